What follows belongs to an exercise in optimizing a design on an open flow for small area; a production flow would make more cautious choices. RTL that was checked went through simulation tests only; none was proved equivalent to the original. The runs stand in the order in which they began. Some may have run side by side, so a run need not build on the results above it, and the first need not be the original design. Some runs may be left out. An edit can pass the tests and still lose a function that they never use. No functional check of the RTL was part of runs 3, 4 and 14. Power and IR drop assume default switching activity.

==> run.sh <==
#!/bin/bash
# synth_recipe.tcl (not shown) runs the flow's synth.tcl, then flattens the netlist and writes it again
# the make line also repeats each setting of config.mk as NAME=value (left out here)
make -C /OpenROAD-flow-scripts/flow DESIGN_CONFIG=/design/flow/config.mk WORK_HOME=/design/flow/orfs CLKGATE_MAP_FILE= SYNTH_SCRIPT=/design/flow/synth_recipe.tcl finish
==> config.mk <==
export PLATFORM = sky130hd
export DESIGN_NAME = normalized_iir_section_filter
export DESIGN_NICKNAME = normalized_iir_section_filter
export VERILOG_FILES = /design/flow/design.v
export SDC_FILE = /design/flow/constraint.sdc
export NUM_CORES = 4
export LEC_CHECK = 0
export CAP_MARGIN = 20
export CORE_MARGIN = 2
export CORE_UTILIZATION = 40
export SLEW_MARGIN = 20
==> design.v <==
`default_nettype none
package nisf_pkg;
   localparam int SAMPLE_W = 16;
   localparam int COEF_BITS_DEF      = 24;
   localparam int COEF_FRAC_BITS_DEF = 16;
   localparam int CSR_INDEX_BITS = 3;
   localparam logic [CSR_INDEX_BITS-1:0] REG_DEN_LEAD   = 3'd0;
   localparam logic [CSR_INDEX_BITS-1:0] REG_DEN_FIRST  = 3'd1;
   localparam logic [CSR_INDEX_BITS-1:0] REG_DEN_SECOND = 3'd2;
   localparam logic [CSR_INDEX_BITS-1:0] REG_NUM_NOW    = 3'd3;
   localparam logic [CSR_INDEX_BITS-1:0] REG_NUM_FIRST  = 3'd4;
   localparam logic [CSR_INDEX_BITS-1:0] REG_NUM_SECOND = 3'd5;
   localparam logic OP_FILTER = 1'b0;
   localparam logic OP_FLUSH  = 1'b1;
   localparam int TERM_BITS = 3;
   localparam logic [TERM_BITS-1:0] TERM_NUM_NOW    = 3'd0;
   localparam logic [TERM_BITS-1:0] TERM_NUM_FIRST  = 3'd1;
   localparam logic [TERM_BITS-1:0] TERM_NUM_SECOND = 3'd2;
   localparam logic [TERM_BITS-1:0] TERM_DEN_FIRST  = 3'd3;
   localparam logic [TERM_BITS-1:0] TERM_DEN_SECOND = 3'd4;
   localparam logic [TERM_BITS-1:0] TERM_LAST       = TERM_DEN_SECOND;
   typedef struct packed {
      logic                       opcode;
      logic signed [SAMPLE_W-1:0] sample_in;
   } req_type;
   typedef struct packed {
      logic signed [SAMPLE_W-1:0] sample_out;
      logic                       saturated;
      logic                       div_error;
   } rsp_type;
   typedef struct packed {
      logic                 load;       
      logic                 mul_en;     
      logic [TERM_BITS-1:0] term;
      logic                 acc_en;     
      logic                 div_init;   
      logic                 div_step;   
      logic                 commit;     
      logic                 flush;      
   } dp_cmd_type;
   typedef struct packed {
      logic div_zero;
   } dp_status_type;
endpackage
`default_nettype wire
`default_nettype none
module normalized_iir_section_filter #(
   parameter int COEF_BITS      = nisf_pkg::COEF_BITS_DEF,
   parameter int COEF_FRAC_BITS = nisf_pkg::COEF_FRAC_BITS_DEF
) (
   input  wire logic                      clock,
   input  wire logic                      reset,
   input  wire logic                      req_valid,
   output logic                           req_stall,
   input  wire logic [16:0]                         req_data,    
   output logic                           rsp_valid,
   input  wire logic                      rsp_stall,
   output logic [17:0]                              rsp_data,    
   input  wire logic                      csr_we,
   input  wire logic [nisf_pkg::CSR_INDEX_BITS-1:0] csr_index,
   input  wire logic [COEF_BITS-1:0]      csr_wdata
);
   localparam int W = 30;    
   logic [23:0] a1_ff, a2_ff, a3_ff, b1_ff, b2_ff, b3_ff;
   logic [23:0] wd, wd_one;
   assign wd     = csr_wdata[23:0] & {24{~reset}};
   assign wd_one = {wd[23:17], wd[16] | reset, wd[15:0]};
   always_ff @(posedge clock) begin
      if (reset | (csr_we & (csr_index == 3'd0))) a1_ff <= wd_one;
      if (reset | (csr_we & (csr_index == 3'd1))) a2_ff <= wd;
      if (reset | (csr_we & (csr_index == 3'd2))) a3_ff <= wd;
      if (reset | (csr_we & (csr_index == 3'd3))) b1_ff <= wd_one;
      if (reset | (csr_we & (csr_index == 3'd4))) b2_ff <= wd;
      if (reset | (csr_we & (csr_index == 3'd5))) b3_ff <= wd;
   end
   logic       act_ff, dv_ff;
   logic [4:0] pi_ff;
   logic [1:0] pg_ff;
   logic [1:0] hcnt_ff;    
   logic       rsp_valid_ff;
   logic start, run, mac, d1, d2, dg, d9, d10, cmt, gend, rsp_free, take_f, take_fl;
   assign start    = ~act_ff & req_valid & ~req_data[16];
   assign run      = act_ff | start;
   assign mac      = ~dv_ff;
   assign gend     = ~dv_ff & pi_ff[4];
   assign d1       = dv_ff & ~pg_ff[1] & ~pg_ff[0] & pi_ff[0];
   assign d2       = dv_ff & ~pg_ff[1] & ~pg_ff[0] & pi_ff[1];
   assign dg       = dv_ff & ~pg_ff[1] & ((~pg_ff[0] & (pi_ff[2] | pi_ff[3] | pi_ff[4]))
                                         | (pg_ff[0] & ~pi_ff[4]));
   assign d9       = dv_ff & pg_ff[0] & pi_ff[3];
   assign d10      = dv_ff & pg_ff[0] & pi_ff[4];
   assign cmt      = dv_ff & pg_ff[1];
   assign rsp_free = ~rsp_valid_ff | ~rsp_stall;
   assign take_f   = cmt & rsp_free;
   assign take_fl  = ~act_ff & req_valid & req_data[16];
   assign req_stall = ~((~act_ff & req_data[16]) | (cmt & rsp_free));
   assign rsp_valid = rsp_valid_ff;
   always_ff @(posedge clock) begin
      if (reset | take_f) begin
         act_ff <= 1'b0;
         dv_ff  <= 1'b0;
         pi_ff  <= 5'b00001;
         pg_ff  <= 2'd0;
      end else if (run & ~cmt) begin
         act_ff <= 1'b1;
         pi_ff  <= {pi_ff[3:0], pi_ff[4]};
         if (pi_ff[4]) begin
            if (~dv_ff & (pg_ff == 2'd3)) begin
               dv_ff <= 1'b1;
               pg_ff <= 2'd0;
            end else begin
               pg_ff <= pg_ff + 2'd1;
            end
         end
      end
   end
   logic [15:0] x1_ff, x2_ff, y1_ff, y2_ff;
   logic        sat_ff, err_ff;
   logic        h1, h2;
   assign h1 = |hcnt_ff;
   assign h2 = hcnt_ff[1];
   logic signed [W-1:0] z_ff;      
   logic [15:0]         lo_ff;     
   logic                s_ff;      
   logic                q0_ff;     
   logic                corr_ff;   
   logic [4:0]          win_ff;    
   logic [15:0] snext;
   logic [16:0] sext;
   logic [1:0]  gnext;
   logic        first;    
   assign first = (~act_ff & ~start) | dv_ff;
   assign gnext = (~first & pi_ff[4]) ? pg_ff + 2'd1 : (first ? 2'd0 : pg_ff);
   always_comb begin
      if (first) begin
         if (cmt)
            snext = req_data[15:0];
         else
            snext = x1_ff & {16{h1 & ~take_fl & ~reset}};
      end else begin
         snext = ({16{pi_ff[4] & h1}} & x1_ff)
               | ({16{pi_ff[0] & h2}} & x2_ff)
               | ({16{pi_ff[1] & h1}} & y1_ff)
               | ({16{pi_ff[2] & h2}} & y2_ff)
               | ({16{pi_ff[3]}}      & req_data[15:0]);
      end
      sext = {snext, 1'b0};
   end
   always_ff @(posedge clock) begin
      case (gnext)
         2'd0:    win_ff <= sext[4:0];
         2'd1:    win_ff <= sext[8:4];
         2'd2:    win_ff <= sext[12:8];
         default: win_ff <= sext[16:12];
      endcase
   end
   logic [23:0] coef;
   logic        negprod;
   logic        sgn_a;
   assign negprod = pi_ff[2] | pi_ff[3];
   assign sgn_a   = a1_ff[23];
   assign coef = ({24{mac & pi_ff[0]}} & b2_ff)
               | ({24{mac & pi_ff[1]}} & b3_ff)
               | ({24{mac & pi_ff[2]}} & a2_ff)
               | ({24{mac & pi_ff[3]}} & a3_ff)
               | ({24{mac & pi_ff[4]}} & b1_ff)
               | ({24{dv_ff & ~pg_ff[1]}} & a1_ff)
               | ({24{cmt}} & {8'd0, lo_ff[14:0], q0_ff});
   logic          one_h, two_h, neg_h, one_l, two_l, four_l, neg_l, cin_l;
   logic [24:0]   pph;
   logic [25:0]   ppl;
   logic [W-1:0]  bh, bl;
   logic signed [W-1:0] x1s, x2s;
   logic          n_res;
   assign n_res = s_ff ^ sgn_a;
   always_comb begin
      one_h = 1'b0;
      two_h = 1'b0;
      neg_h = 1'b0;
      if (mac) begin
         one_h = win_ff[3] ^ win_ff[2];
         two_h = (win_ff[4] & ~win_ff[3] & ~win_ff[2]) | (~win_ff[4] & win_ff[3] & win_ff[2]);
         neg_h = win_ff[4] ^ negprod;
      end else if (dg | d10) begin
         one_h = 1'b1;
         neg_h = ~(z_ff[W-1] ^ sgn_a);
      end
   end
   assign pph = ({25{one_h}} & {coef[23], coef}) | ({25{two_h}} & {coef, 1'b0});
   assign bh  = {{(W-25){pph[24]}}, pph} ^ {W{neg_h}};
   assign x1s = z_ff + {bh[W-3:0], neg_h, neg_h} + W'(neg_h);
   always_comb begin
      one_l  = 1'b0;
      two_l  = 1'b0;
      four_l = 1'b0;
      neg_l  = 1'b0;
      cin_l  = 1'b0;
      if (mac) begin
         one_l = win_ff[1] ^ win_ff[0];
         two_l = (win_ff[2] & ~win_ff[1] & ~win_ff[0]) | (~win_ff[2] & win_ff[1] & win_ff[0]);
         neg_l = win_ff[2] ^ negprod;
         cin_l = neg_l;
      end else if (d1) begin
         one_l = 1'b1;
         neg_l = ~(x1s[W-1] ^ sgn_a);
         cin_l = neg_l;
      end else if (d2 | dg) begin
         two_l = 1'b1;
         neg_l = ~(x1s[W-1] ^ sgn_a);
         cin_l = neg_l;
      end else if (d10) begin
         four_l = ~(x1s[W-1] ^ s_ff);
         neg_l  = ~(x1s[W-1] ^ sgn_a);
         cin_l  = neg_l;
      end else if (cmt) begin
         one_l = 1'b1;
         neg_l = n_res;
         cin_l = n_res ^ (s_ff & corr_ff);
      end
   end
   assign ppl = ({26{one_l}} & {{2{coef[23]}}, coef}) | ({26{two_l}} & {coef[23], coef, 1'b0})
              | ({26{four_l}} & {coef, 2'b00});
   assign bl  = {{(W-26){ppl[25]}}, ppl} ^ {W{neg_l}};
   assign x2s = x1s + bl + W'(cin_l);
   logic qa, qb, dba, dbb;
   assign qa  = ~(x1s[W-1] ^ s_ff);
   assign qb  = ~(x2s[W-1] ^ s_ff);
   assign dba = lo_ff[15] & ~d9;
   assign dbb = lo_ff[14] & ~d9;
   always_ff @(posedge clock) begin
      if (reset | ~run | d10 | cmt) begin
         z_ff <= '0;
      end else if (mac) begin
         if (pi_ff[4]) z_ff <= x2s >>> 4;
         else          z_ff <= x2s;
      end else begin
         z_ff <= {x2s[W-3:0], dba, dbb};
      end
   end
   always_ff @(posedge clock) begin
      if (gend) begin
         lo_ff <= {x2s[3:0], lo_ff[15:4]};
      end else if (d1 | d2 | dg) begin
         lo_ff <= {lo_ff[13:0], qa, qb};
      end
   end
   always_ff @(posedge clock) begin
      if (gend & (pg_ff == 2'd3)) s_ff <= x2s[W-1];
      if (d10) begin
         q0_ff   <= qa;
         corr_ff <= (x2s == '0);
      end
   end
   logic        ovf, sat, err;
   logic [15:0] y_new;
   assign ovf = lo_ff[15];
   assign sat = ovf | ~((&x2s[W-1:15]) | ~(|x2s[W-1:15]));
   assign err = (a1_ff == 24'd0);
   always_comb begin
      if (err)      y_new = 16'h0000;
      else if (sat) y_new = n_res ? 16'h8000 : 16'h7fff;
      else          y_new = x2s[15:0];
   end
   always_ff @(posedge clock) begin
      if (take_f) begin
         y1_ff  <= y_new;
         y2_ff  <= y1_ff;
         x1_ff  <= req_data[15:0];
         x2_ff  <= x1_ff;
         sat_ff <= sat & ~err;
         err_ff <= err;
      end
   end
   always_ff @(posedge clock) begin
      if (reset) begin
         hcnt_ff      <= 2'd0;
         rsp_valid_ff <= 1'b0;
      end else begin
         if (take_fl)     hcnt_ff <= 2'd0;
         else if (take_f) hcnt_ff <= {hcnt_ff[1] | hcnt_ff[0], ~hcnt_ff[1] & ~hcnt_ff[0]};
         if (take_f)          rsp_valid_ff <= 1'b1;
         else if (~rsp_stall) rsp_valid_ff <= 1'b0;
      end
   end
   assign rsp_data = {y1_ff, sat_ff, err_ff};
endmodule
`default_nettype wire
==> constraint.sdc <==
create_clock -name core_clock -period 9.0 [get_ports {clock}]
set_input_delay 1.8000 -clock core_clock [delete_from_list [all_inputs] [get_ports {clock}]]
set_output_delay 1.8000 -clock core_clock [all_outputs]
set_load 0.01 [all_outputs]
==> results.sh, run 1 <==
export IMPL_drive_gt1_share_pct=10.2
export IMPL_coreArea_sq_um=37700
export IMPL_globalplace_congestion=0.949
export IMPL_worstSetupStartpointType="flop"
export IMPL_fmax_ghz=0.117
export IMPL_avgSynthCellArea_sq_um=10.9
export IMPL_maxCapViolations=0
export IMPL_crit_buf_inv=4
export IMPL_synthArstFlopShare_pct=0
export IMPL_skew_ns=0.0162
export IMPL_period_needed_ns=8.54
export IMPL_drt_iter0_markers=1103
export IMPL_syn_num_nets=1521
export IMPL_viasPerCell=5.90
export IMPL_cp_slowest_cell="or4b_1"
export IMPL_chipWidth_microns=200
export IMPL_hold_path_class="reg -> reg"
export IMPL_grt_max_degree=71
export IMPL_syn_inst=1408
export IMPL_grt_overflow=0
export IMPL_synth_ff_type="edfxtp_1"
export IMPL_arrival_ns=8.85
export IMPL_final_hold_viol_count=0
export IMPL_critPathMaxStageDelay_ns=0.51
export IMPL_slew_viol_final=0
export IMPL_ant_nets=0
export IMPL_yosysUniqueCellTypes=81
export IMPL_antenna_found_initial=0
export IMPL_yosysWarnings=1
export IMPL_vias=11900
export IMPL_drt_pass1_iter_count=6
export IMPL_antenna_cells=0
export IMPL_netlist_area_sq_um=15300
export IMPL_grt_pass1_wl_microns=68300
export IMPL_setup_viol=0
export IMPL_ys_seq_area_share_pct=51.0
export IMPL_cp_data_required_time_ns=9.31
export IMPL_synth_top_area_share_pct=44.9
export IMPL_die_h_microns=200
export IMPL_row_count=71
export IMPL_grt_use_total_pct=22.4
export IMPL_dpl_hpwl_microns=31900
export IMPL_initial_utilization_pct=40.7
export IMPL_cts_root_buf="clkbuf_16"
export IMPL_synth_edf_count=229
export IMPL_tightest_slew_ns=0.861
export IMPL_clock_latency_ns=0.59
export IMPL_dp_cells=1961
export IMPL_final_critical_path_setup_slack_ns=0.459
export IMPL_nets=1597
export IMPL_remaining_drc_errors=0
export IMPL_tns_ns=0
export IMPL_numClockSinks=276
export IMPL_final_instance_count_excl_fill=2017
export IMPL_ys_top_cells_by_area="edfxtp_1 (45%), dfxtp_1 (6.1%), ha_1 (5.0%)"
export IMPL_clkTransAtPathRegs_ns=0.07
export IMPL_outcome="no timing/DRC/antenna violations"
export IMPL_path_class="reg -> reg"
export IMPL_wl_per_cell_microns=22.3
export IMPL_fin_area_sq_um=17900
export IMPL_critPathMaxFanout=16
export IMPL_period_share_pct=94.9
export IMPL_synth_seq_cells=276
export IMPL_place_area_sq_um=16800
export IMPL_yosys_area_top_type="edfxtp_1"
export IMPL_timing_slew_headroom_pct=42.6
export IMPL_h_tree_depth=1
export IMPL_dieArea_sq_um=39900
export IMPL_grt_pass1_vias=11500
export IMPL_ir_drop_mv=0.159
export IMPL_ios=69
export IMPL_cellPowerDensity_nw_per_um2=299
export IMPL_port_buffers=68
export IMPL_cts_buffers=30
export IMPL_cp_end_kind="flop"
export IMPL_p_leak_nw=6.60
export IMPL_routed_wl_microns=44900
export IMPL_cts_max_path_buffers=3
export IMPL_cts_tree="done"
export IMPL_area_growth_pct=16.8
export IMPL_dp_slack_ns=0.0544
export IMPL_crit_family="simple AND/OR/NAND/NOR gates"
routing by layer:
metal | routed length (microns) | GRT usage, % | vias up
li1 | - | - | 5574
met1 | 20100 | 31.5 | 5856
met2 | 20900 | 36.5 | 397
met3 | 2720 | 2.75 | 76
met4 | 1200 | 6.17 | 0
met5 | 0 | 0 | -
through the flow:
stage,util (%),total power [W],hold WS (ns)
6_report,47.5,0.00535,0.459
5_1_grt,47.5,0.00563,0.457
2_1_floorplan,-,0.00322,0.426
3_5_place_dp,44.6,0.00401,0.439
3_3_place_gp,44.6,0.00400,0.432
4_1_cts,47.2,0.00525,0.457
worst register-to-register path, delay by kind of cell, from the launching register on:
kind / cells / cell delay (ns)
and+or+nand+nor: 12 / 2.80
AOI/OAI and AO/OA: 11 / 2.36
xor gates and xnor gates: 5 / 1.23
adders and majority gates: 2 / 0.74
buffers and inverters: 4 / 0.72
DFF: 1 / 0.41
worst paths after layout:
path	to	cells after the start	slack, ns	startpoint
max	y1_ff[13]$_SDFFCE_PP0P_	34	0.46	dv_ff$_SDFFE_PP0P_
min	x2_ff[15]$_DFFE_PP_	0	0.46	x1_ff[15]$_DFFE_PP_
max reg2reg	y1_ff[13]$_SDFFCE_PP0P_	34	0.46	dv_ff$_SDFFE_PP0P_
min reg2reg	x2_ff[15]$_DFFE_PP_	0	0.46	x1_ff[15]$_DFFE_PP_
Yosys cell counts (all sizes together), types with 5 or more instances:
| cell type | count |
|---|---|
| a211oi | 31 |
| a21o | 23 |
| a21oi | 77 |
| a221oi | 9 |
| a222oi | 31 |
| a22o | 22 |
| a22oi | 50 |
| a31oi | 10 |
| and2 | 5 |
| and3 | 28 |
| buf | 18 |
| clkbuf | 57 |
| dfxtp | 47 |
| edfxtp | 229 |
| ha | 61 |
| inv | 27 |
| mux2 | 5 |
| mux2i | 6 |
| nand2 | 120 |
| nand2b | 10 |
| nand3 | 27 |
| nand4 | 13 |
| nor2 | 102 |
| nor2b | 41 |
| nor3 | 23 |
| nor4 | 10 |
| o211ai | 8 |
| o21a | 6 |
| o21ai | 62 |
| o21bai | 8 |
| o22a | 15 |
| o22ai | 26 |
| o311a | 10 |
| or3 | 10 |
| xnor2 | 80 |
| xor2 | 38 |
final cells by class:
class / count / area, sq um
clock buffers: 33 / 762
clock inverters: 21 / 215
fillers: 3486 / 19800
inverters: 28 / 105
multi-input cells: 1029 / 7230
flip-flops and latches: 276 / 7820
well taps: 511 / 639
repair buffers: 119 / 1120
registers in the layout, summed over array words and instances, names as in the netlist, 5 cells and up:
register	count
z_ff	30
a1_ff	24
a2_ff	24
a3_ff	24
b1_ff	24
b2_ff	24
b3_ff	24
lo_ff	16
x1_ff	16
x2_ff	16
y1_ff	16
y2_ff	16
pi_ff	5
win_ff	5
cells by family (layout without fill, tap and decap cells):
family	after synthesis	in the layout	share of synthesized area, %
buffers and inverters	103	201	2.73
muxes	11	11	0.760
DFF	276	276	51.0
and+or+nand+nor	408	408	12.9
adders and majority gates	64	64	5.38
xor gates and xnor gates	120	120	7.04
AOI/OAI and AO/OA	426	426	20.1
placed cells by master, fill, tap and decap left out, types with 26 or more instances in the layout:
cell type and instances:
edfxtp_1 229, nand2_1 120, nor2_1 99, xnor2_1 79, a21oi_1 71, clkdlybuf4s50_1 68, ha_1 61, a22oi_1 50
o21ai_0 50, buf_4 45, dfxtp_1 44, nor2b_1 39, xor2_1 35, a222oi_1 31, a211oi_1 31, clkbuf_16 30
nand3_1 27, inv_1 26
power by group:
group | leakage, nW | switching [W] | internal [W]
Clock | 0.474 | 0.000523 | 0.000699
Combinational | 3.57 | 0.00164 | 0.000944
Sequential | 2.55 | 0.0000492 | 0.00150
timing repair:
action / 4_1_cts / 5_1_grt
setup buffers: 0 / 2
resized for setup: 0 / 27
hold buffers: 0 / 0
endpoints found under the setup margin: 0 / 18
==> inputs of run 2 (changes only) <==
--- a/config.mk
+++ b/config.mk
@@ -10,2 +10,3 @@
 export CORE_UTILIZATION = 40
+export CTS_BUF_LIST = sky130_fd_sc_hd__clkbuf_4
 export SLEW_MARGIN = 20
==> run 2 against run 1 <==
Sequential share of layout area increased by 0.10 points. Hold slack worse by 0.025 ns. Clock skew rose by 0.058 ns.
==> results.sh, run 2 <==
export IMPL_outcome="no timing/DRC/antenna violations"
export IMPL_numClockSinks=276
export IMPL_cellPowerDensity_nw_per_um2=293
export IMPL_clkTransAtPathRegs_ns=0.07
export IMPL_antenna_found_initial=1
export IMPL_nets=1641
export IMPL_fin_area_sq_um=17800
export IMPL_arrival_ns=9.03
export IMPL_drt_iter0_markers=1104
export IMPL_clock_latency_ns=0.77
export IMPL_cts_buffers=75
export IMPL_initial_utilization_pct=40.7
export IMPL_largest_reg_flops=30
export IMPL_vias=12200
export IMPL_dpl_hpwl_microns=31900
export IMPL_skew_ns=0.0746
export IMPL_cts_tree="done"
export IMPL_avgSynthCellArea_sq_um=10.9
export IMPL_cp_slowest_cell="nor4_1"
export IMPL_place_area_sq_um=16800
export IMPL_slew_viol_final=0
export IMPL_cts_root_buf="clkbuf_4"
export IMPL_cp_end_kind="flop"
export IMPL_wl_per_cell_microns=21.8
export IMPL_grt_pass1_wl_microns=69200
export IMPL_grt_use_total_pct=23.0
export IMPL_path_class="reg -> reg"
export IMPL_final_common_cell="edfxtp_1"
export IMPL_chipWidth_microns=200
export IMPL_final_cell_mix="edfxtp_1 (229), nand2_1 (120), clkbuf_4 (111)"
export IMPL_maxCapViolations=0
export IMPL_h_tree_depth=3
export IMPL_yosysMostFrequentCell="edfxtp_1"
export IMPL_synthArstFlopShare_pct=0
export IMPL_tightest_slew_ns=0.867
export IMPL_period_needed_ns=8.61
export IMPL_ios=69
export IMPL_final_hold_viol_count=0
export IMPL_cts_hold_buf=0
export IMPL_power_w=0.00523
export IMPL_netlist_area_sq_um=15300
export IMPL_drt_pass1_iter_count=8
export IMPL_yosysWarnings=1
export IMPL_row_count=71
export IMPL_synth_top_area_share_pct=44.9
export IMPL_ys_top_cells_by_area="edfxtp_1 (45%), dfxtp_1 (6.1%), ha_1 (5.0%)"
export IMPL_syn_num_nets=1521
export IMPL_grt_pass1_vias=11800
export IMPL_grt_max_degree=71
export IMPL_setup_viol=0
export IMPL_coreArea_sq_um=37700
export IMPL_area_growth_pct=16.5
export IMPL_ant_nets=0
export IMPL_port_buffers=68
export IMPL_yosys_area_top_type="edfxtp_1"
export IMPL_routed_wl_microns=45500
export IMPL_ys_seq_area_share_pct=51.0
export IMPL_syn_inst=1408
export IMPL_fmax_ghz=0.116
export IMPL_cp_data_required_time_ns=9.42
export IMPL_die_h_microns=200
export IMPL_hold_path_class="reg -> reg"
export IMPL_remaining_drc_errors=0
export IMPL_regMostFlops="z_ff"
export IMPL_synth_edf_count=229
export IMPL_viasPerCell=5.85
export IMPL_grt_overflow=0
export IMPL_worstSetupStartpointType="flop"
export IMPL_drive_gt1_share_pct=14.6
export IMPL_p_leak_nw=6.67
export IMPL_critPathMaxFanout=18
export IMPL_fin_util_pct=47.4
export IMPL_cts_max_path_buffers=3
export IMPL_yosysUniqueCellTypes=81
export IMPL_globalplace_congestion=0.949
export IMPL_dieArea_sq_um=39900
export IMPL_synth_common_cells="edfxtp_1 (229), nand2_1 (120), nor2_1 (102)"
export IMPL_hold_slack_ns=0.434
export IMPL_synth_ff_type="edfxtp_1"
export IMPL_timing_slew_headroom_pct=42.2
export IMPL_period_share_pct=95.7
export IMPL_critPathMaxStageDelay_ns=0.57
export IMPL_ir_drop_mv=0.138
export IMPL_synth_seq_cells=276
## run 2: kinds of logic after synthesis
group,share of synthesized area (%)
compound gates,20.1
xor+xnor,7.04
fa+ha+maj,5.38
buf+inv,2.73
flops,51.0
mux,0.760
simple gates,12.9
## run 2: final timing paths
path	start	cells past startpoint	slack, ns	end
hold reg to reg	x1_ff[15]$_DFFE_PP_	0	0.43	x2_ff[15]$_DFFE_PP_
setup / recovery	pg_ff[1]$_SDFFE_PP0P_	29	0.39	y1_ff[13]$_SDFFCE_PP0P_
setup reg to reg	pg_ff[1]$_SDFFE_PP0P_	29	0.39	y1_ff[13]$_SDFFCE_PP0P_
hold / removal	x1_ff[15]$_DFFE_PP_	0	0.43	x2_ff[15]$_DFFE_PP_
## run 2: routing by layer
metal / vias up / global-route usage [%] / routed length [microns]
met5: - / 0 / 0
met4: 0 / 8.50 / 1250
met3: 86 / 3.80 / 2780
met2: 457 / 36.5 / 21200
met1: 5993 / 31.5 / 20200
li1: 5698 / - / -
## run 2: power breakdown
part | total [W] | switching, W | internal, W | leakage [nW]
registers | 0.00155 | 0.0000488 | 0.00150 | 2.55
logic | 0.00259 | 0.00164 | 0.000949 | 3.58
clock network | 0.00109 | 0.000525 | 0.000562 | 0.545
## run 2: final cells by class
class	instances	area, sq um
diodes	1	2.50
clock buffers	111	833
clock inverters	16	71.3
fillers	3536	19800
inverters	28	105
multi-input cells	1029	7260
flip-flops and latches	276	7820
well taps	511	639
repair buffers	118	1110
## run 2: repair_timing
action,CTS,global route
setup buffers,0,1
setup endpoints to repair,0,21
gates resized for setup,0,32
endpoints found under the hold margin,0,0
## run 2: critical path, delay by kind of cell (launching register included)
| kind | cells | cell delay [ns] |
|---|---|---|
| AOI/OAI and AO/OA | 11 | 2.70 |
| xor gates and xnor gates | 3 | 0.69 |
| adders and majority gates | 2 | 0.83 |
| buffers and inverters | 4 | 0.92 |
| DFF | 1 | 0.55 |
| and+or+nand+nor | 9 | 2.54 |
## run 2: through the flow
stage | TNS [ns] | instances | setup slack [ns]
after floorplan | 0 | 1408 | 0.544
after global placement | 0 | 1961 | 0.226
after detailed placement | 0 | 1961 | 0.0544
after CTS | 0 | 2088 | 0.00123
after global routing | -0.0232 | 2090 | -0.0144
final | 0 | 2090 | 0.389
==> inputs of run 3 (changes only) <==
--- a/design.v
+++ b/design.v
@@ -190,3 +190,3 @@
    assign bh  = {{(W-25){pph[24]}}, pph} ^ {W{neg_h}};
-   assign x1s = z_ff + {bh[W-3:0], neg_h, neg_h} + W'(neg_h);
+   nisf_add #(.N(W)) u_add_h (.a(z_ff), .b({bh[W-3:0], neg_h, neg_h}), .ci(neg_h), .s(x1s));
    always_comb begin
@@ -217,3 +217,3 @@
          neg_l = n_res;
-         cin_l = n_res ^ (s_ff & corr_ff);
+         cin_l = n_res ^ cq;
       end
@@ -223,3 +223,3 @@
    assign bl  = {{(W-26){ppl[25]}}, ppl} ^ {W{neg_l}};
-   assign x2s = x1s + bl + W'(cin_l);
+   nisf_add #(.N(W)) u_add_l (.a(x1s), .b(bl), .ci(cin_l), .s(x2s));
    logic qa, qb, dba, dbb;
@@ -255,4 +255,7 @@
    logic [15:0] y_new;
+   logic        cq;
    assign ovf = lo_ff[15];
-   assign sat = ovf | ~((&x2s[W-1:15]) | ~(|x2s[W-1:15]));
+   assign cq  = s_ff & corr_ff;    
+   assign sat = ovf | (n_res ? (lo_ff[14] & (cq | (|{lo_ff[13:0], q0_ff})))
+                             : (lo_ff[14] | (cq & (&{lo_ff[13:0], q0_ff}))));
    assign err = (a1_ff == 24'd0);
@@ -286,2 +289,39 @@
 endmodule
+module nisf_add #(
+   parameter int N = 30
+) (
+   input  wire logic [N-1:0] a,
+   input  wire logic [N-1:0] b,
+   input  wire logic         ci,
+   output logic [N-1:0]      s
+);
+   localparam int L = $clog2(N);
+   logic [N-1:0] g [0:2*L];
+   logic [N-1:0] p [0:2*L];
+   assign p[0] = a ^ b;
+   assign g[0] = (a & b) | {{(N-1){1'b0}}, p[0][0] & ci};
+   for (genvar l = 0; l < L; l++) begin : g_up
+      for (genvar i = 0; i < N; i++) begin : g_bit
+         if ((i % (2 << l)) == ((2 << l) - 1)) begin : g_node
+            assign g[l+1][i] = g[l][i] | (p[l][i] & g[l][i-(1 << l)]);
+            assign p[l+1][i] = p[l][i] & p[l][i-(1 << l)];
+         end else begin : g_pass
+            assign g[l+1][i] = g[l][i];
+            assign p[l+1][i] = p[l][i];
+         end
+      end
+   end
+   for (genvar k = 0; k < L; k++) begin : g_dn
+      for (genvar i = 0; i < N; i++) begin : g_bit
+         if ((i >= 3 * (1 << (L-1-k)) - 1) && (((i - (3 * (1 << (L-1-k)) - 1)) % (2 << (L-1-k))) == 0)) begin : g_node
+            assign g[L+k+1][i] = g[L+k][i] | (p[L+k][i] & g[L+k][i-(1 << (L-1-k))]);
+            assign p[L+k+1][i] = p[L+k][i] & p[L+k][i-(1 << (L-1-k))];
+         end else begin : g_pass
+            assign g[L+k+1][i] = g[L+k][i];
+            assign p[L+k+1][i] = p[L+k][i];
+         end
+      end
+   end
+   assign s = p[0] ^ {g[2*L][N-2:0], ci};
+endmodule
 `default_nettype wire
--- a/config.mk
+++ b/config.mk
@@ -10,3 +10,2 @@
 export CORE_UTILIZATION = 40
-export CTS_BUF_LIST = sky130_fd_sc_hd__clkbuf_4
 export SLEW_MARGIN = 20
==> run 3 against run 2 <==
Hold slack gained 0.019 ns. Sequential share of layout area is 1.5 points lower. Sequential cell count unchanged. Combinational power is 66% lower. Clock power increased by 6%. First-iteration DRC count is 45% higher. Critical path depth is 11 higher. Synthesized cell count fell by 7.2%. Largest power group is now registers. Highest routed layer unchanged.
==> results.sh, run 3 <==
export IMPL_outcome="no timing/DRC/antenna violations"
export IMPL_hold_slack_ns=0.453
export IMPL_worstSetupStartpointType="flop"
export IMPL_initial_utilization_pct=40.8
export IMPL_cts_tree="done"
export IMPL_remaining_drc_errors=0
export IMPL_crit_family="compound AO/OA/AOI/OAI gates"
export IMPL_syn_num_nets=1441
export IMPL_vias=11500
export IMPL_die_h_microns=197
export IMPL_grt_max_degree=71
export IMPL_drive_gt1_share_pct=21.4
export IMPL_cts_root_buf="clkbuf_16"
export IMPL_cts_hold_buf=0
export IMPL_place_area_sq_um=17000
export IMPL_critPathMaxFanout=6
export IMPL_dieArea_sq_um=38900
export IMPL_cp_num_cells=40
export IMPL_ys_seq_area_share_pct=52.3
export IMPL_tightest_slew_ns=0.959
export IMPL_r2r_cells=40
export IMPL_avgSynthCellArea_sq_um=11.5
export IMPL_arrival_ns=9.11
export IMPL_ys_top_cells_by_area="edfxtp_1 (46%), dfxtp_1 (6.3%), ha_1 (4.6%)"
export IMPL_netlist_area_sq_um=15000
export IMPL_path_class="reg -> reg"
export IMPL_clock_latency_ns=0.57
export IMPL_ff2ff_setup_slack_ns=0.31
export IMPL_area_growth_pct=23.8
export IMPL_routed_wl_microns=42500
export IMPL_largest_reg_flops=30
export IMPL_h_tree_depth=1
export IMPL_row_count=70
export IMPL_synth_top_area_share_pct=46.0
export IMPL_sw_frac_of_total_pct=29.4
export IMPL_synth_edf_count=229
export IMPL_cp_data_required_time_ns=9.42
export IMPL_regMostFlops="z_ff"
export IMPL_rsz0062_at_grt="yes"
export IMPL_grt_use_total_pct=21.2
export IMPL_period_needed_ns=8.69
export IMPL_grt_overflow=0
export IMPL_period_share_pct=96.5
export IMPL_antenna_found_initial=0
export IMPL_synth_seq_cells=276
export IMPL_final_critical_path_setup_slack_ns=0.313
export IMPL_crit_buf_inv=3
export IMPL_p_clk_share_pct=32.4
export IMPL_hold_path_class="reg -> reg"
export IMPL_fin_util_pct=50.5
export IMPL_cp_end_kind="flop"
export IMPL_fmax_ghz=0.115
export IMPL_critPathMaxStageDelay_ns=0.52
export IMPL_wl_per_cell_microns=21.4
export IMPL_p_leak_nw=7.06
export IMPL_dpl_hpwl_microns=30100
export IMPL_yosysMostFrequentCell="edfxtp_1"
export IMPL_synth_ff_type="edfxtp_1"
export IMPL_clkTransAtPathRegs_ns=0.07
export IMPL_hold_depth=0
export IMPL_final_instance_count_excl_fill=1985
export IMPL_ant_nets=0
export IMPL_timing_slew_headroom_pct=35.7
export IMPL_antenna_cells=0
export IMPL_dp_cells=1889
export IMPL_power_frac_seq_pct=42.8
export IMPL_cp_slowest_cell="fa_1"
export IMPL_synth_common_cells="edfxtp_1 (229), nand2_1 (102), a21oi_1 (78)"
export IMPL_fin_area_sq_um=18500
export IMPL_drt_iter0_markers=1604
export IMPL_port_buffers=68
export IMPL_final_common_cell="edfxtp_1"
export IMPL_syn_inst=1306
export IMPL_numClockSinks=276
export IMPL_coreArea_sq_um=36700
export IMPL_ir_drop_mv=0.146
export IMPL_synthArstFlopShare_pct=0
export IMPL_final_cell_mix="edfxtp_1 (229), buf_4 (153), nand2_1 (102)"
export IMPL_dp_slack_ns=-0.203
export IMPL_cellPowerDensity_nw_per_um2=191
export IMPL_nFillCells=3247
export IMPL_cts_max_path_buffers=3
export IMPL_skew_ns=0.0141
export IMPL_p_comb_share_pct=24.7
export IMPL_slew_viol_final=0
export IMPL_setup_viol=0
export IMPL_drt_pass1_iter_count=9
export IMPL_final_hold_viol_count=0
export IMPL_yosysWarnings=4
export IMPL_switchingPower_w=0.00104
export IMPL_ios=69
export IMPL_globalplace_congestion=0.925
export IMPL_chipWidth_microns=197
export IMPL_p_int_w=0.00249
export IMPL_cts_buffers=30
export IMPL_grt_pass1_vias=11100
export IMPL_maxCapViolations=0
export IMPL_nets=1628
export IMPL_viasPerCell=5.77
export IMPL_yosys_area_top_type="edfxtp_1"
export IMPL_yosysUniqueCellTypes=61
export IMPL_grt_pass1_wl_microns=64000
run 3: cell type report:
class	count	area (sq um)	area share [%]
Tap cell	468	586	3.16
Multi-Input combinational cell	898	6940	37.5
Clock inverter	16	97.6	0.527
Inverter	50	188	1.01
Timing Repair Buffer	237	2070	11.2
Clock buffer	40	808	4.36
Sequential cell	276	7830	42.3
run 3: cell families (layout without fill, tap and decap cells):
| family | count (synthesis) | count (layout) | share of synthesized area (%) |
|---|---|---|---|
| XOR/XNOR | 92 | 92 | 5.59 |
| AO/OA/AOI/OAI | 339 | 339 | 16.5 |
| buffers and inverters | 132 | 343 | 3.51 |
| multiplexers | 20 | 20 | 1.46 |
| flip-flops | 276 | 276 | 52.3 |
| adder cells (fa/ha/maj) | 86 | 86 | 8.75 |
| AND/OR/NAND/NOR | 361 | 361 | 11.9 |
run 3: path summary, 6_finish.rpt:
check | start | endpoint
worst min-delay path | x1_ff[15]$_DFFE_PP_ | x2_ff[15]$_DFFE_PP_
worst max-delay path | pi_ff[2]$_SDFFE_PP0P_ | corr_ff$_DFFE_PP_
worst max register to register | pi_ff[2]$_SDFFE_PP0P_ | corr_ff$_DFFE_PP_
worst min register to register | x1_ff[15]$_DFFE_PP_ | x2_ff[15]$_DFFE_PP_
run 3: stage by stage:
step | total power, W | TNS, ns
after floorplan | 0.00201 | 0
after global placement | 0.00233 | 0
after detailed placement | 0.00234 | -0.917
after CTS | 0.00348 | 0
after global routing | 0.00368 | -1.70
final | 0.00353 | 0
run 3: power groups by stage:
stage,Sequential [W],Clock [W],Combinational (W)
6_report,0.00151,0.00115,0.000874
2_1_floorplan,0.00152,0,0.000494
4_1_cts,0.00151,0.00116,0.000812
5_1_grt,0.00152,0.00121,0.000950
3_5_place_dp,0.00154,0,0.000806
3_3_place_gp,0.00154,0,0.000797
run 3: what timing repair did:
item,in CTS,in global routing
cloned,0,2
pin swaps,2,60
endpoints found under the setup margin,9,24
gates resized for setup,5,77
setup buffers,0,39
run 3: routing by layer:
metal  GRT usage [%]  up-vias  share of wire (%)
met2            33.6      425                 46
met5               0        -                  0
li1                -     5340                  -
met3            2.66       68                6.4
met1            30.7     5630                 45
met4            5.88        0                2.8
==> inputs of run 4 (changes only) <==
--- a/design.v
+++ b/design.v
@@ -156,2 +156,3 @@
    end
+   logic qa, qb, dba, dbb;    
    logic [23:0] coef;
@@ -161,9 +162,24 @@
    assign sgn_a   = a1_ff[23];
-   assign coef = ({24{mac & pi_ff[0]}} & b2_ff)
-               | ({24{mac & pi_ff[1]}} & b3_ff)
-               | ({24{mac & pi_ff[2]}} & a2_ff)
-               | ({24{mac & pi_ff[3]}} & a3_ff)
-               | ({24{mac & pi_ff[4]}} & b1_ff)
-               | ({24{dv_ff & ~pg_ff[1]}} & a1_ff)
-               | ({24{cmt}} & {8'd0, lo_ff[14:0], q0_ff});
+   logic        adv, last_mac, nx_idle, nx_byp, nx_div, nx_cmt;
+   logic [4:0]  nx_mac;
+   logic [23:0] coef_nx, coef_ff;
+   assign coef     = coef_ff;
+   assign adv      = run & ~cmt;
+   assign last_mac = mac & pi_ff[4] & (pg_ff == 2'd3);
+   assign nx_idle  = reset | take_f | (~act_ff & ~start);
+   assign nx_byp   = ~reset & ~act_ff & csr_we & (csr_index == 3'd4);
+   assign nx_mac   = {5{adv & mac & ~last_mac}} & {pi_ff[3:0], pi_ff[4]};
+   assign nx_div   = ~reset & ((adv & last_mac) | (dv_ff & ~d10 & ~cmt));
+   assign nx_cmt   = ~reset & (d10 | (cmt & ~take_f));
+   assign coef_nx = ({24{(nx_idle & ~nx_byp) | nx_mac[0]}} & b2_ff)
+                  | ({24{nx_mac[1]}} & b3_ff)
+                  | ({24{nx_mac[2]}} & a2_ff)
+                  | ({24{nx_mac[3]}} & a3_ff)
+                  | ({24{nx_mac[4]}} & b1_ff)
+                  | ({24{nx_div}}    & a1_ff)
+                  | ({24{nx_byp}}    & wd)
+                  | ({24{nx_cmt}}    & {8'd0, lo_ff[14:0], d10 ? qa : q0_ff});
+   always_ff @(posedge clock) begin
+      coef_ff <= coef_nx;
+   end
    logic          one_h, two_h, neg_h, one_l, two_l, four_l, neg_l, cin_l;
@@ -211,3 +227,3 @@
       end else if (d10) begin
-         four_l = ~(x1s[W-1] ^ s_ff);
+         four_l = 1'b1;
          neg_l  = ~(x1s[W-1] ^ sgn_a);
@@ -224,3 +240,2 @@
    nisf_add #(.N(W)) u_add_l (.a(x1s), .b(bl), .ci(cin_l), .s(x2s));
-   logic qa, qb, dba, dbb;
    assign qa  = ~(x1s[W-1] ^ s_ff);
@@ -250,3 +265,3 @@
          q0_ff   <= qa;
-         corr_ff <= (x2s == '0);
+         corr_ff <= qa ? (x2s == '0) : (x1s == '0);
       end
==> run 4 against run 3 <==
Now fails the layout checks on setup timing. Wire length rose by 7.4%. Critical path depth rose by 1. Hold slack worse by 0.0020 ns. Design area up 2.0%. Synthesized cell count rose by 4.3%. Clock-buffer cell count is 7 higher. Critical endpoint unchanged. First-iteration DRC count down 17%. Critical path type unchanged. Sequential share of layout area grew 1.6 points. Highest routed layer unchanged. Register-to-register slack got worse by 0.45 ns.
==> results.sh, run 4 <==
export IMPL_outcome="finished with violations"
export IMPL_failed_checks="setup timing"
export IMPL_port_buffers=68
export IMPL_final_critical_path_setup_slack_ns=-0.141
export IMPL_seq_area_sq_um=8290
export IMPL_critPathMaxStageDelay_ns=0.55
export IMPL_p_comb_share_pct=24.6
export IMPL_worstHoldStart="x1_ff[4]$_DFFE_PP_"
export IMPL_synth_compound_area_share_pct=16.2
export IMPL_chipWidth_microns=201
export IMPL_period_share_pct=102
export IMPL_startpoint="pi_ff[4]$_SDFFE_PP0P_"
export IMPL_cp_end_kind="flop"
export IMPL_cts_buffers=34
export IMPL_final_common_cell="edfxtp_1"
export IMPL_remaining_drc_errors=0
export IMPL_synthArstFlopShare_pct=0
export IMPL_syn_inst=1362
export IMPL_path_class="reg -> reg"
export IMPL_coreArea_sq_um=38500
export IMPL_multi_input_area_sq_um=7120
export IMPL_ys_seq_area_share_pct=53.4
export IMPL_synth_ff_type="edfxtp_1"
export IMPL_synth_top_area_share_pct=44.1
export IMPL_drt_pass1_iter_count=10
export IMPL_netlist_area_sq_um=15500
export IMPL_synth_comb_area_leader="compound AO/OA/AOI/OAI gates"
export IMPL_worstSetupStartpointType="flop"
export IMPL_slew_viol_final=0
export IMPL_viasPerCell=5.75
export IMPL_yosysUniqueCellTypes=66
export IMPL_final_hold_viol_count=0
export IMPL_arrival_ns=9.52
export IMPL_setup_viol=1
export IMPL_h_tree_depth=2
export IMPL_ir_drop_mv=0.149
export IMPL_numClockSinks=300
export IMPL_tightest_slew_ns=1.02
export IMPL_synth_edf_count=228
export IMPL_die_h_microns=201
export IMPL_grt_overflow=0
export IMPL_cts_max_path_buffers=3
export IMPL_area_growth_pct=21.7
export IMPL_skew_ns=0.0217
export IMPL_yosys_area_share_adder_pct=8.43
export IMPL_crit_end="corr_ff$_DFFE_PP_"
export IMPL_fin_area_sq_um=18900
export IMPL_largest_reg_flops=30
export IMPL_ios=69
export IMPL_drt_iter0_markers=1334
export IMPL_r2r_cells=41
export IMPL_globalplace_congestion=0.898
export IMPL_dp_slack_ns=-0.422
export IMPL_yosysMostFrequentCell="edfxtp_1"
export IMPL_cts_hold_buf=0
export IMPL_cts_tree="done"
export IMPL_hold_path_class="reg -> reg"
export IMPL_rr_endpoint="corr_ff$_DFFE_PP_"
export IMPL_avgSynthCellArea_sq_um=11.4
export IMPL_final_cell_mix="edfxtp_1 (228), nand2_1 (160), buf_4 (117)"
export IMPL_grt_pass1_vias=11500
export IMPL_switchingPower_w=0.00119
export IMPL_maxCapViolations=0
export IMPL_place_area_sq_um=17600
export IMPL_ys_top_cells_by_area="edfxtp_1 (44%), dfxtp_1 (9.3%), a222oi_1 (5.0%)"
export IMPL_row_count=72
export IMPL_syn_num_nets=1497
export IMPL_clkTransAtPathRegs_ns=0.06
export IMPL_cp_data_required_time_ns=9.38
export IMPL_synth_simple_gate_area_share_pct=12.4
export IMPL_power_frac_seq_pct=42.5
export IMPL_tns_ns=-0.141
export IMPL_clock_latency_ns=0.53
export IMPL_grt_use_total_pct=22.3
export IMPL_muxShareOfSynthArea_pct=1.25
export IMPL_routed_wl_microns=45700
export IMPL_crit_top_cell="fa_2"
export IMPL_synth_seq_cells=300
export IMPL_antenna_found_initial=0
export IMPL_regMostFlops="z_ff"
export IMPL_p_clk_share_pct=32.9
export IMPL_initial_utilization_pct=40.4
export IMPL_timing_slew_headroom_pct=32.0
export IMPL_p_int_w=0.00275
export IMPL_wl_per_cell_microns=22.3
export IMPL_grt_pass1_wl_microns=69400
export IMPL_synth_xor_area_share_pct=5.34
export IMPL_dieArea_sq_um=40400
export IMPL_ff2ff_setup_slack_ns=-0.14
export IMPL_cts_root_buf="clkbuf_16"
export IMPL_r2r_start="pi_ff[4]$_SDFFE_PP0P_"
export IMPL_nets=1641
export IMPL_vias=11800
export IMPL_cp_slowest_cell="or4_4"
export IMPL_nFillCells=3463
export IMPL_antenna_cells=0
export IMPL_period_needed_ns=9.14
export IMPL_rsz0062_at_grt="yes"
export IMPL_p_leak_nw=7.25
export IMPL_ant_nets=0
export IMPL_grt_max_degree=71
export IMPL_yosys_area_top_type="edfxtp_1"
export IMPL_synth_common_cells="edfxtp_1 (228), nand2_1 (160), a21oi_1 (102)"
export IMPL_cellPowerDensity_nw_per_um2=209
export IMPL_critPathMaxFanout=10
export IMPL_drive_gt1_share_pct=17.0
export IMPL_fmax_ghz=0.109
export IMPL_yosysWarnings=4
export IMPL_sw_frac_of_total_pct=30.1
export IMPL_dpl_hpwl_microns=31700
## run 4: cell types whose count changed after synthesis, moves of 11 or more
cell | before | now
a211oi_1 | 36 | 22
a21oi_1 | 78 | 102
a222oi_1 | 59 | 78
a22o_1 | 21 | 0
a22oi_1 | 30 | 42
dfxtp_1 | 47 | 72
inv_1 | 49 | 32
mux2_2 | 14 | 3
nand2_1 | 102 | 160
nor2_1 | 71 | 86
o22ai_1 | 27 | 2
xnor2_1 | 43 | 60
xor2_1 | 47 | 32
## run 4: critical path, delay by kind of cell (launching register included)
kind / cells / cell delay [ns]
flip-flops: 1 / 0.31
adder cells (fa/ha/maj): 5 / 1.62
buffers and inverters: 4 / 0.54
multiplexers: 2 / 0.44
XOR/XNOR: 4 / 0.74
AO/OA/AOI/OAI: 17 / 3.27
AND/OR/NAND/NOR: 9 / 2.08
## run 4: logic make-up (layout without fill, tap and decap cells)
logic type / Yosys count / after routing
adders and majority gates: 86 / 86
and+or+nand+nor: 407 / 407
buffers and inverters: 116 / 285
muxes: 19 / 19
DFF: 300 / 300
xor gates and xnor gates: 93 / 93
AOI/OAI and AO/OA: 341 / 341
## run 4: how the worst min path moves through the flow
stage,to,slack (ns),cells past startpoint
after floorplan,x2_ff[7]$_DFFE_PP_,0.43,0
after global placement,x2_ff[6]$_DFFE_PP_,0.43,0
after detailed placement,x2_ff[6]$_DFFE_PP_,0.44,0
after CTS,x2_ff[6]$_DFFE_PP_,0.45,0
after global routing,x2_ff[6]$_DFFE_PP_,0.46,0
final,x2_ff[4]$_DFFE_PP_,0.45,0
## run 4: area by class of cell
type,instances,share of cell area (%)
Inverter,33,0.655
Multi-Input combinational cell,946,37.7
Timing Repair Buffer,191,8.88
Clock inverter,14,0.550
Sequential cell,300,43.9
Clock buffer,47,4.92
Tap cell,518,3.43
## run 4: layer usage
layer / GRT usage [%] / routed length [microns]
met3: 3.18 / 3240
met5: 0 / 0
met2: 36.2 / 21400
met4: 6.30 / 1090
met1: 31.1 / 20000
## run 4: power by group through the flow
stage	Clock [W]	Sequential, W	Combinational [W]
after floorplan	0	0.00167	0.000539
after global placement	0	0.00170	0.000914
after detailed placement	0	0.00170	0.000922
after CTS	0.00132	0.00167	0.000954
after global routing	0.00137	0.00168	0.00105
final	0.00130	0.00168	0.000971
## run 4: through the flow
step | power (W) | instances | hold slack [ns] | util (%)
6_report | 0.00394 | 2049 | 0.451 | 49.1
5_1_grt | 0.00411 | 2049 | 0.459 | 49.1
4_1_cts | 0.00394 | 2046 | 0.450 | 48.8
3_5_place_dp | 0.00262 | 1982 | 0.437 | 45.8
3_3_place_gp | 0.00261 | 1982 | 0.428 | 45.8
2_1_floorplan | 0.00221 | 1362 | 0.426 | -
## run 4: repair_timing
action / 4_1_cts / 5_1_grt
gates cloned: 1 / 0
setup buffers: 2 / 3
endpoints found under the setup margin: 5 / 9
resized for setup: 19 / 15
pin swaps: 19 / 19
==> inputs of run 5 (changes only) <==
--- a/design.v
+++ b/design.v
@@ -126,3 +126,2 @@
    logic                corr_ff;   
-   logic [4:0]          win_ff;    
    logic [15:0] snext;
@@ -148,8 +147,9 @@
    end
-   always_ff @(posedge clock) begin
+   logic [4:0] win;    
+   always_comb begin
       case (gnext)
-         2'd0:    win_ff <= sext[4:0];
-         2'd1:    win_ff <= sext[8:4];
-         2'd2:    win_ff <= sext[12:8];
-         default: win_ff <= sext[16:12];
+         2'd0:    win = sext[4:0];
+         2'd1:    win = sext[8:4];
+         2'd2:    win = sext[12:8];
+         default: win = sext[16:12];
       endcase
@@ -157,2 +157,3 @@
    logic qa, qb, dba, dbb;    
+   logic cq;                  
    logic [23:0] coef;
@@ -191,15 +192,33 @@
    assign n_res = s_ff ^ sgn_a;
+   logic one_h_ff, two_h_ff, neg_h_ff, one_l_ff, two_l_ff, four_l_ff, neg_l_ff;
+   logic nx_d1, nx_d2, nx_dg, nx_d10, nx_m, negprod_nx, negz_nx;
+   assign nx_d1      = ~reset & adv & last_mac;
+   assign nx_d2      = ~reset & d1;
+   assign nx_dg      = ~reset & (d2 | (dg & ~d9));
+   assign nx_d10     = ~reset & d9;
+   assign nx_m       = nx_idle | (|nx_mac);
+   assign negprod_nx = nx_mac[2] | nx_mac[3];
+   assign negz_nx    = ~(x2s[W-3] ^ sgn_a);    
+   always_ff @(posedge clock) begin
+      one_h_ff  <= (nx_m & (win[3] ^ win[2])) | nx_dg | nx_d10;
+      two_h_ff  <= nx_m & ((win[4] & ~win[3] & ~win[2]) | (~win[4] & win[3] & win[2]));
+      neg_h_ff  <= (nx_m & (win[4] ^ negprod_nx)) | ((nx_dg | nx_d10) & negz_nx);
+      one_l_ff  <= (nx_m & (win[1] ^ win[0])) | nx_d1 | nx_cmt;
+      two_l_ff  <= (nx_m & ((win[2] & ~win[1] & ~win[0]) | (~win[2] & win[1] & win[0])))
+                 | nx_d2 | nx_dg;
+      four_l_ff <= nx_d10;
+      neg_l_ff  <= nx_m & (win[2] ^ negprod_nx);
+   end
+   assign one_h  = one_h_ff;
+   assign two_h  = two_h_ff;
+   assign neg_h  = neg_h_ff;
+   assign one_l  = one_l_ff;
+   assign two_l  = two_l_ff;
+   assign four_l = four_l_ff;
    always_comb begin
-      one_h = 1'b0;
-      two_h = 1'b0;
-      neg_h = 1'b0;
-      if (mac) begin
-         one_h = win_ff[3] ^ win_ff[2];
-         two_h = (win_ff[4] & ~win_ff[3] & ~win_ff[2]) | (~win_ff[4] & win_ff[3] & win_ff[2]);
-         neg_h = win_ff[4] ^ negprod;
-      end else if (dg | d10) begin
-         one_h = 1'b1;
-         neg_h = ~(z_ff[W-1] ^ sgn_a);
-      end
+      if (mac)      neg_l = neg_l_ff;
+      else if (cmt) neg_l = n_res;
+      else          neg_l = ~(x1s[W-1] ^ sgn_a);
    end
+   assign cin_l = cmt ? (n_res ^ cq) : neg_l;
    assign pph = ({25{one_h}} & {coef[23], coef}) | ({25{two_h}} & {coef, 1'b0});
@@ -207,31 +226,2 @@
    nisf_add #(.N(W)) u_add_h (.a(z_ff), .b({bh[W-3:0], neg_h, neg_h}), .ci(neg_h), .s(x1s));
-   always_comb begin
-      one_l  = 1'b0;
-      two_l  = 1'b0;
-      four_l = 1'b0;
-      neg_l  = 1'b0;
-      cin_l  = 1'b0;
-      if (mac) begin
-         one_l = win_ff[1] ^ win_ff[0];
-         two_l = (win_ff[2] & ~win_ff[1] & ~win_ff[0]) | (~win_ff[2] & win_ff[1] & win_ff[0]);
-         neg_l = win_ff[2] ^ negprod;
-         cin_l = neg_l;
-      end else if (d1) begin
-         one_l = 1'b1;
-         neg_l = ~(x1s[W-1] ^ sgn_a);
-         cin_l = neg_l;
-      end else if (d2 | dg) begin
-         two_l = 1'b1;
-         neg_l = ~(x1s[W-1] ^ sgn_a);
-         cin_l = neg_l;
-      end else if (d10) begin
-         four_l = 1'b1;
-         neg_l  = ~(x1s[W-1] ^ sgn_a);
-         cin_l  = neg_l;
-      end else if (cmt) begin
-         one_l = 1'b1;
-         neg_l = n_res;
-         cin_l = n_res ^ cq;
-      end
-   end
    assign ppl = ({26{one_l}} & {{2{coef[23]}}, coef}) | ({26{two_l}} & {coef[23], coef, 1'b0})
@@ -270,3 +260,2 @@
    logic [15:0] y_new;
-   logic        cq;
    assign ovf = lo_ff[15];
==> run 5 against run 4 <==
The run now finishes clean. Wire length down 4.5%. Combinational power is 120% higher. Die area fell by 0.76%. Non-clock buffer count down 93.
==> results.sh, run 5 <==
export IMPL_crit_top_cell="a21oi_1"
export IMPL_synth_edf_count=228
export IMPL_yosysUniqueCellTypes=65
export IMPL_dieArea_sq_um=40100
export IMPL_final_critical_path_setup_slack_ns=0.582
export IMPL_final_instance_count_excl_fill=1893
export IMPL_final_common_cell="edfxtp_1"
export IMPL_cp_slowest_cell="xnor3_2"
export IMPL_numClockSinks=302
export IMPL_worstSetupStartpointType="flop"
export IMPL_netlist_area_sq_um=15400
export IMPL_grt_pass1_vias=11000
export IMPL_viasPerCell=5.89
export IMPL_ant_nets=0
export IMPL_remaining_drc_errors=0
export IMPL_hold_path_class="reg -> reg"
export IMPL_ir_drop_mv=0.176
export IMPL_cts_buffers=35
export IMPL_period_needed_ns=8.42
export IMPL_synth_ff_type="edfxtp_1"
export IMPL_startpoint="two_h_ff$_DFF_P_"
export IMPL_critPathMaxStageDelay_ns=0.44
export IMPL_arrival_ns=8.80
export IMPL_regMostFlops="z_ff"
export IMPL_place_area_sq_um=16700
export IMPL_drive_gt1_share_pct=9.70
export IMPL_critPathMaxFanout=24
export IMPL_nets=1487
export IMPL_row_count=71
export IMPL_path_class="reg -> reg"
export IMPL_ys_top_cells_by_area="edfxtp_1 (44%), dfxtp_1 (9.6%), ha_1 (4.3%)"
export IMPL_cts_root_buf="clkbuf_16"
export IMPL_initial_utilization_pct=40.8
export IMPL_wl_per_cell_microns=23.0
export IMPL_drt_pass1_iter_count=10
export IMPL_r2r_start="two_h_ff$_DFF_P_"
export IMPL_cellPowerDensity_nw_per_um2=293
export IMPL_fmax_ghz=0.119
export IMPL_yosys_area_top_type="edfxtp_1"
export IMPL_routed_wl_microns=43600
export IMPL_skew_ns=0.0242
export IMPL_grt_use_total_pct=21.4
export IMPL_synthArstFlopShare_pct=0
export IMPL_p_leak_nw=6.43
export IMPL_clkTransAtPathRegs_ns=0.07
export IMPL_outcome="no timing/DRC/antenna violations"
export IMPL_timing_slew_headroom_pct=28.6
export IMPL_tightest_slew_ns=1.06
export IMPL_coreArea_sq_um=37800
export IMPL_setup_viol=0
export IMPL_yosysWarnings=4
export IMPL_cts_tree="done"
export IMPL_chipWidth_microns=200
export IMPL_dpl_hpwl_microns=30000
export IMPL_hold_slack_ns=0.438
export IMPL_area_growth_pct=15.9
export IMPL_die_h_microns=200
export IMPL_final_cell_mix="edfxtp_1 (228), nor2_1 (89), nand2_1 (73)"
export IMPL_antenna_cells=0
export IMPL_slew_viol_final=0
export IMPL_globalplace_congestion=0.915
export IMPL_ios=69
export IMPL_tns_ns=0
export IMPL_synth_seq_cells=302
export IMPL_port_buffers=68
export IMPL_h_tree_depth=2
export IMPL_yosysMostFrequentCell="edfxtp_1"
export IMPL_avgSynthCellArea_sq_um=11.8
export IMPL_ys_seq_area_share_pct=54.1
export IMPL_worstHoldStart="b3_ff[23]$_DFFE_PP_"
export IMPL_maxCapViolations=0
export IMPL_synth_top_area_share_pct=44.4
export IMPL_grt_pass1_wl_microns=66600
export IMPL_dp_slack_ns=0.0726
export IMPL_syn_num_nets=1434
export IMPL_final_hold_viol_count=0
export IMPL_vias=11100
export IMPL_syn_inst=1302
export IMPL_synth_common_cells="edfxtp_1 (228), nor2_1 (89), dfxtp_1 (74)"
export IMPL_clock_latency_ns=0.53
export IMPL_grt_max_degree=71
export IMPL_post_cts_buffers=0
export IMPL_largest_reg_flops=30
export IMPL_cp_end_kind="flop"
export IMPL_period_share_pct=93.5
export IMPL_grt_overflow=0
export IMPL_cts_max_path_buffers=3
export IMPL_dp_cells=1829
export IMPL_cp_data_required_time_ns=9.38
export IMPL_drt_iter0_markers=1359
export IMPL_fin_area_sq_um=17800
export IMPL_antenna_found_initial=0
-- run 5: cell types whose count changed in the layout (fill, tap and decap cells not counted), sizes merged, moves of 11 or more --
cell,previous run,this run
o21ai,19,30
a222oi,78,61
a21oi,102,69
a221oi,7,20
nand2,160,73
nand3,23,46
xnor2,60,42
xor2,32,52
buf,123,31
a22o,0,16
-- run 5: final cells by class --
cell class | instances | area (sq um)
Timing Repair Buffer | 98 | 921
Tap cell | 511 | 639
Inverter | 32 | 120
Fill cell | 3435 | 19900
Multi-Input combinational cell | 886 | 6750
Clock buffer | 49 | 1000
Clock inverter | 15 | 91.3
Sequential cell | 302 | 8330
-- run 5: metal layers --
layer	up-vias	routed length, microns	share of wire [%]	track usage [%]
met5	-	0	0	0
met4	0	865	2.0	5.52
met3	59	3120	7.2	3.61
met2	430	20400	47	34.6
met1	5519	19200	44	29.8
li1	5137	-	-	-
-- run 5: through the flow --
| step | util [%] | power [W] |
|---|---|---|
| finish | 47.3 | 0.00522 |
| global route | 47.3 | 0.00552 |
| CTS | 47.0 | 0.00518 |
| detailed placement | 44.1 | 0.00383 |
| global placement | 44.1 | 0.00381 |
| floorplan | - | 0.00313 |
-- run 5: cells by family after synthesis --
logic type / after synthesis / synth area share [%]
AND/OR/NAND/NOR: 337 / 10.8
multiplexers: 28 / 1.92
XOR/XNOR: 96 / 5.65
AO/OA/AOI/OAI: 342 / 16.5
buffers and inverters: 114 / 2.88
flip-flops: 302 / 54.1
adder cells (fa/ha/maj): 83 / 8.20
-- run 5: what timing repair did --
action / in CTS / in global routing
setup endpoints to repair: 0 / 14
resized for setup: 0 / 17
hold buffers: 0 / 0
-- run 5: critical path, delay by kind of cell (launching register included) --
family          cells  cell delay, ns
compound gates     17            3.01
xor+xnor            5            1.23
fa+ha+maj           4            1.54
buf+inv             2            0.46
flops               1            0.41
simple gates        7            1.60
-- run 5: report_power, final --
group	switching (W)	internal [W]
sequential	0.0000935	0.00163
combinational	0.00132	0.000821
clock	0.000571	0.000782
-- run 5: worst paths after layout --
check	slack [ns]	cells past startpoint	endpoint
worst min-delay path	0.44	2	coef_ff[23]$_DFF_P_
worst min register to register	0.44	2	coef_ff[23]$_DFF_P_
worst max register to register	0.58	35	corr_ff$_DFFE_PP_
worst max-delay path	0.58	35	corr_ff$_DFFE_PP_
==> inputs of run 6 (changes only) <==
--- a/config.mk
+++ b/config.mk
@@ -9,3 +9,5 @@
 export CORE_MARGIN = 2
-export CORE_UTILIZATION = 40
+export CORE_UTILIZATION = 60
+export CTS_CLUSTER_DIAMETER = 80
+export CTS_CLUSTER_SIZE = 25
 export SLEW_MARGIN = 20
==> run 6 against run 5 <==
Non-clock buffer count decreased by 1. Design area shrank 4.3%. Synthesized area unchanged. Utilization grew 21 points. Cell count shrank 11%. Sequential power hardly changed. Via count increased by 0.89%. Synthesized cell count unchanged. Largest cell class unchanged. Largest power group unchanged.
==> results.sh, run 6 <==
export IMPL_hold_slack_ns=0.452
export IMPL_ant_nets=0
export IMPL_clock_latency_ns=0.52
export IMPL_final_cell_mix="edfxtp_1 (228), nor2_1 (88), nand2_1 (73)"
export IMPL_drt_iter0_markers=1562
export IMPL_ys_seq_area_share_pct=54.1
export IMPL_cts_tree="done"
export IMPL_maxCapViolations=0
export IMPL_viasPerCell=6.70
export IMPL_netlist_area_sq_um=15400
export IMPL_numClockSinks=302
export IMPL_synth_ff_type="edfxtp_1"
export IMPL_vias=11200
export IMPL_switchingPower_w=0.00185
export IMPL_nets=1468
export IMPL_drive_gt1_share_pct=8.10
export IMPL_initial_utilization_pct=61.2
export IMPL_grt_pass1_vias=10700
export IMPL_grt_use_total_pct=30.9
export IMPL_cts_buffers=17
export IMPL_final_critical_path_setup_slack_ns=0.521
export IMPL_yosys_area_top_type="edfxtp_1"
export IMPL_drt_pass1_iter_count=10
export IMPL_p_int_w=0.00284
export IMPL_nFillCells=1897
export IMPL_largest_reg_flops=30
export IMPL_grt_overflow=0
export IMPL_grt_max_degree=71
export IMPL_final_hold_viol_count=0
export IMPL_cp_end_kind="flop"
export IMPL_yosysMostFrequentCell="edfxtp_1"
export IMPL_coreArea_sq_um=25200
export IMPL_wl_per_cell_microns=24.6
export IMPL_chipWidth_microns=164
export IMPL_crit_buf_inv=3
export IMPL_ys_top_cells_by_area="edfxtp_1 (44%), dfxtp_1 (9.6%), ha_1 (4.3%)"
export IMPL_ir_drop_mv=0.224
export IMPL_power_frac_seq_pct=36.7
export IMPL_arrival_ns=8.84
export IMPL_outcome="no timing/DRC/antenna violations"
export IMPL_synth_seq_cells=302
export IMPL_slew_viol_final=0
export IMPL_worstSetupStartpointType="flop"
export IMPL_cts_hold_buf=0
export IMPL_crit_family="compound AO/OA/AOI/OAI gates"
export IMPL_synth_top_area_share_pct=44.4
export IMPL_avgSynthCellArea_sq_um=11.8
export IMPL_yosysWarnings=4
export IMPL_dieArea_sq_um=27000
export IMPL_syn_inst=1302
export IMPL_regMostFlops="z_ff"
export IMPL_final_common_cell="edfxtp_1"
export IMPL_sw_frac_of_total_pct=39.5
export IMPL_path_class="reg -> reg"
export IMPL_routed_wl_microns=41200
export IMPL_yosysUniqueCellTypes=65
export IMPL_die_h_microns=164
export IMPL_rsz0062_at_grt="no"
export IMPL_p_clk_share_pct=18.2
export IMPL_globalplace_congestion=0.911
export IMPL_ios=69
export IMPL_synthArstFlopShare_pct=0
export IMPL_cts_max_path_buffers=3
export IMPL_cts_root_buf="clkbuf_16"
export IMPL_critPathMaxStageDelay_ns=0.44
export IMPL_p_leak_nw=6.16
export IMPL_cellPowerDensity_nw_per_um2=275
export IMPL_port_buffers=68
export IMPL_fmax_ghz=0.118
export IMPL_syn_num_nets=1434
export IMPL_skew_ns=0.0180
export IMPL_dp_slack_ns=0.0576
export IMPL_synth_common_cells="edfxtp_1 (228), nor2_1 (89), dfxtp_1 (74)"
export IMPL_row_count=58
export IMPL_antenna_found_initial=0
export IMPL_crit_top_cell="a21oi_1"
export IMPL_clkTransAtPathRegs_ns=0.09
export IMPL_grt_pass1_wl_microns=63400
export IMPL_tightest_slew_ns=1.02
export IMPL_h_tree_depth=1
export IMPL_remaining_drc_errors=0
export IMPL_critPathMaxFanout=20
export IMPL_dpl_hpwl_microns=28200
export IMPL_timing_slew_headroom_pct=32.3
export IMPL_p_comb_share_pct=45.1
export IMPL_cp_data_required_time_ns=9.36
export IMPL_period_needed_ns=8.48
export IMPL_tns_ns=0
export IMPL_hold_path_class="reg -> reg"
export IMPL_synth_edf_count=228
export IMPL_cp_slowest_cell="dfxtp_1"
export IMPL_area_growth_pct=10.9
export IMPL_period_share_pct=94.2
export IMPL_setup_viol=0
==> run 6: area by class of cell <==
cell class                 count  area [sq um]  area share (%)
clock inverter                 8          93.8           0.549
timing repair buffer          97           921            5.39
inverter                      32           120           0.703
tap                          330           413            2.42
sequential                   302          8330            48.8
clock buffer                  21           440            2.58
antenna                        1          2.50          0.0146
multi-input combinational    886          6760            39.6
==> run 6: metal layers <==
layer  vias up  part of all wire, %  global-route usage, %  routed length (microns)
met1      5525                   42                   46.0                    17400
met5         -                    0                      0                        0
met3        63                  9.3                   3.46                     3820
li1       5091                    -                      -                        -
met4         0                  1.9                   7.34                      777
met2       565                   47                   49.0                    19200
==> run 6: per-stage QoR <==
stage	std cells	util, %	total power (W)	instance area, sq um
detailed placement	1647	65.3	0.00377	16400
floorplan	1302	-	0.00313	15400
CTS	1676	67.4	0.00461	17000
global placement	1647	65.3	0.00375	16400
global route	1676	67.8	0.00494	17100
finish	1677	67.8	0.00470	17100
==> run 6: worst register-to-register path: cells and delay by family, from the launching register on <==
kind                     cells  cell delay (ns)
AO/OA/AOI/OAI               18             3.46
buffers and inverters        3             0.65
XOR/XNOR                     6             1.44
adder cells (fa/ha/maj)      4             1.45
flip-flops                   1             0.44
AND/OR/NAND/NOR              3             0.89
==> run 6: path summary, 6_finish.rpt <==
check	from	slack, ns	depth (start not counted)	endpoint
worst max-delay path	one_h_ff$_DFF_P_	0.52	34	corr_ff$_DFFE_PP_
worst min-delay path	b3_ff[17]$_DFFE_PP_	0.45	2	coef_ff[17]$_DFF_P_
worst max register to register	one_h_ff$_DFF_P_	0.52	34	corr_ff$_DFFE_PP_
worst min register to register	b3_ff[17]$_DFFE_PP_	0.45	2	coef_ff[17]$_DFF_P_
==> run 6: power groups by stage <==
| stage | Sequential (W) | Combinational, W | Clock [W] |
|---|---|---|---|
| 2_1_floorplan | 0.00171 | 0.00143 | 0 |
| 4_1_cts | 0.00172 | 0.00204 | 0.000860 |
| 3_3_place_gp | 0.00175 | 0.00200 | 0 |
| 6_report | 0.00172 | 0.00212 | 0.000854 |
| 5_1_grt | 0.00173 | 0.00230 | 0.000908 |
| 3_5_place_dp | 0.00175 | 0.00202 | 0 |
==> run 6: timing repair <==
action	in CTS	in global routing
gates resized for setup	0	20
setup buffers	0	0
endpoints found under the setup margin	0	12
==> run 6: cell families after synthesis <==
| family | after synthesis | synth area share [%] |
|---|---|---|
| flops | 302 | 54.1 |
| compound gates | 342 | 16.5 |
| fa+ha+maj | 83 | 8.20 |
| buf+inv | 114 | 2.88 |
| simple gates | 337 | 10.8 |
| xor+xnor | 96 | 5.65 |
| mux | 28 | 1.92 |
==> inputs of run 7 (changes only) <==
==> flow/run.sh (new file) <==
#!/bin/bash
# Own layout flow: the standard flow (standard synthesis, floorplan, placement, CTS,
# routing) unchanged, except that the port buffers the placement step inserts on every
# input and output are sky130_fd_sc_hd__buf_1 cells instead of the resizer's default pick.
set -euo pipefail
export BUFFER_PORTS_ARGS="-buffer_cell sky130_fd_sc_hd__buf_1"
bash standard.sh > standard_flow.log 2>&1
==> standard.sh (new file) <==
#!/bin/bash
# synth_recipe.tcl (not shown) runs the flow's synth.tcl, then flattens the netlist and writes it again
# the make line also repeats each setting of config.mk as NAME=value (left out here)
make -C /OpenROAD-flow-scripts/flow DESIGN_CONFIG=/design/flow/config.mk WORK_HOME=/design/flow/orfs CLKGATE_MAP_FILE= SYNTH_SCRIPT=/design/flow/synth_recipe.tcl "${@:-finish}"
--- a/config.mk
+++ b/config.mk
@@ -9,5 +9,3 @@
 export CORE_MARGIN = 2
-export CORE_UTILIZATION = 60
-export CTS_CLUSTER_DIAMETER = 80
-export CTS_CLUSTER_SIZE = 25
+export CORE_UTILIZATION = 40
 export SLEW_MARGIN = 20
removed: run.sh
==> run 7 against run 6 <==
Die area grew 49%. Still clean. Utilization shrank 22 points. Combinational power is essentially flat. Clock power grew 55%. Critical path depth is the same.
==> results.sh, run 7 <==
export IMPL_grtUsageMet1_pct=30.0
export IMPL_cts_root_buf="clkbuf_16"
export IMPL_cp_slowest_cell="fa_1"
export IMPL_synth_ff_type="edfxtp_1"
export IMPL_yosysWarnings=4
export IMPL_p_leak_nw=6.24
export IMPL_rsz0062_at_grt="no"
export IMPL_p_comb_share_pct=41.2
export IMPL_final_hold_viol_count=0
export IMPL_vias=11200
export IMPL_area_growth_pct=13.3
export IMPL_setup_viol=0
export IMPL_yosys_area_top_type="edfxtp_1"
export IMPL_largest_reg_flops=30
export IMPL_final_common_cell="edfxtp_1"
export IMPL_globalplace_congestion=0.894
export IMPL_crit_buf_inv=2
export IMPL_synth_common_cells="edfxtp_1 (228), nor2_1 (89), dfxtp_1 (74)"
export IMPL_period_share_pct=93.6
export IMPL_antenna_found_initial=0
export IMPL_r2r_start="one_h_ff$_DFF_P_"
export IMPL_grt_use_total_pct=21.1
export IMPL_syn_num_nets=1434
export IMPL_tightest_slew_ns=1.05
export IMPL_crit_top_cell="fa_1"
export IMPL_fmax_ghz=0.119
export IMPL_final_cell_mix="edfxtp_1 (228), nor2_1 (89), nand2_1 (73)"
export IMPL_switchingPower_w=0.00198
export IMPL_hold_path_class="reg -> reg"
export IMPL_dieArea_sq_um=40100
export IMPL_hold_depth=2
export IMPL_critPathMaxStageDelay_ns=0.47
export IMPL_synthArstFlopShare_pct=0
export IMPL_worstSetupStartpointType="flop"
export IMPL_die_h_microns=200
export IMPL_top_usage_layer="met2"
export IMPL_wl_per_cell_microns=22.8
export IMPL_use_met3_pct=3.61
export IMPL_cts_hold_buf=0
export IMPL_ff2ff_setup_slack_ns=0.57
export IMPL_drt_pass1_iter_count=10
export IMPL_final_critical_path_setup_slack_ns=0.573
export IMPL_synth_seq_cells=302
export IMPL_clkTransAtPathRegs_ns=0.06
export IMPL_cts_max_path_buffers=3
export IMPL_path_class="reg -> reg"
export IMPL_regMostFlops="z_ff"
export IMPL_netlist_area_sq_um=15400
export IMPL_p_int_w=0.00320
export IMPL_dp_slack_ns=-0.00837
export IMPL_dpl_hpwl_microns=30000
export IMPL_cp_end_kind="flop"
export IMPL_drt_iter0_markers=1441
export IMPL_h_tree_depth=2
export IMPL_cp_data_required_time_ns=9.38
export IMPL_clock_latency_ns=0.54
export IMPL_cts_buffers=35
export IMPL_timing_slew_headroom_pct=29.9
export IMPL_slew_viol_final=0
export IMPL_r2r_cells=34
export IMPL_syn_inst=1302
export IMPL_chipWidth_microns=200
export IMPL_grt_pass1_vias=10800
export IMPL_tns_ns=0
export IMPL_remaining_drc_errors=0
export IMPL_initial_utilization_pct=40.8
export IMPL_ir_drop_mv=0.187
export IMPL_skew_ns=0.0164
export IMPL_coreArea_sq_um=37800
export IMPL_grt_pass1_wl_microns=65800
export IMPL_cp_num_cells=34
export IMPL_ios=69
export IMPL_grt_overflow=0
export IMPL_p_clk_share_pct=25.5
export IMPL_ys_seq_area_share_pct=54.1
export IMPL_yosysMostFrequentCell="edfxtp_1"
export IMPL_min_to="coef_ff[23]$_DFF_P_"
export IMPL_row_count=71
export IMPL_worstHoldStart="b3_ff[23]$_DFFE_PP_"
export IMPL_numClockSinks=302
export IMPL_ant_nets=0
export IMPL_rr_endpoint="corr_ff$_DFFE_PP_"
export IMPL_sw_frac_of_total_pct=38.3
export IMPL_synth_edf_count=228
export IMPL_cellPowerDensity_nw_per_um2=297
export IMPL_hold_slack_ns=0.452
export IMPL_period_needed_ns=8.43
export IMPL_yosysUniqueCellTypes=65
export IMPL_power_frac_seq_pct=33.3
export IMPL_grt_max_degree=71
export IMPL_crit_family="compound AO/OA/AOI/OAI gates"
export IMPL_cts_tree="done"
export IMPL_critPathMaxFanout=23
export IMPL_drive_gt1_share_pct=10.1
export IMPL_arrival_ns=8.81
export IMPL_port_buffers=68
export IMPL_antenna_cells=0
export IMPL_nFillCells=3471
export IMPL_ys_top_cells_by_area="edfxtp_1 (44%), dfxtp_1 (9.6%), ha_1 (4.3%)"
export IMPL_maxCapViolations=0
export IMPL_synth_top_area_share_pct=44.4
export IMPL_avgSynthCellArea_sq_um=11.8
export IMPL_power_w=0.00518
export IMPL_outcome="no timing/DRC/antenna violations"
export IMPL_viasPerCell=5.88
export IMPL_nets=1494
export IMPL_routed_wl_microns=43400
export IMPL_met2_usage_pct=33.2
run 7: kinds of logic after synthesis:
logic type | after synthesis | synth area share [%]
adder cells (fa/ha/maj) | 83 | 8.20
AND/OR/NAND/NOR | 337 | 10.8
multiplexers | 28 | 1.92
flip-flops | 302 | 54.1
XOR/XNOR | 96 | 5.65
buffers and inverters | 114 | 2.88
AO/OA/AOI/OAI | 342 | 16.5
run 7: layout make-up:
cell class	instances	area, sq um	area share (%)
clock inverter	18	140	0.803
timing repair buffer	105	566	3.24
tap	511	639	3.66
clock buffer	46	927	5.31
inverter	32	120	0.688
multi-input combinational	886	6720	38.5
sequential	302	8330	47.8
run 7: worst max path at each step:
stage	slack (ns)	startpoint	end
finish	0.57	one_h_ff$_DFF_P_	corr_ff$_DFFE_PP_
global route	0.008	one_h_ff$_DFF_P_	corr_ff$_DFFE_PP_
CTS	0.09	one_h_ff$_DFF_P_	corr_ff$_DFFE_PP_
detailed placement	-0.008	one_h_ff$_DFF_P_	corr_ff$_DFFE_PP_
global placement	0.17	neg_h_ff$_DFF_P_	corr_ff$_DFFE_PP_
floorplan	0.23	neg_h_ff$_DFF_P_	corr_ff$_DFFE_PP_
run 7: metrics by stage:
step / std cells / cell area (sq um) / utilization, %
detailed placement: 1834 / 16300 / 43.1
floorplan: 1302 / 15400 / -
global placement: 1834 / 16300 / 43.1
finish: 1900 / 17400 / 46.2
CTS: 1898 / 17400 / 46.0
global route: 1900 / 17400 / 46.2
run 7: timing repair:
action | CTS | global route
endpoints found under the setup margin | 1 | 10
setup buffers | 0 | 2
gates resized for setup | 3 | 15
endpoints found under the hold margin | 0 | 0
pin swaps | 0 | 3
run 7: power by group through the flow:
stage	clock [W]	sequential, W	combinational, W
2_1_floorplan	0	0.00171	0.00143
3_3_place_gp	0	0.00175	0.00207
3_5_place_dp	0	0.00175	0.00207
4_1_cts	0.00134	0.00172	0.00209
5_1_grt	0.00140	0.00174	0.00233
6_report	0.00132	0.00173	0.00213
run 7: worst reg2reg max path: cells and delay by family, from the launching register on:
| family | cells | cell delay, ns |
|---|---|---|
| AO/OA/AOI/OAI | 16 | 3.33 |
| XOR/XNOR | 4 | 0.99 |
| adder cells (fa/ha/maj) | 5 | 1.83 |
| buffers and inverters | 2 | 0.23 |
| flip-flops | 1 | 0.40 |
| AND/OR/NAND/NOR | 7 | 1.51 |
run 7: layer usage:
layer / vias up / routed length [microns]
li1: 5155 / -
met1: 5536 / 19400
met2: 401 / 20000
met3: 73 / 2910
met4: 0 / 1070
met5: - / 0
==> inputs of run 8 (changes only) <==
==> run.sh (new file) <==
#!/bin/bash
# synth_recipe.tcl (not shown) runs the flow's synth.tcl, then flattens the netlist and writes it again
# the make line also repeats each setting of config.mk as NAME=value (left out here)
make -C /OpenROAD-flow-scripts/flow DESIGN_CONFIG=/design/flow/config.mk WORK_HOME=/design/flow/orfs CLKGATE_MAP_FILE= SYNTH_SCRIPT=/design/flow/synth_recipe.tcl finish
--- a/config.mk
+++ b/config.mk
@@ -9,3 +9,5 @@
 export CORE_MARGIN = 2
-export CORE_UTILIZATION = 40
+export CORE_UTILIZATION = 70
+export CTS_CLUSTER_DIAMETER = 80
+export CTS_CLUSTER_SIZE = 30
 export SLEW_MARGIN = 20
removed: flow/run.sh
removed: standard.sh
==> run 8 against run 7 <==
Still clean on timing, DRC and antenna. Global-route usage up 13 points. Sequential share of layout area up 1.5 points. Sequential power about the same. Design area down 3.0%. Die area down 42%. Setup slack worse by 0.13 ns. First-iteration DRC count up 25%. Hold slack better by 0.0072 ns. Critical endpoint unchanged. Largest power group unchanged. Highest routed layer unchanged.
==> results.sh, run 8 <==
export IMPL_outcome="no timing/DRC/antenna violations"
export IMPL_ios=69
export IMPL_p_clk_share_pct=17.0
export IMPL_timing_slew_headroom_pct=25.2
export IMPL_cts_hold_buf=0
export IMPL_wl_per_cell_microns=25.0
export IMPL_synth_ff_type="edfxtp_1"
export IMPL_grt_max_degree=71
export IMPL_slew_viol_final=0
export IMPL_power_frac_seq_pct=37.4
export IMPL_synthArstFlopShare_pct=0
export IMPL_cts_max_path_buffers=3
export IMPL_numClockSinks=302
export IMPL_fin_util_pct=78.0
export IMPL_synth_common_cells="edfxtp_1 (228), nor2_1 (89), dfxtp_1 (74)"
export IMPL_grt_use_total_pct=34.6
export IMPL_cp_end_kind="flop"
export IMPL_switchingPower_w=0.00184
export IMPL_tns_ns=0
export IMPL_hold_path_class="reg -> reg"
export IMPL_grt_pass1_vias=11100
export IMPL_syn_inst=1302
export IMPL_p_comb_share_pct=45.6
export IMPL_clkTransAtPathRegs_ns=0.11
export IMPL_fmax_ghz=0.117
export IMPL_drive_gt1_share_pct=7.74
export IMPL_synth_top_area_share_pct=44.4
export IMPL_remaining_drc_errors=0
export IMPL_h_tree_depth=1
export IMPL_period_share_pct=95.1
export IMPL_dieArea_sq_um=23200
export IMPL_cp_slowest_cell="fa_1"
export IMPL_skew_ns=0.0243
export IMPL_period_needed_ns=8.56
export IMPL_largest_reg_flops=30
export IMPL_vias=11600
export IMPL_nets=1467
export IMPL_routed_wl_microns=40700
export IMPL_grt_overflow=0
export IMPL_yosysUniqueCellTypes=65
export IMPL_cellPowerDensity_nw_per_um2=272
export IMPL_port_buffers=68
export IMPL_cp_data_required_time_ns=9.38
export IMPL_grt_pass1_wl_microns=63100
export IMPL_die_h_microns=152
export IMPL_cts_buffers=15
export IMPL_antenna_found_initial=1
export IMPL_clock_latency_ns=0.52
export IMPL_yosysWarnings=4
export IMPL_ys_top_cells_by_area="edfxtp_1 (44%), dfxtp_1 (9.6%), ha_1 (4.3%)"
export IMPL_drt_iter0_markers=1799
export IMPL_ant_nets=0
export IMPL_initial_utilization_pct=71.0
export IMPL_area_growth_pct=9.89
export IMPL_worstSetupStartpointType="flop"
export IMPL_drt_pass1_iter_count=10
export IMPL_globalplace_congestion=0.937
export IMPL_critPathMaxFanout=20
export IMPL_cts_tree="done"
export IMPL_row_count=54
export IMPL_sw_frac_of_total_pct=39.9
export IMPL_chipWidth_microns=152
export IMPL_tightest_slew_ns=1.12
export IMPL_ir_drop_mv=0.195
export IMPL_viasPerCell=7.12
export IMPL_syn_num_nets=1434
export IMPL_ys_seq_area_share_pct=54.1
export IMPL_setup_viol=0
export IMPL_yosysMostFrequentCell="edfxtp_1"
export IMPL_coreArea_sq_um=21700
export IMPL_cts_root_buf="clkbuf_16"
export IMPL_crit_top_cell="fa_1"
export IMPL_p_int_w=0.00277
export IMPL_synth_seq_cells=302
export IMPL_final_hold_viol_count=0
export IMPL_arrival_ns=8.94
export IMPL_synth_edf_count=228
export IMPL_maxCapViolations=0
export IMPL_regMostFlops="z_ff"
export IMPL_dpl_hpwl_microns=27800
export IMPL_netlist_area_sq_um=15400
export IMPL_path_class="reg -> reg"
export IMPL_critPathMaxStageDelay_ns=0.49
export IMPL_p_leak_nw=6.08
export IMPL_final_common_cell="edfxtp_1"
export IMPL_avgSynthCellArea_sq_um=11.8
export IMPL_final_cell_mix="edfxtp_1 (228), nor2_1 (88), nand2_1 (73)"
export IMPL_yosys_area_top_type="edfxtp_1"
[run 8: path summary, 6_finish.rpt]
kind                  startpoint                  end  slack (ns)  cells after the start
max             one_h_ff$_DFF_P_    corr_ff$_DFFE_PP_        0.44                     35
max reg2reg     one_h_ff$_DFF_P_    corr_ff$_DFFE_PP_        0.44                     35
min          a2_ff[19]$_DFFE_PP_  coef_ff[19]$_DFF_P_        0.46                      2
min reg2reg  a2_ff[19]$_DFFE_PP_  coef_ff[19]$_DFF_P_        0.46                      2
[run 8: layout make-up]
class,count,area (sq um)
Sequential cell,302,8330
Multi-Input combinational cell,886,6710
Fill cell,1321,4760
Timing Repair Buffer,98,932
Clock buffer,19,390
Tap cell,280,350
Inverter,32,120
Clock inverter,7,85.1
Antenna cell,1,2.50
[run 8: what timing repair did]
action / 4_1_cts / 5_1_grt
endpoints found under the hold margin: 0 / 0
setup buffers: 0 / 5
gates resized for setup: 0 / 16
endpoints found under the setup margin: 0 / 14
[run 8: worst max-delay path: cells and delay by family (launching register included)]
family,cells,cell delay [ns]
buffers and inverters,4,0.64
AOI/OAI and AO/OA,14,2.86
DFF,1,0.41
adders and majority gates,5,1.82
and+or+nand+nor,8,1.61
xor gates and xnor gates,4,1.10
[run 8: power by group through the flow]
stage	Combinational [W]	Sequential, W	Clock, W
CTS	0.00202	0.00172	0.000785
finish	0.00210	0.00172	0.000783
floorplan	0.00143	0.00171	0
global placement	0.00198	0.00174	0
global route	0.00228	0.00173	0.000829
detailed placement	0.00200	0.00175	0
[run 8: per-stage QoR]
stage	setup WS (ns)	hold slack, ns	cells	cell area (sq um)	total power, W
floorplan	0.232	0.418	1302	15400	0.00313
global placement	0.229	0.422	1593	16300	0.00372
detailed placement	0.146	0.434	1593	16300	0.00375
CTS	0.00346	0.459	1619	16800	0.00452
global route	-0.0286	0.478	1624	16900	0.00484
finish	0.442	0.459	1625	16900	0.00461
[run 8: layer usage]
metal | part of all wire [%] | GRT usage [%]
met1 | 40 | 50.6
met2 | 47 | 55.1
met3 | 9.9 | 4.35
met4 | 3.3 | 10.7
met5 | 0 | 0
[run 8: logic make-up (layout without fill, tap and decap cells)]
family,Yosys count,after routing,share of synthesized area (%)
compound gates,342,342,16.5
simple gates,337,337,10.8
buf+inv,114,156,2.88
fa+ha+maj,83,83,8.20
other cells,0,1,0
flops,302,302,54.1
mux,28,28,1.92
xor+xnor,96,96,5.65
==> inputs of run 9 (changes only) <==
==> flow/run.sh (new file) <==
#!/bin/bash
# Own layout flow: the standard flow (standard synthesis, floorplan, placement, CTS,
# routing) unchanged, except that the port buffers the placement step inserts on every
# input and output are sky130_fd_sc_hd__buf_1 cells instead of the resizer's default pick.
set -euo pipefail
export BUFFER_PORTS_ARGS="-buffer_cell sky130_fd_sc_hd__buf_1"
bash standard.sh > standard_flow.log 2>&1
==> standard.sh (new file) <==
#!/bin/bash
# synth_recipe.tcl (not shown) runs the flow's synth.tcl, then flattens the netlist and writes it again
# the make line also repeats each setting of config.mk as NAME=value (left out here)
make -C /OpenROAD-flow-scripts/flow DESIGN_CONFIG=/design/flow/config.mk WORK_HOME=/design/flow/orfs CLKGATE_MAP_FILE= SYNTH_SCRIPT=/design/flow/synth_recipe.tcl "${@:-finish}"
--- a/config.mk
+++ b/config.mk
@@ -9,5 +9,5 @@
 export CORE_MARGIN = 2
-export CORE_UTILIZATION = 70
+export CORE_UTILIZATION = 60
 export CTS_CLUSTER_DIAMETER = 80
-export CTS_CLUSTER_SIZE = 30
+export CTS_CLUSTER_SIZE = 25
 export SLEW_MARGIN = 20
removed: run.sh
==> run 9 against run 8 <==
Die area rose by 16%. Wire length up 0.15%. Non-clock buffer count increased by 2. Design area is 1.6% lower. Cell count increased by 3.4%. Hold slack got worse by 0.0047 ns. Critical path type unchanged. Largest power group unchanged.
==> results.sh, run 9 <==
export IMPL_setup_viol=0
export IMPL_cp_data_required_time_ns=9.36
export IMPL_syn_num_nets=1434
export IMPL_drive_gt1_share_pct=7.85
export IMPL_netlist_area_sq_um=15400
export IMPL_r2r_cells=34
export IMPL_grt_overflow=0
export IMPL_viasPerCell=6.64
export IMPL_r2r_start="one_h_ff$_DFF_P_"
export IMPL_remaining_drc_errors=0
export IMPL_synth_ff_type="edfxtp_1"
export IMPL_grt_max_degree=71
export IMPL_skew_ns=0.0228
export IMPL_period_share_pct=95.0
export IMPL_hold_slack_ns=0.454
export IMPL_timing_slew_headroom_pct=33.0
export IMPL_slew_viol_final=0
export IMPL_largest_reg_flops=30
export IMPL_synth_common_cells="edfxtp_1 (228), nor2_1 (89), dfxtp_1 (74)"
export IMPL_outcome="no timing/DRC/antenna violations"
export IMPL_maxCapViolations=0
export IMPL_ys_top_cells_by_area="edfxtp_1 (44%), dfxtp_1 (9.6%), ha_1 (4.3%)"
export IMPL_cts_hold_buf=0
export IMPL_chipWidth_microns=164
export IMPL_antenna_cells=0
export IMPL_clock_latency_ns=0.52
export IMPL_p_leak_nw=5.96
export IMPL_hold_path_class="reg -> reg"
export IMPL_cts_buffers=17
export IMPL_drt_pass1_iter_count=8
export IMPL_dieArea_sq_um=27000
export IMPL_row_count=58
export IMPL_final_cell_mix="edfxtp_1 (228), nor2_1 (89), nand2_1 (73)"
export IMPL_synth_top_area_share_pct=44.4
export IMPL_coreArea_sq_um=25200
export IMPL_cts_tree="done"
export IMPL_final_hold_viol_count=0
export IMPL_regMostFlops="z_ff"
export IMPL_cp_end_kind="flop"
export IMPL_cellPowerDensity_nw_per_um2=280
export IMPL_yosysUniqueCellTypes=65
export IMPL_grt_pass1_vias=10500
export IMPL_fmax_ghz=0.117
export IMPL_ant_nets=0
export IMPL_cts_root_buf="clkbuf_16"
export IMPL_critPathMaxFanout=20
export IMPL_synth_seq_cells=302
export IMPL_port_buffers=68
export IMPL_final_instance_count_excl_fill=1680
export IMPL_arrival_ns=8.92
export IMPL_critPathMaxStageDelay_ns=0.50
export IMPL_nets=1471
export IMPL_fin_area_sq_um=16700
export IMPL_yosysMostFrequentCell="edfxtp_1"
export IMPL_cts_max_path_buffers=3
export IMPL_grt_pass1_wl_microns=61600
export IMPL_yosysWarnings=4
export IMPL_final_common_cell="edfxtp_1"
export IMPL_path_class="reg -> reg"
export IMPL_place_area_sq_um=16000
export IMPL_period_needed_ns=8.55
export IMPL_yosys_area_top_type="edfxtp_1"
export IMPL_wl_per_cell_microns=24.2
export IMPL_vias=11200
export IMPL_cp_slowest_cell="fa_1"
export IMPL_ys_seq_area_share_pct=54.1
export IMPL_hold_depth=2
export IMPL_dpl_hpwl_microns=27600
export IMPL_area_growth_pct=8.16
export IMPL_worstSetupStartpointType="flop"
export IMPL_grt_use_total_pct=30.3
export IMPL_numClockSinks=302
export IMPL_worstHoldStart="b3_ff[17]$_DFFE_PP_"
export IMPL_syn_inst=1302
export IMPL_drt_iter0_markers=1771
export IMPL_ff2ff_setup_slack_ns=0.45
export IMPL_synth_edf_count=228
export IMPL_startpoint="one_h_ff$_DFF_P_"
export IMPL_globalplace_congestion=0.882
export IMPL_dp_cells=1646
export IMPL_die_h_microns=164
export IMPL_initial_utilization_pct=61.2
export IMPL_h_tree_depth=1
export IMPL_ir_drop_mv=0.271
export IMPL_synthArstFlopShare_pct=0
export IMPL_ios=69
export IMPL_antenna_found_initial=0
export IMPL_clkTransAtPathRegs_ns=0.10
export IMPL_tightest_slew_ns=0.996
export IMPL_routed_wl_microns=40700
export IMPL_avgSynthCellArea_sq_um=11.8
-- run 9: changes by cell type in the layout (fill, tap and decap cells not counted), sizes merged --
cell           before  now
inv                33   35
diode               1    0
clkinv              4    1
clkdlybuf4s50      67    0
bufinv              0    1
buf                31   99
clkbuf             19   24
-- run 9: per-stage QoR --
step	utilization [%]	setup WS [ns]	setup TNS, ns	power, W
after global placement	63.6	0.255	0	0.00373
after CTS	65.8	0.0551	0	0.00460
final	66.2	0.446	0	0.00466
after global routing	66.2	-0.0191	-0.0191	0.00492
after detailed placement	63.6	0.0632	0	0.00373
after floorplan	-	0.232	0	0.00313
-- run 9: timing repair --
action	in CTS	in global routing
setup buffers	0	4
gates resized for setup	2	10
setup endpoints to repair	1	7
pin swaps	0	3
-- run 9: cell type report --
type	instances	area, sq um
clock inverter	7	92.6
tap	330	413
clock buffer	23	448
multi-input combinational	886	6720
timing repair buffer	100	538
inverter	32	120
sequential	302	8330
fill	1893	8520
-- run 9: power breakdown --
group	leakage, nW	total (W)	switching, W	internal, W
Sequential	2.77	0.00172	0.0000892	0.00163
Combinational	2.94	0.00207	0.00126	0.000803
Clock	0.255	0.000875	0.000478	0.000397
-- run 9: kinds of logic after synthesis --
group,count (synthesis),synth area share [%]
compound gates,342,16.5
buf+inv,114,2.88
fa+ha+maj,83,8.20
simple gates,337,10.8
flops,302,54.1
mux,28,1.92
xor+xnor,96,5.65
-- run 9: worst paths after layout --
kind / to
worst max register to register: corr_ff$_DFFE_PP_
worst max-delay path: corr_ff$_DFFE_PP_
worst min register to register: coef_ff[17]$_DFF_P_
worst min-delay path: coef_ff[17]$_DFF_P_
-- run 9: critical path: cells and delay by family, from the launching register on --
kind	cells	cell delay, ns
xor gates and xnor gates	4	0.93
DFF	1	0.43
and+or+nand+nor	7	1.72
AOI/OAI and AO/OA	15	2.97
adders and majority gates	5	1.87
buffers and inverters	3	0.45
-- run 9: per-layer routing --
layer	vias to the layer above	track usage, %	part of all wire [%]
met4	0	7.02	1.8
li1	5100	-	-
met1	5466	44.5	44
met2	538	48.0	46
met3	59	4.37	8.0
met5	-	0	0
==> inputs of run 10 (changes only) <==
==> flow/run.sh (replaced) <==
#!/bin/bash
# Own layout flow: the standard flow (standard synthesis, floorplan, placement, CTS,
# routing) unchanged, except that
#  * the port buffers the placement step inserts on every input and output are
#    sky130_fd_sc_hd__buf_1 cells instead of the resizer's default pick, and
#  * clock tree synthesis uses the same clustering as config.mk but inserts no dummy loads.
set -euo pipefail
export BUFFER_PORTS_ARGS="-buffer_cell sky130_fd_sc_hd__buf_1"
export CTS_ARGS="-sink_clustering_enable -repair_clock_nets -sink_clustering_size 25 -sink_clustering_max_diameter 80 -dont_use_dummy_load"
bash standard.sh > standard_flow.log 2>&1
==> run 10 against run 9 <==
Critical path type unchanged. Critical path depth up 1. Combinational power about the same. Maximum frequency up 0.72%. Die area unchanged. Critical endpoint unchanged. Still clean. Clock-buffer cell count down 6.
==> results.sh, run 10 <==
export IMPL_skew_ns=0.0614
export IMPL_synth_compound_area_share_pct=16.5
export IMPL_yosysMostFrequentCell="edfxtp_1"
export IMPL_synth_ff_type="edfxtp_1"
export IMPL_synth_xor_area_share_pct=5.65
export IMPL_cts_root_buf="clkbuf_16"
export IMPL_dp_slack_ns=0.0632
export IMPL_final_critical_path_setup_slack_ns=0.507
export IMPL_globalplace_congestion=0.882
export IMPL_path_class="reg -> reg"
export IMPL_p_leak_nw=5.93
export IMPL_netlist_area_sq_um=15400
export IMPL_outcome="no timing/DRC/antenna violations"
export IMPL_grt_use_total_pct=30.2
export IMPL_coreArea_sq_um=25200
export IMPL_syn_inst=1302
export IMPL_maxCapViolations=0
export IMPL_chipWidth_microns=164
export IMPL_final_hold_viol_count=0
export IMPL_critPathMaxFanout=20
export IMPL_period_needed_ns=8.49
export IMPL_cellPowerDensity_nw_per_um2=275
export IMPL_hold_depth=2
export IMPL_initial_utilization_pct=61.2
export IMPL_final_cell_mix="edfxtp_1 (228), nor2_1 (89), nand2_1 (73)"
export IMPL_synth_edf_count=228
export IMPL_synth_seq_cells=302
export IMPL_cp_data_required_time_ns=9.32
export IMPL_avgSynthCellArea_sq_um=11.8
export IMPL_critPathMaxStageDelay_ns=0.44
export IMPL_syn_num_nets=1434
export IMPL_cts_tree="done"
export IMPL_viasPerCell=6.69
export IMPL_timing_slew_headroom_pct=34.3
export IMPL_drt_iter0_markers=1705
export IMPL_cts_buffers=17
export IMPL_wl_per_cell_microns=24.4
export IMPL_nFillCells=1902
export IMPL_fmax_ghz=0.118
export IMPL_min_to="coef_ff[17]$_DFF_P_"
export IMPL_grt_pass1_vias=10400
export IMPL_routed_wl_microns=40700
export IMPL_place_area_sq_um=16000
export IMPL_regMostFlops="z_ff"
export IMPL_area_growth_pct=7.67
export IMPL_row_count=58
export IMPL_drt_pass1_iter_count=8
export IMPL_vias=11200
export IMPL_arrival_ns=8.81
export IMPL_clkTransAtPathRegs_ns=0.09
export IMPL_tightest_slew_ns=0.977
export IMPL_port_buffers=68
export IMPL_multi_input_area_sq_um=6720
export IMPL_ff2ff_setup_slack_ns=0.51
export IMPL_yosysUniqueCellTypes=65
export IMPL_h_tree_depth=1
export IMPL_fin_area_sq_um=16600
export IMPL_cp_slowest_cell="dfxtp_1"
export IMPL_yosys_area_top_type="edfxtp_1"
export IMPL_synthArstFlopShare_pct=0
export IMPL_r2r_cells=35
export IMPL_period_share_pct=94.4
export IMPL_crit_family="compound AO/OA/AOI/OAI gates"
export IMPL_ys_top_cells_by_area="edfxtp_1 (44%), dfxtp_1 (9.6%), ha_1 (4.3%)"
export IMPL_muxShareOfSynthArea_pct=1.92
export IMPL_drive_gt1_share_pct=7.47
export IMPL_seq_area_sq_um=8330
export IMPL_dpl_hpwl_microns=27600
export IMPL_slew_viol_final=0
export IMPL_synth_simple_gate_area_share_pct=10.8
export IMPL_grt_overflow=0
export IMPL_antenna_found_initial=0
export IMPL_worstHoldStart="b3_ff[17]$_DFFE_PP_"
export IMPL_nets=1473
export IMPL_grt_max_degree=71
export IMPL_numClockSinks=302
export IMPL_synth_top_area_share_pct=44.4
export IMPL_ios=69
export IMPL_final_common_cell="edfxtp_1"
export IMPL_largest_reg_flops=30
export IMPL_grt_pass1_wl_microns=61400
export IMPL_cts_max_path_buffers=3
export IMPL_setup_viol=0
export IMPL_yosys_area_share_adder_pct=8.20
export IMPL_worstSetupStartpointType="flop"
export IMPL_ys_seq_area_share_pct=54.1
export IMPL_remaining_drc_errors=0
export IMPL_r2r_start="one_h_ff$_DFF_P_"
export IMPL_ir_drop_mv=0.238
export IMPL_yosysWarnings=4
export IMPL_synth_common_cells="edfxtp_1 (228), nor2_1 (89), dfxtp_1 (74)"
export IMPL_rr_endpoint="corr_ff$_DFFE_PP_"
export IMPL_crit_buf_inv=3
export IMPL_dieArea_sq_um=27000
export IMPL_ant_nets=0
export IMPL_die_h_microns=164
export IMPL_hold_path_class="reg -> reg"
export IMPL_synth_comb_area_leader="compound AO/OA/AOI/OAI gates"
export IMPL_clock_latency_ns=0.53
export IMPL_cp_end_kind="flop"
[run 10: cells by family (layout without fill, tap and decap cells)]
group	count (synthesis)	count (layout)
adder cells (fa/ha/maj)	83	83
XOR/XNOR	96	96
flip-flops	302	302
buffers and inverters	114	151
AO/OA/AOI/OAI	342	342
other	0	1
multiplexers	28	28
AND/OR/NAND/NOR	337	337
[run 10: worst reg2reg max path, delay by kind of cell (launching register included)]
kind            cells  cell delay, ns
flops               1            0.44
buf+inv             3            0.53
compound gates     15            3.01
simple gates        8            1.80
fa+ha+maj           4            1.44
xor+xnor            5            1.07
[run 10: area by class of cell]
class	instances	area share, %
Inverter	32	0.724
Tap cell	330	2.49
Multi-Input combinational cell	886	40.5
Antenna cell	1	0.0151
Clock buffer	17	2.57
Timing Repair Buffer	102	3.44
Sequential cell	302	50.2
[run 10: power breakdown]
part	switching, W	internal, W	total (W)
Sequential	0.0000892	0.00163	0.00172
Clock	0.000432	0.000339	0.000771
Combinational	0.00126	0.000807	0.00207
Total	0.00178	0.00278	0.00456
[run 10: worst max path at each step]
stage                  startpoint                 to  slack [ns]  depth (start not counted)
2_1_floorplan    neg_h_ff$_DFF_P_  corr_ff$_DFFE_PP_        0.23                         37
3_3_place_gp     two_h_ff$_DFF_P_  corr_ff$_DFFE_PP_        0.26                         34
3_5_place_dp     one_h_ff$_DFF_P_  corr_ff$_DFFE_PP_        0.06                         34
4_1_cts        coef_ff[0]$_DFF_P_  corr_ff$_DFFE_PP_        0.07                         33
5_1_grt          two_h_ff$_DFF_P_  corr_ff$_DFFE_PP_       -0.05                         36
6_report         one_h_ff$_DFF_P_  corr_ff$_DFFE_PP_        0.51                         35
[run 10: per-layer routing]
layer | share of wire [%] | up-vias | wire length (microns) | track usage (%)
li1 | - | 5084 | - | -
met1 | 43 | 5498 | 17600 | 44.4
met2 | 46 | 542 | 18900 | 47.5
met3 | 8.3 | 55 | 3360 | 4.39
met4 | 2.2 | 0 | 890 | 7.58
met5 | 0 | - | 0 | 0
[run 10: metrics by stage]
stage	utilization (%)	std cells	total power [W]	hold WS (ns)	setup TNS, ns
6_report	65.9	1670	0.00456	0.455	0
5_1_grt	65.9	1669	0.00481	0.473	-0.0513
2_1_floorplan	-	1302	0.00313	0.418	0
3_3_place_gp	63.6	1646	0.00373	0.425	0
4_1_cts	65.4	1663	0.00450	0.455	0
3_5_place_dp	63.6	1646	0.00373	0.430	0
[run 10: repair_timing]
action	CTS	global route
setup buffers	0	5
gates cloned	0	1
pin swaps	0	4
endpoints found under the setup margin	1	6
gates resized for setup	3	9
hold buffers	0	0
==> inputs of run 11 (changes only) <==
--- a/config.mk
+++ b/config.mk
@@ -9,3 +9,3 @@
 export CORE_MARGIN = 2
-export CORE_UTILIZATION = 60
+export CORE_UTILIZATION = 70
 export CTS_CLUSTER_DIAMETER = 80
==> run 11 against run 10 <==
Largest cell class unchanged. Clock skew decreased by 0.015 ns. Maximum frequency decreased by 1.6%. Wire length decreased by 1.7%. Critical endpoint is now lo_ff[0]$_DFFE_PP_. Still clean. Synthesized area unchanged. Synthesized cell count unchanged. Register-to-register slack got worse by 0.14 ns. Die area decreased by 14%. Via count increased by 2.2%. Sequential power about the same. Utilization increased by 9.9 points.
==> results.sh, run 11 <==
export IMPL_setup_viol=0
export IMPL_final_common_cell="edfxtp_1"
export IMPL_final_cell_mix="edfxtp_1 (228), nor2_1 (88), nand2_1 (73)"
export IMPL_cellPowerDensity_nw_per_um2=279
export IMPL_timing_slew_headroom_pct=28.0
export IMPL_cts_hold_buf=0
export IMPL_dieArea_sq_um=23200
export IMPL_fmax_ghz=0.116
export IMPL_skew_ns=0.0463
export IMPL_largest_reg_flops=30
export IMPL_yosysWarnings=4
export IMPL_area_growth_pct=6.60
export IMPL_fin_util_pct=75.7
export IMPL_wl_per_cell_microns=24.9
export IMPL_routed_wl_microns=40000
export IMPL_critPathMaxStageDelay_ns=0.42
export IMPL_regMostFlops="z_ff"
export IMPL_period_share_pct=95.9
export IMPL_grt_pass1_vias=11000
export IMPL_cp_end_kind="flop"
export IMPL_globalplace_congestion=0.917
export IMPL_remaining_drc_errors=0
export IMPL_critPathMaxFanout=17
export IMPL_grt_use_total_pct=34.0
export IMPL_port_buffers=68
export IMPL_maxCapViolations=0
export IMPL_synth_edf_count=228
export IMPL_power_w=0.00458
export IMPL_cts_buffers=16
export IMPL_vias=11400
export IMPL_hold_path_class="reg -> reg"
export IMPL_nFillCells=1440
export IMPL_r2r_start="one_h_ff$_DFF_P_"
export IMPL_synth_top_area_share_pct=44.4
export IMPL_cp_slowest_cell="xnor2_1"
export IMPL_grt_overflow=0
export IMPL_worstHoldStart="a2_ff[19]$_DFFE_PP_"
export IMPL_drt_iter0_markers=1523
export IMPL_yosys_area_top_type="edfxtp_1"
export IMPL_tightest_slew_ns=1.08
export IMPL_grt_pass1_wl_microns=61700
export IMPL_grt_max_degree=71
export IMPL_arrival_ns=8.87
export IMPL_initial_utilization_pct=71.0
export IMPL_ant_nets=0
export IMPL_ys_seq_area_share_pct=54.1
export IMPL_final_hold_viol_count=0
export IMPL_rsz0062_at_grt="yes"
export IMPL_syn_inst=1302
export IMPL_period_needed_ns=8.63
export IMPL_coreArea_sq_um=21700
export IMPL_yosysMostFrequentCell="edfxtp_1"
export IMPL_synth_common_cells="edfxtp_1 (228), nor2_1 (89), dfxtp_1 (74)"
export IMPL_netlist_area_sq_um=15400
export IMPL_viasPerCell=7.10
export IMPL_startpoint="one_h_ff$_DFF_P_"
export IMPL_path_class="reg -> reg"
export IMPL_crit_family="compound AO/OA/AOI/OAI gates"
export IMPL_h_tree_depth=1
export IMPL_p_leak_nw=5.89
export IMPL_antenna_found_initial=0
export IMPL_seq_area_sq_um=8330
export IMPL_syn_num_nets=1434
export IMPL_ios=69
export IMPL_outcome="no timing/DRC/antenna violations"
export IMPL_ys_top_cells_by_area="edfxtp_1 (44%), dfxtp_1 (9.6%), ha_1 (4.3%)"
export IMPL_clock_latency_ns=0.51
export IMPL_synth_ff_type="edfxtp_1"
export IMPL_chipWidth_microns=152
export IMPL_avgSynthCellArea_sq_um=11.8
export IMPL_cts_root_buf="clkbuf_16"
export IMPL_row_count=54
export IMPL_crit_top_cell="a21oi_1"
export IMPL_dpl_hpwl_microns=27600
export IMPL_cts_max_path_buffers=3
export IMPL_clkTransAtPathRegs_ns=0.10
export IMPL_worstSetupStartpointType="flop"
export IMPL_yosysUniqueCellTypes=65
export IMPL_cp_data_required_time_ns=9.24
export IMPL_die_h_microns=152
export IMPL_antenna_cells=0
export IMPL_multi_input_area_sq_um=6740
export IMPL_drt_pass1_iter_count=9
export IMPL_synth_seq_cells=302
export IMPL_numClockSinks=302
export IMPL_drive_gt1_share_pct=7.14
export IMPL_crit_buf_inv=4
export IMPL_nets=1464
export IMPL_slew_viol_final=0
export IMPL_ir_drop_mv=0.212
export IMPL_synthArstFlopShare_pct=0
export IMPL_cts_tree="done"
-- run 11: worst paths after layout --
kind / to / slack [ns] / depth (start not counted)
setup / recovery: lo_ff[0]$_DFFE_PP_ / 0.37 / 34
hold / removal: coef_ff[19]$_DFF_P_ / 0.42 / 2
setup reg to reg: lo_ff[0]$_DFFE_PP_ / 0.37 / 34
hold reg to reg: coef_ff[19]$_DFF_P_ / 0.42 / 2
-- run 11: worst reg2reg max path, delay by kind of cell, from the launching register on --
kind | cells | cell delay (ns)
buf+inv | 4 | 0.78
compound gates | 17 | 3.47
flops | 1 | 0.33
xor+xnor | 7 | 1.85
simple gates | 2 | 0.55
fa+ha+maj | 4 | 1.39
-- run 11: layout make-up --
| class | instances | share of cell area (%) |
|---|---|---|
| sequential | 302 | 50.7 |
| multi-input combinational | 886 | 41.1 |
| timing repair buffer | 94 | 2.90 |
| clock buffer | 16 | 2.44 |
| tap | 280 | 2.13 |
| inverter | 32 | 0.731 |
-- run 11: timing repair --
action / in CTS / in global routing
endpoints found under the hold margin: 0 / 0
gates resized for setup: 2 / 14
endpoints found under the setup margin: 1 / 12
setup buffers: 0 / 1
pin swaps: 0 / 6
-- run 11: logic make-up (layout without fill, tap and decap cells) --
kind of cell | Yosys count | after routing | synth area share [%]
compound gates | 342 | 342 | 16.5
simple gates | 337 | 337 | 10.8
flops | 302 | 302 | 54.1
buf+inv | 114 | 142 | 2.88
xor+xnor | 96 | 96 | 5.65
fa+ha+maj | 83 | 83 | 8.20
mux | 28 | 28 | 1.92
-- run 11: stage by stage --
stage / setup TNS [ns] / hold slack [ns] / cell area [sq um] / worst slack [ns] / std cells
floorplan: 0 / 0.418 / 15400 / 0.232 / 1302
global placement: 0 / 0.426 / 15900 / 0.192 / 1593
detailed placement: -0.00463 / 0.436 / 15900 / -0.00463 / 1593
CTS: 0 / 0.431 / 16300 / 0.0705 / 1609
global route: -0.0775 / 0.480 / 16400 / -0.0393 / 1610
finish: 0 / 0.424 / 16400 / 0.367 / 1610
-- run 11: layer usage --
layer,global-route usage [%],vias up,part of all wire [%]
met4,11.4,0,3.3
met1,48.8,5545,40
met3,4.38,93,10
met2,54.7,725,47
met5,0,-,0
li1,-,5063,-
-- run 11: report_power, final --
group	switching (W)	total (W)	internal [W]
Combinational	0.00133	0.00213	0.000799
Clock	0.000407	0.000727	0.000320
Sequential	0.0000946	0.00173	0.00163
Total	0.00183	0.00458	0.00275
==> inputs of run 12 (changes only) <==
--- a/flow/run.sh
+++ b/flow/run.sh
@@ -8,3 +8,3 @@
 export BUFFER_PORTS_ARGS="-buffer_cell sky130_fd_sc_hd__buf_1"
-export CTS_ARGS="-sink_clustering_enable -repair_clock_nets -sink_clustering_size 25 -sink_clustering_max_diameter 80 -dont_use_dummy_load"
+export CTS_ARGS="-sink_clustering_enable -repair_clock_nets -sink_clustering_size 16 -sink_clustering_max_diameter 60 -dont_use_dummy_load -buf_list sky130_fd_sc_hd__clkbuf_8"
 bash standard.sh > standard_flow.log 2>&1
--- a/config.mk
+++ b/config.mk
@@ -9,5 +9,6 @@
 export CORE_MARGIN = 2
-export CORE_UTILIZATION = 70
-export CTS_CLUSTER_DIAMETER = 80
-export CTS_CLUSTER_SIZE = 25
+export CORE_UTILIZATION = 60
+export CTS_BUF_LIST = sky130_fd_sc_hd__clkbuf_8
+export CTS_CLUSTER_DIAMETER = 60
+export CTS_CLUSTER_SIZE = 16
 export SLEW_MARGIN = 20
==> run 12 against run 11 <==
Largest power group unchanged. Highest routed layer is now met5. Critical endpoint is now corr_ff$_DFFE_PP_. Clock power is 2% lower. Setup slack better by 0.063 ns. Hold slack better by 0.033 ns. Critical path depth unchanged. First-iteration DRC count rose by 13%. Largest cell class unchanged. Wire length grew 1.4%. Via count shrank 2.1%. Still clean on timing, DRC and antenna. Sequential power barely moved. Total power shrank 1.9%.
==> results.sh, run 12 <==
export IMPL_yosysMostFrequentCell="edfxtp_1"
export IMPL_antenna_cells=0
export IMPL_final_common_cell="edfxtp_1"
export IMPL_tns_ns=0
export IMPL_wl_per_cell_microns=24.2
export IMPL_synth_top_area_share_pct=44.4
export IMPL_p_int_w=0.00271
export IMPL_port_buffers=68
export IMPL_slew_viol_final=0
export IMPL_synthArstFlopShare_pct=0
export IMPL_final_cell_mix="edfxtp_1 (228), nor2_1 (89), nand2_1 (73)"
export IMPL_vias=11200
export IMPL_syn_inst=1302
export IMPL_outcome="no timing/DRC/antenna violations"
export IMPL_grt_pass1_vias=10500
export IMPL_h_tree_depth=1
export IMPL_area_growth_pct=7.12
export IMPL_place_area_sq_um=16000
export IMPL_grt_max_degree=71
export IMPL_row_count=58
export IMPL_period_share_pct=95.2
export IMPL_timing_slew_headroom_pct=32.5
export IMPL_netlist_area_sq_um=15400
export IMPL_nets=1482
export IMPL_remaining_drc_errors=0
export IMPL_globalplace_congestion=0.882
export IMPL_dpl_hpwl_microns=27600
export IMPL_setup_viol=0
export IMPL_synth_seq_cells=302
export IMPL_fin_area_sq_um=16500
export IMPL_drt_iter0_markers=1717
export IMPL_synth_edf_count=228
export IMPL_cp_data_required_time_ns=9.41
export IMPL_dieArea_sq_um=27000
export IMPL_fmax_ghz=0.117
export IMPL_p_clk_share_pct=15.9
export IMPL_viasPerCell=6.67
export IMPL_largest_reg_flops=30
export IMPL_p_comb_share_pct=45.9
export IMPL_clock_latency_ns=0.62
export IMPL_final_hold_viol_count=0
export IMPL_cts_root_buf="clkbuf_8"
export IMPL_maxCapViolations=0
export IMPL_power_frac_seq_pct=38.3
export IMPL_synth_ff_type="edfxtp_1"
export IMPL_yosysUniqueCellTypes=65
export IMPL_skew_ns=0.110
export IMPL_p_leak_nw=5.90
export IMPL_cts_hold_buf=0
export IMPL_period_needed_ns=8.57
export IMPL_initial_utilization_pct=61.2
export IMPL_cp_end_kind="flop"
export IMPL_drive_gt1_share_pct=8.16
export IMPL_tightest_slew_ns=1.00
export IMPL_routed_wl_microns=40600
export IMPL_regMostFlops="z_ff"
export IMPL_grt_use_total_pct=30.3
export IMPL_yosys_area_top_type="edfxtp_1"
export IMPL_worstSetupStartpointType="flop"
export IMPL_cellPowerDensity_nw_per_um2=272
export IMPL_die_h_microns=164
export IMPL_syn_num_nets=1434
export IMPL_critPathMaxStageDelay_ns=0.42
export IMPL_ios=69
export IMPL_hold_path_class="reg -> reg"
export IMPL_grt_pass1_wl_microns=62000
export IMPL_sw_frac_of_total_pct=39.7
export IMPL_grt_overflow=0
export IMPL_power_w=0.00449
export IMPL_cts_buffers=28
export IMPL_drt_pass1_iter_count=9
export IMPL_hold_slack_ns=0.458
export IMPL_cts_tree="done"
export IMPL_ys_seq_area_share_pct=54.1
export IMPL_synth_common_cells="edfxtp_1 (228), nor2_1 (89), dfxtp_1 (74)"
export IMPL_numClockSinks=302
export IMPL_yosysWarnings=4
export IMPL_clkTransAtPathRegs_ns=0.10
export IMPL_fin_util_pct=65.5
export IMPL_critPathMaxFanout=26
export IMPL_avgSynthCellArea_sq_um=11.8
export IMPL_coreArea_sq_um=25200
export IMPL_ir_drop_mv=0.202
export IMPL_cts_max_path_buffers=3
export IMPL_path_class="reg -> reg"
export IMPL_chipWidth_microns=164
export IMPL_ant_nets=0
export IMPL_switchingPower_w=0.00179
export IMPL_arrival_ns=8.98
export IMPL_cp_slowest_cell="dfxtp_1"
export IMPL_ys_top_cells_by_area="edfxtp_1 (44%), dfxtp_1 (9.6%), ha_1 (4.3%)"
export IMPL_antenna_found_initial=1
## run 12: cell counts after synthesis
Identical to the previous run, type by type.
## run 12: critical path, delay by kind of cell (launching register included)
kind / cells / cell delay, ns
AOI/OAI and AO/OA: 15 / 3.03
xor gates and xnor gates: 5 / 1.10
adders and majority gates: 4 / 1.44
buffers and inverters: 2 / 0.50
DFF: 1 / 0.42
and+or+nand+nor: 8 / 1.94
## run 12: what timing repair did
item | in CTS | in global routing
hold endpoints to repair | 0 | 0
pin swaps | 0 | 3
gates resized for setup | 2 | 9
setup endpoints to repair | 1 | 9
setup buffers | 0 | 4
## run 12: worst paths after layout
kind | from | end | cells past startpoint | slack [ns]
hold / removal | b3_ff[17]$_DFFE_PP_ | coef_ff[17]$_DFF_P_ | 2 | 0.46
hold reg to reg | b3_ff[17]$_DFFE_PP_ | coef_ff[17]$_DFF_P_ | 2 | 0.46
setup reg to reg | one_h_ff$_DFF_P_ | corr_ff$_DFFE_PP_ | 34 | 0.43
setup / recovery | one_h_ff$_DFF_P_ | corr_ff$_DFFE_PP_ | 34 | 0.43
## run 12: stage by stage
stage,setup slack (ns),instances
after floorplan,0.232,1302
after global placement,0.255,1646
after detailed placement,0.0632,1646
after CTS,0.0159,1674
after global routing,-0.00679,1678
final,0.430,1678
## run 12: kinds of logic after synthesis
| logic type | count (synthesis) | share of synthesized area, % |
|---|---|---|
| DFF | 302 | 54.1 |
| muxes | 28 | 1.92 |
| and+or+nand+nor | 337 | 10.8 |
| AOI/OAI and AO/OA | 342 | 16.5 |
| xor gates and xnor gates | 96 | 5.65 |
| adders and majority gates | 83 | 8.20 |
| buffers and inverters | 114 | 2.88 |
## run 12: final cells by class
type	count	area [sq um]
Inverter	32	120
Multi-Input combinational cell	886	6720
Sequential cell	302	8330
Fill cell	1911	8680
Timing Repair Buffer	100	534
Tap cell	330	413
Clock buffer	28	385
## run 12: layer usage
layer | wire [microns] | track usage (%)
met5 | 16 | 0
met4 | 791 | 6.94
met3 | 2950 | 3.91
met2 | 18800 | 48.1
met1 | 18000 | 44.7
## run 12: power groups by stage
| stage | registers (W) | logic (W) | clock network, W |
|---|---|---|---|
| 2_1_floorplan | 0.00171 | 0.00143 | 0 |
| 3_3_place_gp | 0.00174 | 0.00198 | 0 |
| 3_5_place_dp | 0.00175 | 0.00198 | 0 |
| 4_1_cts | 0.00172 | 0.00200 | 0.000722 |
| 5_1_grt | 0.00173 | 0.00225 | 0.000772 |
| 6_report | 0.00172 | 0.00206 | 0.000713 |
==> inputs of run 13 (changes only) <==
--- a/flow/run.sh
+++ b/flow/run.sh
@@ -8,3 +8,3 @@
 export BUFFER_PORTS_ARGS="-buffer_cell sky130_fd_sc_hd__buf_1"
-export CTS_ARGS="-sink_clustering_enable -repair_clock_nets -sink_clustering_size 16 -sink_clustering_max_diameter 60 -dont_use_dummy_load -buf_list sky130_fd_sc_hd__clkbuf_8"
+export CTS_ARGS="-sink_clustering_enable -repair_clock_nets -sink_clustering_size 25 -sink_clustering_max_diameter 80 -dont_use_dummy_load"
 bash standard.sh > standard_flow.log 2>&1
==> config.mk (replaced) <==
export PLATFORM = sky130hd
export DESIGN_NAME = normalized_iir_section_filter
export DESIGN_NICKNAME = normalized_iir_section_filter
export VERILOG_FILES = /design/flow/design.v
export SDC_FILE = /design/flow/constraint.sdc
export NUM_CORES = 4
export LEC_CHECK = 0
export CAP_MARGIN = 0
export CORE_MARGIN = 2
export CORE_UTILIZATION = 70
export CTS_CLUSTER_DIAMETER = 80
export CTS_CLUSTER_SIZE = 25
export SLEW_MARGIN = 0
==> run 13 against run 12 <==
Critical endpoint unchanged. Design area fell by 0.36%. Clock-buffer cell count is 12 lower. Wire length shrank 1.0%. Sequential power about the same. Cell count down 3.9%. Sequential share of layout area grew 0.19 points. Utilization grew 10 points. Highest routed layer is now met4. Non-clock buffer count shrank 3.
==> results.sh, run 13 <==
export IMPL_antenna_cells=0
export IMPL_hold_path_class="reg -> reg"
export IMPL_worstSetupStartpointType="flop"
export IMPL_avgSynthCellArea_sq_um=11.8
export IMPL_wl_per_cell_microns=24.9
export IMPL_crit_family="compound AO/OA/AOI/OAI gates"
export IMPL_drive_gt1_share_pct=7.13
export IMPL_cts_tree="done"
export IMPL_synthArstFlopShare_pct=0
export IMPL_cp_data_required_time_ns=9.35
export IMPL_p_leak_nw=5.91
export IMPL_final_common_cell="edfxtp_1"
export IMPL_synth_ff_type="edfxtp_1"
export IMPL_cts_root_buf="clkbuf_16"
export IMPL_critPathMaxFanout=17
export IMPL_period_share_pct=95.5
export IMPL_synth_seq_cells=302
export IMPL_cts_hold_buf=0
export IMPL_crit_buf_inv=4
export IMPL_grtUsageMet1_pct=49.4
export IMPL_cts_buffers=16
export IMPL_ios=69
export IMPL_power_frac_seq_pct=37.6
export IMPL_yosys_area_top_type="edfxtp_1"
export IMPL_hold_slack_ns=0.423
export IMPL_period_needed_ns=8.59
export IMPL_fmax_ghz=0.116
export IMPL_antenna_found_initial=0
export IMPL_clock_latency_ns=0.52
export IMPL_coreArea_sq_um=21700
export IMPL_grt_overflow=0
export IMPL_h_tree_depth=1
export IMPL_tightest_slew_ns=1.24
export IMPL_p_int_w=0.00276
export IMPL_ys_seq_area_share_pct=54.1
export IMPL_nets=1467
export IMPL_p_comb_share_pct=46.4
export IMPL_p_clk_share_pct=16.0
export IMPL_outcome="no timing/DRC/antenna violations"
export IMPL_area_growth_pct=6.74
export IMPL_final_cell_mix="edfxtp_1 (228), nor2_1 (89), nand2_1 (73)"
export IMPL_fin_util_pct=75.8
export IMPL_synth_top_area_share_pct=44.4
export IMPL_use_met3_pct=4.38
export IMPL_ant_nets=0
export IMPL_slew_viol_final=0
export IMPL_row_count=54
export IMPL_top_usage_layer="met2"
export IMPL_chipWidth_microns=152
export IMPL_maxCapViolations=0
export IMPL_port_buffers=68
export IMPL_regMostFlops="z_ff"
export IMPL_path_class="reg -> reg"
export IMPL_cellPowerDensity_nw_per_um2=279
export IMPL_largest_reg_flops=30
export IMPL_clkTransAtPathRegs_ns=0.10
export IMPL_yosysWarnings=4
export IMPL_cp_slowest_cell="o41a_1"
export IMPL_synth_edf_count=228
export IMPL_cts_max_path_buffers=3
export IMPL_grt_pass1_vias=10900
export IMPL_syn_num_nets=1434
export IMPL_vias=11400
export IMPL_initial_utilization_pct=71.0
export IMPL_grt_pass1_wl_microns=61700
export IMPL_met2_usage_pct=54.0
export IMPL_yosysUniqueCellTypes=65
export IMPL_drt_pass1_iter_count=10
export IMPL_switchingPower_w=0.00183
export IMPL_critPathMaxStageDelay_ns=0.41
export IMPL_tns_ns=0
export IMPL_viasPerCell=7.07
export IMPL_synth_common_cells="edfxtp_1 (228), nor2_1 (89), dfxtp_1 (74)"
export IMPL_grt_use_total_pct=34.1
export IMPL_skew_ns=0.0487
export IMPL_dieArea_sq_um=23200
export IMPL_syn_inst=1302
export IMPL_grt_max_degree=71
export IMPL_drt_iter0_markers=1691
export IMPL_timing_slew_headroom_pct=17.3
export IMPL_final_hold_viol_count=0
export IMPL_netlist_area_sq_um=15400
export IMPL_ir_drop_mv=0.211
export IMPL_numClockSinks=302
export IMPL_remaining_drc_errors=0
export IMPL_dpl_hpwl_microns=27600
export IMPL_crit_top_cell="a21oi_1"
export IMPL_globalplace_congestion=0.917
export IMPL_arrival_ns=8.94
export IMPL_sw_frac_of_total_pct=39.9
export IMPL_die_h_microns=152
export IMPL_nFillCells=1435
export IMPL_setup_viol=0
export IMPL_cp_end_kind="flop"
export IMPL_yosysMostFrequentCell="edfxtp_1"
export IMPL_routed_wl_microns=40200
export IMPL_ys_top_cells_by_area="edfxtp_1 (44%), dfxtp_1 (9.6%), ha_1 (4.3%)"
## run 13: area by class of cell
cell class | count | area (sq um) | share of cell area, %
sequential | 302 | 8330 | 50.7
multi-input combinational | 886 | 6740 | 41.0
timing repair buffer | 97 | 499 | 3.04
clock buffer | 16 | 400 | 2.44
tap | 280 | 350 | 2.13
inverter | 32 | 120 | 0.731
## run 13: per-layer routing
metal	up-vias	part of all wire, %
li1	5073	-
met2	701	47
met3	95	9.8
met4	0	3.3
met5	-	0
met1	5529	40
## run 13: path summary, 6_finish.rpt
kind	start	end	slack [ns]	depth (start not counted)
worst min register to register	a2_ff[19]$_DFFE_PP_	coef_ff[19]$_DFF_P_	0.42	2
worst max-delay path	one_h_ff$_DFF_P_	corr_ff$_DFFE_PP_	0.41	35
worst max register to register	one_h_ff$_DFF_P_	corr_ff$_DFFE_PP_	0.41	35
worst min-delay path	a2_ff[19]$_DFFE_PP_	coef_ff[19]$_DFF_P_	0.42	2
## run 13: cells by family after synthesis
family / after synthesis / share of synthesized area [%]
and+or+nand+nor: 337 / 10.8
buffers and inverters: 114 / 2.88
muxes: 28 / 1.92
adders and majority gates: 83 / 8.20
DFF: 302 / 54.1
xor gates and xnor gates: 96 / 5.65
AOI/OAI and AO/OA: 342 / 16.5
## run 13: repair_timing
item	4_1_cts	5_1_grt
pin swaps	0	3
setup buffers	0	3
cloned	0	0
resized for setup	2	15
endpoints found under the setup margin	1	12
hold endpoints to repair	0	0
## run 13: per-stage QoR
stage	instances	setup slack [ns]	power, W	area (sq um)
6_report	1613	0.409	0.00459	16400
5_1_grt	1613	-0.0453	0.00480	16400
2_1_floorplan	1302	0.232	0.00313	15400
3_3_place_gp	1593	0.192	0.00371	15900
3_5_place_dp	1593	-0.0289	0.00375	15900
4_1_cts	1609	0.0827	0.00447	16300
## run 13: tightest hold or removal path, cell delays in order, from the launching register on
cell and delay (ns):
edfxtp_1 0.32, nand2_1 0.05, nand3_1 0.05
## run 13: power groups by stage
stage               registers, W  logic (W)  clock network [W]
global route             0.00174    0.00229           0.000774
floorplan                0.00171    0.00143                  0
finish                   0.00173    0.00213           0.000732
global placement         0.00175    0.00197                  0
CTS                      0.00172    0.00201           0.000731
detailed placement       0.00175    0.00200                  0
==> inputs of run 14 (changes only) <==
--- a/design.v
+++ b/design.v
@@ -117,3 +117,3 @@
    logic [15:0] x1_ff, x2_ff, y1_ff, y2_ff;
-   logic        sat_ff, err_ff;
+   logic        sat_ff;
    logic        h1, h2;
@@ -125,3 +125,3 @@
    logic                q0_ff;     
-   logic                corr_ff;   
+   logic [3:0]          cz_ff;     
    logic [15:0] snext;
@@ -163,6 +163,4 @@
    assign sgn_a   = a1_ff[23];
-   logic        adv, last_mac, nx_idle, nx_byp, nx_div, nx_cmt;
+   logic        adv, last_mac, nx_idle, nx_div, nx_cmt;
    logic [4:0]  nx_mac;
-   logic [23:0] coef_nx, coef_ff;
-   assign coef     = coef_ff;
    assign adv      = run & ~cmt;
@@ -170,3 +168,2 @@
    assign nx_idle  = reset | take_f | (~act_ff & ~start);
-   assign nx_byp   = ~reset & ~act_ff & csr_we & (csr_index == 3'd4);
    assign nx_mac   = {5{adv & mac & ~last_mac}} & {pi_ff[3:0], pi_ff[4]};
@@ -174,13 +171,9 @@
    assign nx_cmt   = ~reset & (d10 | (cmt & ~take_f));
-   assign coef_nx = ({24{(nx_idle & ~nx_byp) | nx_mac[0]}} & b2_ff)
-                  | ({24{nx_mac[1]}} & b3_ff)
-                  | ({24{nx_mac[2]}} & a2_ff)
-                  | ({24{nx_mac[3]}} & a3_ff)
-                  | ({24{nx_mac[4]}} & b1_ff)
-                  | ({24{nx_div}}    & a1_ff)
-                  | ({24{nx_byp}}    & wd)
-                  | ({24{nx_cmt}}    & {8'd0, lo_ff[14:0], d10 ? qa : q0_ff});
-   always_ff @(posedge clock) begin
-      coef_ff <= coef_nx;
-   end
+   assign coef = ({24{mac & pi_ff[0]}} & b2_ff)
+               | ({24{mac & pi_ff[1]}} & b3_ff)
+               | ({24{mac & pi_ff[2]}} & a2_ff)
+               | ({24{mac & pi_ff[3]}} & a3_ff)
+               | ({24{mac & pi_ff[4]}} & b1_ff)
+               | ({24{dv_ff & ~pg_ff[1]}} & a1_ff)
+               | ({24{cmt}} & {8'd0, lo_ff[14:0], q0_ff});
    logic          one_h, two_h, neg_h, one_l, two_l, four_l, neg_l, cin_l;
@@ -255,3 +248,6 @@
          q0_ff   <= qa;
-         corr_ff <= qa ? (x2s == '0) : (x1s == '0);
+         cz_ff[0] <= qa ? ~(|x2s[7:0])   : ~(|x1s[7:0]);
+         cz_ff[1] <= qa ? ~(|x2s[15:8])  : ~(|x1s[15:8]);
+         cz_ff[2] <= qa ? ~(|x2s[22:16]) : ~(|x1s[22:16]);
+         cz_ff[3] <= qa ? ~(|x2s[29:23]) : ~(|x1s[29:23]);
       end
@@ -261,3 +257,3 @@
    assign ovf = lo_ff[15];
-   assign cq  = s_ff & corr_ff;    
+   assign cq  = s_ff & (&cz_ff);    
    assign sat = ovf | (n_res ? (lo_ff[14] & (cq | (|{lo_ff[13:0], q0_ff})))
@@ -277,3 +273,2 @@
          sat_ff <= sat & ~err;
-         err_ff <= err;
       end
@@ -291,3 +286,3 @@
    end
-   assign rsp_data = {y1_ff, sat_ff, err_ff};
+   assign rsp_data = {y1_ff, sat_ff, err};
 endmodule
--- a/config.mk
+++ b/config.mk
@@ -7,3 +7,3 @@
 export LEC_CHECK = 0
-export CAP_MARGIN = 0
+export CAP_MARGIN = 20
 export CORE_MARGIN = 2
@@ -12,2 +12,2 @@
 export CTS_CLUSTER_SIZE = 25
-export SLEW_MARGIN = 0
+export SLEW_MARGIN = 20
==> run 14 against run 13 <==
First-iteration DRC count down 17%. Hold slack better by 0.034 ns. Critical path depth up 7. Utilization up 1.4 points. Total power up 3.3%. Die area down 0.51%. Maximum frequency up 0.31%.
==> results.sh, run 14 <==
export IMPL_outcome="no timing/DRC/antenna violations"
export IMPL_coreArea_sq_um=21600
export IMPL_netlist_area_sq_um=15300
export IMPL_ff2ff_setup_slack_ns=0.44
export IMPL_vias=11600
export IMPL_row_count=54
export IMPL_ys_seq_area_share_pct=51.7
export IMPL_tightest_slew_ns=1.24
export IMPL_area_growth_pct=8.99
export IMPL_antenna_found_initial=1
export IMPL_cts_buffers=16
export IMPL_nets=1525
export IMPL_drive_gt1_share_pct=11.6
export IMPL_routed_wl_microns=40700
export IMPL_syn_num_nets=1469
export IMPL_synth_top_area_share_pct=45.3
export IMPL_grt_overflow=0
export IMPL_worstSetupStartpointType="flop"
export IMPL_syn_inst=1337
export IMPL_fmax_ghz=0.117
export IMPL_cts_tree="done"
export IMPL_r2r_cells=42
export IMPL_hold_slack_ns=0.457
export IMPL_critPathMaxFanout=18
export IMPL_remaining_drc_errors=0
export IMPL_final_common_cell="edfxtp_1"
export IMPL_grt_pass1_wl_microns=62600
export IMPL_synth_common_cells="edfxtp_1 (231), nand2_1 (102), a22oi_1 (85)"
export IMPL_cts_root_buf="clkbuf_16"
export IMPL_min_to="x2_ff[4]$_DFFE_PP_"
export IMPL_dieArea_sq_um=23100
export IMPL_final_critical_path_setup_slack_ns=0.436
export IMPL_critPathMaxStageDelay_ns=0.46
export IMPL_clock_latency_ns=0.53
export IMPL_setup_viol=0
export IMPL_antenna_cells=0
export IMPL_yosysUniqueCellTypes=71
export IMPL_drt_iter0_markers=1402
export IMPL_ir_drop_mv=0.200
export IMPL_cts_max_path_buffers=3
export IMPL_yosys_area_top_type="edfxtp_1"
export IMPL_ios=69
export IMPL_initial_utilization_pct=70.9
export IMPL_cp_slowest_cell="fa_2"
export IMPL_worstHoldStart="x1_ff[4]$_DFFE_PP_"
export IMPL_maxCapViolations=0
export IMPL_grt_pass1_vias=11000
export IMPL_timing_slew_headroom_pct=16.9
export IMPL_regMostFlops="z_ff"
export IMPL_h_tree_depth=1
export IMPL_yosysWarnings=4
export IMPL_drt_pass1_iter_count=8
export IMPL_numClockSinks=280
export IMPL_r2r_start="dv_ff$_SDFFE_PP0P_"
export IMPL_crit_top_cell="nand3_1"
export IMPL_grt_use_total_pct=34.5
export IMPL_dp_slack_ns=-0.390
export IMPL_hold_path_class="reg -> reg"
export IMPL_clkTransAtPathRegs_ns=0.10
export IMPL_slew_viol_final=0
export IMPL_period_needed_ns=8.56
export IMPL_ys_top_cells_by_area="edfxtp_1 (45%), dfxtp_1 (6.4%), ha_1 (4.3%)"
export IMPL_port_buffers=68
export IMPL_cp_end_kind="flop"
export IMPL_largest_reg_flops=30
export IMPL_synth_ff_type="edfxtp_1"
export IMPL_cp_data_required_time_ns=9.30
export IMPL_synthArstFlopShare_pct=0
export IMPL_wl_per_cell_microns=24.4
export IMPL_path_class="reg -> reg"
export IMPL_period_share_pct=95.2
export IMPL_hold_depth=0
export IMPL_dpl_hpwl_microns=28600
export IMPL_chipWidth_microns=152
export IMPL_skew_ns=0.0916
export IMPL_ant_nets=0
export IMPL_yosysMostFrequentCell="edfxtp_1"
export IMPL_die_h_microns=152
export IMPL_viasPerCell=6.96
export IMPL_cts_hold_buf=0
export IMPL_p_leak_nw=6.17
export IMPL_final_cell_mix="edfxtp_1 (231), nand2_1 (102), a22oi_1 (80)"
export IMPL_synth_edf_count=231
export IMPL_cellPowerDensity_nw_per_um2=284
export IMPL_final_hold_viol_count=0
export IMPL_arrival_ns=8.87
export IMPL_grt_max_degree=70
export IMPL_globalplace_congestion=0.949
export IMPL_rr_endpoint="cz_ff[3]$_DFFE_PP_"
export IMPL_synth_seq_cells=280
export IMPL_avgSynthCellArea_sq_um=11.5
[run 14: cell count changes after synthesis, sizes merged, moves of 13 or more]
cell / previous run / this run
a21o: 11 / 25
a221oi: 20 / 6
a222oi: 61 / 38
a22o: 16 / 3
a22oi: 44 / 85
dfxtp: 74 / 49
nand2: 73 / 102
nor2: 89 / 75
xnor2: 42 / 68
xor2: 52 / 29
[run 14: layer usage]
layer	up-vias	wire (microns)	part of all wire (%)	global-route usage [%]
met5	-	13	0.032	0
met4	2	1110	2.7	9.03
met3	87	4070	10	4.16
met2	693	19000	47	55.5
li1	5187	-	-	-
met1	5669	16500	41	50.7
[run 14: worst max-delay path, delay by kind of cell, from the launching register on]
family	cells	cell delay, ns
fa+ha+maj	5	1.62
buf+inv	4	0.61
simple gates	16	2.57
flops	1	0.43
xor+xnor	4	0.78
compound gates	13	2.32
[run 14: area by class of cell]
class	count	area [sq um]
sequential	280	7930
clock buffer	16	400
fill	1479	4920
multi-input combinational	941	7180
timing repair buffer	129	752
tap	280	350
inverter	25	93.8
[run 14: stage by stage]
step                      utilization (%)  std cells  total power [W]  setup TNS (ns)  instance area, sq um
after floorplan                         -       1337          0.00325               0                 15300
after global placement               73.7       1640          0.00384         -0.0369                 15900
after detailed placement             73.7       1640          0.00389           -3.50                 15900
after CTS                            75.7       1656          0.00460               0                 16400
after global routing                 77.2       1671          0.00500         -0.0373                 16700
final                                77.2       1671          0.00474               0                 16700
[run 14: power breakdown]
group	total [W]	internal [W]	switching, W
clock	0.000717	0.000319	0.000398
combinational	0.00240	0.000966	0.00143
sequential	0.00162	0.00154	0.0000786
[run 14: how the worst max path moves through the flow]
stage	start	slack [ns]	to
6_report	dv_ff$_SDFFE_PP0P_	0.44	cz_ff[3]$_DFFE_PP_
2_1_floorplan	pg_ff[1]$_SDFFE_PP0P_	0.13	cz_ff[3]$_DFFE_PP_
5_1_grt	dv_ff$_SDFFE_PP0P_	-0.03	cz_ff[3]$_DFFE_PP_
4_1_cts	dv_ff$_SDFFE_PP0P_	0.006	cz_ff[3]$_DFFE_PP_
3_3_place_gp	dv_ff$_SDFFE_PP0P_	-0.03	cz_ff[3]$_DFFE_PP_
3_5_place_dp	dv_ff$_SDFFE_PP0P_	-0.39	lo_ff[0]$_DFFE_PP_
[run 14: timing repair]
action | in CTS | in global routing
setup endpoints to repair | 14 | 22
resized for setup | 7 | 49
setup buffers | 0 | 15
cloned | 0 | 0
pin swaps | 0 | 23
[run 14: cells by family after synthesis]
family	Yosys count	synth area share, %
compound gates	357	17.0
xor+xnor	99	5.90
fa+ha+maj	83	8.25
buf+inv	116	3.06
flops	280	51.7
mux	37	2.55
simple gates	365	11.6
==> inputs of run 15 (changes only) <==
==> design.v: back to that of run 5 <==
--- a/flow/run.sh
+++ b/flow/run.sh
@@ -8,3 +8,3 @@
 export BUFFER_PORTS_ARGS="-buffer_cell sky130_fd_sc_hd__buf_1"
-export CTS_ARGS="-sink_clustering_enable -repair_clock_nets -sink_clustering_size 25 -sink_clustering_max_diameter 80 -dont_use_dummy_load"
+export CTS_ARGS="-sink_clustering_enable -repair_clock_nets -sink_clustering_size 16 -sink_clustering_max_diameter 60 -dont_use_dummy_load -buf_list sky130_fd_sc_hd__clkbuf_8"
 bash standard.sh > standard_flow.log 2>&1
--- a/config.mk
+++ b/config.mk
@@ -10,4 +10,5 @@
 export CORE_UTILIZATION = 70
-export CTS_CLUSTER_DIAMETER = 80
-export CTS_CLUSTER_SIZE = 25
+export CTS_BUF_LIST = sky130_fd_sc_hd__clkbuf_8
+export CTS_CLUSTER_DIAMETER = 60
+export CTS_CLUSTER_SIZE = 16
 export SLEW_MARGIN = 20
==> run 15 against run 14 <==
Design area down 1.9%. Clock power is 9.9% lower. Synthesized area grew 0.52%. Cell count fell by 3.1%. Highest routed layer is now met4. Still clean on timing, DRC and antenna. Critical path depth fell by 8.
==> results.sh, run 15 <==
export IMPL_multi_input_area_sq_um=6760
export IMPL_ys_seq_area_share_pct=54.1
export IMPL_largest_reg_flops=30
export IMPL_cp_slowest_cell="o41a_1"
export IMPL_grt_overflow=0
export IMPL_port_buffers=68
export IMPL_initial_utilization_pct=71.0
export IMPL_ys_top_cells_by_area="edfxtp_1 (44%), dfxtp_1 (9.6%), ha_1 (4.3%)"
export IMPL_dieArea_sq_um=23200
export IMPL_switchingPower_w=0.00183
export IMPL_regMostFlops="z_ff"
export IMPL_netlist_area_sq_um=15400
export IMPL_synth_xor_area_share_pct=5.65
export IMPL_muxShareOfSynthArea_pct=1.92
export IMPL_h_tree_depth=1
export IMPL_yosys_area_share_adder_pct=8.20
export IMPL_maxCapViolations=0
export IMPL_synth_common_cells="edfxtp_1 (228), nor2_1 (89), dfxtp_1 (74)"
export IMPL_nFillCells=1441
export IMPL_p_comb_share_pct=47.4
export IMPL_worstSetupStartpointType="flop"
export IMPL_seq_area_sq_um=8330
export IMPL_arrival_ns=8.87
export IMPL_area_growth_pct=6.31
export IMPL_fin_area_sq_um=16400
export IMPL_cellPowerDensity_nw_per_um2=275
export IMPL_place_area_sq_um=15900
export IMPL_power_frac_seq_pct=38.3
export IMPL_ir_drop_mv=0.177
export IMPL_cp_end_kind="flop"
export IMPL_sw_frac_of_total_pct=40.7
export IMPL_syn_inst=1302
export IMPL_chipWidth_microns=152
export IMPL_synth_top_area_share_pct=44.4
export IMPL_remaining_drc_errors=0
export IMPL_synth_comb_area_leader="compound AO/OA/AOI/OAI gates"
export IMPL_crit_top_cell="fa_1"
export IMPL_routed_wl_microns=39800
export IMPL_grt_use_total_pct=33.9
export IMPL_drt_pass1_iter_count=9
export IMPL_cts_buffers=24
export IMPL_synth_edf_count=228
export IMPL_p_clk_share_pct=14.3
export IMPL_hold_path_class="reg -> reg"
export IMPL_dpl_hpwl_microns=27600
export IMPL_globalplace_congestion=0.917
export IMPL_grt_pass1_wl_microns=61600
export IMPL_setup_viol=0
export IMPL_yosysUniqueCellTypes=65
export IMPL_cts_max_path_buffers=3
export IMPL_synthArstFlopShare_pct=0
export IMPL_period_needed_ns=8.55
export IMPL_cp_data_required_time_ns=9.32
export IMPL_crit_buf_inv=3
export IMPL_tightest_slew_ns=1.07
export IMPL_yosys_area_top_type="edfxtp_1"
export IMPL_final_hold_viol_count=0
export IMPL_cts_root_buf="clkbuf_8"
export IMPL_timing_slew_headroom_pct=28.5
export IMPL_drt_iter0_markers=1546
export IMPL_row_count=54
export IMPL_cts_tree="done"
export IMPL_antenna_cells=0
export IMPL_antenna_found_initial=0
export IMPL_numClockSinks=302
export IMPL_nets=1473
export IMPL_viasPerCell=7.02
export IMPL_clock_latency_ns=0.59
export IMPL_wl_per_cell_microns=24.6
export IMPL_synth_seq_cells=302
export IMPL_grt_max_degree=71
export IMPL_die_h_microns=152
export IMPL_yosysWarnings=4
export IMPL_skew_ns=0.108
export IMPL_final_cell_mix="edfxtp_1 (228), nor2_1 (88), nand2_1 (73)"
export IMPL_yosysMostFrequentCell="edfxtp_1"
export IMPL_cts_hold_buf=0
export IMPL_coreArea_sq_um=21700
export IMPL_critPathMaxFanout=17
export IMPL_vias=11400
export IMPL_p_int_w=0.00267
export IMPL_grt_pass1_vias=10900
export IMPL_rsz0062_at_grt="no"
export IMPL_ant_nets=0
export IMPL_synth_compound_area_share_pct=16.5
export IMPL_outcome="no timing/DRC/antenna violations"
export IMPL_p_leak_nw=5.88
export IMPL_drive_gt1_share_pct=7.77
export IMPL_slew_viol_final=0
export IMPL_synth_ff_type="edfxtp_1"
export IMPL_final_common_cell="edfxtp_1"
export IMPL_period_share_pct=95.0
export IMPL_avgSynthCellArea_sq_um=11.8
export IMPL_ios=69
export IMPL_crit_family="compound AO/OA/AOI/OAI gates"
export IMPL_path_class="reg -> reg"
export IMPL_fmax_ghz=0.117
export IMPL_tns_ns=0
export IMPL_synth_simple_gate_area_share_pct=10.8
export IMPL_critPathMaxStageDelay_ns=0.41
export IMPL_syn_num_nets=1434
export IMPL_clkTransAtPathRegs_ns=0.10
## run 15: changes by cell type after synthesis, sizes merged, moves of 23 or more
| cell | delta |
|---|---|
| nand2 | -29 |
| a22oi | -41 |
| xnor2 | -26 |
| dfxtp | +25 |
| xor2 | +23 |
| a222oi | +23 |
## run 15: cells by family (layout without fill, tap and decap cells)
family | Yosys count | after routing
AO/OA/AOI/OAI | 342 | 342
XOR/XNOR | 96 | 96
adder cells (fa/ha/maj) | 83 | 83
buffers and inverters | 114 | 151
flip-flops | 302 | 302
multiplexers | 28 | 28
AND/OR/NAND/NOR | 337 | 337
## run 15: final timing paths
kind	startpoint	end	slack (ns)	cells after the start
max	one_h_ff$_DFF_P_	lo_ff[0]$_DFFE_PP_	0.45	34
min	b3_ff[17]$_DFFE_PP_	coef_ff[17]$_DFF_P_	0.45	2
max reg2reg	one_h_ff$_DFF_P_	lo_ff[0]$_DFFE_PP_	0.45	34
min reg2reg	b3_ff[17]$_DFFE_PP_	coef_ff[17]$_DFF_P_	0.45	2
## run 15: power by group through the flow
stage               combinational [W]  clock (W)  sequential (W)
floorplan                     0.00143          0         0.00171
global route                  0.00230   0.000692         0.00174
global placement              0.00197          0         0.00175
CTS                           0.00202   0.000644         0.00172
detailed placement            0.00200          0         0.00175
finish                        0.00213   0.000646         0.00172
## run 15: metal layers
layer	global-route usage (%)	share of wire [%]	vias to the layer above
li1	-	-	5085
met1	49.0	41	5521
met2	54.5	46	676
met3	4.21	9.0	91
met4	11.2	3.4	0
met5	0	0	-
## run 15: layout make-up
type	count	area share (%)
Timing Repair Buffer	95	2.96
Sequential cell	302	50.9
Clock buffer	24	2.02
Multi-Input combinational cell	886	41.3
Inverter	32	0.733
Tap cell	280	2.14
## run 15: through the flow
step / power [W] / util [%] / hold slack, ns / setup WS (ns) / instances
after floorplan: 0.00313 / - / 0.418 / 0.232 / 1302
after global placement: 0.00371 / 73.4 / 0.426 / 0.192 / 1593
after detailed placement: 0.00375 / 73.4 / 0.436 / -0.00463 / 1593
after CTS: 0.00438 / 75.0 / 0.455 / 0.0216 / 1617
after global routing: 0.00473 / 75.5 / 0.475 / 0.0150 / 1619
final: 0.00450 / 75.5 / 0.454 / 0.448 / 1619
## run 15: timing repair
item | in CTS | in global routing
setup buffers | 0 | 2
setup endpoints to repair | 2 | 12
pin swaps | 0 | 6
resized for setup | 2 | 16
## run 15: worst reg2reg max path, delay by kind of cell, from the launching register on
kind	cells	cell delay (ns)
AO/OA/AOI/OAI	15	3.30
XOR/XNOR	7	1.83
adder cells (fa/ha/maj)	5	1.70
AND/OR/NAND/NOR	4	0.74
buffers and inverters	3	0.43
flip-flops	1	0.33
==> inputs of run 16 (changes only) <==
--- a/config.mk
+++ b/config.mk
@@ -13,2 +13,3 @@
 export CTS_CLUSTER_SIZE = 16
+export PLACE_DENSITY = 0.8
 export SLEW_MARGIN = 20
==> run 16 against run 15 <==
Still clean. Register-to-register slack improved by 0.08 ns. Critical endpoint is now corr_ff$_DFFE_PP_. Total power decreased by 0.87%. Clock-buffer cell count stayed put. Cell count barely moved. Highest routed layer unchanged. Synthesized cell count unchanged. Synthesized area unchanged.
==> results.sh, run 16 <==
export IMPL_clock_latency_ns=0.60
export IMPL_cts_tree="done"
export IMPL_drive_gt1_share_pct=7.69
export IMPL_tightest_slew_ns=1.06
export IMPL_period_share_pct=94.2
export IMPL_ir_drop_mv=0.162
export IMPL_period_needed_ns=8.48
export IMPL_ios=69
export IMPL_synth_edf_count=228
export IMPL_yosysWarnings=4
export IMPL_clkTransAtPathRegs_ns=0.10
export IMPL_largest_reg_flops=30
export IMPL_dp_slack_ns=-0.00832
export IMPL_cellPowerDensity_nw_per_um2=273
export IMPL_wl_met1_microns=15600
export IMPL_viasPerCell=7.05
export IMPL_netlist_area_sq_um=15400
export IMPL_drt_pass1_iter_count=10
export IMPL_skew_ns=0.0952
export IMPL_chipWidth_microns=152
export IMPL_grt_max_degree=71
export IMPL_crit_top_cell="o21ai_0"
export IMPL_synth_top_area_share_pct=44.4
export IMPL_worstSetupStartpointType="flop"
export IMPL_critPathMaxFanout=23
export IMPL_p_leak_nw=5.85
export IMPL_outcome="no timing/DRC/antenna violations"
export IMPL_grt_overflow=0
export IMPL_routed_wl_microns=39700
export IMPL_grt_pass1_vias=10900
export IMPL_slew_viol_final=0
export IMPL_met2_length_microns=18600
export IMPL_final_common_cell="edfxtp_1"
export IMPL_cp_data_required_time_ns=9.40
export IMPL_regMostFlops="z_ff"
export IMPL_final_critical_path_setup_slack_ns=0.524
export IMPL_place_area_sq_um=15900
export IMPL_dp_cells=1592
export IMPL_yosys_area_top_type="edfxtp_1"
export IMPL_syn_num_nets=1434
export IMPL_maxCapViolations=0
export IMPL_ff2ff_setup_slack_ns=0.52
export IMPL_cts_root_buf="clkbuf_8"
export IMPL_setup_viol=0
export IMPL_critPathMaxStageDelay_ns=0.42
export IMPL_drt_iter0_markers=1678
export IMPL_numClockSinks=302
export IMPL_cts_max_path_buffers=3
export IMPL_remaining_drc_errors=0
export IMPL_final_cell_mix="edfxtp_1 (228), nor2_1 (88), nand2_1 (73)"
export IMPL_final_instance_count_excl_fill=1620
export IMPL_fmax_ghz=0.118
export IMPL_wl_per_cell_microns=24.5
export IMPL_grt_use_total_pct=33.7
export IMPL_initial_utilization_pct=71.0
export IMPL_die_h_microns=152
export IMPL_antenna_found_initial=0
export IMPL_cp_end_kind="flop"
export IMPL_ys_top_cells_by_area="edfxtp_1 (44%), dfxtp_1 (9.6%), ha_1 (4.3%)"
export IMPL_syn_inst=1302
export IMPL_h_tree_depth=1
export IMPL_timing_slew_headroom_pct=29.4
export IMPL_rsz0062_at_grt="no"
export IMPL_top_layer="met4"
export IMPL_cts_buffers=24
export IMPL_synth_common_cells="edfxtp_1 (228), nor2_1 (89), dfxtp_1 (74)"
export IMPL_synth_seq_cells=302
export IMPL_dr_wl_met3_microns=4350
export IMPL_area_growth_pct=6.30
export IMPL_cp_slowest_cell="dfxtp_1"
export IMPL_grt_pass1_wl_microns=61300
export IMPL_antenna_cells=0
export IMPL_coreArea_sq_um=21700
export IMPL_yosysMostFrequentCell="edfxtp_1"
export IMPL_arrival_ns=8.88
export IMPL_path_class="reg -> reg"
export IMPL_synthArstFlopShare_pct=0
export IMPL_nets=1474
export IMPL_ys_seq_area_share_pct=54.1
export IMPL_dieArea_sq_um=23200
export IMPL_ant_nets=0
export IMPL_final_hold_viol_count=0
export IMPL_globalplace_congestion=0.921
export IMPL_synth_ff_type="edfxtp_1"
export IMPL_dpl_hpwl_microns=27100
export IMPL_vias=11400
export IMPL_row_count=54
export IMPL_hold_path_class="reg -> reg"
export IMPL_yosysUniqueCellTypes=65
export IMPL_hold_slack_ns=0.457
export IMPL_avgSynthCellArea_sq_um=11.8
export IMPL_fin_area_sq_um=16400
export IMPL_port_buffers=68
==> run 16: cell counts after synthesis <==
No cell type changed its count.
==> run 16: worst paths after layout <==
check | cells after the start | end | startpoint
hold reg to reg | 2 | coef_ff[19]$_DFF_P_ | a2_ff[19]$_DFFE_PP_
hold / removal | 2 | coef_ff[19]$_DFF_P_ | a2_ff[19]$_DFFE_PP_
setup reg to reg | 34 | corr_ff$_DFFE_PP_ | neg_h_ff$_DFF_P_
setup / recovery | 34 | corr_ff$_DFFE_PP_ | neg_h_ff$_DFF_P_
==> run 16: cells by family (layout without fill, tap and decap cells) <==
kind of cell | Yosys count | after routing | share of synthesized area [%]
adder cells (fa/ha/maj) | 83 | 83 | 8.20
buffers and inverters | 114 | 152 | 2.88
flip-flops | 302 | 302 | 54.1
multiplexers | 28 | 28 | 1.92
AO/OA/AOI/OAI | 342 | 342 | 16.5
AND/OR/NAND/NOR | 337 | 337 | 10.8
XOR/XNOR | 96 | 96 | 5.65
==> run 16: per-layer routing <==
| layer | track usage, % | up-vias |
|---|---|---|
| met5 | 0 | - |
| met4 | 11.7 | 0 |
| met3 | 5.60 | 85 |
| met2 | 53.2 | 719 |
| met1 | 48.3 | 5543 |
| li1 | - | 5082 |
==> run 16: cell type report <==
type / count / area [sq um]
Clock buffer: 24 / 330
Fill cell: 1490 / 5320
Inverter: 32 / 120
Multi-Input combinational cell: 886 / 6720
Sequential cell: 302 / 8330
Tap cell: 280 / 350
Timing Repair Buffer: 96 / 517
==> run 16: worst max-delay path, delay by kind of cell, from the launching register on <==
family	cells	cell delay (ns)
flip-flops	1	0.42
AND/OR/NAND/NOR	5	1.04
adder cells (fa/ha/maj)	4	1.47
AO/OA/AOI/OAI	16	3.32
buffers and inverters	3	0.57
XOR/XNOR	6	1.41
==> run 16: per-stage QoR <==
step | setup TNS (ns) | util (%) | total power, W
floorplan | 0 | - | 0.00313
global placement | 0 | 73.4 | 0.00369
detailed placement | -0.00832 | 73.4 | 0.00373
CTS | 0 | 75.0 | 0.00436
global route | 0 | 75.5 | 0.00469
finish | 0 | 75.5 | 0.00446
==> run 16: where the power goes <==
group | total [W] | switching (W) | internal, W
clock | 0.000648 | 0.000409 | 0.000239
sequential | 0.00172 | 0.0000919 | 0.00163
combinational | 0.00209 | 0.00129 | 0.000799
total | 0.00446 | 0.00180 | 0.00267
==> run 16: timing repair <==
item                       4_1_cts  5_1_grt
pin swaps                        0        4
setup buffers                    0        3
hold buffers                     0        0
gates cloned                     0        1
setup endpoints to repair        1        9
gates resized for setup          2       13

[re-timing with driven ports]
How much do the figures lean on ideal ports? The routed layouts below were timed once more, with nothing changed but the port constraints.
Step 1: set_driving_cell puts a clkbuf_16 on clock and a buf_2 on each other input, an assumption about the parent block.
Step 2 also shifts input and output timing later by t, the mid clock arrival at the registers, as if the neighbouring blocks saw the same clock.
Three values: no drivers, after step 1, after step 2; two values: the first two.
run | shift t [ns] | slack for setup (ns) | worst hold slack (ns) | worst setup path at the end | slew at the worst register clock pin (ns)
run 1 | 0.634 | 0.459 / 0.459 / 0.459 | 0.459 / 0.459 / 0.459 | register to register | 0.07 / 0.07
run 2 | 0.778 | 0.389 / 0.389 / 0.389 | 0.434 / 0.434 / 0.434 | register to register | 0.07 / 0.07
run 3 | 0.618 | 0.313 / 0.313 / 0.313 | 0.453 / 0.453 / 0.453 | register to register | 0.07 / 0.07
run 4 | 0.570 | -0.141 / -0.141 / -0.141 | 0.451 / 0.451 / 0.451 | register to register | 0.06 / 0.06
run 5 | 0.575 | 0.582 / 0.582 / 0.582 | 0.438 / 0.438 / 0.438 | register to register | 0.07 / 0.07
run 6 | 0.562 | 0.521 / 0.521 / 0.521 | 0.452 / 0.452 / 0.452 | register to register | 0.10 / 0.10
run 7 | 0.584 | 0.573 / 0.573 / 0.573 | 0.452 / 0.452 / 0.452 | register to register | 0.06 / 0.06
run 8 | 0.554 | 0.442 / 0.442 / 0.442 | 0.459 / 0.459 / 0.459 | register to register | 0.11 / 0.11
run 9 | 0.564 | 0.446 / 0.446 / 0.446 | 0.454 / 0.454 / 0.454 | register to register | 0.10 / 0.10
run 10 | 0.548 | 0.507 / 0.507 / 0.507 | 0.455 / 0.455 / 0.455 | register to register | 0.10 / 0.10
run 11 | 0.534 | 0.367 / 0.367 / 0.367 | 0.424 / 0.424 / 0.424 | register to register | 0.10 / 0.10
run 12 | 0.611 | 0.430 / 0.430 / 0.430 | 0.458 / 0.458 / 0.458 | register to register | 0.10 / 0.10
run 13 | 0.545 | 0.409 / 0.409 / 0.409 | 0.423 / 0.423 / 0.423 | register to register | 0.10 / 0.10
run 14 | 0.530 | 0.436 / 0.436 / 0.436 | 0.457 / 0.457 / 0.457 | register to register | 0.11 / 0.11
run 15 | 0.585 | 0.448 / 0.448 / 0.448 | 0.454 / 0.454 / 0.454 | register to register | 0.10 / 0.10
run 16 | 0.591 | 0.524 / 0.524 / 0.524 | 0.457 / 0.457 / 0.457 | register to register | 0.10 / 0.10
